What follows belongs to an exercise in optimizing a design on an open flow for small area, a short achievable clock period and few clock cycles per item; a production flow would make more cautious choices.
At most, simulation tests tie the RTL to the original design; equivalence was not proved.
Order is by start time. A run may have started before the one above it ended, and the first run may already hold edits.
Not every run is shown, and edits may drop behaviour that the tests do not exercise.
The RTL of runs 4 to 7, 13 to 17 and 25 was laid out without a check of its function.
Power and IR drop assume default switching activity.

===== flow/run.sh =====
#!/bin/bash
# synth_recipe.tcl (not shown) runs the flow's synth.tcl, then flattens the netlist and writes it again
# the make line also repeats each setting of config.mk as NAME=value (left out here)
make -C /OpenROAD-flow-scripts/flow DESIGN_CONFIG=/design/flow/config.mk WORK_HOME=/design/flow/orfs CLKGATE_MAP_FILE= SYNTH_SCRIPT=/design/flow/synth_recipe.tcl finish

===== flow/config.mk =====
export PLATFORM = sky130hd
export DESIGN_NAME = touch_median_calibrate_map
export DESIGN_NICKNAME = touch_median_calibrate_map
export VERILOG_FILES = /design/flow/design.v
export SDC_FILE = /design/flow/constraint.sdc
export NUM_CORES = 4
export LEC_CHECK = 0
export CAP_MARGIN = 20
export CORE_MARGIN = 2
export CORE_UTILIZATION = 40
export SLEW_MARGIN = 20

===== flow/constraint.sdc =====
create_clock -name core_clock -period 7.0 [get_ports {clk}]
set_input_delay 1.4000 -clock core_clock [delete_from_list [all_inputs] [get_ports {clk}]]
set_output_delay 1.4000 -clock core_clock [all_outputs]
set_load 0.01 [all_outputs]

===== flow/design.v =====
package tmcm_pkg;
  localparam int SCR_BITS = 10;
  localparam int CFG_DATA_BITS = 32;
  localparam int CFG_ADDR_BITS = 5;
  localparam int REG_IDX_BITS = 3;
  localparam logic [REG_IDX_BITS-1:0] REG_RAW_MIN_X   = 3'd0;
  localparam logic [REG_IDX_BITS-1:0] REG_RAW_MAX_X   = 3'd1;
  localparam logic [REG_IDX_BITS-1:0] REG_RAW_MIN_Y   = 3'd2;
  localparam logic [REG_IDX_BITS-1:0] REG_RAW_MAX_Y   = 3'd3;
  localparam logic [REG_IDX_BITS-1:0] REG_PRESS_THR   = 3'd4;
  localparam logic [REG_IDX_BITS-1:0] REG_ORIENT      = 3'd5;
  localparam logic [REG_IDX_BITS-1:0] REG_SCR_MAX_X   = 3'd6;
  localparam logic [REG_IDX_BITS-1:0] REG_SCR_MAX_Y   = 3'd7;
  localparam int RST_RAW_MIN = 550;
  localparam int RST_RAW_MAX = 3650;
  localparam int RST_PRESS_THR = 850;
  localparam logic [3:0] RST_ORIENT = 4'd13;
  localparam logic [SCR_BITS-1:0] RST_SCR_MAX_X = 10'd319;
  localparam logic [SCR_BITS-1:0] RST_SCR_MAX_Y = 10'd239;
  localparam int FLG_SWAP = 0;
  localparam int FLG_INV_X = 1;
  localparam int FLG_INV_Y = 2;
  localparam int FLG_LOW_Z = 3;
  typedef enum logic [2:0] {
    TS_IDLE,
    TS_CHECK,
    TS_MIRROR,
    TS_CLAMP,
    TS_START,
    TS_WAIT,
    TS_OUT
  } top_state_t;
  typedef enum logic [1:0] {
    MD_IDLE,
    MD_MUL,
    MD_DIV,
    MD_DONE
  } md_state_t;
endpackage
module tmcm_regs #(
  parameter int RAW_BITS = 12
) (
  input  logic                                  clk,
  input  logic                                  rst_n,
  input  logic                                  psel,
  input  logic                                  penable,
  input  logic                                  pwrite,
  input  logic [tmcm_pkg::CFG_ADDR_BITS-1:0]    paddr,
  input  logic [tmcm_pkg::CFG_DATA_BITS-1:0]    pwdata,
  output logic [tmcm_pkg::CFG_DATA_BITS-1:0]    prdata,
  output logic [RAW_BITS-1:0]                   raw_min_x,
  output logic [RAW_BITS-1:0]                   raw_max_x,
  output logic [RAW_BITS-1:0]                   raw_min_y,
  output logic [RAW_BITS-1:0]                   raw_max_y,
  output logic [RAW_BITS-1:0]                   press_thr,
  output logic [3:0]                            orient,
  output logic [tmcm_pkg::SCR_BITS-1:0]         scr_max_x,
  output logic [tmcm_pkg::SCR_BITS-1:0]         scr_max_y
);
  localparam int DW = tmcm_pkg::CFG_DATA_BITS;
  logic [RAW_BITS-1:0] raw_min_x_r, raw_max_x_r, raw_min_y_r, raw_max_y_r, press_thr_r;
  logic [3:0] orient_r;
  logic [tmcm_pkg::SCR_BITS-1:0] scr_max_x_r, scr_max_y_r;
  logic [tmcm_pkg::REG_IDX_BITS-1:0] idx;
  logic wr_en;
  assign idx = paddr[tmcm_pkg::CFG_ADDR_BITS-1:2];
  assign wr_en = psel & penable & pwrite;
  always_ff @(posedge clk) begin
    if (!rst_n) begin
      raw_min_x_r <= RAW_BITS'(tmcm_pkg::RST_RAW_MIN);
      raw_max_x_r <= RAW_BITS'(tmcm_pkg::RST_RAW_MAX);
      raw_min_y_r <= RAW_BITS'(tmcm_pkg::RST_RAW_MIN);
      raw_max_y_r <= RAW_BITS'(tmcm_pkg::RST_RAW_MAX);
      press_thr_r <= RAW_BITS'(tmcm_pkg::RST_PRESS_THR);
      orient_r    <= tmcm_pkg::RST_ORIENT;
      scr_max_x_r <= tmcm_pkg::RST_SCR_MAX_X;
      scr_max_y_r <= tmcm_pkg::RST_SCR_MAX_Y;
    end else if (wr_en) begin
      case (idx)
        tmcm_pkg::REG_RAW_MIN_X: raw_min_x_r <= pwdata[RAW_BITS-1:0];
        tmcm_pkg::REG_RAW_MAX_X: raw_max_x_r <= pwdata[RAW_BITS-1:0];
        tmcm_pkg::REG_RAW_MIN_Y: raw_min_y_r <= pwdata[RAW_BITS-1:0];
        tmcm_pkg::REG_RAW_MAX_Y: raw_max_y_r <= pwdata[RAW_BITS-1:0];
        tmcm_pkg::REG_PRESS_THR: press_thr_r <= pwdata[RAW_BITS-1:0];
        tmcm_pkg::REG_ORIENT:    orient_r    <= pwdata[3:0];
        tmcm_pkg::REG_SCR_MAX_X: scr_max_x_r <= pwdata[tmcm_pkg::SCR_BITS-1:0];
        tmcm_pkg::REG_SCR_MAX_Y: scr_max_y_r <= pwdata[tmcm_pkg::SCR_BITS-1:0];
        default: ;
      endcase
    end
  end
  always_comb begin
    case (idx)
      tmcm_pkg::REG_RAW_MIN_X: prdata = DW'(raw_min_x_r);
      tmcm_pkg::REG_RAW_MAX_X: prdata = DW'(raw_max_x_r);
      tmcm_pkg::REG_RAW_MIN_Y: prdata = DW'(raw_min_y_r);
      tmcm_pkg::REG_RAW_MAX_Y: prdata = DW'(raw_max_y_r);
      tmcm_pkg::REG_PRESS_THR: prdata = DW'(press_thr_r);
      tmcm_pkg::REG_ORIENT:    prdata = DW'(orient_r);
      tmcm_pkg::REG_SCR_MAX_X: prdata = DW'(scr_max_x_r);
      tmcm_pkg::REG_SCR_MAX_Y: prdata = DW'(scr_max_y_r);
      default:                 prdata = '0;
    endcase
  end
  assign raw_min_x = raw_min_x_r;
  assign raw_max_x = raw_max_x_r;
  assign raw_min_y = raw_min_y_r;
  assign raw_max_y = raw_max_y_r;
  assign press_thr = press_thr_r;
  assign orient    = orient_r;
  assign scr_max_x = scr_max_x_r;
  assign scr_max_y = scr_max_y_r;
endmodule
module tmcm_median #(
  parameter int RAW_BITS = 12
) (
  input  logic                clk,
  input  logic                rst_n,
  input  logic                fire,
  input  logic [RAW_BITS-1:0] sx,
  input  logic [RAW_BITS-1:0] sy,
  input  logic [RAW_BITS-1:0] sz,
  output logic                med_valid,
  output logic [RAW_BITS-1:0] mx,
  output logic [RAW_BITS-1:0] my,
  output logic [RAW_BITS-1:0] mz
);
  logic [1:0] phase_r, phase_nxt;
  logic       med_valid_r;
  logic [RAW_BITS-1:0] held_x_r [2];
  logic [RAW_BITS-1:0] held_y_r [2];
  logic [RAW_BITS-1:0] held_z_r [2];
  logic [RAW_BITS-1:0] mx_r, my_r, mz_r;
  logic                hold;
  function automatic logic [RAW_BITS-1:0] med3(
    input logic [RAW_BITS-1:0] a,
    input logic [RAW_BITS-1:0] b,
    input logic [RAW_BITS-1:0] c
  );
    logic [RAW_BITS-1:0] lo;
    logic [RAW_BITS-1:0] hi;
    lo = (a < b) ? a : b;
    hi = (a < b) ? b : a;
    if (c <= lo) med3 = lo;
    else if (c >= hi) med3 = hi;
    else med3 = c;
  endfunction
  assign hold = (phase_r < 2'd2);
  always_comb begin
    phase_nxt = phase_r;
    if (fire) phase_nxt = hold ? phase_r + 2'd1 : 2'd0;
  end
  always_ff @(posedge clk) begin
    if (!rst_n) begin
      phase_r     <= 2'd0;
      med_valid_r <= 1'b0;
    end else begin
      phase_r     <= phase_nxt;
      med_valid_r <= fire & ~hold;
    end
  end
  always_ff @(posedge clk) begin
    if (fire && hold) begin
      held_x_r[phase_r[0]] <= sx;
      held_y_r[phase_r[0]] <= sy;
      held_z_r[phase_r[0]] <= sz;
    end
    if (fire && !hold) begin
      mx_r <= med3(held_x_r[0], held_x_r[1], sx);
      my_r <= med3(held_y_r[0], held_y_r[1], sy);
      mz_r <= med3(held_z_r[0], held_z_r[1], sz);
    end
  end
  assign med_valid = med_valid_r;
  assign mx = mx_r;
  assign my = my_r;
  assign mz = mz_r;
endmodule
module tmcm_muldiv #(
  parameter int RAW_BITS = 12
) (
  input  logic                          clk,
  input  logic                          rst_n,
  input  logic                          start,
  input  logic [RAW_BITS-1:0]           num,
  input  logic [tmcm_pkg::SCR_BITS-1:0] smax,
  input  logic [RAW_BITS-1:0]           den,
  output logic                          done,
  output logic [tmcm_pkg::SCR_BITS-1:0] quo
);
  localparam int SB = tmcm_pkg::SCR_BITS;
  localparam int W  = RAW_BITS + SB;
  localparam int CW = $clog2(W);
  tmcm_pkg::md_state_t state_r, state_nxt;
  logic [CW-1:0]       cnt_r;
  logic [W-1:0]        pq_r;
  logic [W-1:0]        mcand_r;
  logic [SB-1:0]       mult_r;
  logic [RAW_BITS-1:0] den_r;
  logic [RAW_BITS-1:0] rem_r;
  logic [RAW_BITS:0]   trial;
  logic                ge;
  logic [RAW_BITS:0]   diff;
  assign trial = {rem_r, pq_r[W-1]};
  assign ge    = (trial >= {1'b0, den_r});
  assign diff  = trial - {1'b0, den_r};
  always_comb begin
    state_nxt = state_r;
    case (state_r)
      tmcm_pkg::MD_IDLE: if (start) state_nxt = tmcm_pkg::MD_MUL;
      tmcm_pkg::MD_MUL:  if (cnt_r == CW'(SB - 1)) state_nxt = tmcm_pkg::MD_DIV;
      tmcm_pkg::MD_DIV:  if (cnt_r == CW'(W - 1)) state_nxt = tmcm_pkg::MD_DONE;
      tmcm_pkg::MD_DONE: state_nxt = tmcm_pkg::MD_IDLE;
      default:           state_nxt = tmcm_pkg::MD_IDLE;
    endcase
  end
  always_comb begin
    case (state_r)
      tmcm_pkg::MD_DONE: done = 1'b1;
      default:           done = 1'b0;
    endcase
  end
  always_ff @(posedge clk) begin
    if (!rst_n) state_r <= tmcm_pkg::MD_IDLE;
    else state_r <= state_nxt;
  end
  always_ff @(posedge clk) begin
    case (state_r)
      tmcm_pkg::MD_IDLE: begin
        cnt_r   <= '0;
        pq_r    <= '0;
        mcand_r <= W'(num);
        mult_r  <= smax;
        den_r   <= den;
        rem_r   <= '0;
      end
      tmcm_pkg::MD_MUL: begin
        if (mult_r[0]) pq_r <= pq_r + mcand_r;
        mcand_r <= {mcand_r[W-2:0], 1'b0};
        mult_r  <= {1'b0, mult_r[SB-1:1]};
        cnt_r   <= (cnt_r == CW'(SB - 1)) ? '0 : cnt_r + CW'(1);
      end
      tmcm_pkg::MD_DIV: begin
        rem_r <= ge ? diff[RAW_BITS-1:0] : trial[RAW_BITS-1:0];
        pq_r  <= {pq_r[W-2:0], ge};
        cnt_r <= cnt_r + CW'(1);
      end
      default: ;
    endcase
  end
  assign quo = pq_r[SB-1:0];
endmodule
module touch_median_calibrate_map #(
  parameter int RAW_BITS = 12
) (
  input  logic                                  clk,
  input  logic                                  rst_n,
  input  logic                                  in_tvalid,
  output logic                                  in_tready,
  input  logic [((3*RAW_BITS+7)/8)*8-1:0]       in_tdata,
  output logic                                  out_tvalid,
  input  logic                                  out_tready,
  output logic [23:0]                           out_tdata,
  output logic                                  out_tuser,
  input  logic                                  cfg_psel,
  input  logic                                  cfg_penable,
  input  logic                                  cfg_pwrite,
  input  logic [tmcm_pkg::CFG_ADDR_BITS-1:0]    cfg_paddr,
  input  logic [tmcm_pkg::CFG_DATA_BITS-1:0]    cfg_pwdata,
  output logic [tmcm_pkg::CFG_DATA_BITS-1:0]    cfg_prdata,
  output logic                                  cfg_pready
);
  localparam int SB = tmcm_pkg::SCR_BITS;
  logic [RAW_BITS-1:0] raw_min_x, raw_max_x, raw_min_y, raw_max_y, press_thr;
  logic [3:0]          orient;
  logic [SB-1:0]       scr_max_x, scr_max_y;
  logic                in_fire;
  logic                med_valid;
  logic [RAW_BITS-1:0] mx, my, mz;
  tmcm_pkg::top_state_t state_r, state_nxt;
  logic                axis_r;
  logic                touched_r;
  logic [RAW_BITS:0]   v_r;
  logic [RAW_BITS-1:0] num_r, den_r;
  logic                empty_r;
  logic [SB-1:0]       res_x_r, res_y_r;
  logic                out_valid_r;
  logic [SB-1:0]       out_x_r, out_y_r;
  logic                out_touched_r;
  logic                md_start, md_done;
  logic [SB-1:0]       md_quo;
  logic                out_load;
  logic [RAW_BITS-1:0] ax_lo, ax_hi, ax_v, clamped;
  logic [SB-1:0]       ax_smax;
  logic                ax_mirror;
  logic [RAW_BITS:0]   sum;
  logic                z_touch;
  assign cfg_pready = 1'b1;
  tmcm_regs #(.RAW_BITS(RAW_BITS)) u_regs (
    .clk       (clk),
    .rst_n     (rst_n),
    .psel      (cfg_psel),
    .penable   (cfg_penable),
    .pwrite    (cfg_pwrite),
    .paddr     (cfg_paddr),
    .pwdata    (cfg_pwdata),
    .prdata    (cfg_prdata),
    .raw_min_x (raw_min_x),
    .raw_max_x (raw_max_x),
    .raw_min_y (raw_min_y),
    .raw_max_y (raw_max_y),
    .press_thr (press_thr),
    .orient    (orient),
    .scr_max_x (scr_max_x),
    .scr_max_y (scr_max_y)
  );
  assign in_fire = in_tvalid & in_tready;
  tmcm_median #(.RAW_BITS(RAW_BITS)) u_median (
    .clk       (clk),
    .rst_n     (rst_n),
    .fire      (in_fire),
    .sx        (in_tdata[RAW_BITS-1:0]),
    .sy        (in_tdata[2*RAW_BITS-1:RAW_BITS]),
    .sz        (in_tdata[3*RAW_BITS-1:2*RAW_BITS]),
    .med_valid (med_valid),
    .mx        (mx),
    .my        (my),
    .mz        (mz)
  );
  tmcm_muldiv #(.RAW_BITS(RAW_BITS)) u_muldiv (
    .clk   (clk),
    .rst_n (rst_n),
    .start (md_start),
    .num   (num_r),
    .smax  (ax_smax),
    .den   (den_r),
    .done  (md_done),
    .quo   (md_quo)
  );
  always_comb begin
    if (!axis_r) begin
      ax_lo     = raw_min_x;
      ax_hi     = raw_max_x;
      ax_smax   = scr_max_x;
      ax_mirror = orient[tmcm_pkg::FLG_INV_X];
      ax_v      = orient[tmcm_pkg::FLG_SWAP] ? my : mx;
    end else begin
      ax_lo     = raw_min_y;
      ax_hi     = raw_max_y;
      ax_smax   = scr_max_y;
      ax_mirror = orient[tmcm_pkg::FLG_INV_Y];
      ax_v      = orient[tmcm_pkg::FLG_SWAP] ? mx : my;
    end
  end
  assign sum = {1'b0, ax_lo} + {1'b0, ax_hi};
  assign z_touch = orient[tmcm_pkg::FLG_LOW_Z] ? (mz <= press_thr) : (mz >= press_thr);
  always_comb begin
    if (v_r < {1'b0, ax_lo}) clamped = ax_lo;
    else if (v_r > {1'b0, ax_hi}) clamped = ax_hi;
    else clamped = v_r[RAW_BITS-1:0];
  end
  always_comb begin
    state_nxt = state_r;
    case (state_r)
      tmcm_pkg::TS_IDLE:   if (med_valid) state_nxt = tmcm_pkg::TS_CHECK;
      tmcm_pkg::TS_CHECK:  state_nxt = z_touch ? tmcm_pkg::TS_MIRROR : tmcm_pkg::TS_OUT;
      tmcm_pkg::TS_MIRROR: state_nxt = tmcm_pkg::TS_CLAMP;
      tmcm_pkg::TS_CLAMP:  state_nxt = tmcm_pkg::TS_START;
      tmcm_pkg::TS_START: begin
        if (empty_r) state_nxt = axis_r ? tmcm_pkg::TS_OUT : tmcm_pkg::TS_MIRROR;
        else state_nxt = tmcm_pkg::TS_WAIT;
      end
      tmcm_pkg::TS_WAIT: begin
        if (md_done) state_nxt = axis_r ? tmcm_pkg::TS_OUT : tmcm_pkg::TS_MIRROR;
      end
      tmcm_pkg::TS_OUT: begin
        if (!out_valid_r || out_tready) state_nxt = tmcm_pkg::TS_IDLE;
      end
      default: state_nxt = tmcm_pkg::TS_IDLE;
    endcase
  end
  always_comb begin
    in_tready = 1'b0;
    md_start  = 1'b0;
    out_load  = 1'b0;
    case (state_r)
      tmcm_pkg::TS_IDLE:  in_tready = 1'b1;
      tmcm_pkg::TS_START: md_start  = ~empty_r;
      tmcm_pkg::TS_OUT:   out_load  = ~out_valid_r | out_tready;
      default: ;
    endcase
  end
  always_ff @(posedge clk) begin
    if (!rst_n) state_r <= tmcm_pkg::TS_IDLE;
    else state_r <= state_nxt;
  end
  always_ff @(posedge clk) begin
    case (state_r)
      tmcm_pkg::TS_CHECK: begin
        touched_r <= z_touch;
        axis_r    <= 1'b0;
        res_x_r   <= '0;
        res_y_r   <= '0;
      end
      tmcm_pkg::TS_MIRROR: begin
        if (!ax_mirror) v_r <= {1'b0, ax_v};
        else if ({1'b0, ax_v} > sum) v_r <= {1'b0, ax_hi};
        else v_r <= sum - {1'b0, ax_v};
      end
      tmcm_pkg::TS_CLAMP: begin
        num_r   <= clamped - ax_lo;
        den_r   <= ax_hi - ax_lo;
        empty_r <= (ax_hi <= ax_lo);
      end
      tmcm_pkg::TS_START: begin
        if (empty_r) axis_r <= 1'b1;
      end
      tmcm_pkg::TS_WAIT: begin
        if (md_done) begin
          if (axis_r) res_y_r <= md_quo;
          else res_x_r <= md_quo;
          axis_r <= 1'b1;
        end
      end
      default: ;
    endcase
  end
  always_ff @(posedge clk) begin
    if (!rst_n) out_valid_r <= 1'b0;
    else if (out_load) out_valid_r <= 1'b1;
    else if (out_tready) out_valid_r <= 1'b0;
  end
  always_ff @(posedge clk) begin
    if (out_load) begin
      out_touched_r <= touched_r;
      out_x_r       <= res_x_r;
      out_y_r       <= res_y_r;
    end
  end
  assign out_tvalid = out_valid_r;
  assign out_tuser  = out_touched_r;
  assign out_tdata  = {4'd0, out_y_r, out_x_r};
endmodule

==> metrics.cfg, run 1 <==
[critical_path]
rrSetupSlack_ps = 1390
path_cells = buf_4, mux2i_1, ha_1, a21oi_1, o2111ai_1, a311oi_2, buf_4, a211oi_1, a21oi_1, ha_1, inv_1, fa_1, a21o_1, a21oi_1, o21bai_1, a21oi_1, o21ai_0, a21o_1, a21oi_1, xnor2_1
max_stage_delay_ps = 780
startpoint = axis_r$_DFFE_PP_
crit_arrival_ps = 5940
crit_path_end = num_r[10]$_DFFE_PN_
rr_endpoint = num_r[10]$_DFFE_PN_
slowest_stage = mux2i_1
end_kind = flip-flop
start_kind = flip-flop
crit_type = reg2reg
worst_ep_required_time_ps = 7330
worst-r2r-cell-count = 20
crit_top_cell = a21oi_1
crit-reg2reg-launch = axis_r$_DFFE_PP_
crit_fanout = 39

[placed_design]
place_congestion = 0.887
placement.io_buffers = 92
dpl.hpwl_um = 40600
placed_cells = 3084
dp_slack_ps = 1400

[die]
die_y_um = 243
row_count = 87
core_mm2 = 0.0565
die_area_mm2 = 0.0592
die_w_um = 243
start_util_pct = 40.6
io_pins = 144

[global_routing]
use_met3_pct = 2.36
grt_max_degree = 94
grt_overflow = 0
grt_util_met1_pct = 23.6
grt_pass1_wl_um = 88600
gr-max-usage-layer = met2
antenna_found_initial = 0
grtUsageTotal_pct = 18.5
grtUsageMet2_pct = 32.2
grt_pass1_vias = 16769

[sta]
fin_hold_ws_ps = 407
finalSetupViolCount = 0
relSlewSlack_pct = 27.7
fmax_mhz = 178
fin_worst_skew_ps = 26.0
fin_setup_tns_ps = 0
hold_viol = 0
finalCriticalPeriod_ps = 5610
worst_pin_slew_ps = 1080
rsz0062_at_grt = false
drv_slew = 0
fin_ws_ps = 1390
finalCritPeriodShare_pct = 80.1

[synthesis]
synth_top_area_share_pct = 35.6
synth_commonest_cells = nand2_1, edfxtp_1, ha_1
synth_area_per_cell_um2 = 9.94
syn_inst = 2307
synth_ff_type = edfxtp_1
yosysTopAreaCell = edfxtp_1
ys_warn_count = 4
netlist_area_mm2 = 0.0229
ys_ff_latch = 365
seq_area_frac_synth_pct = 43.8
yosysMostFrequentCell = nand2_1
synthArstFlopShare_pct = 0
synth_area_leaders = edfxtp_1, ha_1, dfxtp_1
yosysUniqueCellTypes = 89
synth-edff-count = 272

[finish]
fin_nets = 2691
area_growth_syn_to_layout_pct = 13.5
instances_no_fill = 3166
drive_gt1_share_pct = 7.39
diodes = 0

[power]
ir_worst_vdd_mv = 0.175
cellPowerDensity_mw_per_mm2 = 289
leakagePower_nw = 10.5

[clocking]
postCtsHoldBufs = 0
cts_tree = done
postCtsSetupBuffers = 0
cts.clk_slew.worst_paths_ps = 60
cts_htree_levels = 2
cts_resized = 0
clock_latency_ps = 580
cts.root.buffer_cell = clkbuf_16
numCtsBuffers = 44
cts.sinks = 365
cts.path.max_buffers = 3

[drt]
vias = 17129
ant_nets = 0
detail_route.iter0.violations = 1029
wirelength_um = 55400
drt-wirelength-per-cell_um = 17.5
via_per_inst = 5.41
drcViolationCount = 0
drtPass1Iterations = 5

[job]
cap_violations = 0

[hold_path]
min-delay-path-class = reg2reg

[run_status]
outcome = finished clean

registers in the layout, summed over array words and instances, names as in the netlist, 12 cells and up:
name / flops
v_r: 13
u_median.mz_r: 12
u_muldiv.mcand_r: 22
u_regs.raw_min_x_r: 12
u_median.held_x_r: 24
u_muldiv.den_r: 12
u_muldiv.rem_r: 12
u_median.held_y_r: 24
u_regs.raw_min_y_r: 12
num_r: 12
u_muldiv.pq_r: 22
den_r: 12
u_median.my_r: 12
u_median.held_z_r: 24
u_regs.raw_max_x_r: 12
u_regs.press_thr_r: 12
u_median.mx_r: 12
u_regs.raw_max_y_r: 12
stage by stage:
step	instance area (µm²)	util [%]	total power, mW
after floorplan	23000	-	4.61
after global placement	24500	43.4	5.20
after detailed placement	24500	43.5	5.27
after CTS	26000	46.0	7.60
after global routing	26000	46.1	7.98
final	26000	46.1	7.53
per-layer routing:
layer / part of all wire [%] / vias up
li1: - / 8476
met1: 44 / 8207
met2: 49 / 350
met3: 4.0 / 96
met4: 2.8 / 0
met5: 0 / -
worst min-delay path by stage:
stage | start | end | slack (ps) | cells past startpoint
after CTS | res_y_r[9]$_DFFE_PP_ | out_y_r[9]$_DFFE_PP_ | 410 | 0
after detailed placement | den_r[3]$_DFFE_PN_ | u_muldiv.den_r[3]$_DFFE_PP_ | 400 | 0
final | res_x_r[8]$_DFFE_PP_ | out_x_r[8]$_DFFE_PP_ | 410 | 0
after global placement | den_r[1]$_DFFE_PN_ | u_muldiv.den_r[1]$_DFFE_PP_ | 400 | 0
after global routing | res_y_r[5]$_DFFE_PP_ | out_y_r[5]$_DFFE_PP_ | 420 | 0
after floorplan | touched_r$_DFFE_PP_ | out_touched_r$_DFFE_PP_ | 400 | 0
logic make-up after synthesis:
kind of cell	after synthesis	share of synthesized area [%]
AOI/OAI and AO/OA	553	16.0
buffers and inverters	256	4.83
and+or+nand+nor	707	14.2
xor gates and xnor gates	65	2.48
DFF	365	43.8
other	2	0.0328
adders and majority gates	233	12.9
muxes	126	5.86
power breakdown:
part	leakage, nW	internal [mW]	switching (mW)	total, mW
logic	6.31	0.954	1.44	2.40
registers	3.42	2.69	0.146	2.84
clock network	0.718	1.36	0.932	2.30
total	10.5	5.01	2.52	7.53
cell type report:
class                   instances  area [µm²]
well taps                     756         946
fillers                      5263       30500
repair buffers                119        1120
flip-flops and latches        365       10000
clock buffers                  60        1240
inverters                     135         507
clock inverters                22         218
multi-input cells            1709       12000
cells in the final DEF, fill, tap and decap left out, types with 21 or more instances in the layout:
| cell type | count |
|---|---|
| a21boi_0 | 47 |
| a21o_1 | 37 |
| a21oi_1 | 149 |
| a221oi_1 | 21 |
| and2_1 | 28 |
| buf_4 | 27 |
| clkbuf_16 | 45 |
| clkdlybuf4s50_1 | 91 |
| conb_1 | 25 |
| dfxtp_1 | 93 |
| edfxtp_1 | 272 |
| ha_1 | 226 |
| inv_1 | 132 |
| mux2_2 | 31 |
| mux2i_1 | 86 |
| nand2_1 | 276 |
| nand2b_1 | 21 |
| nand3_1 | 71 |
| nor2_1 | 161 |
| nor2b_1 | 47 |
| nor3_1 | 24 |
| o21a_1 | 33 |
| o21ai_0 | 103 |
| o22ai_1 | 25 |
| xnor2_1 | 44 |
critical path: cells and delay by family (launching register included):
family / cells / cell delay, ps
muxes: 1 / 780
buffers and inverters: 3 / 900
AOI/OAI and AO/OA: 12 / 2220
adders and majority gates: 3 / 990
DFF: 1 / 360
xor gates and xnor gates: 1 / 80
Testbench counts, summed over its fixed seeds: cycles 421,872, items 6,400.
==> run 2: changes to the inputs <==
==> flow/design.v (replaced) <==
package tmcm_pkg;
  localparam int SCR_BITS = 10;
  localparam int CFG_DATA_BITS = 32;
  localparam int CFG_ADDR_BITS = 5;
  localparam int REG_IDX_BITS = 3;
  localparam logic [REG_IDX_BITS-1:0] REG_RAW_MIN_X   = 3'd0;
  localparam logic [REG_IDX_BITS-1:0] REG_RAW_MAX_X   = 3'd1;
  localparam logic [REG_IDX_BITS-1:0] REG_RAW_MIN_Y   = 3'd2;
  localparam logic [REG_IDX_BITS-1:0] REG_RAW_MAX_Y   = 3'd3;
  localparam logic [REG_IDX_BITS-1:0] REG_PRESS_THR   = 3'd4;
  localparam logic [REG_IDX_BITS-1:0] REG_ORIENT      = 3'd5;
  localparam logic [REG_IDX_BITS-1:0] REG_SCR_MAX_X   = 3'd6;
  localparam logic [REG_IDX_BITS-1:0] REG_SCR_MAX_Y   = 3'd7;
  localparam int RST_RAW_MIN = 550;
  localparam int RST_RAW_MAX = 3650;
  localparam int RST_PRESS_THR = 850;
  localparam logic [3:0] RST_ORIENT = 4'd13;
  localparam logic [SCR_BITS-1:0] RST_SCR_MAX_X = 10'd319;
  localparam logic [SCR_BITS-1:0] RST_SCR_MAX_Y = 10'd239;
  localparam int FLG_SWAP = 0;
  localparam int FLG_INV_X = 1;
  localparam int FLG_INV_Y = 2;
  localparam int FLG_LOW_Z = 3;
endpackage
module tmcm_regs #(
  parameter int RAW_BITS = 12
) (
  input  logic                                  clk,
  input  logic                                  rst_n,
  input  logic                                  psel,
  input  logic                                  penable,
  input  logic                                  pwrite,
  input  logic [tmcm_pkg::CFG_ADDR_BITS-1:0]    paddr,
  input  logic [tmcm_pkg::CFG_DATA_BITS-1:0]    pwdata,
  output logic [tmcm_pkg::CFG_DATA_BITS-1:0]    prdata,
  output logic [RAW_BITS-1:0]                   raw_min_x,
  output logic [RAW_BITS-1:0]                   raw_max_x,
  output logic [RAW_BITS-1:0]                   raw_min_y,
  output logic [RAW_BITS-1:0]                   raw_max_y,
  output logic [RAW_BITS-1:0]                   press_thr,
  output logic [3:0]                            orient,
  output logic [tmcm_pkg::SCR_BITS-1:0]         scr_max_x,
  output logic [tmcm_pkg::SCR_BITS-1:0]         scr_max_y
);
  localparam int DW = tmcm_pkg::CFG_DATA_BITS;
  logic [RAW_BITS-1:0] raw_min_x_r, raw_max_x_r, raw_min_y_r, raw_max_y_r, press_thr_r;
  logic [3:0] orient_r;
  logic [tmcm_pkg::SCR_BITS-1:0] scr_max_x_r, scr_max_y_r;
  logic [tmcm_pkg::REG_IDX_BITS-1:0] idx;
  logic wr_en;
  assign idx = paddr[tmcm_pkg::CFG_ADDR_BITS-1:2];
  assign wr_en = psel & penable & pwrite;
  always_ff @(posedge clk) begin
    if (!rst_n) begin
      raw_min_x_r <= RAW_BITS'(tmcm_pkg::RST_RAW_MIN);
      raw_max_x_r <= RAW_BITS'(tmcm_pkg::RST_RAW_MAX);
      raw_min_y_r <= RAW_BITS'(tmcm_pkg::RST_RAW_MIN);
      raw_max_y_r <= RAW_BITS'(tmcm_pkg::RST_RAW_MAX);
      press_thr_r <= RAW_BITS'(tmcm_pkg::RST_PRESS_THR);
      orient_r    <= tmcm_pkg::RST_ORIENT;
      scr_max_x_r <= tmcm_pkg::RST_SCR_MAX_X;
      scr_max_y_r <= tmcm_pkg::RST_SCR_MAX_Y;
    end else if (wr_en) begin
      case (idx)
        tmcm_pkg::REG_RAW_MIN_X: raw_min_x_r <= pwdata[RAW_BITS-1:0];
        tmcm_pkg::REG_RAW_MAX_X: raw_max_x_r <= pwdata[RAW_BITS-1:0];
        tmcm_pkg::REG_RAW_MIN_Y: raw_min_y_r <= pwdata[RAW_BITS-1:0];
        tmcm_pkg::REG_RAW_MAX_Y: raw_max_y_r <= pwdata[RAW_BITS-1:0];
        tmcm_pkg::REG_PRESS_THR: press_thr_r <= pwdata[RAW_BITS-1:0];
        tmcm_pkg::REG_ORIENT:    orient_r    <= pwdata[3:0];
        tmcm_pkg::REG_SCR_MAX_X: scr_max_x_r <= pwdata[tmcm_pkg::SCR_BITS-1:0];
        tmcm_pkg::REG_SCR_MAX_Y: scr_max_y_r <= pwdata[tmcm_pkg::SCR_BITS-1:0];
        default: ;
      endcase
    end
  end
  always_comb begin
    case (idx)
      tmcm_pkg::REG_RAW_MIN_X: prdata = DW'(raw_min_x_r);
      tmcm_pkg::REG_RAW_MAX_X: prdata = DW'(raw_max_x_r);
      tmcm_pkg::REG_RAW_MIN_Y: prdata = DW'(raw_min_y_r);
      tmcm_pkg::REG_RAW_MAX_Y: prdata = DW'(raw_max_y_r);
      tmcm_pkg::REG_PRESS_THR: prdata = DW'(press_thr_r);
      tmcm_pkg::REG_ORIENT:    prdata = DW'(orient_r);
      tmcm_pkg::REG_SCR_MAX_X: prdata = DW'(scr_max_x_r);
      tmcm_pkg::REG_SCR_MAX_Y: prdata = DW'(scr_max_y_r);
      default:                 prdata = '0;
    endcase
  end
  assign raw_min_x = raw_min_x_r;
  assign raw_max_x = raw_max_x_r;
  assign raw_min_y = raw_min_y_r;
  assign raw_max_y = raw_max_y_r;
  assign press_thr = press_thr_r;
  assign orient    = orient_r;
  assign scr_max_x = scr_max_x_r;
  assign scr_max_y = scr_max_y_r;
endmodule
module tmcm_median #(
  parameter int RAW_BITS = 12
) (
  input  logic                clk,
  input  logic                rst_n,
  input  logic                fire,
  input  logic [RAW_BITS-1:0] sx,
  input  logic [RAW_BITS-1:0] sy,
  input  logic [RAW_BITS-1:0] sz,
  input  logic [RAW_BITS-1:0] thr,
  input  logic                low_z,
  output logic                third,
  output logic [RAW_BITS-1:0] mx,
  output logic [RAW_BITS-1:0] my,
  output logic                touched
);
  logic [1:0]          phase_r;
  logic [RAW_BITS-1:0] hx0_r, hx1_r, hy0_r, hy1_r;
  logic                hz0_r, hz1_r;
  logic [RAW_BITS-1:0] mx_r, my_r;
  logic                t_r;
  logic                zpass;
  function automatic logic [RAW_BITS-1:0] med3(
    input logic [RAW_BITS-1:0] a,
    input logic [RAW_BITS-1:0] b,
    input logic [RAW_BITS-1:0] c
  );
    logic [RAW_BITS-1:0] lo;
    logic [RAW_BITS-1:0] hi;
    lo = (a < b) ? a : b;
    hi = (a < b) ? b : a;
    if (c <= lo) med3 = lo;
    else if (c >= hi) med3 = hi;
    else med3 = c;
  endfunction
  assign zpass = low_z ? (sz <= thr) : (sz >= thr);
  assign third = phase_r[1];
  always_ff @(posedge clk) begin
    if (!rst_n) phase_r <= 2'd0;
    else if (fire) phase_r <= phase_r[1] ? 2'd0 : phase_r + 2'd1;
  end
  always_ff @(posedge clk) begin
    if (fire && phase_r == 2'd0) begin
      hx0_r <= sx;
      hy0_r <= sy;
      hz0_r <= zpass;
    end
    if (fire && phase_r == 2'd1) begin
      hx1_r <= sx;
      hy1_r <= sy;
      hz1_r <= zpass;
    end
    if (fire && phase_r[1]) begin
      mx_r <= med3(hx0_r, hx1_r, sx);
      my_r <= med3(hy0_r, hy1_r, sy);
      t_r  <= (hz0_r & hz1_r) | (hz0_r & zpass) | (hz1_r & zpass);
    end
  end
  assign mx = mx_r;
  assign my = my_r;
  assign touched = t_r;
endmodule
module tmcm_muldiv #(
  parameter int RAW_BITS = 12
) (
  input  logic                                 clk,
  input  logic                                 load,
  input  logic                                 step,
  input  logic [RAW_BITS+tmcm_pkg::SCR_BITS-1:0] prod,
  input  logic [RAW_BITS-1:0]                  den,
  output logic [tmcm_pkg::SCR_BITS-1:0]        quo,
  output logic [tmcm_pkg::SCR_BITS-1:0]        quo_next
);
  localparam int SB = tmcm_pkg::SCR_BITS;
  logic [RAW_BITS-1:0] r_r, r1, r2;
  logic [SB-1:0]       pq_r;
  logic                q1, q2;
  function automatic logic [RAW_BITS:0] dstep(
    input logic [RAW_BITS-1:0] r,
    input logic                b,
    input logic [RAW_BITS-1:0] d
  );
    logic [RAW_BITS:0]   t;
    logic [RAW_BITS+1:0] s;
    t = {r, b};
    s = {1'b0, t} - {2'b0, d};
    dstep = s[RAW_BITS+1] ? {1'b0, t[RAW_BITS-1:0]} : {1'b1, s[RAW_BITS-1:0]};
  endfunction
  always_comb begin
    {q1, r1} = dstep(r_r, pq_r[SB-1], den);
    {q2, r2} = dstep(r1, pq_r[SB-2], den);
  end
  always_ff @(posedge clk) begin
    if (load) begin
      r_r  <= prod[RAW_BITS+SB-1:SB];
      pq_r <= prod[SB-1:0];
    end else if (step) begin
      r_r  <= r2;
      pq_r <= {pq_r[SB-3:0], q1, q2};
    end
  end
  assign quo = pq_r;
  assign quo_next = {pq_r[SB-3:0], q1, q2};
endmodule
module touch_median_calibrate_map #(
  parameter int RAW_BITS = 12
) (
  input  logic                                  clk,
  input  logic                                  rst_n,
  input  logic                                  in_tvalid,
  output logic                                  in_tready,
  input  logic [((3*RAW_BITS+7)/8)*8-1:0]       in_tdata,
  output logic                                  out_tvalid,
  input  logic                                  out_tready,
  output logic [23:0]                           out_tdata,
  output logic                                  out_tuser,
  input  logic                                  cfg_psel,
  input  logic                                  cfg_penable,
  input  logic                                  cfg_pwrite,
  input  logic [tmcm_pkg::CFG_ADDR_BITS-1:0]    cfg_paddr,
  input  logic [tmcm_pkg::CFG_DATA_BITS-1:0]    cfg_pwdata,
  output logic [tmcm_pkg::CFG_DATA_BITS-1:0]    cfg_prdata,
  output logic                                  cfg_pready
);
  localparam int SB = tmcm_pkg::SCR_BITS;
  localparam int PW = RAW_BITS + SB;
  logic [RAW_BITS-1:0] raw_min_x, raw_max_x, raw_min_y, raw_max_y, press_thr;
  logic [3:0]          orient;
  logic [SB-1:0]       scr_max_x, scr_max_y;
  logic                in_fire, third, start, adv;
  logic [RAW_BITS-1:0] mx, my;
  logic                touched;
  logic                wr_en;
  logic [RAW_BITS-1:0] thr_eff;
  logic                low_z_eff;
  logic [8:1]          v_r, s_r;
  logic                sel_r;
  logic [RAW_BITS-1:0] den_x_r, den_y_r;
  logic                empty_x, empty_y;
  logic                ax, mir;
  logic [RAW_BITS-1:0] v, lo, hi, dn, num, num_r;
  logic [RAW_BITS:0]   a, b;
  logic [RAW_BITS+1:0] c;
  logic [SB-1:0]       smax_m;
  logic [PW-1:0]       prod;
  logic [SB-1:0]       xq [2];
  logic [SB-1:0]       xqn [2];
  logic [SB-1:0]       yq [2];
  logic [SB-1:0]       yqn [2];
  logic [1:0]          xt_r;
  logic [SB-1:0]       qx, qy;
  logic                tt;
  logic                out_valid_r, out_touched_r;
  logic [SB-1:0]       out_x_r, out_y_r;
  assign cfg_pready = 1'b1;
  tmcm_regs #(.RAW_BITS(RAW_BITS)) u_regs (
    .clk       (clk),
    .rst_n     (rst_n),
    .psel      (cfg_psel),
    .penable   (cfg_penable),
    .pwrite    (cfg_pwrite),
    .paddr     (cfg_paddr),
    .pwdata    (cfg_pwdata),
    .prdata    (cfg_prdata),
    .raw_min_x (raw_min_x),
    .raw_max_x (raw_max_x),
    .raw_min_y (raw_min_y),
    .raw_max_y (raw_max_y),
    .press_thr (press_thr),
    .orient    (orient),
    .scr_max_x (scr_max_x),
    .scr_max_y (scr_max_y)
  );
  assign wr_en = cfg_psel & cfg_penable & cfg_pwrite;
  assign thr_eff = (wr_en && cfg_paddr[4:2] == tmcm_pkg::REG_PRESS_THR) ?
                   cfg_pwdata[RAW_BITS-1:0] : press_thr;
  assign low_z_eff = (wr_en && cfg_paddr[4:2] == tmcm_pkg::REG_ORIENT) ?
                     cfg_pwdata[tmcm_pkg::FLG_LOW_Z] : orient[tmcm_pkg::FLG_LOW_Z];
  assign in_tready = ~third | ~(v_r[1] | v_r[2] | v_r[8]);
  assign in_fire   = in_tvalid & in_tready;
  assign start     = in_fire & third;
  tmcm_median #(.RAW_BITS(RAW_BITS)) u_median (
    .clk     (clk),
    .rst_n   (rst_n),
    .fire    (in_fire),
    .sx      (in_tdata[RAW_BITS-1:0]),
    .sy      (in_tdata[2*RAW_BITS-1:RAW_BITS]),
    .sz      (in_tdata[3*RAW_BITS-1:2*RAW_BITS]),
    .thr     (thr_eff),
    .low_z   (low_z_eff),
    .third   (third),
    .mx      (mx),
    .my      (my),
    .touched (touched)
  );
  assign adv = ~(v_r[8] & out_valid_r & ~out_tready);
  always_ff @(posedge clk) begin
    if (!rst_n) begin
      v_r   <= '0;
      sel_r <= 1'b0;
    end else if (adv) begin
      v_r <= {v_r[7:1], start};
      if (start) sel_r <= ~sel_r;
    end
  end
  always_ff @(posedge clk) begin
    if (adv) s_r <= {s_r[7:1], sel_r};
  end
  always_ff @(posedge clk) begin
    den_x_r <= raw_max_x - raw_min_x;
    den_y_r <= raw_max_y - raw_min_y;
  end
  assign empty_x = (raw_max_x <= raw_min_x);
  assign empty_y = (raw_max_y <= raw_min_y);
  always_comb begin
    ax  = v_r[2];
    v   = (orient[tmcm_pkg::FLG_SWAP] ^ ax) ? my : mx;
    lo  = ax ? raw_min_y : raw_min_x;
    hi  = ax ? raw_max_y : raw_max_x;
    dn  = ax ? den_y_r : den_x_r;
    mir = ax ? orient[tmcm_pkg::FLG_INV_Y] : orient[tmcm_pkg::FLG_INV_X];
    a   = {1'b0, v} - {1'b0, lo};
    b   = {1'b0, hi} - {1'b0, v};
    c   = {2'b0, lo} + {2'b0, hi} - {2'b0, v};
    if (mir) begin
      if (c[RAW_BITS+1])    num = dn;
      else if (b[RAW_BITS]) num = '0;
      else if (a[RAW_BITS]) num = dn;
      else                  num = b[RAW_BITS-1:0];
    end else begin
      if (a[RAW_BITS])      num = '0;
      else if (b[RAW_BITS]) num = dn;
      else                  num = a[RAW_BITS-1:0];
    end
  end
  always_ff @(posedge clk) begin
    if (adv && (v_r[1] || v_r[2])) num_r <= num;
  end
  assign smax_m = v_r[3] ? scr_max_y : scr_max_x;
  assign prod   = num_r * smax_m;
  for (genvar e = 0; e < 2; e++) begin : g_eng
    logic x_load, x_step, y_load, y_step;
    assign x_load = adv & v_r[2] & (s_r[2] == e[0]);
    assign x_step = adv & |(v_r[7:3] & ~(s_r[7:3] ^ {5{e[0]}}));
    assign y_load = adv & v_r[3] & (s_r[3] == e[0]);
    assign y_step = adv & |(v_r[7:4] & ~(s_r[7:4] ^ {4{e[0]}}));
    tmcm_muldiv #(.RAW_BITS(RAW_BITS)) u_x (
      .clk      (clk),
      .load     (x_load),
      .step     (x_step),
      .prod     (prod),
      .den      (den_x_r),
      .quo      (xq[e]),
      .quo_next (xqn[e])
    );
    tmcm_muldiv #(.RAW_BITS(RAW_BITS)) u_y (
      .clk      (clk),
      .load     (y_load),
      .step     (y_step),
      .prod     (prod),
      .den      (den_y_r),
      .quo      (yq[e]),
      .quo_next (yqn[e])
    );
    always_ff @(posedge clk) begin
      if (x_load) xt_r[e] <= touched;
    end
  end
  assign qx = s_r[8] ? xq[1] : xq[0];
  assign qy = s_r[8] ? yqn[1] : yqn[0];
  assign tt = s_r[8] ? xt_r[1] : xt_r[0];
  always_ff @(posedge clk) begin
    if (!rst_n) out_valid_r <= 1'b0;
    else if (v_r[8] && adv) out_valid_r <= 1'b1;
    else if (out_tready) out_valid_r <= 1'b0;
  end
  always_ff @(posedge clk) begin
    if (v_r[8] && adv) begin
      out_touched_r <= tt;
      out_x_r       <= (tt && !empty_x) ? qx : '0;
      out_y_r       <= (tt && !empty_y) ? qy : '0;
    end
  end
  assign out_tvalid = out_valid_r;
  assign out_tuser  = out_touched_r;
  assign out_tdata  = {4'd0, out_y_r, out_x_r};
endmodule
==> run 2 against run 1 <==
Critical endpoint is now g_eng[0].u_y.r_r[11]$_DFFE_PP_. Sequential cell count down 39. Core utilization down 1.1 points. Highest routed layer unchanged. Register-to-register slack worse by 1000 ps. Worst hold slack better by 16 ps.
==> metrics.cfg, run 2 <==
[critical_path]
crit_fanout = 12  ; -69%
worst-r2r-cell-count = 21  ; +5.0%
path_cells = mux2_2, nand2_1, fa_1, inv_1, fa_1, inv_1, fa_1, fa_1, fa_1, inv_1, ha_1, a21o_1, a21o_1, a21oi_1, o41ai_2, a2111o_1, a31o_2, a21o_1, xor2_1, buf_4, o32ai_1
rrSetupSlack_ps = 380  ; -1010 ps
crit-reg2reg-launch = v_r[3]$_SDFFE_PN0N_
max_stage_delay_ps = 620  ; -160 ps
rr_endpoint = g_eng[0].u_y.r_r[11]$_DFFE_PP_
end_kind = flip-flop
worst_ep_required_time_ps = 7290  ; -40 ps
crit_type = reg2reg
start_kind = flip-flop
slowest_stage = dfxtp_1
crit_arrival_ps = 6910  ; +970 ps
crit_top_cell = fa_1

[power]
internal-power_mw = 4.14  ; -17%
power_mw = 6.24  ; -17%
seqPwrFrac_pct = 34.3  ; -3.4 points
combPwrFrac_pct = 30.7  ; -1.1 points
leakagePower_nw = 13.6  ; +30%
swShare_pct = 33.7  ; +0.20 points
p_clk_share_pct = 35.0  ; +4.5 points
ir_worst_vdd_mv = 0.180  ; +2.9%
p_switching_mw = 2.10  ; -17%
cellPowerDensity_mw_per_mm2 = 199  ; -31%

[drt]
vias = 21777  ; +27%
drtPass1Iterations = 6  ; +1
via_per_inst = 5.35  ; -1.2%
wirelength_um = 73800  ; +33%
detail_route.iter0.violations = 1553  ; +51%
ant_nets = 0  ; unchanged
drcViolationCount = 0  ; unchanged
drt-wirelength-per-cell_um = 18.1  ; +3.6%

[synthesis]
synth_commonest_cells = nand2_1, ha_1, inv_1
ys_ff_latch = 326  ; -11%
synth_area_leaders = edfxtp_1, ha_1, dfxtp_1
seq_area_frac_synth_pct = 30.6  ; -13 points
synth_area_per_cell_um2 = 9.23  ; -7.2%
yosysTopAreaCell = edfxtp_1
synth_ff_type = edfxtp_1
synthArstFlopShare_pct = 0  ; unchanged
yosysMostFrequentCell = nand2_1
synth-edff-count = 206  ; -24%
syn_inst = 3043  ; +32%
synth_top_area_share_pct = 22.0  ; -14 points
yosysUniqueCellTypes = 83  ; -6.7%
netlist_area_mm2 = 0.0281  ; +22%
ys_warn_count = 8  ; +4

[die]
core_mm2 = 0.0698  ; +24%
die_w_um = 269  ; +10%
die_area_mm2 = 0.0723  ; +22%
die_y_um = 269  ; +10%
io_pins = 144  ; unchanged
start_util_pct = 40.2  ; -0.35 points
row_count = 97  ; +11%

[clocking]
postCtsHoldBufs = 0  ; unchanged
cts_resized = 0  ; unchanged
numCtsBuffers = 42  ; -4.5%
clock_latency_ps = 610  ; +30 ps
cts.path.max_buffers = 3  ; unchanged
cts_htree_levels = 2  ; unchanged
cts.root.buffer_cell = clkbuf_16
cts.sinks = 326  ; -11%
postCtsSetupBuffers = 0  ; unchanged
cts_tree = done
cts.clk_slew.worst_paths_ps = 60  ; about the same

[placed_design]
place_congestion = 0.867  ; -2.3%
place_area_mm2 = 0.0300  ; +22%
placement.io_buffers = 92  ; unchanged
placed_cells = 3994  ; +30%
dpl.hpwl_um = 58000  ; +43%

[sta]
finalSetupViolCount = 0  ; unchanged
fin_setup_tns_ps = 0  ; unchanged
fmax_mhz = 151  ; -15%
fin_worst_skew_ps = 41.9  ; +16.0 ps
worst_pin_slew_ps = 1080  ; +4.35 ps
relSlewSlack_pct = 27.4  ; -0.29 points
rsz0062_at_grt = false
finalCriticalPeriod_ps = 6620  ; +1010 ps
finalCritPeriodShare_pct = 94.6  ; +14 points
drv_slew = 0  ; unchanged
hold_viol = 0  ; unchanged

[hold_path]
min_from = s_r[1]$_DFFE_PN_
hold_end = s_r[2]$_DFFE_PN_
min_path_cells = 0  ; unchanged
min-delay-path-class = reg2reg

[global_routing]
grt_pass1_wl_um = 117000  ; +32%
grt_max_degree = 66  ; -30%
grtUsageTotal_pct = 20.6  ; +2.1 points
grt_pass1_vias = 20814  ; +24%
antenna_found_initial = 0  ; unchanged
grt_overflow = 0  ; unchanged

[finish]
area_growth_syn_to_layout_pct = 11.8
drive_gt1_share_pct = 7.56  ; +0.18 points
stdcell_area_mm2 = 0.0314  ; +21%
diodes = 0  ; unchanged
multi_input_area_mm2 = 0.0179  ; +49%
n_fill_cell = 6842  ; +30%
regArea_mm2 = 0.00859  ; -14%
fin_nets = 3590  ; +33%
final_common_cell = nand2_1
instances_no_fill = 4073  ; +29%
mostFrequentLayoutCells = nand2_1, ha_1, inv_1, edfxtp_1, nor2_1

[run_status]
outcome = finished clean

[job]
cap_violations = 0  ; unchanged

run 2: layer usage:
metal	GRT usage, %	wire length [µm]	up-vias
met5	0	0	-
met1	29.2	34600	10397
li1	-	-	10749
met4	6.92	2470	0
met3	2.06	3550	114
met2	32.7	33200	517
run 2: power by group through the flow:
stage,Clock (mW),Combinational [mW],Sequential [mW]
detailed placement,0,1.91,2.18
floorplan,0,1.28,2.17
finish,2.18,1.91,2.14
global route,2.31,2.12,2.14
global placement,0,1.90,2.18
CTS,2.23,1.92,2.14
run 2: how the worst max path moves through the flow:
| stage | slack, ps | depth (start not counted) | to | startpoint |
|---|---|---|---|---|
| 4_1_cts | 290 | 18 | g_eng[0].u_y.r_r[11]$_DFFE_PP_ | v_r[3]$_SDFFE_PN0N_ |
| 5_1_grt | 100 | 18 | g_eng[0].u_x.r_r[6]$_DFFE_PP_ | v_r[3]$_SDFFE_PN0N_ |
| 6_report | 380 | 21 | g_eng[0].u_y.r_r[11]$_DFFE_PP_ | v_r[3]$_SDFFE_PN0N_ |
| 3_5_place_dp | 330 | 18 | g_eng[0].u_y.r_r[11]$_DFFE_PP_ | v_r[3]$_SDFFE_PN0N_ |
| 2_1_floorplan | 610 | 21 | g_eng[0].u_x.r_r[10]$_DFFE_PP_ | v_r[3]$_SDFFE_PN0N_ |
| 3_3_place_gp | 400 | 18 | g_eng[0].u_y.r_r[11]$_DFFE_PP_ | v_r[3]$_SDFFE_PN0N_ |
run 2: cell families after synthesis:
kind of cell	synth area share [%]
compound gates	15.1
xor+xnor	3.78
fa+ha+maj	20.8
buf+inv	6.25
flops	30.6
mux	8.98
other cells	0.0268
simple gates	14.5
run 2: worst max-delay path: cells and delay by family, from the launching register on:
kind / cells / cell delay [ps]
fa+ha+maj: 6 / 2840
compound gates: 8 / 1670
flops: 1 / 620
mux: 1 / 460
buf+inv: 4 / 330
xor+xnor: 1 / 230
simple gates: 1 / 130
run 2: metrics by stage:
step           setup slack (ps)  hold slack (ps)  util (%)
6_report                    380              422      45.0
5_1_grt                     102              429      45.0
4_1_cts                     290              423      44.9
3_5_place_dp                332              408      42.9
3_3_place_gp                402              404      42.9
2_1_floorplan               613              400         -
run 2: layout make-up:
class,count,area share (%)
clock buffer,47,3.47
clock inverter,30,1.02
inverter,288,3.44
multi-input combinational,2303,56.9
sequential,326,27.4
tap,940,3.75
timing repair buffer,139,4.04
Testbench counts for the RTL of run 2, summed over its fixed seeds: cycles 19,488, items 6,400.
==> run 3: changes to the inputs <==
--- a/flow/config.mk
+++ b/flow/config.mk
@@ -7,2 +7,3 @@
 export LEC_CHECK = 0
+export ABC_CLOCK_PERIOD_IN_PS = 3700
 export CAP_MARGIN = 20
@@ -10,2 +11,3 @@
 export CORE_UTILIZATION = 40
+export SETUP_SLACK_MARGIN = 3.3
 export SLEW_MARGIN = 20
==> run 3 against run 2 <==
Still clean on timing, DRC and antenna. Global-route usage increased by 3.2 points. Sequential share of layout area down 3.6 points. Cell count up 5.8%. Critical path depth is the same. Clock power increased by 3%. First-iteration DRC count grew 21%. Worst hold slack got worse by 2.8 ps. Worst setup slack better by 480 ps. Die area stayed put. Non-clock buffer count rose by 227. Core utilization is 7.1 points higher. Critical endpoint is now g_eng[0].u_y.r_r[10]$_DFFE_PP_. Largest power group is now combinational logic.
==> metrics.cfg, run 3 <==
[drt]
drt-wirelength-per-cell_um = 20.3  ; +12%
drtPass1Iterations = 7  ; +1
vias = 23939  ; +9.9%
detail_route.iter0.violations = 1885  ; +21%
drcViolationCount = 0  ; unchanged
via_per_inst = 5.56  ; +3.9%
ant_nets = 0  ; unchanged
wirelength_um = 87700  ; +19%

[finish]
fin_nets = 3827  ; +6.6%
instances_no_fill = 4308  ; +5.8%
stdcell_area_mm2 = 0.0364  ; +16%
diodes = 0  ; unchanged
drive_gt1_share_pct = 24.6  ; +17 points
area_growth_syn_to_layout_pct = 29.6
final_common_cell = nand2_1
mostFrequentLayoutCells = nand2_1, inv_1, ha_1, edfxtp_1, buf_4

[placed_design]
placed_cells = 3978  ; -0.40%
place_area_mm2 = 0.0306  ; +2.1%
dpl.hpwl_um = 61500  ; +6.1%
place_congestion = 0.931  ; +7.3%
placement.io_buffers = 92  ; unchanged

[sta]
fmax_mhz = 163  ; +7.8%
finalCritPeriodShare_pct = 87.7  ; -6.9 points
drv_slew = 0  ; unchanged
relSlewSlack_pct = 24.2  ; -3.2 points
fin_hold_ws_ps = 420  ; -2.82 ps
hold_viol = 0  ; unchanged
worst_pin_slew_ps = 1130  ; +48.0 ps
rsz0062_at_grt = true
fin_setup_tns_ps = 0  ; unchanged
fin_worst_skew_ps = 37.4  ; -4.55 ps
finalSetupViolCount = 0  ; unchanged
finalCriticalPeriod_ps = 6140  ; -480 ps

[global_routing]
grtUsageTotal_pct = 23.8  ; +3.2 points
grt_pass1_wl_um = 134000  ; +15%
grt_max_degree = 97  ; +47%
grt_overflow = 0  ; unchanged
use_met3_pct = 3.01  ; +0.95 points
grt_util_met1_pct = 31.4  ; +2.1 points
grt_pass1_vias = 23993  ; +15%
gr-max-usage-layer = met2
antenna_found_initial = 0  ; unchanged
grtUsageMet2_pct = 39.0  ; +6.3 points

[synthesis]
synth_area_per_cell_um2 = 9.23  ; unchanged
synthArstFlopShare_pct = 0  ; unchanged
netlist_area_mm2 = 0.0281  ; unchanged
yosysMostFrequentCell = nand2_1
seq_area_frac_synth_pct = 30.6  ; unchanged
syn_inst = 3043  ; unchanged
synth_area_leaders = edfxtp_1, ha_1, dfxtp_1
ys_ff_latch = 326  ; unchanged
synth_ff_type = edfxtp_1
synth-edff-count = 206  ; unchanged
ys_warn_count = 8  ; unchanged
synth_top_area_share_pct = 22.0  ; unchanged
yosysTopAreaCell = edfxtp_1
yosysUniqueCellTypes = 83  ; unchanged
synth_commonest_cells = nand2_1, ha_1, inv_1

[critical_path]
crit_fanout = 6  ; -6
crit_type = reg2reg
end_kind = flip-flop
crit_arrival_ps = 6460  ; -450 ps
worst-r2r-cell-count = 21  ; unchanged
start_kind = flip-flop
worst_ep_required_time_ps = 7320  ; +30 ps

[clocking]
cts.root.buffer_cell = clkbuf_16
cts.sinks = 326  ; unchanged
numCtsBuffers = 42  ; unchanged
cts_tree = done
clock_latency_ps = 600  ; about the same
cts.clk_slew.worst_paths_ps = 60  ; about the same
cts_htree_levels = 2  ; unchanged
cts.path.max_buffers = 3  ; unchanged

[die]
die_area_mm2 = 0.0723  ; unchanged
start_util_pct = 40.2  ; unchanged
row_count = 97  ; unchanged
die_w_um = 269  ; unchanged
core_mm2 = 0.0698  ; unchanged
die_y_um = 269  ; unchanged
io_pins = 144  ; unchanged

[power]
cellPowerDensity_mw_per_mm2 = 201  ; +1.0%
ir_worst_vdd_mv = 0.210  ; +17%
leakagePower_nw = 15.4  ; +14%

[job]
cap_violations = 0  ; unchanged

[run_status]
outcome = finished clean

[hold_path]
min-delay-path-class = reg2reg
min_path_cells = 0  ; unchanged

[run 3: cell counts after synthesis]
Identical to the previous run, type by type.
[run 3: timing repair]
item / in CTS / in global routing
pin swaps: 136 / 107
resized for setup: 413 / 137
cloned: 18 / 2
hold endpoints to repair: 0 / 0
setup endpoints to repair: 216 / 206
hold buffers: 0 / 0
setup buffers: 182 / 53
[run 3: path summary, 6_finish.rpt]
kind,startpoint,to,slack (ps)
min reg2reg,s_r[1]$_DFFE_PN_,s_r[2]$_DFFE_PN_,420
min,s_r[1]$_DFFE_PN_,s_r[2]$_DFFE_PN_,420
max reg2reg,v_r[3]$_SDFFE_PN0N_,g_eng[0].u_y.r_r[10]$_DFFE_PP_,860
max,v_r[3]$_SDFFE_PN0N_,g_eng[0].u_y.r_r[10]$_DFFE_PP_,860
[run 3: final cells by class]
class	count	area [µm²]
flip-flops and latches	326	8630
inverters	288	1130
clock buffers	53	1120
clock inverters	22	270
multi-input cells	2313	20500
well taps	940	1180
repair buffers	366	3540
fillers	6144	33400
[run 3: cells by family after synthesis]
family / after synthesis / share of synthesized area, %
adder cells (fa/ha/maj): 407 / 20.8
other: 2 / 0.0268
AND/OR/NAND/NOR: 885 / 14.5
multiplexers: 234 / 8.98
buffers and inverters: 437 / 6.25
flip-flops: 326 / 30.6
AO/OA/AOI/OAI: 631 / 15.1
XOR/XNOR: 121 / 3.78
[run 3: stage by stage]
stage                     util (%)  total power [mW]  worst slack (ps)
after global routing          52.1              7.61               706
final                         52.1              7.30               860
after CTS                     50.6              7.11               828
after floorplan                  -              3.59              1180
after global placement        43.8              4.22               442
after detailed placement      43.8              4.27               361
[run 3: where the power goes]
part | switching [mW] | internal (mW)
Sequential | 0.0343 | 2.11
Clock | 0.913 | 1.32
Combinational | 1.56 | 1.35
Total | 2.51 | 4.79
[run 3: per-layer routing]
metal / share of wire (%) / wire, µm
met5: 0 / 0
met4: 4.8 / 4240
met3: 5.7 / 5040
met2: 46 / 40700
met1: 43 / 37600
[run 3: critical path: stages (launching register included)]
cell and delay, ps:
dfxtp_4 420, buf_8 160, mux2_4 360, nand2_2 90, fa_1 440, fa_1 560, inv_1 50, fa_1 450
fa_1 500, inv_1 50, fa_1 500, inv_2 50, ha_4 210, a2111o_1 410, o22a_1 230, a41o_1 260
o41a_1 360, a21oi_2 180, o21ba_4 170, xor2_4 170, buf_12 140, o211ai_1 100
==> run 4: changes to the inputs <==
--- a/flow/design.v
+++ b/flow/design.v
@@ -116,2 +116,3 @@
   logic [RAW_BITS-1:0] hx0_r, hx1_r, hy0_r, hy1_r;
+  logic                ltx_r, lty_r;
   logic                hz0_r, hz1_r;
@@ -123,13 +124,13 @@
     input logic [RAW_BITS-1:0] b,
-    input logic [RAW_BITS-1:0] c
+    input logic [RAW_BITS-1:0] c,
+    input logic                ab
   );
-    logic [RAW_BITS-1:0] lo;
-    logic [RAW_BITS-1:0] hi;
-    lo = (a < b) ? a : b;
-    hi = (a < b) ? b : a;
-    if (c <= lo) med3 = lo;
-    else if (c >= hi) med3 = hi;
+    logic ac, bc;
+    ac = (a < c);
+    bc = (b < c);
+    if (ab ^ ac) med3 = a;
+    else if (ab == bc) med3 = b;
     else med3 = c;
   endfunction
-  assign zpass = low_z ? (sz <= thr) : (sz >= thr);
+  assign zpass = ~((sz ^ {RAW_BITS{low_z}}) < (thr ^ {RAW_BITS{low_z}}));
   assign third = phase_r[1];
@@ -149,6 +150,8 @@
       hz1_r <= zpass;
+      ltx_r <= (hx0_r < sx);
+      lty_r <= (hy0_r < sy);
     end
     if (fire && phase_r[1]) begin
-      mx_r <= med3(hx0_r, hx1_r, sx);
-      my_r <= med3(hy0_r, hy1_r, sy);
+      mx_r <= med3(hx0_r, hx1_r, sx, ltx_r);
+      my_r <= med3(hy0_r, hy1_r, sy, lty_r);
       t_r  <= (hz0_r & hz1_r) | (hz0_r & zpass) | (hz1_r & zpass);
@@ -160,2 +163,44 @@
 endmodule
+module tmcm_mulcsa #(
+  parameter int NW = 12,
+  parameter int MW = 10
+) (
+  input  logic [NW-1:0]    a,
+  input  logic [MW-1:0]    b,
+  output logic [NW+MW-1:0] s,
+  output logic [NW+MW-1:0] c
+);
+  localparam int W = NW + MW;
+  logic [W-1:0] row [MW];
+  logic [W-1:0] l1 [7];
+  logic [W-1:0] l2 [5];
+  logic [W-1:0] l3 [4];
+  logic [W-1:0] l4 [3];
+  function automatic logic [2*W-1:0] csa(
+    input logic [W-1:0] x,
+    input logic [W-1:0] y,
+    input logic [W-1:0] z
+  );
+    logic [W-1:0] sum, cy;
+    sum = x ^ y ^ z;
+    cy  = (x & y) | (x & z) | (y & z);
+    csa = {cy[W-2:0], 1'b0, sum};
+  endfunction
+  always_comb begin
+    for (int j = 0; j < MW; j++) row[j] = W'(a & {NW{b[j]}}) << j;
+    {l1[1], l1[0]} = csa(row[0], row[1], row[2]);
+    {l1[3], l1[2]} = csa(row[3], row[4], row[5]);
+    {l1[5], l1[4]} = csa(row[6], row[7], row[8]);
+    l1[6] = row[9];
+    {l2[1], l2[0]} = csa(l1[0], l1[1], l1[2]);
+    {l2[3], l2[2]} = csa(l1[3], l1[4], l1[5]);
+    l2[4] = l1[6];
+    {l3[1], l3[0]} = csa(l2[0], l2[1], l2[2]);
+    l3[2] = l2[3];
+    l3[3] = l2[4];
+    {l4[1], l4[0]} = csa(l3[0], l3[1], l3[2]);
+    l4[2] = l3[3];
+    {c, s} = csa(l4[0], l4[1], l4[2]);
+  end
+endmodule
 module tmcm_muldiv #(
@@ -163,16 +208,16 @@
 ) (
-  input  logic                                 clk,
-  input  logic                                 load,
-  input  logic                                 step,
+  input  logic                                   clk,
+  input  logic                                   load,
+  input  logic                                   step,
   input  logic [RAW_BITS+tmcm_pkg::SCR_BITS-1:0] prod,
-  input  logic [RAW_BITS-1:0]                  den,
-  output logic [tmcm_pkg::SCR_BITS-1:0]        quo,
-  output logic [tmcm_pkg::SCR_BITS-1:0]        quo_next
+  input  logic [RAW_BITS-1:0]                    den,
+  output logic [tmcm_pkg::SCR_BITS-1:0]          quo,
+  output logic [tmcm_pkg::SCR_BITS-1:0]          quo_next
 );
   localparam int SB = tmcm_pkg::SCR_BITS;
-  logic [RAW_BITS-1:0] r_r, r1, r2;
-  logic [SB-1:0]       pq_r;
-  logic                q1, q2;
-  function automatic logic [RAW_BITS:0] dstep(
-    input logic [RAW_BITS-1:0] r,
+  localparam int RW = RAW_BITS + 1;
+  logic [RW-1:0] r_r, r1, r2;
+  logic [SB-1:0] pq_r;
+  function automatic logic [RW-1:0] nstep(
+    input logic [RW-1:0]       r,
     input logic                b,
@@ -180,11 +225,12 @@
   );
-    logic [RAW_BITS:0]   t;
-    logic [RAW_BITS+1:0] s;
-    t = {r, b};
-    s = {1'b0, t} - {2'b0, d};
-    dstep = s[RAW_BITS+1] ? {1'b0, t[RAW_BITS-1:0]} : {1'b1, s[RAW_BITS-1:0]};
+    logic [RW-1:0] t, dd;
+    logic          sub;
+    sub = ~r[RW-1];
+    t   = {r[RW-2:0], b};
+    dd  = {1'b0, d} ^ {RW{sub}};
+    nstep = t + dd + {{(RW-1){1'b0}}, sub};
   endfunction
   always_comb begin
-    {q1, r1} = dstep(r_r, pq_r[SB-1], den);
-    {q2, r2} = dstep(r1, pq_r[SB-2], den);
+    r1 = nstep(r_r, pq_r[SB-1], den);
+    r2 = nstep(r1, pq_r[SB-2], den);
   end
@@ -192,3 +238,3 @@
     if (load) begin
-      r_r  <= prod[RAW_BITS+SB-1:SB];
+      r_r  <= {1'b0, prod[RAW_BITS+SB-1:SB]};
       pq_r <= prod[SB-1:0];
@@ -196,3 +242,3 @@
       r_r  <= r2;
-      pq_r <= {pq_r[SB-3:0], q1, q2};
+      pq_r <= {pq_r[SB-3:0], ~r1[RW-1], ~r2[RW-1]};
     end
@@ -200,3 +246,3 @@
   assign quo = pq_r;
-  assign quo_next = {pq_r[SB-3:0], q1, q2};
+  assign quo_next = {pq_r[SB-3:0], ~r1[RW-1], ~r2[RW-1]};
 endmodule
@@ -233,3 +279,3 @@
   logic                low_z_eff;
-  logic [8:1]          v_r, s_r;
+  logic [9:1]          v_r, s_r;
   logic                sel_r;
@@ -242,3 +288,3 @@
   logic [SB-1:0]       smax_m;
-  logic [PW-1:0]       prod;
+  logic [PW-1:0]       ps, pc, ps_r, pc_r, prod;
   logic [SB-1:0]       xq [2];
@@ -276,3 +322,3 @@
                      cfg_pwdata[tmcm_pkg::FLG_LOW_Z] : orient[tmcm_pkg::FLG_LOW_Z];
-  assign in_tready = ~third | ~(v_r[1] | v_r[2] | v_r[8]);
+  assign in_tready = ~third | (~(v_r[1] | v_r[2]) & adv);
   assign in_fire   = in_tvalid & in_tready;
@@ -293,3 +339,3 @@
   );
-  assign adv = ~(v_r[8] & out_valid_r & ~out_tready);
+  assign adv = ~(v_r[9] & out_valid_r & ~out_tready);
   always_ff @(posedge clk) begin
@@ -299,3 +345,3 @@
     end else if (adv) begin
-      v_r <= {v_r[7:1], start};
+      v_r <= {v_r[8:1], start};
       if (start) sel_r <= ~sel_r;
@@ -304,3 +350,3 @@
   always_ff @(posedge clk) begin
-    if (adv) s_r <= {s_r[7:1], sel_r};
+    if (adv) s_r <= {s_r[8:1], sel_r};
   end
@@ -334,12 +380,24 @@
   always_ff @(posedge clk) begin
-    if (adv && (v_r[1] || v_r[2])) num_r <= num;
+    if (adv) num_r <= num;
   end
   assign smax_m = v_r[3] ? scr_max_y : scr_max_x;
-  assign prod   = num_r * smax_m;
+  tmcm_mulcsa #(.NW(RAW_BITS), .MW(SB)) u_mul (
+    .a (num_r),
+    .b (smax_m),
+    .s (ps),
+    .c (pc)
+  );
+  always_ff @(posedge clk) begin
+    if (adv) begin
+      ps_r <= ps;
+      pc_r <= pc;
+    end
+  end
+  assign prod = ps_r + pc_r;
   for (genvar e = 0; e < 2; e++) begin : g_eng
     logic x_load, x_step, y_load, y_step;
-    assign x_load = adv & v_r[2] & (s_r[2] == e[0]);
-    assign x_step = adv & |(v_r[7:3] & ~(s_r[7:3] ^ {5{e[0]}}));
-    assign y_load = adv & v_r[3] & (s_r[3] == e[0]);
-    assign y_step = adv & |(v_r[7:4] & ~(s_r[7:4] ^ {4{e[0]}}));
+    assign x_load = adv & v_r[3] & (s_r[3] == e[0]);
+    assign x_step = adv & |(v_r[8:4] & ~(s_r[8:4] ^ {5{e[0]}}));
+    assign y_load = adv & v_r[4] & (s_r[4] == e[0]);
+    assign y_step = adv & |(v_r[8:5] & ~(s_r[8:5] ^ {4{e[0]}}));
     tmcm_muldiv #(.RAW_BITS(RAW_BITS)) u_x (
@@ -366,8 +424,8 @@
   end
-  assign qx = s_r[8] ? xq[1] : xq[0];
-  assign qy = s_r[8] ? yqn[1] : yqn[0];
-  assign tt = s_r[8] ? xt_r[1] : xt_r[0];
+  assign qx = s_r[9] ? xq[1] : xq[0];
+  assign qy = s_r[9] ? yqn[1] : yqn[0];
+  assign tt = s_r[9] ? xt_r[1] : xt_r[0];
   always_ff @(posedge clk) begin
     if (!rst_n) out_valid_r <= 1'b0;
-    else if (v_r[8] && adv) out_valid_r <= 1'b1;
+    else if (v_r[9] && adv) out_valid_r <= 1'b1;
     else if (out_tready) out_valid_r <= 1'b0;
@@ -375,3 +433,3 @@
   always_ff @(posedge clk) begin
-    if (v_r[8] && adv) begin
+    if (v_r[9] && adv) begin
       out_touched_r <= tt;
--- a/flow/config.mk
+++ b/flow/config.mk
@@ -7,3 +7,3 @@
 export LEC_CHECK = 0
-export ABC_CLOCK_PERIOD_IN_PS = 3700
+export ABC_CLOCK_PERIOD_IN_PS = 4100
 export CAP_MARGIN = 20
@@ -11,3 +11,3 @@
 export CORE_UTILIZATION = 40
-export SETUP_SLACK_MARGIN = 3.3
+export SETUP_SLACK_MARGIN = 2.9
 export SLEW_MARGIN = 20
==> run 4 against run 3 <==
Largest cell class unchanged. Sequential power grew about 30%. Cell area shrank 3.1%. Synthesized cell count shrank 1.9%. Global-route usage shrank 1.5 points. Worst hold slack gained 33 ps. Worst setup slack gained 1400 ps. Core utilization shrank 2.0 points. Combinational power grew 83%.
==> metrics.cfg, run 4 <==
[sta]
rsz0062_at_grt = true
fmax_mhz = 211  ; +29%
fin_setup_tns_ps = 0  ; unchanged
finalCritPeriodShare_pct = 67.8  ; -20 points
drv_slew = 0  ; unchanged
hold_viol = 0  ; unchanged
worst_pin_slew_ps = 1310  ; +179 ps
finalSetupViolCount = 0  ; unchanged
relSlewSlack_pct = 12.3  ; -12 points
fin_worst_skew_ps = 27.7  ; -9.70 ps
finalCriticalPeriod_ps = 4740  ; -1400 ps

[global_routing]
grt_pass1_wl_um = 129000  ; -4.1%
grt_max_degree = 98  ; +1.0%
antenna_found_initial = 0  ; unchanged
gr-max-usage-layer = met2
grtUsageMet2_pct = 38.3  ; -0.69 points
use_met3_pct = 2.40  ; -0.62 points
grtUsageTotal_pct = 22.3  ; -1.5 points
grt_pass1_vias = 22949  ; -4.4%
grt_util_met1_pct = 28.6  ; -2.7 points
grt_overflow = 0  ; unchanged

[drt]
detail_route.iter0.violations = 1555  ; -18%
drt-wirelength-per-cell_um = 20.0  ; -1.5%
ant_nets = 0  ; unchanged
vias = 22798  ; -4.8%
wirelength_um = 84300  ; -3.9%
drcViolationCount = 0  ; unchanged
via_per_inst = 5.42  ; -2.4%
drtPass1Iterations = 5  ; -2

[die]
start_util_pct = 40.5  ; +0.26 points
die_y_um = 271  ; +0.66%
core_mm2 = 0.0703  ; +0.70%
io_pins = 144  ; unchanged
die_area_mm2 = 0.0733  ; +1.3%
row_count = 97  ; unchanged
die_w_um = 271  ; +0.66%

[synthesis]
synth_area_per_cell_um2 = 9.53  ; +3.3%
syn_inst = 2986  ; -1.9%
yosysTopAreaCell = edfxtp_1
yosysMostFrequentCell = nand2_1
seq_area_frac_synth_pct = 34.8  ; +4.2 points
synth_area_leaders = edfxtp_1, ha_1, dfxtp_1
netlist_area_mm2 = 0.0284  ; +1.3%
synth_commonest_cells = nand2_1, edfxtp_1, ha_1
synthArstFlopShare_pct = 0  ; unchanged
synth-edff-count = 246  ; +19%
ys_ff_latch = 371  ; +14%
yosysUniqueCellTypes = 82  ; -1.2%
ys_warn_count = 14  ; +6
synth_ff_type = edfxtp_1
synth_top_area_share_pct = 26.0  ; +3.9 points

[run_status]
outcome = finished clean

[finish]
multi_input_area_mm2 = 0.0185  ; -9.8%
diodes = 0  ; unchanged
final_common_cell = nand2_1
stdcell_area_mm2 = 0.0353  ; -3.1%
regArea_mm2 = 0.00996  ; +15%
fin_nets = 3661  ; -4.3%
n_fill_cell = 6302  ; +2.6%
drive_gt1_share_pct = 19.4  ; -5.2 points
mostFrequentLayoutCells = nand2_1, edfxtp_1, ha_1, inv_1, buf_4
area_growth_syn_to_layout_pct = 23.9

[hold_path]
min-delay-path-class = reg2reg
min_from = s_r[2]$_DFFE_PN_

[placed_design]
place_area_mm2 = 0.0305  ; -0.34%
placement.io_buffers = 92  ; unchanged
place_congestion = 0.897  ; -3.7%
dpl.hpwl_um = 60000  ; -2.5%

[power]
cellPowerDensity_mw_per_mm2 = 303  ; +51%
leakagePower_nw = 14.6  ; -5.4%
ir_worst_vdd_mv = 0.201  ; -4.4%

[critical_path]
start_kind = flip-flop
crit_type = reg2reg
startpoint = g_eng[0].u_x.pq_r[9]$_DFFE_PP_
worst_ep_required_time_ps = 7350  ; +30 ps
crit-reg2reg-launch = g_eng[0].u_x.pq_r[9]$_DFFE_PP_
crit_fanout = 8  ; +2
end_kind = flip-flop
crit_arrival_ps = 5090  ; -1370 ps

[clocking]
cts.path.max_buffers = 3  ; unchanged
cts.clk_slew.worst_paths_ps = 60  ; about the same
clock_latency_ps = 610  ; about the same
cts.root.buffer_cell = clkbuf_16
postCtsHoldBufs = 0  ; unchanged
cts.sinks = 371  ; +14%
cts_htree_levels = 2  ; unchanged
numCtsBuffers = 46  ; +9.5%
cts_tree = done

[job]
cap_violations = 0  ; unchanged

==> run 4: cell types whose count changed after synthesis, moves of 19 or more <==
cell and change:
nor2b_1 +52, xor2_1 +20, mux2i_1 -55, inv_1 -70, nor2_1 -23, mux2_2 -33
o21a_1 -27, and2_1 -26, ha_1 -63, edfxtp_1 +40, xnor2_1 +115, o22ai_1 -20
buf_1 +19, o21ai_1 +23
==> run 4: path summary, 6_finish.rpt <==
check / to / slack (ps) / cells after the start
max: g_eng[0].u_x.pq_r[0]$_DFFE_PP_ / 2260 / 24
min: s_r[3]$_DFFE_PN_ / 450 / 0
max reg2reg: g_eng[0].u_x.pq_r[0]$_DFFE_PP_ / 2260 / 24
min reg2reg: s_r[3]$_DFFE_PN_ / 450 / 0
==> run 4: area by class of cell <==
class / instances / area share, %
Sequential cell: 371 / 28.2
Clock inverter: 25 / 0.987
Inverter: 222 / 2.40
Tap cell: 940 / 3.34
Clock buffer: 61 / 3.66
Multi-Input combinational cell: 2251 / 52.5
Timing Repair Buffer: 335 / 8.87
==> run 4: kinds of logic (layout without fill, tap and decap cells) <==
kind of cell,Yosys count,in the layout,share of synthesized area (%)
simple gates,879,879,14.3
compound gates,596,596,13.8
buf+inv,387,643,5.45
flops,371,371,34.8
fa+ha+maj,351,351,18.3
xor+xnor,257,257,7.96
mux,143,143,5.37
other cells,2,25,0.0264
==> run 4: where the power goes <==
part	switching (mW)	internal, mW	total [mW]
combinational	2.77	2.56	5.33
sequential	0.120	2.66	2.78
clock	1.02	1.54	2.56
==> run 4: worst max-delay path, stage by stage (launching register included) <==
cell and delay (ps):
edfxtp_1 420, nand2b_4 160, and2_4 150, fa_2 360, a21oi_2 150, o211ai_1 120
o211a_1 250, nor2_2 110, nor2b_1 70, nor2_2 210, xnor2_4 100, buf_12 170
buf_8 130, buf_6 110, xnor2_1 110, ha_1 320, a21o_1 220, a21oi_2 120
o21ai_2 80, a21o_1 190, a21oi_2 130, xor2_1 180, xnor2_1 190, xnor2_2 140
mux2_4 270
==> run 4: repair_timing <==
| item | 4_1_cts | 5_1_grt |
|---|---|---|
| gates resized for setup | 236 | 152 |
| gates cloned | 3 | 4 |
| endpoints found under the setup margin | 160 | 89 |
| pin swaps | 85 | 87 |
| setup buffers | 127 | 66 |
==> run 4: layer usage <==
layer | share of wire [%] | wire length (µm) | vias up
met5 | 0 | 0 | -
met4 | 4.6 | 3850 | 0
met3 | 4.6 | 3900 | 184
met2 | 48 | 40600 | 685
met1 | 43 | 35800 | 11116
li1 | - | - | 10813
==> run 4: stage by stage <==
step	total power, mW	instances	hold slack [ps]	util (%)	setup slack (ps)
finish	10.7	4205	453	50.2	2260
global route	11.4	4205	446	50.2	2020
CTS	10.2	4134	453	48.4	2300
detailed placement	7.00	3918	421	43.4	1290
global placement	6.89	3917	409	43.4	1450
floorplan	6.01	3009	400	-	2470
==> run 5: changes to the inputs <==
--- a/flow/config.mk
+++ b/flow/config.mk
@@ -7,3 +7,2 @@
 export LEC_CHECK = 0
-export ABC_CLOCK_PERIOD_IN_PS = 4100
 export CAP_MARGIN = 20
@@ -11,3 +10,3 @@
 export CORE_UTILIZATION = 40
-export SETUP_SLACK_MARGIN = 2.9
+export SETUP_SLACK_MARGIN = 2.5
 export SLEW_MARGIN = 20
==> run 5 against run 4 <==
Still clean. Register-to-register slack lost 30 ps. Critical path depth is 3 lower. First-iteration DRC count down 0.13%. Synthesized cell count stayed put. Via count is 1.8% lower. Sequential cell count unchanged. Routed wire length is 2.5% lower. Worst hold slack worse by 22 ps. Sequential power about the same. Critical path type unchanged. Largest power group unchanged.
==> metrics.cfg, run 5 <==
[sta]
fin_hold_ws_ps = 431  ; -22.1 ps
drv_slew = 0  ; unchanged
finalCritPeriodShare_pct = 68.1  ; +0.37 points
finalCriticalPeriod_ps = 4770  ; +25.9 ps
fin_worst_skew_ps = 26.2  ; -1.43 ps
fmax_mhz = 210  ; -0.54%
relSlewSlack_pct = 21.9  ; +9.6 points
hold_viol = 0  ; unchanged
rsz0062_at_grt = true
fin_setup_tns_ps = 0  ; unchanged
finalSetupViolCount = 0  ; unchanged
worst_pin_slew_ps = 1160  ; -147 ps

[power]
leakagePower_nw = 13.9  ; -4.9%
cellPowerDensity_mw_per_mm2 = 304  ; +0.51%
ir_worst_vdd_mv = 0.189  ; -5.9%
power_mw = 10.3  ; -4.0%

[die]
core_mm2 = 0.0703  ; unchanged
io_pins = 144  ; unchanged
start_util_pct = 40.5  ; unchanged
die_y_um = 271  ; unchanged
row_count = 97  ; unchanged
die_area_mm2 = 0.0733  ; unchanged
die_w_um = 271  ; unchanged

[critical_path]
crit_type = reg2reg
path_delay_family = compound AO/OA/AOI/OAI gates
worst_ep_required_time_ps = 7330  ; -20 ps
crit_arrival_ps = 5090  ; about the same
slowest_stage = edfxtp_1
critPathBufInv = 0  ; -3
start_kind = flip-flop
path_cells = nand2b_4, and2_4, fa_2, a21oi_2, o211ai_1, o211a_1, nor2_2, nor2b_1, nor2_2, xnor2_4, xnor2_2, ha_1, a31o_2, a21o_1, nand3_1, nand3_1, a22o_1, a311o_1, a21oi_2, nor4b_1, a211o_1
max_stage_delay_ps = 430  ; about the same
end_kind = flip-flop
crit_fanout = 4  ; -4

[synthesis]
yosysTopAreaCell = edfxtp_1
netlist_area_mm2 = 0.0284  ; unchanged
synth_ff_type = edfxtp_1
synth_commonest_cells = nand2_1, edfxtp_1, ha_1
synthArstFlopShare_pct = 0  ; unchanged
synth_top_area_share_pct = 26.0  ; unchanged
synth_area_leaders = edfxtp_1, ha_1, dfxtp_1
ys_warn_count = 14  ; unchanged
synth-edff-count = 246  ; unchanged
yosysMostFrequentCell = nand2_1
syn_inst = 2986  ; unchanged
ys_ff_latch = 371  ; unchanged
synth_area_per_cell_um2 = 9.53  ; unchanged
seq_area_frac_synth_pct = 34.8  ; unchanged
yosysUniqueCellTypes = 82  ; unchanged

[finish]
drive_gt1_share_pct = 14.2  ; -5.2 points
final_util_pct = 47.9  ; -2.2 points
fin_nets = 3569  ; -2.5%
diodes = 0  ; unchanged
area_growth_syn_to_layout_pct = 18.4
mostFrequentLayoutCells = nand2_1, edfxtp_1, ha_1, inv_1, xnor2_1
final_common_cell = nand2_1
instances_no_fill = 4110  ; -2.3%

[job]
cap_violations = 0  ; unchanged

[drt]
drcViolationCount = 0  ; unchanged
wirelength_um = 82200  ; -2.5%
drtPass1Iterations = 6  ; +1
via_per_inst = 5.45  ; +0.45%
detail_route.iter0.violations = 1553  ; -0.13%
vias = 22383  ; -1.8%
drt-wirelength-per-cell_um = 20.0  ; -0.22%
ant_nets = 0  ; unchanged

[global_routing]
grt_overflow = 0  ; unchanged
grt_pass1_vias = 22261  ; -3.0%
antenna_found_initial = 1  ; +1
grt_pass1_wl_um = 126000  ; -2.2%
grt_max_degree = 98  ; unchanged
grtUsageTotal_pct = 21.8  ; -0.51 points

[placed_design]
placement.io_buffers = 92  ; unchanged
place_congestion = 0.928  ; +3.5%
placed_cells = 3915  ; -0.077%
dpl.hpwl_um = 59400  ; -0.87%

[clocking]
clock_latency_ps = 600  ; about the same
cts.clk_slew.worst_paths_ps = 60  ; about the same
cts.sinks = 371  ; unchanged
cts.path.max_buffers = 3  ; unchanged
numCtsBuffers = 43  ; -6.5%
cts.root.buffer_cell = clkbuf_16
cts_htree_levels = 2  ; unchanged
cts_tree = done

[run_status]
outcome = finished clean

[hold_path]
min-delay-path-class = reg2reg

run 5: timing repair:
action / in CTS / in global routing
pin swaps: 56 / 68
hold buffers: 0 / 0
setup endpoints to repair: 105 / 47
setup buffers: 64 / 46
resized for setup: 123 / 96
gates cloned: 3 / 2
run 5: area by class of cell:
cell class	count	area, µm²
Timing Repair Buffer	245	2290
Sequential cell	371	9940
Fill cell	6473	36600
Inverter	222	841
Timing Repair inverter	1	5.00
Clock buffer	60	1280
Tap cell	940	1180
Clock inverter	20	229
Multi-Input combinational cell	2251	17900
run 5: worst paths after layout:
path	from	end	slack, ps	cells past startpoint
max	g_eng[0].u_x.pq_r[9]$_DFFE_PP_	g_eng[0].u_x.r_r[9]$_DFFE_PP_	2230	21
min	s_r[2]$_DFFE_PN_	s_r[3]$_DFFE_PN_	430	0
max reg2reg	g_eng[0].u_x.pq_r[9]$_DFFE_PP_	g_eng[0].u_x.r_r[9]$_DFFE_PP_	2230	21
min reg2reg	s_r[2]$_DFFE_PN_	s_r[3]$_DFFE_PN_	430	0
run 5: per-layer routing:
| layer | share of wire, % | GRT usage [%] |
|---|---|---|
| met1 | 43 | 28.5 |
| met2 | 47 | 37.0 |
| met3 | 5.3 | 2.26 |
| met4 | 4.2 | 8.77 |
| met5 | 0 | 0 |
run 5: power breakdown:
| group | switching (mW) | total (mW) | internal [mW] |
|---|---|---|---|
| sequential | 0.127 | 2.79 | 2.66 |
| clock | 0.987 | 2.39 | 1.40 |
| combinational | 2.70 | 5.08 | 2.37 |
| total | 3.82 | 10.3 | 6.44 |
run 5: kinds of logic after synthesis:
group	after synthesis	share of synthesized area, %
xor gates and xnor gates	257	7.96
other	2	0.0264
buffers and inverters	387	5.45
adders and majority gates	351	18.3
and+or+nand+nor	879	14.3
muxes	143	5.37
DFF	371	34.8
AOI/OAI and AO/OA	596	13.8
run 5: stage by stage:
step	cell area (µm²)	worst slack, ps
finish	33700	2230
global route	33700	2070
CTS	32900	2300
detailed placement	30400	1320
global placement	30300	1420
floorplan	28700	2360
==> run 6: changes to the inputs <==
--- a/flow/design.v
+++ b/flow/design.v
@@ -109,3 +109,3 @@
   input  logic                low_z,
-  output logic                third,
+  output logic [1:0]          phase,
   output logic [RAW_BITS-1:0] mx,
@@ -118,6 +118,6 @@
   logic                hz0_r, hz1_r;
-  logic [RAW_BITS-1:0] mx_r, my_r;
   logic                t_r;
   logic                zpass;
-  function automatic logic [RAW_BITS-1:0] med3(
+  logic                x_a, x_b, y_a, y_b;
+  function automatic logic [1:0] med_pick(
     input logic [RAW_BITS-1:0] a,
@@ -130,8 +130,8 @@
     bc = (b < c);
-    if (ab ^ ac) med3 = a;
-    else if (ab == bc) med3 = b;
-    else med3 = c;
+    med_pick = {ab ^ ac, ab == bc};
   endfunction
   assign zpass = ~((sz ^ {RAW_BITS{low_z}}) < (thr ^ {RAW_BITS{low_z}}));
-  assign third = phase_r[1];
+  assign phase = phase_r;
+  assign {x_a, x_b} = med_pick(hx0_r, hx1_r, sx, ltx_r);
+  assign {y_a, y_b} = med_pick(hy0_r, hy1_r, sy, lty_r);
   always_ff @(posedge clk) begin
@@ -147,4 +147,2 @@
     if (fire && phase_r == 2'd1) begin
-      hx1_r <= sx;
-      hy1_r <= sy;
       hz1_r <= zpass;
@@ -153,10 +151,11 @@
     end
-    if (fire && phase_r[1]) begin
-      mx_r <= med3(hx0_r, hx1_r, sx, ltx_r);
-      my_r <= med3(hy0_r, hy1_r, sy, lty_r);
-      t_r  <= (hz0_r & hz1_r) | (hz0_r & zpass) | (hz1_r & zpass);
-    end
+    if (fire && (phase_r == 2'd1 || (phase_r[1] && (x_a || !x_b))))
+      hx1_r <= (phase_r[1] && x_a) ? hx0_r : sx;
+    if (fire && (phase_r == 2'd1 || (phase_r[1] && (y_a || !y_b))))
+      hy1_r <= (phase_r[1] && y_a) ? hy0_r : sy;
+    if (fire && phase_r[1])
+      t_r <= (hz0_r & hz1_r) | (hz0_r & zpass) | (hz1_r & zpass);
   end
-  assign mx = mx_r;
-  assign my = my_r;
+  assign mx = hx1_r;
+  assign my = hy1_r;
   assign touched = t_r;
@@ -220,17 +219,35 @@
   logic [SB-1:0] pq_r;
-  function automatic logic [RW-1:0] nstep(
-    input logic [RW-1:0]       r,
-    input logic                b,
-    input logic [RAW_BITS-1:0] d
-  );
-    logic [RW-1:0] t, dd;
-    logic          sub;
-    sub = ~r[RW-1];
-    t   = {r[RW-2:0], b};
-    dd  = {1'b0, d} ^ {RW{sub}};
-    nstep = t + dd + {{(RW-1){1'b0}}, sub};
+  function automatic logic [RW-1:0] add_bk(
+    input logic [RW-1:0] x,
+    input logic [RW-1:0] y,
+    input logic          cin
+  );
+    logic [RW-1:0] g, p, gg, pp;
+    g  = x & y;
+    p  = x ^ y;
+    gg = g;
+    pp = p;
+    gg[0] = g[0] | (p[0] & cin);
+    for (int d = 1; d < RW; d = d * 2)
+      for (int i = 2 * d - 1; i < RW; i = i + 2 * d) begin
+        gg[i] = gg[i] | (pp[i] & gg[i-d]);
+        pp[i] = pp[i] & pp[i-d];
+      end
+    for (int d = 8; d >= 1; d = d / 2)
+      for (int i = 3 * d - 1; i < RW; i = i + 2 * d) begin
+        gg[i] = gg[i] | (pp[i] & gg[i-d]);
+        pp[i] = pp[i] & pp[i-d];
+      end
+    add_bk = p ^ {gg[RW-2:0], cin};
   endfunction
+  logic [RW-1:0] dd, ndd, t1, t2;
+  logic          sub1;
   always_comb begin
-    r1 = nstep(r_r, pq_r[SB-1], den);
-    r2 = nstep(r1, pq_r[SB-2], den);
+    dd   = {1'b0, den};
+    ndd  = ~dd;
+    sub1 = ~r_r[RW-1];
+    t1   = {r_r[RW-2:0], pq_r[SB-1]};
+    r1   = add_bk(t1, sub1 ? ndd : dd, sub1);
+    t2   = {r1[RW-2:0], pq_r[SB-2]};
+    r2   = r1[RW-1] ? add_bk(t2, dd, 1'b0) : add_bk(t2, ndd, 1'b1);
   end
@@ -273,3 +290,4 @@
   logic [SB-1:0]       scr_max_x, scr_max_y;
-  logic                in_fire, third, start, adv;
+  logic                in_fire, start, adv;
+  logic [1:0]          phase;
   logic [RAW_BITS-1:0] mx, my;
@@ -322,5 +340,11 @@
                      cfg_pwdata[tmcm_pkg::FLG_LOW_Z] : orient[tmcm_pkg::FLG_LOW_Z];
-  assign in_tready = ~third | (~(v_r[1] | v_r[2]) & adv);
-  assign in_fire   = in_tvalid & in_tready;
-  assign start     = in_fire & third;
+  always_comb begin
+    case (phase)
+      2'd0:    in_tready = 1'b1;
+      2'd1:    in_tready = ~v_r[1] & (~v_r[2] | adv);
+      default: in_tready = ~(v_r[1] | v_r[2]) & adv;
+    endcase
+  end
+  assign in_fire = in_tvalid & in_tready;
+  assign start   = in_fire & phase[1];
   tmcm_median #(.RAW_BITS(RAW_BITS)) u_median (
@@ -334,3 +358,3 @@
     .low_z   (low_z_eff),
-    .third   (third),
+    .phase   (phase),
     .mx      (mx),
@@ -352,8 +376,26 @@
   end
+  function automatic logic [RAW_BITS:0] span(
+    input logic [RAW_BITS-1:0] hi_v,
+    input logic [RAW_BITS-1:0] lo_v
+  );
+    logic c;
+    c = 1'b1;
+    for (int i = 0; i < RAW_BITS; i++) begin
+      span[i] = hi_v[i] ^ ~lo_v[i] ^ c;
+      c = (hi_v[i] & ~lo_v[i]) | (hi_v[i] & c) | (~lo_v[i] & c);
+    end
+    span[RAW_BITS] = ~c;
+  endfunction
+  logic [RAW_BITS:0] span_x, span_y;
+  logic              empty_x_r, empty_y_r;
+  assign span_x = span(raw_max_x, raw_min_x);
+  assign span_y = span(raw_max_y, raw_min_y);
   always_ff @(posedge clk) begin
-    den_x_r <= raw_max_x - raw_min_x;
-    den_y_r <= raw_max_y - raw_min_y;
+    den_x_r   <= span_x[RAW_BITS-1:0];
+    den_y_r   <= span_y[RAW_BITS-1:0];
+    empty_x_r <= span_x[RAW_BITS] | ~|span_x[RAW_BITS-1:0];
+    empty_y_r <= span_y[RAW_BITS] | ~|span_y[RAW_BITS-1:0];
   end
-  assign empty_x = (raw_max_x <= raw_min_x);
-  assign empty_y = (raw_max_y <= raw_min_y);
+  assign empty_x = empty_x_r;
+  assign empty_y = empty_y_r;
   always_comb begin
--- a/flow/config.mk
+++ b/flow/config.mk
@@ -10,3 +10,3 @@
 export CORE_UTILIZATION = 40
-export SETUP_SLACK_MARGIN = 2.5
+export SETUP_SLACK_MARGIN = 2.6
 export SLEW_MARGIN = 20
==> run 6 against run 5 <==
Clock skew increased by 6.8 ps. Non-clock buffer count decreased by 59. Total power decreased by 13%. Critical path depth decreased by 6. Clock-buffer cell count decreased by 4. Worst hold slack got worse by 3.5 ps. Critical path type unchanged. Area after synthesis increased by 1.8%. Cell count decreased by 1.2%.
==> metrics.cfg, run 6 <==
[synthesis]
synth_top_area_share_pct = 23.0  ; -2.9 points
synth_ff_type = edfxtp_1
syn_inst = 2961  ; -0.84%
yosysMostFrequentCell = nand2_1
yosysUniqueCellTypes = 82  ; unchanged
synthArstFlopShare_pct = 0  ; unchanged
seq_area_frac_synth_pct = 31.8  ; -3.0 points
ys_warn_count = 14  ; unchanged
synth-edff-count = 222  ; -9.8%
netlist_area_mm2 = 0.0290  ; +1.8%
yosysTopAreaCell = edfxtp_1
synth_commonest_cells = nand2_1, inv_1, ha_1
synth_area_leaders = edfxtp_1, fa_1, ha_1
ys_ff_latch = 349  ; -5.9%
synth_area_per_cell_um2 = 9.78  ; +2.6%

[sta]
hold_viol = 0  ; unchanged
rsz0062_at_grt = true
drv_slew = 0  ; unchanged
finalCritPeriodShare_pct = 72.3  ; +4.2 points
fin_worst_skew_ps = 33.0  ; +6.76 ps
relSlewSlack_pct = 19.7  ; -2.1 points
fmax_mhz = 198  ; -5.8%
finalCriticalPeriod_ps = 5060  ; +294 ps
worst_pin_slew_ps = 1200  ; +36.1 ps
fin_setup_tns_ps = 0  ; unchanged
finalSetupViolCount = 0  ; unchanged
fin_ws_ps = 1940  ; -294 ps

[clocking]
cts.sinks = 349  ; -5.9%
numCtsBuffers = 44  ; +2.3%
clock_latency_ps = 580  ; -20 ps
cts.clk_slew.worst_paths_ps = 70  ; about the same
cts.root.buffer_cell = clkbuf_16
cts.path.max_buffers = 3  ; unchanged
postCtsHoldBufs = 0  ; unchanged
cts_htree_levels = 2  ; unchanged
cts_tree = done

[placed_design]
placement.io_buffers = 92  ; unchanged
dpl.hpwl_um = 60900  ; +2.5%
place_area_mm2 = 0.0310  ; +2.1%
dp_slack_ps = 1140  ; -188 ps
place_congestion = 0.896  ; -3.4%

[drt]
wirelength_um = 80400  ; -2.2%
drcViolationCount = 0  ; unchanged
drt-wirelength-per-cell_um = 19.8  ; -0.94%
drtPass1Iterations = 6  ; unchanged
ant_nets = 0  ; unchanged
detail_route.iter0.violations = 1422  ; -8.4%
vias = 21716  ; -3.0%
via_per_inst = 5.35  ; -1.8%

[critical_path]
crit_path_end = empty_y_r$_DFF_P_
crit_arrival_ps = 5550  ; +460 ps
path_cells = inv_4, ha_4, fa_2, fa_2, fa_2, fa_2, fa_2, fa_2, fa_2, fa_2, fa_2, fa_2, fa_1, nand4_1, o31ai_4
crit-reg2reg-launch = u_regs.raw_max_y_r[0]$_SDFFE_PN0P_
crit_top_cell = fa_2
rr_endpoint = empty_y_r$_DFF_P_
end_kind = flip-flop
start_kind = flip-flop
slowest_stage = fa_1
crit_fanout = 2  ; -2
crit_type = reg2reg
max_stage_delay_ps = 550  ; +120 ps
worst-r2r-cell-count = 15  ; -29%
rrSetupSlack_ps = 1940  ; -290 ps
startpoint = u_regs.raw_max_y_r[0]$_SDFFE_PN0P_
worst_ep_required_time_ps = 7490  ; +160 ps

[die]
die_w_um = 273  ; +0.87%
start_util_pct = 40.4  ; -0.049 points
die_y_um = 273  ; +0.87%
io_pins = 144  ; unchanged
die_area_mm2 = 0.0746  ; +1.8%
row_count = 98  ; +1.0%
core_mm2 = 0.0716  ; +1.9%

[power]
leakagePower_nw = 14.1  ; +1.7%
cellPowerDensity_mw_per_mm2 = 264  ; -13%
power_mw = 8.90  ; -13%
ir_worst_vdd_mv = 0.176  ; -6.7%

[global_routing]
grt_max_degree = 98  ; unchanged
grt_pass1_vias = 22372  ; +0.50%
antenna_found_initial = 0  ; -1
grt_pass1_wl_um = 125000  ; -1.2%
grtUsageTotal_pct = 21.3  ; -0.50 points
grt_overflow = 0  ; unchanged

[finish]
regArea_mm2 = 0.00926  ; -6.8%
final_common_cell = nand2_1
mostFrequentLayoutCells = nand2_1, inv_1, ha_1, edfxtp_1, fa_1
drive_gt1_share_pct = 12.8  ; -1.5 points
n_fill_cell = 6661  ; +2.9%
area_growth_syn_to_layout_pct = 16.3
stdcell_area_mm2 = 0.0337  ; about the same
final_util_pct = 47.0  ; -0.90 points
multi_input_area_mm2 = 0.0188  ; +4.7%
fin_nets = 3630  ; +1.7%
diodes = 0  ; unchanged

[run_status]
outcome = finished clean

[job]
cap_violations = 0  ; unchanged

[hold_path]
min_path_cells = 0  ; unchanged
min_from = s_r[2]$_DFFE_PN_
min-delay-path-class = reg2reg

-- run 6: cell count changes after synthesis, moves of 22 or more --
| cell | delta |
|---|---|
| inv_1 | +101 |
| xnor2_1 | -83 |
| nand2_1 | -31 |
| edfxtp_1 | -24 |
| a21o_1 | -31 |
| o21ai_1 | -22 |
| fa_1 | +84 |
| nor2_1 | -34 |
| buf_1 | -22 |
| ha_1 | +37 |
-- run 6: where the power goes --
part | switching [mW] | total (mW) | internal, mW
Combinational | 2.28 | 4.03 | 1.75
Clock | 0.964 | 2.27 | 1.31
Sequential | 0.123 | 2.60 | 2.48
Total | 3.37 | 8.90 | 5.53
-- run 6: cell type report --
class                   count  share of cell area, %
multi-input cells        2174                   55.8
flip-flops and latches    349                   27.5
repair buffers            186                   5.35
inverters                 320                   3.58
clock buffers              56                   3.56
well taps                 950                   3.53
clock inverters            24                  0.724
-- run 6: logic make-up after synthesis --
logic type      share of synthesized area [%]
xor+xnor                                 5.05
fa+ha+maj                                25.4
simple gates                             13.3
buf+inv                                  6.39
flops                                    31.8
compound gates                           12.0
mux                                      6.01
other cells                            0.0259
-- run 6: per-layer routing --
layer / GRT usage [%] / vias to the layer above / share of wire [%]
met5: 0 / - / 0
met4: 7.89 / 0 / 3.9
met3: 3.38 / 148 / 6.0
met2: 36.7 / 639 / 48
met1: 26.9 / 10629 / 42
li1: - / 10300 / -
-- run 6: worst max-delay path, delay by kind of cell, from the launching register on --
kind                     cells  cell delay, ps
flip-flops                   1             370
buffers and inverters        1              30
AND/OR/NAND/NOR              1             160
AO/OA/AOI/OAI                1             250
adder cells (fa/ha/maj)     12            4140
-- run 6: timing repair --
action / CTS / global route
cloned: 3 / 2
endpoints found under the setup margin: 159 / 98
resized for setup: 110 / 89
setup buffers: 27 / 24
pin swaps: 12 / 17
-- run 6: metrics by stage --
stage / std cells / hold slack [ps]
after floorplan: 2984 / 400
after global placement: 3923 / 405
after detailed placement: 3923 / 405
after CTS: 4033 / 422
after global routing: 4059 / 427
final: 4059 / 427
-- run 6: worst min-delay path by stage --
stage / to / slack (ps)
after CTS: s_r[2]$_DFFE_PN_ / 420
after global placement: s_r[3]$_DFFE_PN_ / 400
after detailed placement: s_r[2]$_DFFE_PN_ / 410
final: s_r[3]$_DFFE_PN_ / 430
after global routing: s_r[2]$_DFFE_PN_ / 430
after floorplan: s_r[2]$_DFFE_PN_ / 400
==> run 7: changes to the inputs <==
--- a/flow/config.mk
+++ b/flow/config.mk
@@ -10,3 +10,3 @@
 export CORE_UTILIZATION = 40
-export SETUP_SLACK_MARGIN = 2.6
+export SETUP_SLACK_MARGIN = 2.95
 export SLEW_MARGIN = 20
==> run 7 against run 6 <==
Still clean on timing, DRC and antenna. Clock skew rose by 11 ps. Cell count up 0.57%. Clock power up 4%. Cell area grew 3.0%. Worst hold slack worse by 6.5 ps. Routed wire length increased by 0.57%. Critical path depth stayed put. Sequential power about the same. Die area did not move. Sequential share of layout area decreased by 0.83 points. Worst setup slack improved by 79 ps. Critical path type unchanged. Critical endpoint unchanged. Highest routed layer unchanged.
==> metrics.cfg, run 7 <==
[clocking]
postCtsHoldBufs = 0  ; unchanged
cts.path.max_buffers = 3  ; unchanged
cts_htree_levels = 2  ; unchanged
cts.clk_slew.worst_paths_ps = 60  ; about the same
cts.root.buffer_cell = clkbuf_16
cts_tree = done
numCtsBuffers = 42  ; -4.5%
clock_latency_ps = 610  ; +30 ps
cts.sinks = 349  ; unchanged

[drt]
ant_nets = 0  ; unchanged
drcViolationCount = 0  ; unchanged
vias = 21929  ; +0.98%
drtPass1Iterations = 5  ; -1
via_per_inst = 5.37  ; +0.41%
wirelength_um = 80800  ; +0.57%
drt-wirelength-per-cell_um = 19.8  ; about the same
detail_route.iter0.violations = 1417  ; -0.35%

[synthesis]
ys_warn_count = 14  ; unchanged
yosysUniqueCellTypes = 82  ; unchanged
synthArstFlopShare_pct = 0  ; unchanged
netlist_area_mm2 = 0.0290  ; unchanged
synth_top_area_share_pct = 23.0  ; unchanged
synth_ff_type = edfxtp_1
synth-edff-count = 222  ; unchanged
syn_inst = 2961  ; unchanged
synth_commonest_cells = nand2_1, inv_1, ha_1
ys_ff_latch = 349  ; unchanged
yosysMostFrequentCell = nand2_1
yosysTopAreaCell = edfxtp_1
synth_area_per_cell_um2 = 9.78  ; unchanged
seq_area_frac_synth_pct = 31.8  ; unchanged
synth_area_leaders = edfxtp_1, fa_1, ha_1

[die]
die_w_um = 273  ; unchanged
io_pins = 144  ; unchanged
die_y_um = 273  ; unchanged
start_util_pct = 40.4  ; unchanged
die_area_mm2 = 0.0746  ; unchanged
row_count = 98  ; unchanged
core_mm2 = 0.0716  ; unchanged

[power]
leakagePower_nw = 14.4  ; +2.2%
cellPowerDensity_mw_per_mm2 = 269  ; +1.8%
ir_worst_vdd_mv = 0.202  ; +15%

[sta]
fin_worst_skew_ps = 43.7  ; +10.7 ps
fin_setup_tns_ps = 0  ; unchanged
drv_slew = 0  ; unchanged
finalCritPeriodShare_pct = 71.2  ; -1.1 points
relSlewSlack_pct = 33.1  ; +13 points
rsz0062_at_grt = true
finalSetupViolCount = 0  ; unchanged
worst_pin_slew_ps = 997  ; -203 ps
fmax_mhz = 201  ; +1.6%
finalCriticalPeriod_ps = 4980  ; -78.5 ps
hold_viol = 0  ; unchanged

[global_routing]
grt_pass1_vias = 22618  ; +1.1%
antenna_found_initial = 1  ; +1
grt_overflow = 0  ; unchanged
grt_max_degree = 98  ; unchanged
grtUsageTotal_pct = 21.6  ; +0.24 points
grt_pass1_wl_um = 126000  ; +1.4%

[critical_path]
crit-reg2reg-launch = u_regs.raw_max_y_r[0]$_SDFFE_PN0P_
startpoint = u_regs.raw_max_y_r[0]$_SDFFE_PN0P_
crit_top_cell = fa_2
slowest_stage = fa_2
crit_arrival_ps = 5500  ; -50 ps
rr_endpoint = empty_y_r$_DFF_P_
crit_path_end = empty_y_r$_DFF_P_
start_kind = flip-flop
max_stage_delay_ps = 590  ; +40 ps
worst_ep_required_time_ps = 7520  ; +30 ps
worst-r2r-cell-count = 15  ; unchanged
crit_type = reg2reg
rrSetupSlack_ps = 2020  ; +80 ps
crit_fanout = 2  ; unchanged
end_kind = flip-flop
path_cells = inv_2, ha_4, fa_2, fa_2, fa_2, fa_2, fa_2, fa_2, fa_2, fa_2, fa_2, fa_2, fa_2, nand4_1, o31ai_1

[finish]
instances_no_fill = 4082  ; +0.57%
final_common_cell = nand2_1
stdcell_area_mm2 = 0.0347  ; +3.0%
fin_nets = 3653  ; +0.63%
drive_gt1_share_pct = 16.4  ; +3.7 points
area_growth_syn_to_layout_pct = 19.8
mostFrequentLayoutCells = nand2_1, inv_1, ha_1, edfxtp_1, fa_1
diodes = 0  ; unchanged

[hold_path]
min-delay-path-class = reg2reg
min_from = s_r[1]$_DFFE_PN_

[placed_design]
placed_cells = 3919  ; -0.10%
placement.io_buffers = 92  ; unchanged
place_area_mm2 = 0.0311  ; +0.27%
dpl.hpwl_um = 60800  ; about the same
place_congestion = 0.960  ; +7.1%

[run_status]
outcome = finished clean

[job]
cap_violations = 0  ; unchanged

==> run 7: changes by cell type in the layout (fill, tap and decap cells not counted), sizes merged, moves of 4 or more <==
cell	previous run	this run
clkdlybuf4s50	78	71
clkbuf	57	63
dlygate4sd2	7	3
buf	94	131
clkinv	13	9
==> run 7: cell type report <==
cell class / instances / area, µm²
Clock buffer: 61 / 1210
Clock inverter: 17 / 270
Fill cell: 6582 / 36900
Inverter: 320 / 1200
Multi-Input combinational cell: 2172 / 19500
Sequential cell: 349 / 9250
Tap cell: 950 / 1190
Timing Repair Buffer: 213 / 2090
==> run 7: how the worst min path moves through the flow <==
stage | end | cells past startpoint
after floorplan | s_r[2]$_DFFE_PN_ | 0
after CTS | s_r[2]$_DFFE_PN_ | 0
after detailed placement | s_r[2]$_DFFE_PN_ | 0
final | s_r[2]$_DFFE_PN_ | 0
after global routing | s_r[2]$_DFFE_PN_ | 0
after global placement | s_r[2]$_DFFE_PN_ | 0
==> run 7: what timing repair did <==
action                     4_1_cts  5_1_grt
cloned                           2        2
pin swaps                       51       52
setup buffers                   50       30
resized for setup              250      109
setup endpoints to repair      179       69
==> run 7: worst max-delay path, delay by kind of cell (launching register included) <==
kind | cells | cell delay, ps
DFF | 1 | 340
buffers and inverters | 1 | 40
and+or+nand+nor | 1 | 100
adders and majority gates | 12 | 4210
AOI/OAI and AO/OA | 1 | 200
==> run 7: power by group <==
group	switching, mW	leakage (nW)	internal [mW]
sequential	0.135	3.20	2.48
clock	0.950	0.722	1.41
combinational	2.42	10.5	1.93
==> run 7: through the flow <==
stage          hold slack (ps)  util, %  setup WS, ps  total power, mW
4_1_cts                    418     47.3          1950             9.12
3_5_place_dp               407     43.4          1170             6.43
3_3_place_gp               404     43.4          1210             6.32
5_1_grt                    436     48.4          1880             10.0
6_report                   421     48.4          2020             9.33
2_1_floorplan              400        -          2240             5.37
==> run 7: cell families (layout without fill, tap and decap cells) <==
kind of cell / after synthesis / in the layout / share of synthesized area (%)
muxes: 162 / 162 / 6.01
adders and majority gates: 473 / 473 / 25.4
buffers and inverters: 463 / 611 / 6.39
DFF: 349 / 349 / 31.8
AOI/OAI and AO/OA: 532 / 532 / 12.0
other: 2 / 25 / 0.0259
and+or+nand+nor: 813 / 813 / 13.3
xor gates and xnor gates: 167 / 167 / 5.05
==> run 7: metal layers <==
metal	track usage, %	share of wire [%]	wire, µm	up-vias
met1	28.0	43	34400	10863
met4	7.52	3.3	2630	0
met5	0	0	0	-
met2	37.4	50	40200	586
li1	-	-	-	10344
met3	2.19	4.5	3600	136
==> run 8: changes to the inputs <==
--- a/flow/design.v
+++ b/flow/design.v
@@ -212,2 +212,3 @@
   input  logic [RAW_BITS-1:0]                    den,
+  input  logic [RAW_BITS:0]                      den3,
   output logic [tmcm_pkg::SCR_BITS-1:0]          quo,
@@ -242,3 +243,3 @@
   endfunction
-  logic [RW-1:0] dd, ndd, t1, t2;
+  logic [RW-1:0] dd, dd3, t1, t2, k_ge, k_lt, c_ge, c_lt;
   logic          sub1;
@@ -246,8 +247,12 @@
     dd   = {1'b0, den};
-    ndd  = ~dd;
+    dd3  = den3;
     sub1 = ~r_r[RW-1];
     t1   = {r_r[RW-2:0], pq_r[SB-1]};
-    r1   = add_bk(t1, sub1 ? ndd : dd, sub1);
-    t2   = {r1[RW-2:0], pq_r[SB-2]};
-    r2   = r1[RW-1] ? add_bk(t2, dd, 1'b0) : add_bk(t2, ndd, 1'b1);
+    t2   = {r_r[RW-3:0], pq_r[SB-1], pq_r[SB-2]};
+    r1   = add_bk(t1, sub1 ? ~dd : dd, sub1);
+    k_ge = sub1 ? ~dd3 : dd;
+    k_lt = sub1 ? ~dd : dd3;
+    c_ge = add_bk(t2, k_ge, sub1);
+    c_lt = add_bk(t2, k_lt, sub1);
+    r2   = r1[RW-1] ? c_lt : c_ge;
   end
@@ -376,18 +381,7 @@
   end
-  function automatic logic [RAW_BITS:0] span(
-    input logic [RAW_BITS-1:0] hi_v,
-    input logic [RAW_BITS-1:0] lo_v
-  );
-    logic c;
-    c = 1'b1;
-    for (int i = 0; i < RAW_BITS; i++) begin
-      span[i] = hi_v[i] ^ ~lo_v[i] ^ c;
-      c = (hi_v[i] & ~lo_v[i]) | (hi_v[i] & c) | (~lo_v[i] & c);
-    end
-    span[RAW_BITS] = ~c;
-  endfunction
   logic [RAW_BITS:0] span_x, span_y;
+  logic [RAW_BITS:0] den3_x_r, den3_y_r;
   logic              empty_x_r, empty_y_r;
-  assign span_x = span(raw_max_x, raw_min_x);
-  assign span_y = span(raw_max_y, raw_min_y);
+  assign span_x = {1'b0, raw_max_x} - {1'b0, raw_min_x};
+  assign span_y = {1'b0, raw_max_y} - {1'b0, raw_min_y};
   always_ff @(posedge clk) begin
@@ -397,2 +391,4 @@
     empty_y_r <= span_y[RAW_BITS] | ~|span_y[RAW_BITS-1:0];
+    den3_x_r  <= {1'b0, den_x_r} + {den_x_r, 1'b0};
+    den3_y_r  <= {1'b0, den_y_r} + {den_y_r, 1'b0};
   end
@@ -450,2 +446,3 @@
       .den      (den_x_r),
+      .den3     (den3_x_r),
       .quo      (xq[e]),
@@ -459,2 +456,3 @@
       .den      (den_y_r),
+      .den3     (den3_y_r),
       .quo      (yq[e]),
--- a/flow/config.mk
+++ b/flow/config.mk
@@ -10,3 +10,3 @@
 export CORE_UTILIZATION = 40
-export SETUP_SLACK_MARGIN = 2.95
+export SETUP_SLACK_MARGIN = 2.7
 export SLEW_MARGIN = 20
==> run 8 against run 7 <==
Global-route usage decreased by 0.37 points. Via count grew 6.0%. Worst setup slack improved by 700 ps. Largest cell class unchanged.
==> metrics.cfg, run 8 <==
[sta]
worst_pin_slew_ps = 1080  ; +80.3 ps
relSlewSlack_pct = 27.9  ; -5.1 points
finalSetupViolCount = 0  ; unchanged
fin_setup_tns_ps = 0  ; unchanged
rsz0062_at_grt = false
fin_worst_skew_ps = 18.9  ; -24.8 ps
finalCritPeriodShare_pct = 61.2  ; -10 points
fmax_mhz = 233  ; +16%
hold_viol = 0  ; unchanged
fin_ws_ps = 2710  ; +699 ps
finalCriticalPeriod_ps = 4290  ; -699 ps
drv_slew = 0  ; unchanged

[power]
seqPwrFrac_pct = 32.0  ; +4.0 points
p_clk_share_pct = 29.2  ; +3.9 points
ir_worst_vdd_mv = 0.212  ; +4.9%
p_switching_mw = 3.12  ; -11%
internal-power_mw = 5.68  ; -2.4%
cellPowerDensity_mw_per_mm2 = 251  ; -6.8%
leakagePower_nw = 15.0  ; +4.2%
swShare_pct = 35.4  ; -2.1 points
combPwrFrac_pct = 38.8  ; -7.9 points

[clocking]
cts.path.max_buffers = 3  ; unchanged
cts.clk_slew.worst_paths_ps = 60  ; about the same
numCtsBuffers = 46  ; +9.5%
cts_htree_levels = 2  ; unchanged
clock_latency_ps = 590  ; -20 ps
cts.root.buffer_cell = clkbuf_16
cts.sinks = 375  ; +7.4%
cts_tree = done

[synthesis]
ys_warn_count = 14  ; unchanged
synth_area_per_cell_um2 = 9.34  ; -4.4%
synth_ff_type = edfxtp_1
synth_area_leaders = edfxtp_1, ha_1, fa_1
syn_inst = 3299  ; +11%
netlist_area_mm2 = 0.0308  ; +6.5%
synth_top_area_share_pct = 21.6  ; -1.4 points
synth_commonest_cells = nand2_1, ha_1, inv_1
yosysMostFrequentCell = nand2_1
yosysUniqueCellTypes = 87  ; +6.1%
seq_area_frac_synth_pct = 31.6  ; -0.24 points
synthArstFlopShare_pct = 0  ; unchanged
yosysTopAreaCell = edfxtp_1
ys_ff_latch = 375  ; +7.4%
synth-edff-count = 222  ; unchanged

[die]
core_mm2 = 0.0761  ; +6.2%
io_pins = 144  ; unchanged
die_w_um = 282  ; +3.1%
row_count = 101  ; +3.1%
start_util_pct = 40.5  ; +0.085 points
die_area_mm2 = 0.0793  ; +6.4%
die_y_um = 282  ; +3.1%

[critical_path]
crit_arrival_ps = 2890  ; -2610 ps
path_cells = clkdlybuf4s15_2, buf_12, or3_4, o221a_2, dlygate4sd2_1
worst_ep_required_time_ps = 5600  ; -1920 ps
rr_endpoint = num_r[10]$_DFFE_PN_
slowest_stage = or3_4
crit_fanout = 20  ; +18
worst-r2r-cell-count = 14  ; -1
end_kind = output pin
start_kind = input pin
max_stage_delay_ps = 440  ; -150 ps
crit-reg2reg-launch = u_regs.orient_r[0]$_SDFFE_PN1N_
crit_type = in2out
rrSetupSlack_ps = 2880  ; +860 ps

[finish]
mostFrequentLayoutCells = nand2_1, ha_1, inv_1, edfxtp_1, nor2_1
regArea_mm2 = 0.00975  ; +5.4%
drive_gt1_share_pct = 7.62  ; -8.8 points
n_fill_cell = 7356  ; +12%
final_common_cell = nand2_1
area_growth_syn_to_layout_pct = 13.8
fin_nets = 3919  ; +7.3%
diodes = 0  ; unchanged
multi_input_area_mm2 = 0.0196  ; +0.81%

[placed_design]
place_congestion = 0.890  ; -7.3%
dp_slack_ps = 1520  ; +347 ps
placement.io_buffers = 92  ; unchanged
dpl.hpwl_um = 63600  ; +4.5%

[hold_path]
min-delay-path-class = reg2reg
min_path_cells = 0  ; unchanged
min_from = s_r[1]$_DFFE_PN_
hold_end = s_r[2]$_DFFE_PN_

[job]
cap_violations = 0  ; unchanged

[drt]
vias = 23253  ; +6.0%
drt-wirelength-per-cell_um = 18.9  ; -4.8%
via_per_inst = 5.23  ; -2.6%
drcViolationCount = 0  ; unchanged
wirelength_um = 83800  ; +3.6%
drtPass1Iterations = 8  ; +3
ant_nets = 0  ; unchanged
detail_route.iter0.violations = 1659  ; +17%

[global_routing]
grt_pass1_wl_um = 130000  ; +3.0%
grt_max_degree = 98  ; unchanged
antenna_found_initial = 1  ; unchanged
grtUsageTotal_pct = 21.2  ; -0.37 points
grt_pass1_vias = 23202  ; +2.6%
grt_overflow = 0  ; unchanged

[run_status]
outcome = finished clean

## run 8: cells by family after synthesis
logic type,share of synthesized area [%]
simple gates,14.7
other cells,0.0244
compound gates,13.1
xor+xnor,5.19
buf+inv,5.95
mux,6.86
fa+ha+maj,22.6
flops,31.6
## run 8: power by group through the flow
stage / Sequential, mW / Combinational (mW) / Clock, mW
finish: 2.81 / 3.42 / 2.57
detailed placement: 2.85 / 3.35 / 0
floorplan: 2.75 / 2.47 / 0
global route: 2.83 / 3.92 / 2.70
CTS: 2.81 / 3.39 / 2.62
global placement: 2.85 / 3.29 / 0
## run 8: worst max-delay path: cells and delay by family
kind / cells / cell delay, ps
compound gates: 1 / 320
buf+inv: 3 / 720
simple gates: 1 / 440
## run 8: worst max-delay path by stage
| stage | startpoint | endpoint | slack [ps] | cells after the start |
|---|---|---|---|---|
| final | cfg_paddr[4] | cfg_prdata[6] | 2710 | 5 |
| after global routing | g_eng[0].u_y.r_r[12]$_SDFFE_PP0P_ | out_y_r[0]$_SDFFCE_PN0P_ | 2680 | 16 |
| after CTS | cfg_paddr[2] | cfg_prdata[9] | 2550 | 8 |
| after detailed placement | cfg_psel | u_median.t_r$_DFFE_PP_ | 1520 | 16 |
| after global placement | cfg_psel | u_median.t_r$_DFFE_PP_ | 1540 | 16 |
| after floorplan | cfg_paddr[2] | u_median.t_r$_DFFE_PP_ | 2390 | 17 |
## run 8: final cells by class
| cell class | count | area share [%] |
|---|---|---|
| Clock buffer | 66 | 3.90 |
| Clock inverter | 20 | 0.745 |
| Inverter | 293 | 3.17 |
| Multi-Input combinational cell | 2488 | 55.9 |
| Sequential cell | 375 | 27.8 |
| Tap cell | 1030 | 3.67 |
| Timing Repair Buffer | 170 | 4.77 |
## run 8: metal layers
metal | up-vias | track usage [%] | share of wire (%)
met1 | 11003 | 27.4 | 44
met3 | 160 | 3.83 | 6.2
met4 | 0 | 7.87 | 3.9
met5 | - | 0 | 0
li1 | 11477 | - | -
met2 | 613 | 35.4 | 46
## run 8: through the flow
step	std cells	area, µm²	utilization (%)	hold slack [ps]	power [mW]
2_1_floorplan	3322	31000	-	400	5.22
3_3_place_gp	4324	32800	43.1	403	6.14
3_5_place_dp	4324	32800	43.1	422	6.20
4_1_cts	4433	34800	45.8	435	8.82
5_1_grt	4442	35100	46.1	434	9.45
6_report	4442	35100	46.1	431	8.80
## run 8: what timing repair did
action | in CTS | in global routing
pin swaps | 11 | 12
setup endpoints to repair | 117 | 59
setup buffers | 19 | 5
gates resized for setup | 82 | 40
hold endpoints to repair | 0 | 0
hold buffers | 0 | 0
cloned | 4 | 3
Testbench counts for the RTL of run 8, summed over its fixed seeds: cycles 19,520, items 6,400.
==> run 9: changes to the inputs <==
--- a/flow/config.mk
+++ b/flow/config.mk
@@ -10,3 +10,3 @@
 export CORE_UTILIZATION = 40
-export SETUP_SLACK_MARGIN = 2.7
+export SETUP_SLACK_MARGIN = 2.95
 export SLEW_MARGIN = 20
==> run 9 against run 8 <==
Still clean. Via count up 1.0%. Core utilization increased by 0.52 points. Non-clock buffer count is 39 higher. Clock-buffer cell count decreased by 3. Sequential share of layout area down 0.32 points. Routed wire length grew 0.98%. Combinational power grew 1%. Area after synthesis stayed put. First-iteration DRC count decreased by 5.4%. Maximum frequency is 6.4% higher. Critical path type unchanged. Largest cell class unchanged. Largest power group unchanged. Highest routed layer is now met5.
==> metrics.cfg, run 9 <==
[synthesis]
netlist_area_mm2 = 0.0308  ; unchanged
synth_area_leaders = edfxtp_1, ha_1, fa_1
yosysTopAreaCell = edfxtp_1
synth_top_area_share_pct = 21.6  ; unchanged
synthXorXnorAreaFrac_pct = 5.19  ; unchanged
yosysMostFrequentCell = nand2_1
yosys.area_share.simple_pct = 14.7  ; unchanged
synth_comb_area_leader = adder cells
ys_warn_count = 14  ; unchanged
synth_commonest_cells = nand2_1, ha_1, inv_1
synth_ff_type = edfxtp_1
yosysUniqueCellTypes = 87  ; unchanged
synth-edff-count = 222  ; unchanged
seq_area_frac_synth_pct = 31.6  ; unchanged
synth_mux_area_share_pct = 6.86  ; unchanged
syn_inst = 3299  ; unchanged
ys_ff_latch = 375  ; unchanged
synthAdderAreaFrac_pct = 22.6  ; unchanged
synthArstFlopShare_pct = 0  ; unchanged
synth_compound_area_share_pct = 13.1  ; unchanged
synth_area_per_cell_um2 = 9.34  ; unchanged

[critical_path]
crit_fanout = 24  ; +20%
crit-reg2reg-launch = v_r[2]$_SDFFE_PN0N_
slowest_stage = or3_4
path_cells = buf_12, buf_12, or3_4, o21a_1, clkdlybuf4s15_1
crit_top_cell = buf_12
start_kind = input pin
max_stage_delay_ps = 450  ; about the same
end_kind = output pin
crit_arrival_ps = 2630  ; -260 ps
worst_ep_required_time_ps = 5600  ; about the same
crit_type = in2out
startpoint = cfg_paddr[2]

[drt]
via_per_inst = 5.24  ; +0.19%
detail_route.iter0.violations = 1569  ; -5.4%
vias = 23491  ; +1.0%
drt-wirelength-per-cell_um = 18.9  ; +0.15%
drtPass1Iterations = 5  ; -3
ant_nets = 0  ; unchanged
drcViolationCount = 0  ; unchanged
wirelength_um = 84600  ; +0.98%

[clocking]
numCtsBuffers = 46  ; unchanged
clock_latency_ps = 600  ; about the same
cts_htree_levels = 2  ; unchanged
cts.clk_slew.worst_paths_ps = 60  ; about the same
postCtsHoldBufs = 0  ; unchanged
cts.root.buffer_cell = clkbuf_16
cts_tree = done
cts.sinks = 375  ; unchanged
cts.path.max_buffers = 3  ; unchanged

[power]
swShare_pct = 36.0  ; +0.58 points
combPwrFrac_pct = 39.9  ; +1.1 points
cellPowerDensity_mw_per_mm2 = 245  ; -2.3%
p_clk_share_pct = 27.8  ; -1.4 points
ir_worst_vdd_mv = 0.180  ; -15%
p_switching_mw = 3.13  ; +0.40%
seqPwrFrac_pct = 32.2  ; +0.2 points
leakagePower_nw = 15.2  ; +1.3%
internal-power_mw = 5.56  ; -2.1%
power_mw = 8.69  ; -1.2%

[hold_path]
min_from = s_r[2]$_DFFE_PN_
min-delay-path-class = reg2reg

[global_routing]
grtUsageTotal_pct = 21.4  ; +0.18 points
grt_overflow = 0  ; unchanged
grt_pass1_wl_um = 131000  ; +0.93%
antenna_found_initial = 3  ; +2
grt_pass1_vias = 23105  ; -0.42%
grt_max_degree = 98  ; unchanged

[sta]
finalCritPeriodShare_pct = 57.5  ; -3.7 points
hold_viol = 0  ; unchanged
drv_slew = 0  ; unchanged
rsz0062_at_grt = true
fin_worst_skew_ps = 22.3  ; +3.39 ps
finalCriticalPeriod_ps = 4030  ; -257 ps
relSlewSlack_pct = 23.6  ; -4.3 points
finalSetupViolCount = 0  ; unchanged
fmax_mhz = 248  ; +6.4%
fin_setup_tns_ps = 0  ; unchanged
worst_pin_slew_ps = 1140  ; +65.1 ps

[finish]
drive_gt1_share_pct = 9.77  ; +2.2 points
area_growth_syn_to_layout_pct = 15.1
final_util_pct = 46.6  ; +0.52 points
final_common_cell = nand2_1
diodes = 0  ; unchanged
fin_nets = 3958  ; +1.0%
mostFrequentLayoutCells = nand2_1, ha_1, inv_1, edfxtp_1, nor2_1

[die]
row_count = 101  ; unchanged
start_util_pct = 40.5  ; unchanged
io_pins = 144  ; unchanged
die_w_um = 282  ; unchanged
die_area_mm2 = 0.0793  ; unchanged
die_y_um = 282  ; unchanged
core_mm2 = 0.0761  ; unchanged

[placed_design]
placement.io_buffers = 92  ; unchanged
dpl.hpwl_um = 63500  ; about the same
place_congestion = 0.877  ; -1.4%

[job]
cap_violations = 0  ; unchanged

[run_status]
outcome = finished clean

==> run 9: worst max-delay path, delay by kind of cell <==
family	cells	cell delay [ps]
simple gates	1	450
compound gates	1	230
buf+inv	3	530
==> run 9: cell type report <==
class | instances | area (µm²)
Inverter | 293 | 1110
Multi-Input combinational cell | 2488 | 19800
Clock inverter | 21 | 199
Clock buffer | 63 | 1300
Timing Repair Buffer | 209 | 2000
Tap cell | 1030 | 1290
Fill cell | 7264 | 40600
Sequential cell | 375 | 9750
==> run 9: final timing paths <==
path	endpoint	slack [ps]	depth (start not counted)
worst max register to register	num_r[0]$_DFFE_PN_	3010	16
worst min-delay path	s_r[3]$_DFFE_PN_	430	0
worst max-delay path	cfg_prdata[10]	2970	5
worst min register to register	s_r[3]$_DFFE_PN_	430	0
==> run 9: kinds of logic after synthesis <==
kind of cell | Yosys count
DFF | 375
muxes | 206
other | 2
AOI/OAI and AO/OA | 623
xor gates and xnor gates | 181
buffers and inverters | 461
and+or+nand+nor | 988
adders and majority gates | 463
==> run 9: metrics by stage <==
step	hold slack, ps	std cells	setup WS, ps	cell area [µm²]
after global routing	447	4479	2900	35500
after CTS	434	4450	2850	35000
after floorplan	400	3322	2580	31000
final	431	4479	2970	35500
after detailed placement	421	4321	1460	32800
after global placement	417	4321	1510	32800
==> run 9: power groups by stage <==
stage / clock network [mW] / logic, mW / registers (mW)
final: 2.42 / 3.47 / 2.80
after global routing: 2.54 / 3.94 / 2.82
after CTS: 2.46 / 3.41 / 2.80
after detailed placement: 0 / 3.34 / 2.84
after global placement: 0 / 3.28 / 2.84
after floorplan: 0 / 2.47 / 2.75
==> run 9: layer usage <==
layer | vias to the layer above | GRT usage (%) | share of wire (%) | wire length, µm
met4 | 2 | 7.00 | 3.5 | 3000
met3 | 143 | 3.40 | 5.8 | 4920
met5 | - | 0 | 0.021 | 18
met1 | 11189 | 28.2 | 44 | 37500
li1 | 11560 | - | - | -
met2 | 597 | 35.7 | 46 | 39200
==> run 9: what timing repair did <==
action / 4_1_cts / 5_1_grt
gates cloned: 4 / 3
pin swaps: 25 / 24
setup buffers: 41 / 25
gates resized for setup: 155 / 74
endpoints found under the setup margin: 146 / 123
==> run 10: changes to the inputs <==
--- a/flow/config.mk
+++ b/flow/config.mk
@@ -10,3 +10,3 @@
 export CORE_UTILIZATION = 40
-export SETUP_SLACK_MARGIN = 2.95
+export SETUP_SLACK_MARGIN = 3.25
 export SLEW_MARGIN = 20
==> run 10 against run 9 <==
Still clean on timing, DRC and antenna. Clock skew grew 17 ps. Worst hold slack lost 12 ps. Total power grew 3.5%. First-iteration DRC count grew 13%. Synthesized cell count is the same. Routed wire length grew 3.3%. Clock-buffer cell count grew 5. Core utilization grew 2.2 points. Highest routed layer is now met4.
==> metrics.cfg, run 10 <==
[run_status]
outcome = finished clean

[hold_path]
min_path_cells = 0  ; unchanged
min-delay-path-class = reg2reg

[finish]
stdcell_area_mm2 = 0.0371  ; +4.6%
area_growth_syn_to_layout_pct = 20.5
drive_gt1_share_pct = 15.5  ; +5.7 points
diodes = 0  ; unchanged
final_util_pct = 48.8  ; +2.2 points
multi_input_area_mm2 = 0.0206  ; +3.8%
fin_nets = 4023  ; +1.6%
regArea_mm2 = 0.00977  ; +0.22%
final_common_cell = nand2_1
n_fill_cell = 7135  ; -1.8%
mostFrequentLayoutCells = nand2_1, ha_1, inv_1, edfxtp_1, nor2_1

[sta]
worst_pin_slew_ps = 1070  ; -74.4 ps
finalCritPeriodShare_pct = 58.5  ; +0.96 points
fin_worst_skew_ps = 39.3  ; +17.1 ps
rsz0062_at_grt = true
finalCriticalPeriod_ps = 4100  ; +66.9 ps
finalSetupViolCount = 0  ; unchanged
fmax_mhz = 244  ; -1.6%
drv_slew = 0  ; unchanged
hold_viol = 0  ; unchanged
relSlewSlack_pct = 28.6  ; +5.0 points
fin_setup_tns_ps = 0  ; unchanged

[global_routing]
grt_pass1_wl_um = 135000  ; +2.7%
gr-max-usage-layer = met2
grt_util_met1_pct = 29.2  ; +1.0 points
grt_pass1_vias = 23528  ; +1.8%
grt_overflow = 0  ; unchanged
grtUsageMet2_pct = 36.0  ; +0.28 points
use_met3_pct = 2.88  ; -0.51 points
antenna_found_initial = 2  ; -1
grt_max_degree = 98  ; unchanged
grtUsageTotal_pct = 21.9  ; +0.51 points

[die]
start_util_pct = 40.5  ; unchanged
io_pins = 144  ; unchanged
core_mm2 = 0.0761  ; unchanged
die_y_um = 282  ; unchanged
die_area_mm2 = 0.0793  ; unchanged
row_count = 101  ; unchanged
die_w_um = 282  ; unchanged

[drt]
drt-wirelength-per-cell_um = 19.2  ; +1.8%
via_per_inst = 5.30  ; +1.1%
drcViolationCount = 0  ; unchanged
drtPass1Iterations = 6  ; +1
wirelength_um = 87400  ; +3.3%
vias = 24103  ; +2.6%
detail_route.iter0.violations = 1772  ; +13%
ant_nets = 0  ; unchanged

[critical_path]
worst-r2r-cell-count = 11  ; -5
crit_fanout = 6  ; -75%
max_stage_delay_ps = 330  ; -120 ps
start_kind = input pin
crit_arrival_ps = 2700  ; +70 ps
slowest_stage = mux2_2
worst_ep_required_time_ps = 5600  ; about the same
crit_type = in2out
end_kind = output pin
crit_top_cell = buf_12
path_cells = buf_12, buf_12, buf_12, mux2_2, nand2_2, o21ai_2, a221oi_2, nor2_1, buf_2

[synthesis]
synth-edff-count = 222  ; unchanged
synth_commonest_cells = nand2_1, ha_1, inv_1
synth_ff_type = edfxtp_1
synth_area_leaders = edfxtp_1, ha_1, fa_1
synth_top_area_share_pct = 21.6  ; unchanged
ys_ff_latch = 375  ; unchanged
ys_warn_count = 14  ; unchanged
yosysUniqueCellTypes = 87  ; unchanged
synth_area_per_cell_um2 = 9.34  ; unchanged
netlist_area_mm2 = 0.0308  ; unchanged
yosysMostFrequentCell = nand2_1
seq_area_frac_synth_pct = 31.6  ; unchanged
synthArstFlopShare_pct = 0  ; unchanged
yosysTopAreaCell = edfxtp_1
syn_inst = 3299  ; unchanged

[clocking]
clock_latency_ps = 610  ; about the same
cts.sinks = 375  ; unchanged
cts_tree = done
cts.path.max_buffers = 3  ; unchanged
numCtsBuffers = 46  ; unchanged
cts.clk_slew.worst_paths_ps = 60  ; about the same
cts_htree_levels = 2  ; unchanged
cts.root.buffer_cell = clkbuf_16

[power]
leakagePower_nw = 15.8  ; +3.7%
power_mw = 9.00  ; +3.5%
ir_worst_vdd_mv = 0.206  ; +14%
cellPowerDensity_mw_per_mm2 = 242  ; -1.1%

[placed_design]
place_area_mm2 = 0.0329  ; +0.23%
dpl.hpwl_um = 63300  ; -0.40%
place_congestion = 0.918  ; +4.7%
placement.io_buffers = 92  ; unchanged

[job]
cap_violations = 0  ; unchanged

-- run 10: what timing repair did --
| action | CTS | global route |
|---|---|---|
| cloned | 14 | 4 |
| setup buffers | 81 | 41 |
| gates resized for setup | 299 | 171 |
| pin swaps | 94 | 97 |
| endpoints found under the setup margin | 269 | 174 |
| hold buffers | 0 | 0 |
-- run 10: per-stage QoR --
stage / hold slack (ps) / setup slack [ps] / cells
detailed placement: 405 / 1430 / 4320
floorplan: 400 / 2580 / 3322
CTS: 419 / 2900 / 4499
finish: 419 / 2900 / 4544
global placement: 408 / 1460 / 4320
global route: 424 / 2870 / 4544
-- run 10: power by group --
part	switching (mW)	total (mW)	internal, mW
clock network	1.01	2.42	1.42
registers	0.165	2.80	2.63
logic	2.07	3.78	1.71
total	3.24	9.00	5.76
-- run 10: metal layers --
metal | vias up | wire [µm]
met4 | 0 | 3900
met1 | 11470 | 38100
met5 | - | 0
li1 | 11707 | -
met3 | 190 | 4860
met2 | 736 | 40500
-- run 10: cell type report --
type | count | share of cell area, %
Clock buffer | 68 | 3.54
Clock inverter | 16 | 0.499
Inverter | 293 | 3.04
Multi-Input combinational cell | 2490 | 55.5
Sequential cell | 375 | 26.3
Tap cell | 1030 | 3.47
Timing Repair Buffer | 271 | 7.67
Timing Repair inverter | 1 | 0.0202
-- run 10: logic make-up (layout without fill, tap and decap cells) --
group	after synthesis	count (layout)	synth area share, %
flops	375	375	31.6
xor+xnor	181	181	5.19
simple gates	988	990	14.7
mux	206	207	6.86
compound gates	623	624	13.1
other cells	2	25	0.0244
fa+ha+maj	463	463	22.6
buf+inv	461	649	5.95
-- run 10: worst max-delay path: cells and delay by family --
kind            cells  cell delay, ps
compound gates      2             320
buf+inv             4             460
mux                 1             330
simple gates        2             180
-- run 10: worst paths after layout --
check	start	slack [ps]	end
min reg2reg	s_r[2]$_DFFE_PN_	420	s_r[3]$_DFFE_PN_
max	cfg_paddr[3]	2900	cfg_prdata[0]
max reg2reg	v_r[3]$_SDFFE_PN0N_	2950	ps_r[11]$_DFFE_PN_
min	s_r[2]$_DFFE_PN_	420	s_r[3]$_DFFE_PN_
==> run 11: changes to the inputs <==
--- a/flow/design.v
+++ b/flow/design.v
@@ -162,2 +162,31 @@
 endmodule
+module tmcm_addbk #(
+  parameter int W = 13
+) (
+  input  logic [W-1:0] a,
+  input  logic [W-1:0] b,
+  input  logic         cin,
+  output logic [W-1:0] s
+);
+  localparam int TOP = 2 ** ($clog2(W) - 1);
+  logic [W-1:0] g, p, gg, pp;
+  always_comb begin
+    g  = a & b;
+    p  = a ^ b;
+    gg = g;
+    pp = p;
+    gg[0] = g[0] | (p[0] & cin);
+    for (int d = 1; d < W; d = d * 2)
+      for (int i = 2 * d - 1; i < W; i = i + 2 * d) begin
+        gg[i] = gg[i] | (pp[i] & gg[i-d]);
+        pp[i] = pp[i] & pp[i-d];
+      end
+    for (int d = TOP; d >= 1; d = d / 2)
+      for (int i = 3 * d - 1; i < W; i = i + 2 * d) begin
+        gg[i] = gg[i] | (pp[i] & gg[i-d]);
+        pp[i] = pp[i] & pp[i-d];
+      end
+    s = p ^ {gg[W-2:0], cin};
+  end
+endmodule
 module tmcm_mulcsa #(
@@ -345,2 +374,4 @@
                      cfg_pwdata[tmcm_pkg::FLG_LOW_Z] : orient[tmcm_pkg::FLG_LOW_Z];
+  logic sure;
+  assign sure = ~(v_r[9] & out_valid_r);
   always_comb begin
@@ -348,4 +379,4 @@
       2'd0:    in_tready = 1'b1;
-      2'd1:    in_tready = ~v_r[1] & (~v_r[2] | adv);
-      default: in_tready = ~(v_r[1] | v_r[2]) & adv;
+      2'd1:    in_tready = ~v_r[1] & (~v_r[2] | sure);
+      default: in_tready = ~(v_r[1] | v_r[2]) & sure;
     endcase
@@ -384,4 +415,11 @@
   logic              empty_x_r, empty_y_r;
-  assign span_x = {1'b0, raw_max_x} - {1'b0, raw_min_x};
-  assign span_y = {1'b0, raw_max_y} - {1'b0, raw_min_y};
+  logic [RAW_BITS:0] den3_x, den3_y;
+  tmcm_addbk #(.W(RAW_BITS+1)) u_span_x (
+    .a ({1'b0, raw_max_x}), .b (~{1'b0, raw_min_x}), .cin (1'b1), .s (span_x));
+  tmcm_addbk #(.W(RAW_BITS+1)) u_span_y (
+    .a ({1'b0, raw_max_y}), .b (~{1'b0, raw_min_y}), .cin (1'b1), .s (span_y));
+  tmcm_addbk #(.W(RAW_BITS+1)) u_den3_x (
+    .a ({1'b0, den_x_r}), .b ({den_x_r, 1'b0}), .cin (1'b0), .s (den3_x));
+  tmcm_addbk #(.W(RAW_BITS+1)) u_den3_y (
+    .a ({1'b0, den_y_r}), .b ({den_y_r, 1'b0}), .cin (1'b0), .s (den3_y));
   always_ff @(posedge clk) begin
@@ -391,4 +429,4 @@
     empty_y_r <= span_y[RAW_BITS] | ~|span_y[RAW_BITS-1:0];
-    den3_x_r  <= {1'b0, den_x_r} + {den_x_r, 1'b0};
-    den3_y_r  <= {1'b0, den_y_r} + {den_y_r, 1'b0};
+    den3_x_r  <= den3_x;
+    den3_y_r  <= den3_y;
   end
@@ -433,3 +471,3 @@
   end
-  assign prod = ps_r + pc_r;
+  tmcm_addbk #(.W(PW)) u_cpa (.a (ps_r), .b (pc_r), .cin (1'b0), .s (prod));
   for (genvar e = 0; e < 2; e++) begin : g_eng
--- a/flow/config.mk
+++ b/flow/config.mk
@@ -10,3 +10,3 @@
 export CORE_UTILIZATION = 40
-export SETUP_SLACK_MARGIN = 3.25
+export SETUP_SLACK_MARGIN = 2.95
 export SLEW_MARGIN = 20
==> run 11 against run 10 <==
Largest power group is now sequential cells. Die area decreased by 1.8%. Highest routed layer unchanged. Largest cell class unchanged. Register-to-register slack improved by 90 ps. Critical path type unchanged. Worst setup slack improved by 41 ps.
==> metrics.cfg, run 11 <==
[critical_path]
crit_fanout = 9  ; +3
crit_arrival_ps = 2650  ; -50 ps
crit_path_end = cfg_prdata[2]
crit_type = in2out
rr_endpoint = ps_r[13]$_DFFE_PN_
end_kind = output pin
start_kind = input pin
worst-r2r-cell-count = 11  ; unchanged
rrSetupSlack_ps = 3040  ; +90 ps
worst_ep_required_time_ps = 5600  ; about the same
crit-reg2reg-launch = v_r[3]$_SDFFE_PN0N_
startpoint = cfg_paddr[3]

[drt]
vias = 22793  ; -5.4%
wirelength_um = 84400  ; -3.4%
drt-wirelength-per-cell_um = 19.9  ; +3.3%
drtPass1Iterations = 8  ; +2
drcViolationCount = 0  ; unchanged
via_per_inst = 5.37  ; +1.2%
detail_route.iter0.violations = 1729  ; -2.4%
ant_nets = 0  ; unchanged

[global_routing]
grtUsageTotal_pct = 21.3  ; -0.53 points
grt_pass1_vias = 22357  ; -5.0%
antenna_found_initial = 1  ; -1
gr-max-usage-layer = met2
grt_overflow = 0  ; unchanged
grt_max_degree = 98  ; unchanged
grtUsageMet2_pct = 34.8  ; -1.3 points
grt_util_met1_pct = 29.4  ; +0.21 points
use_met3_pct = 2.43  ; -0.46 points
grt_pass1_wl_um = 130000  ; -4.0%

[placed_design]
dpl.hpwl_um = 62300  ; -1.6%
place_congestion = 0.888  ; -3.3%
placement.io_buffers = 92  ; unchanged
dp_slack_ps = 1380  ; -51.5 ps
place_area_mm2 = 0.0321  ; -2.2%
placed_cells = 4087  ; -5.4%

[run_status]
outcome = finished clean

[synthesis]
synth_commonest_cells = nand2_1, ha_1, inv_1
netlist_area_mm2 = 0.0303  ; -1.8%
ys_warn_count = 16  ; +2
ys_ff_latch = 375  ; unchanged
yosysUniqueCellTypes = 77  ; -11%
synth_top_area_share_pct = 22.0  ; +0.39 points
synth_area_per_cell_um2 = 9.68  ; +3.6%
synth_ff_type = edfxtp_1
yosysTopAreaCell = edfxtp_1
seq_area_frac_synth_pct = 32.1  ; +0.57 points
syn_inst = 3127  ; -5.2%
synth-edff-count = 222  ; unchanged
synth_area_leaders = edfxtp_1, ha_1, fa_1
synthArstFlopShare_pct = 0  ; unchanged
yosysMostFrequentCell = nand2_1

[sta]
relSlewSlack_pct = 23.9  ; -4.7 points
finalSetupViolCount = 0  ; unchanged
finalCritPeriodShare_pct = 57.9  ; -0.58 points
rsz0062_at_grt = true
fin_ws_ps = 2950  ; +40.7 ps
finalCriticalPeriod_ps = 4050  ; -40.7 ps
hold_viol = 0  ; unchanged
fin_hold_ws_ps = 426  ; +6.93 ps
fin_worst_skew_ps = 32.6  ; -6.71 ps
fmax_mhz = 247  ; +1.0%
drv_slew = 0  ; unchanged
fin_setup_tns_ps = 0  ; unchanged
worst_pin_slew_ps = 1140  ; +69.4 ps

[power]
ir_worst_vdd_mv = 0.170  ; -18%
cellPowerDensity_mw_per_mm2 = 222  ; -8.6%
internal-power_mw = 5.14  ; -11%
leakagePower_nw = 14.7  ; -6.9%
combPwrFrac_pct = 32.8  ; -9.2 points
p_clk_share_pct = 31.8  ; +4.9 points
swShare_pct = 34.0  ; -2.0 points
seqPwrFrac_pct = 35.4  ; +4.3 points
p_switching_mw = 2.65  ; -18%

[clocking]
cts.path.max_buffers = 3  ; unchanged
cts.sinks = 375  ; unchanged
clock_latency_ps = 590  ; -20 ps
numCtsBuffers = 45  ; -2.2%
cts.root.buffer_cell = clkbuf_16
cts.clk_slew.worst_paths_ps = 50  ; about the same
cts_htree_levels = 2  ; unchanged
cts_tree = done

[hold_path]
min-delay-path-class = reg2reg

[finish]
final_common_cell = nand2_1
area_growth_syn_to_layout_pct = 16.0
mostFrequentLayoutCells = nand2_1, ha_1, inv_1, edfxtp_1, fa_1
drive_gt1_share_pct = 11.5  ; -4.0 points
instances_no_fill = 4248  ; -6.5%
fin_nets = 3806  ; -5.4%
stdcell_area_mm2 = 0.0351  ; -5.4%

[job]
cap_violations = 0  ; unchanged

[die]
core_mm2 = 0.0747  ; -1.8%
row_count = 100  ; -0.99%
die_w_um = 279  ; -0.88%
io_pins = 144  ; unchanged
start_util_pct = 40.5  ; about the same
die_area_mm2 = 0.0779  ; -1.8%
die_y_um = 279  ; -0.88%

## run 11: power by group through the flow
stage / Combinational, mW / Clock, mW / Sequential [mW]
2_1_floorplan: 1.74 / 0 / 2.70
3_3_place_gp: 2.41 / 0 / 2.80
3_5_place_dp: 2.44 / 0 / 2.80
4_1_cts: 2.51 / 2.52 / 2.75
5_1_grt: 2.88 / 2.61 / 2.77
6_report: 2.55 / 2.48 / 2.75
## run 11: repair_timing
item,in CTS,in global routing
hold buffers,0,0
setup buffers,29,35
setup endpoints to repair,158,172
cloned,5,6
gates resized for setup,128,101
pin swaps,18,31
## run 11: how the worst min path moves through the flow
stage                     startpoint          endpoint  slack [ps]  cells past startpoint
finish              s_r[2]$_DFFE_PN_  s_r[3]$_DFFE_PN_         430                      0
global route        s_r[2]$_DFFE_PN_  s_r[3]$_DFFE_PN_         430                      0
CTS                 s_r[2]$_DFFE_PN_  s_r[3]$_DFFE_PN_         430                      0
detailed placement  s_r[2]$_DFFE_PN_  s_r[3]$_DFFE_PN_         410                      0
global placement    s_r[2]$_DFFE_PN_  s_r[3]$_DFFE_PN_         410                      0
floorplan           s_r[1]$_DFFE_PN_  s_r[2]$_DFFE_PN_         400                      0
## run 11: cells by family after synthesis
group | synth area share [%]
compound gates | 12.5
xor+xnor | 4.80
fa+ha+maj | 24.5
buf+inv | 5.83
flops | 32.1
mux | 6.84
other cells | 0.0248
simple gates | 13.4
## run 11: worst max-delay path, cell delays in order
cell and delay, ps:
buf_6 130, buf_8 130, buf_12 120, nor2_4 230, o21ai_2 90, o221ai_1 80, a21oi_1 80, nor2_2 210
buf_2 170
## run 11: final cells by class
type | instances | area, µm²
fillers | 6993 | 39600
multi-input cells | 2335 | 19500
flip-flops and latches | 375 | 9750
repair buffers | 195 | 1970
clock buffers | 62 | 1300
well taps | 969 | 1210
inverters | 286 | 1090
clock inverters | 22 | 250
repair inverters | 2 | 12.5
diodes | 2 | 5.00
## run 11: stage by stage
step	utilization, %	power (mW)
final	47.0	7.78
after global routing	47.0	8.26
after CTS	46.0	7.77
after detailed placement	43.0	5.24
after global placement	43.0	5.21
after floorplan	-	4.44
## run 11: layer usage
metal / wire length, µm / up-vias
li1: - / 10954
met1: 38400 / 11048
met2: 38700 / 656
met3: 4340 / 135
met4: 2950 / 0
met5: 0 / -
Testbench counts for the RTL of run 11, summed over its fixed seeds: cycles 19,520, items 6,400.
==> run 12: changes to the inputs <==
--- a/flow/config.mk
+++ b/flow/config.mk
@@ -9,3 +9,3 @@
 export CORE_MARGIN = 2
-export CORE_UTILIZATION = 40
+export CORE_UTILIZATION = 65
 export SETUP_SLACK_MARGIN = 2.95
==> run 12 against run 11 <==
Area after synthesis is the same. Total power shrank 3.5%. Highest routed layer unchanged. Cell area shrank 1.7%. Critical path depth shrank 1. Largest cell class unchanged.
==> metrics.cfg, run 12 <==
[run_status]
outcome = finished clean

[sta]
hold_viol = 0  ; unchanged
finalCriticalPeriod_ps = 4100  ; +44.2 ps
rsz0062_at_grt = true
fmax_mhz = 244  ; -1.1%
relSlewSlack_pct = 20.7  ; -3.2 points
worst_pin_slew_ps = 1180  ; +43.6 ps
finalSetupViolCount = 0  ; unchanged
drv_slew = 0  ; unchanged
fin_setup_tns_ps = 0  ; unchanged
fin_hold_ws_ps = 446  ; +20.7 ps
finalCritPeriodShare_pct = 58.6  ; +0.63 points
fin_worst_skew_ps = 28.7  ; -3.90 ps

[global_routing]
grt_pass1_wl_um = 126000  ; -2.4%
antenna_found_initial = 1  ; unchanged
grtUsageTotal_pct = 34.1  ; +13 points
grt_max_degree = 63  ; -36%
grt_overflow = 0  ; unchanged
grt_pass1_vias = 23231  ; +3.9%

[power]
p_switching_mw = 2.53  ; -4.5%
combPwrFrac_pct = 33.0  ; +0.2 points
p_clk_share_pct = 30.5  ; -1.3 points
seqPwrFrac_pct = 36.5  ; +1.1 points
ir_worst_vdd_mv = 0.209  ; +23%
cellPowerDensity_mw_per_mm2 = 218  ; -1.8%
leakagePower_nw = 14.6  ; -0.90%
swShare_pct = 33.6  ; -0.36 points
power_mw = 7.51  ; -3.5%
internal-power_mw = 4.99  ; -2.9%

[placed_design]
placement.io_buffers = 92  ; unchanged
dpl.hpwl_um = 60900  ; -2.2%
place_area_mm2 = 0.0317  ; -1.5%
place_congestion = 0.966  ; +8.8%

[job]
cap_violations = 0  ; unchanged

[synthesis]
ys_warn_count = 16  ; unchanged
synth_area_per_cell_um2 = 9.68  ; unchanged
netlist_area_mm2 = 0.0303  ; unchanged
synth_commonest_cells = nand2_1, ha_1, inv_1
synth_top_area_share_pct = 22.0  ; unchanged
seq_area_frac_synth_pct = 32.1  ; unchanged
yosysUniqueCellTypes = 77  ; unchanged
yosysTopAreaCell = edfxtp_1
synthArstFlopShare_pct = 0  ; unchanged
ys_ff_latch = 375  ; unchanged
yosysMostFrequentCell = nand2_1
synth-edff-count = 222  ; unchanged
synth_ff_type = edfxtp_1
synth_area_leaders = edfxtp_1, ha_1, fa_1
syn_inst = 3127  ; unchanged

[clocking]
cts.sinks = 375  ; unchanged
clock_latency_ps = 600  ; about the same
cts.clk_slew.worst_paths_ps = 60  ; about the same
cts.path.max_buffers = 3  ; unchanged
numCtsBuffers = 43  ; -4.4%
postCtsHoldBufs = 0  ; unchanged
cts_htree_levels = 2  ; unchanged
cts.root.buffer_cell = clkbuf_16
cts_tree = done

[drt]
drt-wirelength-per-cell_um = 21.2  ; +6.5%
ant_nets = 0  ; unchanged
detail_route.iter0.violations = 1810  ; +4.7%
wirelength_um = 81900  ; -3.0%
vias = 23340  ; +2.4%
via_per_inst = 6.03  ; +12%
drcViolationCount = 0  ; unchanged
drtPass1Iterations = 6  ; -2

[finish]
mostFrequentLayoutCells = nand2_1, ha_1, inv_1, edfxtp_1, fa_1
fin_nets = 3793  ; -0.34%
final_common_cell = nand2_1
drive_gt1_share_pct = 11.4  ; -0.097 points
stdcell_area_mm2 = 0.0345  ; -1.7%
area_growth_syn_to_layout_pct = 14.0

[die]
row_count = 79  ; -21%
die_y_um = 220  ; -21%
core_mm2 = 0.0463  ; -38%
die_area_mm2 = 0.0483  ; -38%
io_pins = 144  ; unchanged
die_w_um = 220  ; -21%
start_util_pct = 65.5  ; +25 points

[hold_path]
min-delay-path-class = reg2reg
min_path_cells = 0  ; unchanged

[critical_path]
crit_arrival_ps = 2700  ; +50 ps
worst_ep_required_time_ps = 5600  ; about the same
crit_fanout = 6  ; -3
end_kind = output pin
rrSetupSlack_ps = 2990  ; -50 ps
worst-r2r-cell-count = 18  ; +7
crit_type = in2out
start_kind = input pin

## run 12: changes by cell type in the layout (fill, tap and decap cells not counted), moves of 5 or more
cell	before	now
clkbuf_16	50	45
buf_4	75	67
buf_12	15	8
o221ai_1	10	3
a21oi_1	129	124
a21oi_2	6	12
o221ai_2	2	9
## run 12: kinds of logic (layout without fill, tap and decap cells)
family | after synthesis | count (layout) | share of synthesized area (%)
AND/OR/NAND/NOR | 888 | 889 | 13.4
multiplexers | 198 | 199 | 6.84
XOR/XNOR | 166 | 166 | 4.80
adder cells (fa/ha/maj) | 483 | 483 | 24.5
other | 2 | 26 | 0.0248
flip-flops | 375 | 375 | 32.1
buffers and inverters | 444 | 553 | 5.83
AO/OA/AOI/OAI | 571 | 571 | 12.5
## run 12: layout make-up
cell class,count,area [µm²]
sequential,375,9750
fill,3266,11700
tap,607,759
timing repair buffer,186,1930
timing repair inverter,2,15.0
clock buffer,52,1150
multi-input combinational,2333,19600
antenna,1,2.50
inverter,286,1090
clock inverter,27,263
## run 12: per-stage QoR
stage | setup WS (ps) | instances | util (%)
5_1_grt | 2860 | 3868 | 74.6
6_report | 2900 | 3869 | 74.6
2_1_floorplan | 2960 | 3150 | -
3_5_place_dp | 1350 | 3721 | 68.5
4_1_cts | 2830 | 3847 | 73.5
3_3_place_gp | 1410 | 3719 | 68.4
## run 12: power groups by stage
stage,sequential [mW],combinational (mW),clock [mW]
6_report,2.74,2.48,2.29
5_1_grt,2.76,2.80,2.40
4_1_cts,2.74,2.44,2.32
3_5_place_dp,2.79,2.36,0
3_3_place_gp,2.78,2.27,0
2_1_floorplan,2.70,1.74,0
## run 12: repair_timing
item,CTS,global route
gates cloned,10,1
pin swaps,28,39
setup endpoints to repair,186,113
setup buffers,37,20
resized for setup,140,94
## run 12: routing by layer
metal | vias to the layer above | part of all wire (%) | track usage (%)
li1 | 10937 | - | -
met1 | 11279 | 40 | 43.1
met2 | 897 | 48 | 58.3
met3 | 227 | 6.7 | 4.54
met4 | 0 | 5.1 | 15.5
met5 | - | 0 | 0
## run 12: worst paths after layout
kind / startpoint / end
hold reg to reg: den_x_r[0]$_DFF_P_ / den3_x_r[0]$_DFF_P_
setup reg to reg: v_r[2]$_SDFFE_PN0N_ / num_r[4]$_DFFE_PN_
hold / removal: den_x_r[0]$_DFF_P_ / den3_x_r[0]$_DFF_P_
setup / recovery: cfg_paddr[3] / cfg_prdata[10]
## run 12: critical path: stages
cell	delay [ps]
buf_4	150
buf_12	150
buf_12	120
mux2i_2	150
nor2_1	190
a21oi_2	70
o32ai_2	190
clkdlybuf4s15_2	280
==> run 13: changes to the inputs <==
--- a/flow/design.v
+++ b/flow/design.v
@@ -122,16 +122,17 @@
   function automatic logic [1:0] med_pick(
-    input logic [RAW_BITS-1:0] a,
-    input logic [RAW_BITS-1:0] b,
-    input logic [RAW_BITS-1:0] c,
-    input logic                ab
+    input logic ab,
+    input logic ac,
+    input logic bc
   );
-    logic ac, bc;
-    ac = (a < c);
-    bc = (b < c);
     med_pick = {ab ^ ac, ab == bc};
   endfunction
+  logic x_0s, x_1s, y_0s, y_1s;
+  assign x_0s = (hx0_r < sx);
+  assign x_1s = (hx1_r < sx);
+  assign y_0s = (hy0_r < sy);
+  assign y_1s = (hy1_r < sy);
   assign zpass = ~((sz ^ {RAW_BITS{low_z}}) < (thr ^ {RAW_BITS{low_z}}));
   assign phase = phase_r;
-  assign {x_a, x_b} = med_pick(hx0_r, hx1_r, sx, ltx_r);
-  assign {y_a, y_b} = med_pick(hy0_r, hy1_r, sy, lty_r);
+  assign {x_a, x_b} = med_pick(ltx_r, x_0s, x_1s);
+  assign {y_a, y_b} = med_pick(lty_r, y_0s, y_1s);
   always_ff @(posedge clk) begin
@@ -148,4 +149,4 @@
       hz1_r <= zpass;
-      ltx_r <= (hx0_r < sx);
-      lty_r <= (hy0_r < sy);
+      ltx_r <= x_0s;
+      lty_r <= y_0s;
     end
--- a/flow/config.mk
+++ b/flow/config.mk
@@ -9,4 +9,5 @@
 export CORE_MARGIN = 2
-export CORE_UTILIZATION = 65
+export CORE_UTILIZATION = 40
 export SETUP_SLACK_MARGIN = 2.95
 export SLEW_MARGIN = 20
+export TNS_END_PERCENT = 10
==> run 13 against run 12 <==
Sequential share of layout area about the same. Highest routed layer is now met5. Core utilization decreased by 28 points. Sequential power increased by 2%. Routed wire length increased by 1.3%. Global-route usage decreased by 13 points. Still clean. Synthesized cell count decreased by 0.83%. Total power increased by 8.1%.
==> metrics.cfg, run 13 <==
[run_status]
outcome = finished clean

[finish]
final_common_cell = nand2_1
final_util_pct = 46.4  ; -28 points
mostFrequentLayoutCells = nand2_1, ha_1, inv_1, edfxtp_1, fa_1
drive_gt1_share_pct = 10.1  ; -1.3 points
area_growth_syn_to_layout_pct = 14.7
instances_no_fill = 4209  ; +8.8%
fin_nets = 3767  ; -0.69%

[global_routing]
grt_max_degree = 84  ; +33%
grt_overflow = 0  ; unchanged
grt_pass1_wl_um = 128000  ; +1.5%
grt_pass1_vias = 22174  ; -4.5%
grtUsageTotal_pct = 21.4  ; -13 points
antenna_found_initial = 2  ; +1

[clocking]
clock_latency_ps = 600  ; about the same
numCtsBuffers = 47  ; +9.3%
cts.path.max_buffers = 3  ; unchanged
cts_htree_levels = 2  ; unchanged
cts.root.buffer_cell = clkbuf_16
cts.sinks = 375  ; unchanged
cts.clk_slew.worst_paths_ps = 60  ; about the same
cts_tree = done

[critical_path]
crit_fanout = 8  ; +2
crit_type = in2out
crit_arrival_ps = 2720  ; +20 ps
worst-r2r-cell-count = 15  ; -3
crit-reg2reg-launch = u_regs.orient_r[0]$_SDFFE_PN1N_
crit_path_end = cfg_prdata[9]
start_kind = input pin
startpoint = cfg_paddr[4]
rr_endpoint = num_r[1]$_DFFE_PN_
rrSetupSlack_ps = 3020  ; +30 ps
end_kind = output pin
worst_ep_required_time_ps = 5600  ; about the same

[sta]
finalCriticalPeriod_ps = 4120  ; +20.4 ps
hold_viol = 0  ; unchanged
finalCritPeriodShare_pct = 58.8  ; +0.29 points
fin_setup_tns_ps = 0  ; unchanged
rsz0062_at_grt = true
fin_ws_ps = 2880  ; -20.4 ps
finalSetupViolCount = 0  ; unchanged
fin_worst_skew_ps = 21.5  ; -7.25 ps
drv_slew = 0  ; unchanged
relSlewSlack_pct = 16.4  ; -4.3 points
worst_pin_slew_ps = 1240  ; +63.9 ps
fmax_mhz = 243  ; -0.50%

[drt]
ant_nets = 0  ; unchanged
via_per_inst = 5.30  ; -12%
detail_route.iter0.violations = 1581  ; -13%
drt-wirelength-per-cell_um = 19.7  ; -6.9%
vias = 22304  ; -4.4%
drtPass1Iterations = 5  ; -1
wirelength_um = 83000  ; +1.3%
drcViolationCount = 0  ; unchanged

[synthesis]
yosysUniqueCellTypes = 77  ; unchanged
synth_commonest_cells = nand2_1, ha_1, inv_1
syn_inst = 3101  ; -0.83%
ys_warn_count = 16  ; unchanged
synth_area_leaders = edfxtp_1, ha_1, fa_1
netlist_area_mm2 = 0.0301  ; -0.48%
ys_ff_latch = 375  ; unchanged
synth-edff-count = 222  ; unchanged
yosysMostFrequentCell = nand2_1
seq_area_frac_synth_pct = 32.3  ; +0.15 points
synthArstFlopShare_pct = 0  ; unchanged
synth_area_per_cell_um2 = 9.72  ; +0.36%
yosysTopAreaCell = edfxtp_1
synth_top_area_share_pct = 22.1  ; +0.11 points
synth_ff_type = edfxtp_1

[die]
start_util_pct = 40.4  ; -25 points
row_count = 100  ; +27%
core_mm2 = 0.0746  ; +61%
io_pins = 144  ; unchanged
die_area_mm2 = 0.0775  ; +60%
die_w_um = 278  ; +27%
die_y_um = 278  ; +27%

[placed_design]
place_congestion = 0.890  ; -7.9%
placed_cells = 4065  ; +9.2%
dpl.hpwl_um = 62000  ; +1.8%
dp_slack_ps = 1600  ; +245 ps
placement.io_buffers = 92  ; unchanged

[power]
ir_worst_vdd_mv = 0.165  ; -21%
power_mw = 8.12  ; +8.1%
cellPowerDensity_mw_per_mm2 = 235  ; +8.0%
leakagePower_nw = 14.8  ; +1.2%

[job]
cap_violations = 0  ; unchanged

[hold_path]
min-delay-path-class = reg2reg

run 13: cell types whose count changed after synthesis, sizes merged, moves of 7 or more:
cell,change
nor2,-12
o21a,-11
nand3,+21
inv,+7
nand2,-35
a211oi,-8
clkbuf,-8
a22oi,+9
a21oi,-15
buf,+7
o21ai,+25
mux2i,+10
run 13: stage by stage:
step	cell area (µm²)	hold WS (ps)
after floorplan	30300	400
after global placement	32000	403
after detailed placement	32000	407
after CTS	34000	421
after global routing	34600	435
final	34600	419
run 13: critical path: stages:
cell	delay, ps
buf_4	130
buf_12	130
or3_4	430
o221a_2	320
dlygate4sd2_1	290
run 13: where the power goes:
group          switching (mW)  total, mW  internal (mW)
sequential              0.187       2.80           2.61
combinational            1.65       2.87           1.22
clock                    1.05       2.46           1.41
run 13: worst min path at each step:
stage,cells after the start,startpoint,slack [ps],to
after floorplan,0,s_r[1]$_DFFE_PN_,400,s_r[2]$_DFFE_PN_
after global placement,0,s_r[2]$_DFFE_PN_,400,s_r[3]$_DFFE_PN_
after detailed placement,0,s_r[2]$_DFFE_PN_,410,s_r[3]$_DFFE_PN_
after CTS,0,s_r[2]$_DFFE_PN_,420,s_r[3]$_DFFE_PN_
after global routing,0,s_r[2]$_DFFE_PN_,430,s_r[3]$_DFFE_PN_
final,0,s_r[2]$_DFFE_PN_,420,s_r[3]$_DFFE_PN_
run 13: timing repair:
item / 4_1_cts / 5_1_grt
endpoints found under the setup margin: 110 / 133
gates resized for setup: 105 / 63
pin swaps: 16 / 11
hold buffers: 0 / 0
setup buffers: 20 / 28
gates cloned: 5 / 3
hold endpoints to repair: 0 / 0
run 13: cell type report:
type	instances	area [µm²]
tap	969	1210
inverter	294	1110
timing repair buffer	185	1890
antenna	1	2.50
clock inverter	29	274
clock buffer	58	1260
fill	7006	40000
sequential	375	9760
multi-input combinational	2298	19100
run 13: logic make-up after synthesis:
family	synth area share (%)
AND/OR/NAND/NOR	13.2
AO/OA/AOI/OAI	11.9
adder cells (fa/ha/maj)	24.6
buffers and inverters	6.00
flip-flops	32.3
multiplexers	7.16
XOR/XNOR	4.85
other	0.0249
run 13: metal layers:
| metal | vias to the layer above | part of all wire, % | track usage [%] |
|---|---|---|---|
| met4 | 2 | 3.8 | 7.25 |
| met3 | 131 | 5.6 | 3.37 |
| met1 | 10763 | 45 | 29.0 |
| met2 | 581 | 46 | 34.7 |
| met5 | - | 0.016 | 0 |
| li1 | 10827 | - | - |
==> run 14: changes to the inputs <==
--- a/flow/design.v
+++ b/flow/design.v
@@ -242,3 +242,2 @@
   input  logic [RAW_BITS-1:0]                    den,
-  input  logic [RAW_BITS:0]                      den3,
   output logic [tmcm_pkg::SCR_BITS-1:0]          quo,
@@ -250,26 +249,3 @@
   logic [SB-1:0] pq_r;
-  function automatic logic [RW-1:0] add_bk(
-    input logic [RW-1:0] x,
-    input logic [RW-1:0] y,
-    input logic          cin
-  );
-    logic [RW-1:0] g, p, gg, pp;
-    g  = x & y;
-    p  = x ^ y;
-    gg = g;
-    pp = p;
-    gg[0] = g[0] | (p[0] & cin);
-    for (int d = 1; d < RW; d = d * 2)
-      for (int i = 2 * d - 1; i < RW; i = i + 2 * d) begin
-        gg[i] = gg[i] | (pp[i] & gg[i-d]);
-        pp[i] = pp[i] & pp[i-d];
-      end
-    for (int d = 8; d >= 1; d = d / 2)
-      for (int i = 3 * d - 1; i < RW; i = i + 2 * d) begin
-        gg[i] = gg[i] | (pp[i] & gg[i-d]);
-        pp[i] = pp[i] & pp[i-d];
-      end
-    add_bk = p ^ {gg[RW-2:0], cin};
-  endfunction
-  logic [RW-1:0] dd, dd3, t1, t2, k_ge, k_lt, c_ge, c_lt;
+  logic [RW-1:0] dd, t1, t2;
   logic          sub1;
@@ -277,12 +253,7 @@
     dd   = {1'b0, den};
-    dd3  = den3;
     sub1 = ~r_r[RW-1];
     t1   = {r_r[RW-2:0], pq_r[SB-1]};
-    t2   = {r_r[RW-3:0], pq_r[SB-1], pq_r[SB-2]};
-    r1   = add_bk(t1, sub1 ? ~dd : dd, sub1);
-    k_ge = sub1 ? ~dd3 : dd;
-    k_lt = sub1 ? ~dd : dd3;
-    c_ge = add_bk(t2, k_ge, sub1);
-    c_lt = add_bk(t2, k_lt, sub1);
-    r2   = r1[RW-1] ? c_lt : c_ge;
+    r1   = t1 + (sub1 ? ~dd : dd) + {{(RW-1){1'b0}}, sub1};
+    t2   = {r1[RW-2:0], pq_r[SB-2]};
+    r2   = r1[RW-1] ? t2 + dd : t2 - dd;
   end
@@ -414,5 +385,3 @@
   logic [RAW_BITS:0] span_x, span_y;
-  logic [RAW_BITS:0] den3_x_r, den3_y_r;
   logic              empty_x_r, empty_y_r;
-  logic [RAW_BITS:0] den3_x, den3_y;
   tmcm_addbk #(.W(RAW_BITS+1)) u_span_x (
@@ -421,6 +390,2 @@
     .a ({1'b0, raw_max_y}), .b (~{1'b0, raw_min_y}), .cin (1'b1), .s (span_y));
-  tmcm_addbk #(.W(RAW_BITS+1)) u_den3_x (
-    .a ({1'b0, den_x_r}), .b ({den_x_r, 1'b0}), .cin (1'b0), .s (den3_x));
-  tmcm_addbk #(.W(RAW_BITS+1)) u_den3_y (
-    .a ({1'b0, den_y_r}), .b ({den_y_r, 1'b0}), .cin (1'b0), .s (den3_y));
   always_ff @(posedge clk) begin
@@ -430,4 +395,2 @@
     empty_y_r <= span_y[RAW_BITS] | ~|span_y[RAW_BITS-1:0];
-    den3_x_r  <= den3_x;
-    den3_y_r  <= den3_y;
   end
@@ -485,3 +448,2 @@
       .den      (den_x_r),
-      .den3     (den3_x_r),
       .quo      (xq[e]),
@@ -495,3 +457,2 @@
       .den      (den_y_r),
-      .den3     (den3_y_r),
       .quo      (yq[e]),
--- a/flow/config.mk
+++ b/flow/config.mk
@@ -10,4 +10,5 @@
 export CORE_UTILIZATION = 40
+export CTS_BUF_LIST = sky130_fd_sc_hd__clkbuf_4 sky130_fd_sc_hd__clkbuf_8
+export CTS_CLUSTER_SIZE = 40
 export SETUP_SLACK_MARGIN = 2.95
 export SLEW_MARGIN = 20
-export TNS_END_PERCENT = 10
==> run 14 against run 13 <==
Critical path depth rose by 14. Cell count fell by 2.7%. Still clean. Largest cell class unchanged. Critical path type is now reg2reg. Highest routed layer unchanged. Total power rose by 9.3%. Sequential share of layout area fell by 0.98 points. Clock skew rose by 23 ps.
==> metrics.cfg, run 14 <==
[synthesis]
yosysMostFrequentCell = nand2_1
netlist_area_mm2 = 0.0276  ; -8.3%
synth_commonest_cells = nand2_1, ha_1, inv_1
yosysUniqueCellTypes = 81  ; +5.2%
synth-edff-count = 222  ; unchanged
synth_area_leaders = edfxtp_1, ha_1, dfxtp_1
synth_area_per_cell_um2 = 9.51  ; -2.1%
ys_ff_latch = 349  ; -6.9%
synth_ff_type = edfxtp_1
syn_inst = 2906  ; -6.3%
synthArstFlopShare_pct = 0  ; unchanged
seq_area_frac_synth_pct = 33.3  ; +1.0 points
yosysTopAreaCell = edfxtp_1
synth_top_area_share_pct = 24.1  ; +2.0 points
ys_warn_count = 16  ; unchanged

[placed_design]
place_congestion = 0.951  ; +6.9%
dpl.hpwl_um = 59600  ; -4.0%
placement.io_buffers = 92  ; unchanged
placed_cells = 3789  ; -6.8%

[die]
start_util_pct = 40.4  ; -0.049 points
row_count = 96  ; -4.0%
die_w_um = 267  ; -4.2%
die_area_mm2 = 0.0712  ; -8.2%
io_pins = 144  ; unchanged
core_mm2 = 0.0685  ; -8.2%
die_y_um = 267  ; -4.2%

[run_status]
outcome = finished clean

[drt]
ant_nets = 0  ; unchanged
drt-wirelength-per-cell_um = 20.0  ; +1.5%
via_per_inst = 5.39  ; +1.7%
drtPass1Iterations = 6  ; +1
detail_route.iter0.violations = 1467  ; -7.2%
wirelength_um = 82000  ; -1.2%
vias = 22071  ; -1.0%
drcViolationCount = 0  ; unchanged

[global_routing]
grtUsageTotal_pct = 22.4  ; +1.1 points
grt_pass1_wl_um = 124000  ; -3.5%
grt_max_degree = 57  ; -32%
grt_overflow = 0  ; unchanged
grt_pass1_vias = 21897  ; -1.2%
antenna_found_initial = 2  ; unchanged

[critical_path]
crit_fanout = 6  ; -2
max_stage_delay_ps = 480  ; +50 ps
path_cells = buf_12, xnor2_4, fa_2, a21oi_2, o211ai_1, or4_4, and3_4, buf_4, nor4_4, xor2_1, ha_1, a21o_1, a31oi_4, a211oi_2, o31ai_2, nand2b_1, a21o_1, xnor3_2, mux2_4
crit_top_cell = a21o_1
end_kind = flip-flop
start_kind = flip-flop
crit_arrival_ps = 5190  ; +2470 ps
worst_ep_required_time_ps = 7420  ; +1820 ps
slowest_stage = or4_4
crit_type = reg2reg

[clocking]
cts.root.buffer_cell = clkbuf_8
cts.clk_slew.worst_paths_ps = 70  ; about the same
numCtsBuffers = 67  ; +43%
cts.path.max_buffers = 3  ; unchanged
cts.sinks = 349  ; -6.9%
cts_htree_levels = 3  ; +1
postCtsHoldBufs = 0  ; unchanged
cts_tree = done
clock_latency_ps = 670  ; +70 ps

[power]
cellPowerDensity_mw_per_mm2 = 261  ; +11%
p_switching_mw = 3.28  ; +14%
seqPwrFrac_pct = 29.5  ; -4.9 points
ir_worst_vdd_mv = 0.149  ; -9.6%
leakagePower_nw = 14.3  ; -2.8%
internal-power_mw = 5.60  ; +6.9%
swShare_pct = 37.0  ; +1.4 points
p_clk_share_pct = 24.6  ; -5.6 points
combPwrFrac_pct = 45.9  ; +10 points

[finish]
drive_gt1_share_pct = 20.4  ; +10 points
final_common_cell = nand2_1
mostFrequentLayoutCells = nand2_1, inv_1, ha_1, edfxtp_1, buf_4
instances_no_fill = 4096  ; -2.7%
final_util_pct = 49.7  ; +3.4 points
fin_nets = 3615  ; -4.0%
area_growth_syn_to_layout_pct = 23.2

[sta]
hold_viol = 0  ; unchanged
rsz0062_at_grt = true
finalSetupViolCount = 0  ; unchanged
fin_worst_skew_ps = 44.3  ; +22.8 ps
worst_pin_slew_ps = 1220  ; -29.0 ps
relSlewSlack_pct = 18.7  ; +2.3 points
drv_slew = 0  ; unchanged
finalCritPeriodShare_pct = 68.2  ; +9.4 points
finalCriticalPeriod_ps = 4770  ; +655 ps
fmax_mhz = 209  ; -14%
fin_setup_tns_ps = 0  ; unchanged

[hold_path]
min-delay-path-class = reg2reg

[job]
cap_violations = 0  ; unchanged

## run 14: stage by stage
step           cell area, µm²  setup WS, ps  hold WS, ps  power, mW
6_report                34000          2230          435       8.88
5_1_grt                 34000          2060          453       9.47
4_1_cts                 32700          2300          416       8.58
3_5_place_dp            29700          1540          422       6.05
3_3_place_gp            29600          1650          413       5.95
2_1_floorplan           28300          2390          400       5.15
## run 14: layer usage
layer  GRT usage, %  vias to the layer above  wire (µm)
met1           28.9                    10720      34300
met2           37.1                      692      38800
met4           9.25                        2       3580
li1               -                    10502          -
met5              0                        -         18
met3           4.14                      155       5290
## run 14: cell families (layout without fill, tap and decap cells)
kind of cell,Yosys count,count (layout),synth area share (%)
compound gates,528,528,12.5
xor+xnor,221,221,7.05
fa+ha+maj,370,370,20.1
buf+inv,389,672,6.08
flops,349,349,33.3
mux,145,146,5.60
other cells,2,26,0.0272
simple gates,902,902,15.3
## run 14: worst paths after layout
kind / cells past startpoint / slack [ps] / from / end
setup / recovery: 19 / 2230 / g_eng[1].u_y.r_r[12]$_SDFFE_PP0P_ / g_eng[1].u_y.pq_r[0]$_DFFE_PP_
setup reg to reg: 19 / 2230 / g_eng[1].u_y.r_r[12]$_SDFFE_PP0P_ / g_eng[1].u_y.pq_r[0]$_DFFE_PP_
hold / removal: 0 / 430 / s_r[2]$_DFFE_PN_ / s_r[3]$_DFFE_PN_
hold reg to reg: 0 / 430 / s_r[2]$_DFFE_PN_ / s_r[3]$_DFFE_PN_
## run 14: what timing repair did
item | CTS | global route
endpoints found under the setup margin | 105 | 94
resized for setup | 210 | 145
pin swaps | 86 | 89
setup buffers | 118 | 59
cloned | 4 | 5
## run 14: power by group through the flow
stage | sequential, mW | combinational (mW) | clock, mW
5_1_grt | 2.63 | 4.51 | 2.33
3_3_place_gp | 2.66 | 3.29 | 0
6_report | 2.62 | 4.07 | 2.19
4_1_cts | 2.62 | 3.73 | 2.24
3_5_place_dp | 2.67 | 3.38 | 0
2_1_floorplan | 2.58 | 2.57 | 0
## run 14: area by class of cell
| cell class | count | area, µm² |
|---|---|---|
| fill | 6128 | 34400 |
| multi-input combinational | 2192 | 18300 |
| sequential | 349 | 9270 |
| timing repair buffer | 312 | 2980 |
| clock buffer | 95 | 1170 |
| tap | 882 | 1100 |
| inverter | 240 | 917 |
| clock inverter | 25 | 253 |
| antenna | 1 | 2.50 |
## run 14: critical path, delay by kind of cell (launching register included)
kind | cells | cell delay [ps]
compound gates | 7 | 1280
xor+xnor | 3 | 650
fa+ha+maj | 2 | 650
buf+inv | 2 | 290
flops | 1 | 380
mux | 1 | 290
simple gates | 4 | 1000
==> run 15: changes to the inputs <==
--- a/flow/design.v
+++ b/flow/design.v
@@ -242,2 +242,3 @@
   input  logic [RAW_BITS-1:0]                    den,
+  input  logic [RAW_BITS:0]                      den3,
   output logic [tmcm_pkg::SCR_BITS-1:0]          quo,
@@ -249,3 +250,3 @@
   logic [SB-1:0] pq_r;
-  logic [RW-1:0] dd, t1, t2;
+  logic [RW-1:0] dd, dd3, t1, t2, k_ge, k_lt, c_ge, c_lt;
   logic          sub1;
@@ -253,7 +254,12 @@
     dd   = {1'b0, den};
+    dd3  = den3;
     sub1 = ~r_r[RW-1];
     t1   = {r_r[RW-2:0], pq_r[SB-1]};
+    t2   = {r_r[RW-3:0], pq_r[SB-1], pq_r[SB-2]};
     r1   = t1 + (sub1 ? ~dd : dd) + {{(RW-1){1'b0}}, sub1};
-    t2   = {r1[RW-2:0], pq_r[SB-2]};
-    r2   = r1[RW-1] ? t2 + dd : t2 - dd;
+    k_ge = sub1 ? ~dd3 : dd;
+    k_lt = sub1 ? ~dd : dd3;
+    c_ge = t2 + k_ge + {{(RW-1){1'b0}}, sub1};
+    c_lt = t2 + k_lt + {{(RW-1){1'b0}}, sub1};
+    r2   = r1[RW-1] ? c_lt : c_ge;
   end
@@ -385,3 +391,5 @@
   logic [RAW_BITS:0] span_x, span_y;
+  logic [RAW_BITS:0] den3_x_r, den3_y_r;
   logic              empty_x_r, empty_y_r;
+  logic [RAW_BITS:0] den3_x, den3_y;
   tmcm_addbk #(.W(RAW_BITS+1)) u_span_x (
@@ -390,2 +398,6 @@
     .a ({1'b0, raw_max_y}), .b (~{1'b0, raw_min_y}), .cin (1'b1), .s (span_y));
+  tmcm_addbk #(.W(RAW_BITS+1)) u_den3_x (
+    .a ({1'b0, den_x_r}), .b ({den_x_r, 1'b0}), .cin (1'b0), .s (den3_x));
+  tmcm_addbk #(.W(RAW_BITS+1)) u_den3_y (
+    .a ({1'b0, den_y_r}), .b ({den_y_r, 1'b0}), .cin (1'b0), .s (den3_y));
   always_ff @(posedge clk) begin
@@ -395,2 +407,4 @@
     empty_y_r <= span_y[RAW_BITS] | ~|span_y[RAW_BITS-1:0];
+    den3_x_r  <= den3_x;
+    den3_y_r  <= den3_y;
   end
@@ -448,2 +462,3 @@
       .den      (den_x_r),
+      .den3     (den3_x_r),
       .quo      (xq[e]),
@@ -457,2 +472,3 @@
       .den      (den_y_r),
+      .den3     (den3_y_r),
       .quo      (yq[e]),
==> run 15 against run 14 <==
Critical path depth down 9. Register-to-register slack better by 770 ps. Still clean on timing, DRC and antenna. Clock skew down 0.98 ps. Cell count grew 9.1%. Area after synthesis is 11% higher. First-iteration DRC count rose by 20%. Combinational power shrank 35%. Critical path type is now in2out. Via count is 7.3% higher. Worst setup slack better by 730 ps. Maximum frequency rose by 18%. Core utilization decreased by 2.7 points.
==> metrics.cfg, run 15 <==
[global_routing]
grt_pass1_wl_um = 132000  ; +6.4%
grt_pass1_vias = 23170  ; +5.8%
grt_overflow = 0  ; unchanged
grt_max_degree = 98  ; +72%
grtUsageTotal_pct = 21.6  ; -0.78 points
antenna_found_initial = 3  ; +1

[drt]
ant_nets = 0  ; unchanged
detail_route.iter0.violations = 1760  ; +20%
drtPass1Iterations = 6  ; unchanged
drcViolationCount = 0  ; unchanged
vias = 23684  ; +7.3%
via_per_inst = 5.30  ; -1.6%
drt-wirelength-per-cell_um = 19.0  ; -5.0%
wirelength_um = 85000  ; +3.6%

[sta]
relSlewSlack_pct = 25.3  ; +6.7 points
finalCriticalPeriod_ps = 4040  ; -734 ps
worst_pin_slew_ps = 1120  ; -99.5 ps
fin_worst_skew_ps = 43.3  ; -0.976 ps
hold_viol = 0  ; unchanged
rsz0062_at_grt = true
fin_setup_tns_ps = 0  ; unchanged
fin_hold_ws_ps = 419  ; -16.0 ps
finalSetupViolCount = 0  ; unchanged
fmax_mhz = 248  ; +18%
drv_slew = 0  ; unchanged
finalCritPeriodShare_pct = 57.7  ; -10 points

[synthesis]
synthArstFlopShare_pct = 0  ; unchanged
netlist_area_mm2 = 0.0306  ; +11%
synth_top_area_share_pct = 21.8  ; -2.3 points
yosysMostFrequentCell = nand2_1
synth_ff_type = edfxtp_1
seq_area_frac_synth_pct = 31.8  ; -1.5 points
synth-edff-count = 222  ; unchanged
syn_inst = 3261  ; +12%
ys_ff_latch = 375  ; +7.4%
synth_area_leaders = edfxtp_1, ha_1, dfxtp_1
yosysTopAreaCell = edfxtp_1
ys_warn_count = 16  ; unchanged
synth_commonest_cells = nand2_1, ha_1, inv_1
yosysUniqueCellTypes = 76  ; -6.2%
synth_area_per_cell_um2 = 9.39  ; -1.3%

[clocking]
cts.clk_slew.worst_paths_ps = 60  ; about the same
cts.root.buffer_cell = clkbuf_8
clock_latency_ps = 670  ; about the same
numCtsBuffers = 73  ; +9.0%
postCtsHoldBufs = 0  ; unchanged
cts_tree = done
cts_htree_levels = 3  ; unchanged
cts.path.max_buffers = 3  ; unchanged
cts.sinks = 375  ; +7.4%

[placed_design]
dpl.hpwl_um = 62600  ; +5.2%
place_congestion = 0.878  ; -7.7%
placement.io_buffers = 92  ; unchanged

[die]
die_w_um = 281  ; +5.2%
start_util_pct = 40.4  ; about the same
io_pins = 144  ; unchanged
core_mm2 = 0.0758  ; +11%
die_y_um = 281  ; +5.2%
row_count = 101  ; +5.2%
die_area_mm2 = 0.0788  ; +11%

[finish]
mostFrequentLayoutCells = nand2_1, ha_1, inv_1, edfxtp_1, nor2_1
area_growth_syn_to_layout_pct = 16.4
fin_nets = 3968  ; +9.8%
drive_gt1_share_pct = 12.4  ; -8.0 points
final_common_cell = nand2_1

[critical_path]
worst_ep_required_time_ps = 5600  ; -1820 ps
crit_arrival_ps = 2640  ; -2550 ps
start_kind = input pin
end_kind = output pin
crit_fanout = 5  ; -1
crit_type = in2out
rrSetupSlack_ps = 3000  ; +770 ps

[job]
cap_violations = 0  ; unchanged

[run_status]
outcome = finished clean

[hold_path]
min-delay-path-class = reg2reg

[power]
leakagePower_nw = 15.2  ; +5.7%
cellPowerDensity_mw_per_mm2 = 217  ; -17%
ir_worst_vdd_mv = 0.127  ; -15%

-- run 15: final timing paths --
path / startpoint / depth (start not counted) / to
max reg2reg: u_regs.orient_r[0]$_SDFFE_PN1N_ / 18 / num_r[2]$_DFFE_PN_
min: s_r[1]$_DFFE_PN_ / 0 / s_r[2]$_DFFE_PN_
max: cfg_paddr[4] / 10 / cfg_prdata[0]
min reg2reg: s_r[1]$_DFFE_PN_ / 0 / s_r[2]$_DFFE_PN_
-- run 15: per-stage QoR --
step                      total power, mW  cell area (µm²)  util, %  setup WS [ps]  instances
after detailed placement             5.34            32500     42.9           1400       4235
after global placement               5.29            32500     42.9           1430       4235
after CTS                            7.76            34900     46.0           2850       4421
after floorplan                      4.56            30800        -           2940       3284
after global routing                 8.27            35600     47.0           2870       4466
final                                7.75            35600     47.0           2960       4467
-- run 15: worst max-delay path, stage by stage --
cell        delay, ps
buf_8              80
buf_12            100
clkinvlp_4        140
buf_6             160
nand2_4            60
buf_6             120
o21ai_2            60
a221oi_2          270
nor2_2             90
buf_2             150
-- run 15: repair_timing --
item,CTS,global route
gates cloned,8,3
pin swaps,14,23
setup endpoints to repair,140,152
resized for setup,148,96
setup buffers,44,41
-- run 15: cell type report --
class                           count  area, µm²
Fill cell                        7266      40200
Multi-Input combinational cell   2482      19800
Sequential cell                   375       9750
Timing Repair Buffer              223       2240
Clock buffer                      102       1290
Tap cell                          978       1220
Inverter                          271       1040
Clock inverter                     32        256
Timing Repair inverter              2       15.0
Antenna cell                        2       5.00
-- run 15: per-layer routing --
metal  global-route usage [%]  wire, µm  vias to the layer above
met2                     35.2     39200                      651
met1                     28.9     37800                    11218
met4                     8.19      3500                        0
met3                     3.52      4510                      187
li1                         -         -                    11628
met5                        0         0                        -
-- run 15: cells by family (layout without fill, tap and decap cells) --
| family | after synthesis | in the layout | share of synthesized area [%] |
|---|---|---|---|
| and+or+nand+nor | 965 | 965 | 14.4 |
| AOI/OAI and AO/OA | 646 | 646 | 13.9 |
| adders and majority gates | 457 | 457 | 22.2 |
| buffers and inverters | 427 | 630 | 5.62 |
| DFF | 375 | 375 | 31.8 |
| xor gates and xnor gates | 195 | 195 | 5.60 |
| muxes | 194 | 194 | 6.50 |
| other | 2 | 27 | 0.0245 |
-- run 15: report_power, final --
| part | switching [mW] | leakage (nW) | internal [mW] |
|---|---|---|---|
| Clock | 1.05 | 0.818 | 1.32 |
| Combinational | 1.50 | 10.9 | 1.15 |
| Sequential | 0.158 | 3.42 | 2.58 |
==> run 16: changes to the inputs <==
--- a/flow/config.mk
+++ b/flow/config.mk
@@ -12,3 +12,3 @@
 export CTS_CLUSTER_SIZE = 40
-export SETUP_SLACK_MARGIN = 2.95
+export SETUP_SLACK_MARGIN = 3.1
 export SLEW_MARGIN = 20
==> run 16 against run 15 <==
Sequential share of layout area decreased by 0.69 points. Global-route usage grew 0.32 points. Critical endpoint is now cfg_prdata[1]. Area after synthesis is the same. Combinational power grew 4%. Total power rose by 2.0%. Cell count is 0.87% higher. Cell area increased by 2.7%. Largest power group unchanged. Clock skew down 3.7 ps. Via count up 1.6%. Largest cell class unchanged. Die area is the same. Critical path depth decreased by 2. Still clean.
==> metrics.cfg, run 16 <==
[critical_path]
crit_fanout = 5  ; unchanged
end_kind = output pin
start_kind = input pin
crit_arrival_ps = 2680  ; +40 ps
path_delay_family = compound AO/OA/AOI/OAI gates
worst_ep_required_time_ps = 5600  ; about the same
worst-r2r-cell-count = 12  ; -6
critPathBufInv = 5  ; -1
path_cells = buf_16, buf_12, buf_8, clkinvlp_4, a21oi_1, o22ai_1, o22a_1, buf_2
crit_type = in2out
critical_path_depth = 8  ; -2
slowest_stage = a21oi_1
max_stage_delay_ps = 280  ; about the same

[placed_design]
placed_cells = 4232  ; -0.071%
place_congestion = 0.924  ; +5.3%
place_area_mm2 = 0.0325  ; about the same
dpl.hpwl_um = 63600  ; +1.6%
placement.io_buffers = 92  ; unchanged
dp_slack_ps = 1330  ; -69.2 ps

[sta]
worst_pin_slew_ps = 1020  ; -93.7 ps
drv_slew = 0  ; unchanged
relSlewSlack_pct = 31.7  ; +6.3 points
hold_viol = 0  ; unchanged
fin_ws_ps = 2920  ; -43.7 ps
fin_worst_skew_ps = 39.6  ; -3.73 ps
finalCriticalPeriod_ps = 4080  ; +43.7 ps
fin_hold_ws_ps = 447  ; +28.4 ps
rsz0062_at_grt = true
fmax_mhz = 245  ; -1.1%
finalSetupViolCount = 0  ; unchanged
fin_setup_tns_ps = 0  ; unchanged
finalCritPeriodShare_pct = 58.3  ; +0.62 points

[die]
core_mm2 = 0.0758  ; unchanged
start_util_pct = 40.4  ; unchanged
io_pins = 144  ; unchanged
die_area_mm2 = 0.0788  ; unchanged
die_y_um = 281  ; unchanged
row_count = 101  ; unchanged
die_w_um = 281  ; unchanged

[global_routing]
grt_max_degree = 98  ; unchanged
grt_overflow = 0  ; unchanged
grt_pass1_wl_um = 134000  ; +1.4%
grtUsageTotal_pct = 22.0  ; +0.32 points
grt_pass1_vias = 23663  ; +2.1%
antenna_found_initial = 1  ; -2

[power]
ir_worst_vdd_mv = 0.140  ; +10%
swShare_pct = 35.4  ; +0.54 points
combPwrFrac_pct = 34.8  ; +0.6 points
cellPowerDensity_mw_per_mm2 = 216  ; -0.65%
power_mw = 7.90  ; +2.0%
seqPwrFrac_pct = 35.0  ; -0.3 points
internal-power_mw = 5.10  ; +1.2%
leakagePower_nw = 15.6  ; +2.6%
p_clk_share_pct = 30.2  ; -0.3 points
p_switching_mw = 2.80  ; +3.6%

[finish]
area_growth_syn_to_layout_pct = 19.5
stdcell_area_mm2 = 0.0366  ; +2.7%
fin_nets = 4008  ; +1.0%
final_common_cell = nand2_1
instances_no_fill = 4506  ; +0.87%
mostFrequentLayoutCells = nand2_1, ha_1, inv_1, edfxtp_1, nor2_1
drive_gt1_share_pct = 15.8  ; +3.4 points
final_util_pct = 48.3  ; +1.3 points

[drt]
wirelength_um = 87500  ; +2.9%
drcViolationCount = 0  ; unchanged
drt-wirelength-per-cell_um = 19.4  ; +2.0%
ant_nets = 0  ; unchanged
detail_route.iter0.violations = 1435  ; -18%
vias = 24063  ; +1.6%
via_per_inst = 5.34  ; +0.72%
drtPass1Iterations = 5  ; -1

[synthesis]
synthArstFlopShare_pct = 0  ; unchanged
seq_area_frac_synth_pct = 31.8  ; unchanged
synth-edff-count = 222  ; unchanged
ys_warn_count = 16  ; unchanged
ys_ff_latch = 375  ; unchanged
synth_top_area_share_pct = 21.8  ; unchanged
synth_area_leaders = edfxtp_1, ha_1, dfxtp_1
yosysTopAreaCell = edfxtp_1
netlist_area_mm2 = 0.0306  ; unchanged
yosysUniqueCellTypes = 76  ; unchanged
yosysMostFrequentCell = nand2_1
synth_ff_type = edfxtp_1
synth_commonest_cells = nand2_1, ha_1, inv_1
syn_inst = 3261  ; unchanged
synth_area_per_cell_um2 = 9.39  ; unchanged

[clocking]
cts.sinks = 375  ; unchanged
cts.root.buffer_cell = clkbuf_8
numCtsBuffers = 73  ; unchanged
clock_latency_ps = 680  ; about the same
cts_htree_levels = 3  ; unchanged
cts_tree = done
cts.path.max_buffers = 3  ; unchanged
cts.clk_slew.worst_paths_ps = 60  ; about the same

[hold_path]
min_path_cells = 0  ; unchanged
min-delay-path-class = reg2reg

[run_status]
outcome = finished clean

[job]
cap_violations = 0  ; unchanged

[run 16: cell types whose count changed in the layout (fill, tap and decap cells not counted), sizes merged, moves of 2 or more]
cell | previous run | this run
buf | 141 | 176
clkbuf | 104 | 100
inv | 270 | 274
clkdlybuf4s50 | 75 | 72
clkinvlp | 9 | 6
clkinv | 23 | 25
dlymetal6s2s | 1 | 3
mux2 | 28 | 30
mux2i | 165 | 167
[run 16: cells by family after synthesis]
logic type | share of synthesized area, %
AND/OR/NAND/NOR | 14.4
AO/OA/AOI/OAI | 13.9
adder cells (fa/ha/maj) | 22.2
buffers and inverters | 5.62
flip-flops | 31.8
XOR/XNOR | 5.60
multiplexers | 6.50
other | 0.0245
[run 16: final timing paths]
kind	startpoint	slack (ps)	to
hold reg to reg	s_r[1]$_DFFE_PN_	450	s_r[2]$_DFFE_PN_
setup reg to reg	v_r[3]$_SDFFE_PN0N_	3050	ps_r[10]$_DFFE_PN_
setup / recovery	cfg_paddr[3]	2920	cfg_prdata[1]
hold / removal	s_r[1]$_DFFE_PN_	450	s_r[2]$_DFFE_PN_
[run 16: cell type report]
type,count,area (µm²)
repair inverters,1,7.51
clock inverters,37,318
diodes,1,2.50
well taps,978,1220
inverters,271,1030
repair buffers,259,2770
multi-input cells,2487,20200
fillers,7177,39200
flip-flops and latches,375,9760
clock buffers,97,1240
[run 16: power by group through the flow]
stage / registers, mW / logic (mW) / clock network [mW]
5_1_grt: 2.78 / 3.10 / 2.54
2_1_floorplan: 2.69 / 1.86 / 0
3_3_place_gp: 2.80 / 2.54 / 0
4_1_cts: 2.76 / 2.68 / 2.44
3_5_place_dp: 2.80 / 2.58 / 0
6_report: 2.76 / 2.75 / 2.39
[run 16: layer usage]
metal | share of wire [%] | vias up | track usage [%]
met4 | 4.0 | 0 | 8.43
met1 | 44 | 11474 | 28.9
met5 | 0 | - | 0
li1 | - | 11688 | -
met2 | 46 | 706 | 35.9
met3 | 6.2 | 195 | 4.02
[run 16: repair_timing]
action	in CTS	in global routing
cloned	11	4
resized for setup	232	133
endpoints found under the setup margin	99	122
hold buffers	0	0
pin swaps	54	77
setup buffers	80	44
[run 16: worst reg2reg max path: cells and delay by family, from the launching register on]
kind | cells | cell delay (ps)
flops | 1 | 430
simple gates | 1 | 40
mux | 1 | 280
fa+ha+maj | 5 | 2490
buf+inv | 5 | 490
==> run 17: changes to the inputs <==
--- a/flow/design.v
+++ b/flow/design.v
@@ -250,2 +250,25 @@
   logic [SB-1:0] pq_r;
+  function automatic logic [RW-1:0] add_bk(
+    input logic [RW-1:0] x,
+    input logic [RW-1:0] y,
+    input logic          cin
+  );
+    logic [RW-1:0] g, p, gg, pp;
+    g  = x & y;
+    p  = x ^ y;
+    gg = g;
+    pp = p;
+    gg[0] = g[0] | (p[0] & cin);
+    for (int d = 1; d < RW; d = d * 2)
+      for (int i = 2 * d - 1; i < RW; i = i + 2 * d) begin
+        gg[i] = gg[i] | (pp[i] & gg[i-d]);
+        pp[i] = pp[i] & pp[i-d];
+      end
+    for (int d = 8; d >= 1; d = d / 2)
+      for (int i = 3 * d - 1; i < RW; i = i + 2 * d) begin
+        gg[i] = gg[i] | (pp[i] & gg[i-d]);
+        pp[i] = pp[i] & pp[i-d];
+      end
+    add_bk = p ^ {gg[RW-2:0], cin};
+  endfunction
   logic [RW-1:0] dd, dd3, t1, t2, k_ge, k_lt, c_ge, c_lt;
@@ -258,7 +281,7 @@
     t2   = {r_r[RW-3:0], pq_r[SB-1], pq_r[SB-2]};
-    r1   = t1 + (sub1 ? ~dd : dd) + {{(RW-1){1'b0}}, sub1};
+    r1   = add_bk(t1, sub1 ? ~dd : dd, sub1);
     k_ge = sub1 ? ~dd3 : dd;
     k_lt = sub1 ? ~dd : dd3;
-    c_ge = t2 + k_ge + {{(RW-1){1'b0}}, sub1};
-    c_lt = t2 + k_lt + {{(RW-1){1'b0}}, sub1};
+    c_ge = add_bk(t2, k_ge, sub1);
+    c_lt = add_bk(t2, k_lt, sub1);
     r2   = r1[RW-1] ? c_lt : c_ge;
--- a/flow/config.mk
+++ b/flow/config.mk
@@ -12,3 +12,3 @@
 export CTS_CLUSTER_SIZE = 40
-export SETUP_SLACK_MARGIN = 3.1
+export SETUP_SLACK_MARGIN = 2.95
 export SLEW_MARGIN = 20
==> run 17 against run 16 <==
Clock skew up 11 ps. Register-to-register slack got worse by 30 ps. Sequential power barely moved. Total power increased by 2.8%. Routed wire length shrank 2.0%. Die area decreased by 1.5%. Maximum frequency fell by 0.27%. Sequential share of layout area grew 0.94 points. Clock power is 3% higher. Cell count fell by 4.7%. Critical endpoint is now cfg_prdata[2]. Largest cell class unchanged.
==> metrics.cfg, run 17 <==
[run_status]
outcome = finished clean

[placed_design]
place_congestion = 0.866  ; -6.3%
placed_cells = 4069  ; -3.9%
placement.io_buffers = 92  ; unchanged
dp_slack_ps = 1330  ; -4.70 ps
dpl.hpwl_um = 62800  ; -1.3%

[drt]
drt-wirelength-per-cell_um = 20.0  ; +2.8%
detail_route.iter0.violations = 1590  ; +11%
wirelength_um = 85800  ; -2.0%
via_per_inst = 5.33  ; -0.23%
drtPass1Iterations = 5  ; unchanged
drcViolationCount = 0  ; unchanged
vias = 22889  ; -4.9%
ant_nets = 0  ; unchanged

[die]
die_area_mm2 = 0.0775  ; -1.5%
io_pins = 144  ; unchanged
row_count = 100  ; -0.99%
start_util_pct = 40.4  ; about the same
die_w_um = 278  ; -0.77%
die_y_um = 278  ; -0.77%
core_mm2 = 0.0746  ; -1.7%

[finish]
multi_input_area_mm2 = 0.0193  ; -4.5%
n_fill_cell = 6984  ; -2.7%
area_growth_syn_to_layout_pct = 17.3
fin_nets = 3832  ; -4.4%
drive_gt1_share_pct = 13.6  ; -2.2 points
instances_no_fill = 4296  ; -4.7%
regArea_mm2 = 0.00976  ; about the same
mostFrequentLayoutCells = nand2_1, ha_1, inv_1, edfxtp_1, fa_1
final_util_pct = 47.4  ; -0.87 points
final_common_cell = nand2_1

[sta]
drv_slew = 0  ; unchanged
finalCritPeriodShare_pct = 58.5  ; +0.16 points
fin_ws_ps = 2910  ; -11.1 ps
relSlewSlack_pct = 25.7  ; -5.9 points
rsz0062_at_grt = true
fin_setup_tns_ps = 0  ; unchanged
worst_pin_slew_ps = 1080  ; +60.7 ps
finalSetupViolCount = 0  ; unchanged
fin_worst_skew_ps = 50.3  ; +10.8 ps
fmax_mhz = 244  ; -0.27%
finalCriticalPeriod_ps = 4090  ; +11.1 ps
hold_viol = 0  ; unchanged

[critical_path]
crit_type = in2out
crit_fanout = 4  ; -1
crit_arrival_ps = 2690  ; about the same
end_kind = output pin
worst_ep_required_time_ps = 5600  ; about the same
start_kind = input pin

[power]
internal-power_mw = 5.29  ; +3.7%
cellPowerDensity_mw_per_mm2 = 230  ; +6.5%
p_clk_share_pct = 30.4  ; +0.2 points
leakagePower_nw = 15.1  ; -2.7%
swShare_pct = 34.9  ; -0.54 points
ir_worst_vdd_mv = 0.125  ; -11%
p_switching_mw = 2.83  ; +1.3%
power_mw = 8.13  ; +2.8%
combPwrFrac_pct = 35.3  ; +0.5 points
seqPwrFrac_pct = 34.2  ; -0.8 points

[clocking]
cts_tree = done
cts.path.max_buffers = 3  ; unchanged
numCtsBuffers = 72  ; -1.4%
clock_latency_ps = 670  ; about the same
cts.root.buffer_cell = clkbuf_8
cts.clk_slew.worst_paths_ps = 50  ; about the same
cts.sinks = 375  ; unchanged
cts_htree_levels = 3  ; unchanged

[global_routing]
grt_pass1_vias = 22501  ; -4.9%
grtUsageTotal_pct = 21.9  ; -0.048 points
antenna_found_initial = 3  ; +2
grt_overflow = 0  ; unchanged
grt_pass1_wl_um = 131000  ; -1.9%
grt_max_degree = 98  ; unchanged

[synthesis]
ys_warn_count = 16  ; unchanged
netlist_area_mm2 = 0.0301  ; -1.6%
ys_ff_latch = 375  ; unchanged
yosysMostFrequentCell = nand2_1
seq_area_frac_synth_pct = 32.3  ; +0.50 points
synth_top_area_share_pct = 22.1  ; +0.35 points
yosysUniqueCellTypes = 77  ; +1.3%
synth_commonest_cells = nand2_1, ha_1, inv_1
syn_inst = 3101  ; -4.9%
synth_area_leaders = edfxtp_1, ha_1, fa_1
synthArstFlopShare_pct = 0  ; unchanged
synth_area_per_cell_um2 = 9.72  ; +3.5%
synth-edff-count = 222  ; unchanged
yosysTopAreaCell = edfxtp_1
synth_ff_type = edfxtp_1

[hold_path]
min-delay-path-class = reg2reg

[job]
cap_violations = 0  ; unchanged

run 17: worst paths after layout:
path	startpoint	to	slack (ps)	cells past startpoint
worst min register to register	s_r[2]$_DFFE_PN_	s_r[3]$_DFFE_PN_	420	0
worst max-delay path	cfg_paddr[4]	cfg_prdata[2]	2910	8
worst min-delay path	s_r[2]$_DFFE_PN_	s_r[3]$_DFFE_PN_	420	0
worst max register to register	v_r[3]$_SDFFE_PN0N_	ps_r[9]$_DFFE_PN_	3020	13
run 17: cells by family after synthesis:
family / Yosys count / share of synthesized area (%)
simple gates: 856 / 13.2
compound gates: 559 / 11.9
fa+ha+maj: 483 / 24.6
buf+inv: 451 / 6.00
flops: 375 / 32.3
mux: 208 / 7.16
xor+xnor: 167 / 4.85
other cells: 2 / 0.0249
run 17: power groups by stage:
| stage | registers (mW) | logic (mW) | clock network (mW) |
|---|---|---|---|
| CTS | 2.78 | 2.79 | 2.53 |
| detailed placement | 2.82 | 2.71 | 0 |
| finish | 2.78 | 2.87 | 2.47 |
| floorplan | 2.73 | 1.96 | 0 |
| global placement | 2.82 | 2.66 | 0 |
| global route | 2.80 | 3.25 | 2.62 |
run 17: critical path: stages:
cell,delay [ps]
buf_12,110
buf_12,120
or3_4,410
buf_6,150
buf_4,140
nor2_1,130
nor2_2,80
buf_2,150
run 17: metal layers:
layer / global-route usage (%) / wire (µm)
met3: 3.90 / 5130
met1: 29.3 / 37900
met2: 35.2 / 39100
met4: 8.60 / 3560
met5: 0 / 0
run 17: area by class of cell:
| cell class | instances | share of cell area (%) |
|---|---|---|
| repair inverters | 2 | 0.0425 |
| clock inverters | 23 | 0.850 |
| inverters | 294 | 3.18 |
| flip-flops and latches | 375 | 27.6 |
| diodes | 3 | 0.0212 |
| clock buffers | 109 | 3.73 |
| repair buffers | 222 | 6.48 |
| multi-input cells | 2299 | 54.7 |
| well taps | 969 | 3.43 |
run 17: stage by stage:
step / hold WS, ps / cell area (µm²)
2_1_floorplan: 400 / 30300
3_3_place_gp: 403 / 32000
3_5_place_dp: 408 / 32100
4_1_cts: 421 / 34500
5_1_grt: 428 / 35300
6_report: 423 / 35300
run 17: repair_timing:
item,CTS,global route
cloned,8,2
pin swaps,13,29
setup endpoints to repair,101,103
setup buffers,38,44
hold buffers,0,0
gates resized for setup,132,109
==> run 18: changes to the inputs <==
--- a/flow/design.v
+++ b/flow/design.v
@@ -122,17 +122,16 @@
   function automatic logic [1:0] med_pick(
-    input logic ab,
-    input logic ac,
-    input logic bc
+    input logic [RAW_BITS-1:0] a,
+    input logic [RAW_BITS-1:0] b,
+    input logic [RAW_BITS-1:0] c,
+    input logic                ab
   );
+    logic ac, bc;
+    ac = (a < c);
+    bc = (b < c);
     med_pick = {ab ^ ac, ab == bc};
   endfunction
-  logic x_0s, x_1s, y_0s, y_1s;
-  assign x_0s = (hx0_r < sx);
-  assign x_1s = (hx1_r < sx);
-  assign y_0s = (hy0_r < sy);
-  assign y_1s = (hy1_r < sy);
   assign zpass = ~((sz ^ {RAW_BITS{low_z}}) < (thr ^ {RAW_BITS{low_z}}));
   assign phase = phase_r;
-  assign {x_a, x_b} = med_pick(ltx_r, x_0s, x_1s);
-  assign {y_a, y_b} = med_pick(lty_r, y_0s, y_1s);
+  assign {x_a, x_b} = med_pick(hx0_r, hx1_r, sx, ltx_r);
+  assign {y_a, y_b} = med_pick(hy0_r, hy1_r, sy, lty_r);
   always_ff @(posedge clk) begin
@@ -149,4 +148,4 @@
       hz1_r <= zpass;
-      ltx_r <= x_0s;
-      lty_r <= y_0s;
+      ltx_r <= (hx0_r < sx);
+      lty_r <= (hy0_r < sy);
     end
--- a/flow/config.mk
+++ b/flow/config.mk
@@ -11,3 +11,4 @@
 export CTS_BUF_LIST = sky130_fd_sc_hd__clkbuf_4 sky130_fd_sc_hd__clkbuf_8
-export CTS_CLUSTER_SIZE = 40
+export CTS_CLUSTER_DIAMETER = 55
+export CTS_CLUSTER_SIZE = 30
 export SETUP_SLACK_MARGIN = 2.95
==> run 18 against run 17 <==
Non-clock buffer count fell by 47. Highest routed layer unchanged. Clock skew rose by 19 ps. Still clean. Synthesized cell count rose by 0.84%. Largest power group is now sequential cells. Largest cell class unchanged.
==> metrics.cfg, run 18 <==
[synthesis]
synth_area_per_cell_um2 = 9.68  ; -0.36%
seq_area_frac_synth_pct = 32.1  ; -0.15 points
synthAdderAreaFrac_pct = 24.5  ; -0.12 points
yosys.area_share.simple_pct = 13.4  ; +0.20 points
synth_commonest_cells = nand2_1, ha_1, inv_1
synth_compound_area_share_pct = 12.5  ; +0.61 points
yosysMostFrequentCell = nand2_1
yosysTopAreaCell = edfxtp_1
synth_mux_area_share_pct = 6.84  ; -0.32 points
netlist_area_mm2 = 0.0303  ; +0.48%
synth_comb_area_leader = adder cells
synth_area_leaders = edfxtp_1, ha_1, fa_1
ys_warn_count = 16  ; unchanged
synthXorXnorAreaFrac_pct = 4.80  ; -0.052 points
synthArstFlopShare_pct = 0  ; unchanged
synth-edff-count = 222  ; unchanged
synth_top_area_share_pct = 22.0  ; -0.11 points
syn_inst = 3127  ; +0.84%
yosysUniqueCellTypes = 77  ; unchanged
synth_ff_type = edfxtp_1
ys_ff_latch = 375  ; unchanged

[die]
start_util_pct = 40.5  ; +0.12 points
die_area_mm2 = 0.0779  ; +0.47%
io_pins = 144  ; unchanged
core_mm2 = 0.0747  ; +0.17%
die_y_um = 279  ; +0.24%
row_count = 100  ; unchanged
die_w_um = 279  ; +0.24%

[power]
seqPwrFrac_pct = 38.0  ; +3.8 points
swShare_pct = 37.0  ; +2.2 points
leakagePower_nw = 14.4  ; -5.1%
internal-power_mw = 4.54  ; -14%
power_mw = 7.21  ; -11%
cellPowerDensity_mw_per_mm2 = 210  ; -8.8%
p_switching_mw = 2.67  ; -5.7%
combPwrFrac_pct = 35.0  ; -0.3 points
ir_worst_vdd_mv = 0.160  ; +28%
p_clk_share_pct = 27.0  ; -3.4 points

[global_routing]
grt_pass1_wl_um = 129000  ; -1.3%
grt_pass1_vias = 22292  ; -0.93%
grt_max_degree = 98  ; unchanged
antenna_found_initial = 2  ; -1
grt_overflow = 0  ; unchanged
grtUsageTotal_pct = 21.4  ; -0.56 points

[clocking]
cts.clk_slew.worst_paths_ps = 80  ; +30 ps
cts_tree = done
clock_latency_ps = 700  ; +30 ps
cts_htree_levels = 2  ; -1
numCtsBuffers = 49  ; -32%
postCtsHoldBufs = 0  ; unchanged
cts.root.buffer_cell = clkbuf_8
cts.sinks = 375  ; unchanged
cts.path.max_buffers = 3  ; unchanged

[finish]
final_util_pct = 46.1  ; -1.3 points
area_growth_syn_to_layout_pct = 13.7
instances_no_fill = 4234  ; -1.4%
fin_nets = 3789  ; -1.1%
final_common_cell = nand2_1
drive_gt1_share_pct = 10.9  ; -2.7 points
mostFrequentLayoutCells = nand2_1, ha_1, inv_1, edfxtp_1, fa_1
stdcell_area_mm2 = 0.0344  ; -2.6%

[placed_design]
place_congestion = 0.888  ; +2.5%
placed_cells = 4087  ; +0.44%
dp_slack_ps = 1380  ; +48.1 ps
place_area_mm2 = 0.0321  ; +0.30%
dpl.hpwl_um = 62300  ; -0.91%
placement.io_buffers = 92  ; unchanged

[hold_path]
min_path_cells = 0  ; unchanged
min-delay-path-class = reg2reg

[drt]
via_per_inst = 5.34  ; +0.18%
ant_nets = 0  ; unchanged
drcViolationCount = 0  ; unchanged
vias = 22599  ; -1.3%
drt-wirelength-per-cell_um = 19.7  ; -1.4%
detail_route.iter0.violations = 1888  ; +19%
wirelength_um = 83300  ; -2.8%
drtPass1Iterations = 5  ; unchanged

[sta]
fin_ws_ps = 2950  ; +43.4 ps
worst_pin_slew_ps = 1100  ; +18.6 ps
fin_hold_ws_ps = 431  ; +8.01 ps
drv_slew = 0  ; unchanged
finalCritPeriodShare_pct = 57.9  ; -0.62 points
finalCriticalPeriod_ps = 4050  ; -43.4 ps
finalSetupViolCount = 0  ; unchanged
hold_viol = 0  ; unchanged
fmax_mhz = 247  ; +1.1%
relSlewSlack_pct = 26.3  ; +0.56 points
rsz0062_at_grt = true
fin_setup_tns_ps = 0  ; unchanged
fin_worst_skew_ps = 69.3  ; +19.0 ps

[critical_path]
crit_type = in2out
worst_ep_required_time_ps = 5600  ; about the same
crit_fanout = 9  ; +5
end_kind = output pin
crit_top_cell = buf_12
start_kind = input pin
path_cells = buf_12, buf_8, buf_12, nor2_4, a221oi_2, a211oi_2, clkdlybuf4s15_2
worst-r2r-cell-count = 11  ; -2
slowest_stage = clkdlybuf4s15_2
max_stage_delay_ps = 280  ; -130 ps
crit_arrival_ps = 2650  ; -40 ps

[job]
cap_violations = 0  ; unchanged

[run_status]
outcome = finished clean

## run 18: cell types whose count changed after synthesis, sizes merged, moves of 7 or more
cell    delta
a211oi     +8
clkbuf     +8
nand2     +35
a21oi     +15
nor2      +12
mux2i     -10
o21a      +11
buf        -7
a22oi      -9
o21ai     -25
nand3     -21
inv        -7
## run 18: cells by family (layout without fill, tap and decap cells)
kind of cell,after synthesis,count (layout)
adders and majority gates,483,483
and+or+nand+nor,888,890
AOI/OAI and AO/OA,571,571
other,2,28
muxes,198,199
buffers and inverters,444,553
DFF,375,375
xor gates and xnor gates,166,166
## run 18: worst paths after layout
kind / to / slack (ps) / from
worst max-delay path: cfg_prdata[7] / 2950 / cfg_paddr[3]
worst max register to register: ps_r[10]$_DFFE_PN_ / 3030 / v_r[3]$_SDFFE_PN0N_
worst min-delay path: s_r[3]$_DFFE_PN_ / 430 / s_r[2]$_DFFE_PN_
worst min register to register: s_r[3]$_DFFE_PN_ / 430 / s_r[2]$_DFFE_PN_
## run 18: what timing repair did
action	4_1_cts	5_1_grt
gates cloned	5	3
setup buffers	27	19
pin swaps	15	20
setup endpoints to repair	144	125
gates resized for setup	121	75
## run 18: layout make-up
class	instances	area, µm²
Antenna cell	3	7.51
Timing Repair inverter	2	12.5
Timing Repair Buffer	175	1800
Clock buffer	55	732
Clock inverter	35	419
Fill cell	7037	40300
Inverter	286	1090
Sequential cell	375	9750
Tap cell	969	1210
Multi-Input combinational cell	2334	19400
## run 18: worst max-delay path: cells and delay by family
kind	cells	cell delay, ps
AND/OR/NAND/NOR	1	230
buffers and inverters	4	650
AO/OA/AOI/OAI	2	360
## run 18: layer usage
metal  global-route usage (%)  wire length, µm
met5                        0                0
met4                     7.75             3130
met3                     2.26             4300
met2                     34.6            38000
met1                     29.6            37900
## run 18: power by group through the flow
stage               Combinational (mW)  Clock (mW)  Sequential [mW]
floorplan                         1.74           0             2.70
finish                            2.52        1.95             2.74
detailed placement                2.44           0             2.80
CTS                               2.51        2.00             2.74
global route                      2.86        2.07             2.76
global placement                  2.41           0             2.80
Testbench counts for the RTL of run 18, summed over its fixed seeds: cycles 19,520, items 6,400.
==> run 19: changes to the inputs <==
--- a/flow/config.mk
+++ b/flow/config.mk
@@ -7,3 +7,3 @@
 export LEC_CHECK = 0
-export CAP_MARGIN = 20
+export CAP_MARGIN = 5
 export CORE_MARGIN = 2
@@ -11,5 +11,4 @@
 export CTS_BUF_LIST = sky130_fd_sc_hd__clkbuf_4 sky130_fd_sc_hd__clkbuf_8
-export CTS_CLUSTER_DIAMETER = 55
-export CTS_CLUSTER_SIZE = 30
+export CTS_CLUSTER_SIZE = 40
 export SETUP_SLACK_MARGIN = 2.95
-export SLEW_MARGIN = 20
+export SLEW_MARGIN = 5
==> run 19 against run 18 <==
Core utilization up 0.47 points. Non-clock buffer count is 3 higher. Global-route usage increased by 0.16 points. Critical path type unchanged.
==> metrics.cfg, run 19 <==
[run_status]
outcome = finished clean

[critical_path]
crit_arrival_ps = 2640  ; about the same
max_stage_delay_ps = 280  ; about the same
end_kind = output pin
critPathBufInv = 4  ; unchanged
crit_type = in2out
slowest_stage = clkdlybuf4s15_2
worst_ep_required_time_ps = 5600  ; about the same
start_kind = input pin
path_cells = buf_12, buf_8, buf_12, nor2_4, a221oi_2, a211oi_2, clkdlybuf4s15_2
crit_top_cell = buf_12
path_delay_family = buffers and inverters
crit_fanout = 9  ; unchanged

[sta]
worst_pin_slew_ps = 1180  ; +80.0 ps
finalCritPeriodShare_pct = 57.7  ; -0.18 points
fin_setup_tns_ps = 0  ; unchanged
fin_worst_skew_ps = 39.5  ; -29.8 ps
fmax_mhz = 248  ; +0.31%
relSlewSlack_pct = 20.6  ; -5.7 points
fin_ws_ps = 2960  ; +12.7 ps
finalSetupViolCount = 0  ; unchanged
drv_slew = 0  ; unchanged
hold_viol = 0  ; unchanged
finalCriticalPeriod_ps = 4040  ; -12.7 ps
rsz0062_at_grt = true

[finish]
instances_no_fill = 4272  ; +0.90%
fin_nets = 3814  ; +0.66%
mostFrequentLayoutCells = nand2_1, ha_1, inv_1, edfxtp_1, fa_1
drive_gt1_share_pct = 11.8  ; +0.84 points
area_growth_syn_to_layout_pct = 14.8
final_common_cell = nand2_1

[synthesis]
ys_ff_latch = 375  ; unchanged
synthArstFlopShare_pct = 0  ; unchanged
synth_commonest_cells = nand2_1, ha_1, inv_1
synth_area_leaders = edfxtp_1, ha_1, fa_1
syn_inst = 3127  ; unchanged
yosysTopAreaCell = edfxtp_1
seq_area_frac_synth_pct = 32.1  ; unchanged
yosysMostFrequentCell = nand2_1
netlist_area_mm2 = 0.0303  ; unchanged
synth_area_per_cell_um2 = 9.68  ; unchanged
synth_top_area_share_pct = 22.0  ; unchanged
yosysUniqueCellTypes = 77  ; unchanged
synth-edff-count = 222  ; unchanged
synth_ff_type = edfxtp_1
ys_warn_count = 16  ; unchanged

[drt]
ant_nets = 0  ; unchanged
drcViolationCount = 0  ; unchanged
via_per_inst = 5.33  ; -0.21%
vias = 22753  ; +0.68%
wirelength_um = 84100  ; +0.89%
drt-wirelength-per-cell_um = 19.7  ; about the same
drtPass1Iterations = 5  ; unchanged
detail_route.iter0.violations = 1655  ; -12%

[power]
cellPowerDensity_mw_per_mm2 = 217  ; +3.7%
leakagePower_nw = 14.6  ; +1.6%
power_mw = 7.56  ; +4.8%
ir_worst_vdd_mv = 0.139  ; -13%

[clocking]
cts.path.max_buffers = 3  ; unchanged
clock_latency_ps = 670  ; -30 ps
cts_htree_levels = 3  ; +1
postCtsHoldBufs = 0  ; unchanged
numCtsBuffers = 71  ; +45%
cts.root.buffer_cell = clkbuf_8
cts.sinks = 375  ; unchanged
cts_tree = done
cts.clk_slew.worst_paths_ps = 50  ; -30 ps

[placed_design]
placed_cells = 4087  ; unchanged
placement.io_buffers = 92  ; unchanged
place_congestion = 0.888  ; unchanged
dpl.hpwl_um = 62300  ; unchanged
dp_slack_ps = 1380  ; unchanged

[hold_path]
min-delay-path-class = reg2reg

[die]
io_pins = 144  ; unchanged
die_area_mm2 = 0.0779  ; unchanged
core_mm2 = 0.0747  ; unchanged
die_y_um = 279  ; unchanged
die_w_um = 279  ; unchanged
start_util_pct = 40.5  ; unchanged
row_count = 100  ; unchanged

[global_routing]
grt_pass1_wl_um = 130000  ; +0.36%
grt_max_degree = 98  ; unchanged
grtUsageTotal_pct = 21.5  ; +0.16 points
grt_pass1_vias = 22542  ; +1.1%
antenna_found_initial = 1  ; -1
grt_overflow = 0  ; unchanged

[job]
cap_violations = 0  ; unchanged

==> run 19: area by class of cell <==
class | count | area, µm²
clock buffer | 107 | 1310
inverter | 286 | 1090
sequential | 375 | 9750
clock inverter | 19 | 166
tap | 969 | 1210
timing repair buffer | 178 | 1830
fill | 7041 | 39900
antenna | 2 | 5.00
multi-input combinational | 2334 | 19400
timing repair inverter | 2 | 12.5
==> run 19: cell families after synthesis <==
| kind of cell | Yosys count | synth area share [%] |
|---|---|---|
| fa+ha+maj | 483 | 24.5 |
| simple gates | 888 | 13.4 |
| mux | 198 | 6.84 |
| compound gates | 571 | 12.5 |
| other cells | 2 | 0.0248 |
| buf+inv | 444 | 5.83 |
| flops | 375 | 32.1 |
| xor+xnor | 166 | 4.80 |
==> run 19: worst paths after layout <==
kind | slack, ps | start | to | depth (start not counted)
min | 430 | s_r[2]$_DFFE_PN_ | s_r[3]$_DFFE_PN_ | 0
max reg2reg | 3040 | v_r[3]$_SDFFE_PN0N_ | ps_r[12]$_DFFE_PN_ | 11
max | 2960 | cfg_paddr[3] | cfg_prdata[7] | 7
min reg2reg | 430 | s_r[2]$_DFFE_PN_ | s_r[3]$_DFFE_PN_ | 0
==> run 19: per-layer routing <==
| metal | wire (µm) | track usage [%] | vias to the layer above |
|---|---|---|---|
| li1 | - | - | 10969 |
| met3 | 4170 | 2.75 | 160 |
| met4 | 3140 | 8.15 | 0 |
| met2 | 38500 | 34.9 | 682 |
| met5 | 0 | 0 | - |
| met1 | 38300 | 29.3 | 10942 |
==> run 19: per-stage QoR <==
step,hold WS [ps],instance area (µm²),util [%]
CTS,429,34300,45.9
detailed placement,414,32100,43.0
finish,433,34800,46.5
global placement,408,32100,43.0
floorplan,400,30500,-
global route,430,34800,46.5
==> run 19: power breakdown <==
part           switching [mW]  internal [mW]  leakage (nW)
Combinational            1.44           1.09          10.4
Clock                    1.01           1.27         0.791
Sequential              0.171           2.58          3.42
Total                    2.62           4.94          14.6
==> run 19: timing repair <==
action / CTS / global route
endpoints found under the setup margin: 155 / 126
gates cloned: 5 / 4
pin swaps: 15 / 17
resized for setup: 124 / 77
endpoints found under the hold margin: 0 / 0
setup buffers: 29 / 19
==> run 20: changes to the inputs <==
--- a/flow/config.mk
+++ b/flow/config.mk
@@ -7,3 +7,3 @@
 export LEC_CHECK = 0
-export CAP_MARGIN = 5
+export CAP_MARGIN = 20
 export CORE_MARGIN = 2
@@ -13,2 +13,2 @@
 export SETUP_SLACK_MARGIN = 2.95
-export SLEW_MARGIN = 5
+export SLEW_MARGIN = 20
==> run 20 against run 19 <==
Cell area barely moved. Critical path depth did not move. Largest power group unchanged. Core utilization barely moved. Maximum frequency rose by 0.15%. Synthesized cell count did not move. Critical endpoint unchanged. Total power rose by 0.22%. Sequential share of layout area barely moved.
==> metrics.cfg, run 20 <==
[die]
row_count = 100  ; unchanged
die_area_mm2 = 0.0779  ; unchanged
die_w_um = 279  ; unchanged
core_mm2 = 0.0747  ; unchanged
start_util_pct = 40.5  ; unchanged
io_pins = 144  ; unchanged
die_y_um = 279  ; unchanged

[sta]
worst_pin_slew_ps = 1160  ; -17.9 ps
fin_setup_tns_ps = 0  ; unchanged
finalCritPeriodShare_pct = 57.6  ; -0.086 points
rsz0062_at_grt = true
fin_worst_skew_ps = 35.7  ; -3.76 ps
drv_slew = 0  ; unchanged
fmax_mhz = 248  ; +0.15%
hold_viol = 0  ; unchanged
finalSetupViolCount = 0  ; unchanged
finalCriticalPeriod_ps = 4030  ; -6.00 ps
relSlewSlack_pct = 21.9  ; +1.2 points

[synthesis]
synth_top_area_share_pct = 22.0  ; unchanged
ys_ff_latch = 375  ; unchanged
synth-edff-count = 222  ; unchanged
synth_area_leaders = edfxtp_1, ha_1, fa_1
yosysTopAreaCell = edfxtp_1
synth_ff_type = edfxtp_1
yosysMostFrequentCell = nand2_1
netlist_area_mm2 = 0.0303  ; unchanged
synth_commonest_cells = nand2_1, ha_1, inv_1
yosysUniqueCellTypes = 77  ; unchanged
syn_inst = 3127  ; unchanged
ys_warn_count = 16  ; unchanged
seq_area_frac_synth_pct = 32.1  ; unchanged
synth_area_per_cell_um2 = 9.68  ; unchanged
synthArstFlopShare_pct = 0  ; unchanged

[critical_path]
worst-r2r-cell-count = 11  ; unchanged
worst_ep_required_time_ps = 5600  ; about the same
crit_fanout = 9  ; unchanged
rrSetupSlack_ps = 3040  ; about the same
crit_top_cell = buf_12
slowest_stage = or3_4
crit_arrival_ps = 2630  ; about the same
path_cells = buf_12, buf_8, buf_12, or3_4, nor2_1, a211oi_2, clkdlybuf4s15_2
end_kind = output pin
max_stage_delay_ps = 390  ; +110 ps
start_kind = input pin
crit-reg2reg-launch = v_r[3]$_SDFFE_PN0N_
crit_type = in2out
rr_endpoint = ps_r[10]$_DFFE_PN_

[power]
p_switching_mw = 2.63  ; +0.57%
p_clk_share_pct = 30.2  ; about the same
cellPowerDensity_mw_per_mm2 = 218  ; +0.20%
internal-power_mw = 4.94  ; about the same
combPwrFrac_pct = 33.4  ; about the same
ir_worst_vdd_mv = 0.138  ; -0.40%
seqPwrFrac_pct = 36.3  ; about the same
swShare_pct = 34.8  ; +0.12 points
leakagePower_nw = 14.6  ; about the same

[finish]
final_util_pct = 46.6  ; about the same
drive_gt1_share_pct = 11.8  ; +0.061 points
instances_no_fill = 4271  ; -0.023%
final_common_cell = nand2_1
fin_nets = 3814  ; unchanged
mostFrequentLayoutCells = nand2_1, ha_1, inv_1, edfxtp_1, fa_1
area_growth_syn_to_layout_pct = 14.9  ; about the same

[hold_path]
min_from = s_r[2]$_DFFE_PN_
min-delay-path-class = reg2reg
min_path_cells = 0  ; unchanged
hold_end = s_r[3]$_DFFE_PN_

[drt]
via_per_inst = 5.32  ; about the same
drt-wirelength-per-cell_um = 19.7  ; +0.19%
ant_nets = 0  ; unchanged
vias = 22739  ; -0.062%
detail_route.iter0.violations = 1691  ; +2.2%
drcViolationCount = 0  ; unchanged
drtPass1Iterations = 5  ; unchanged
wirelength_um = 84200  ; +0.16%

[global_routing]
grt_pass1_vias = 22542  ; unchanged
grtUsageTotal_pct = 21.5  ; unchanged
grt_max_degree = 98  ; unchanged
grt_overflow = 0  ; unchanged
grt_pass1_wl_um = 130000  ; unchanged
antenna_found_initial = 1  ; unchanged

[clocking]
cts_htree_levels = 3  ; unchanged
cts.clk_slew.worst_paths_ps = 50  ; about the same
cts_tree = done
clock_latency_ps = 670  ; about the same
cts.path.max_buffers = 3  ; unchanged
cts.root.buffer_cell = clkbuf_8
numCtsBuffers = 71  ; unchanged
cts.sinks = 375  ; unchanged

[placed_design]
placed_cells = 4087  ; unchanged
dpl.hpwl_um = 62300  ; unchanged
placement.io_buffers = 92  ; unchanged
place_congestion = 0.888  ; unchanged

[run_status]
outcome = finished clean

[job]
cap_violations = 0  ; unchanged

[run 20: logic make-up (layout without fill, tap and decap cells)]
| group | after synthesis | in the layout | share of synthesized area (%) |
|---|---|---|---|
| muxes | 198 | 199 | 6.84 |
| other | 2 | 26 | 0.0248 |
| buffers and inverters | 444 | 592 | 5.83 |
| AOI/OAI and AO/OA | 571 | 571 | 12.5 |
| and+or+nand+nor | 888 | 890 | 13.4 |
| xor gates and xnor gates | 166 | 166 | 4.80 |
| DFF | 375 | 375 | 32.1 |
| adders and majority gates | 483 | 483 | 24.5 |
[run 20: area by class of cell]
cell class | count | area [µm²]
diodes | 1 | 2.50
clock buffers | 107 | 1310
clock inverters | 19 | 166
fillers | 7041 | 39900
inverters | 286 | 1090
multi-input cells | 2334 | 19400
flip-flops and latches | 375 | 9750
well taps | 969 | 1210
repair buffers | 178 | 1830
repair inverters | 2 | 12.5
[run 20: metal layers]
| layer | vias to the layer above | wire, µm | GRT usage (%) | part of all wire [%] |
|---|---|---|---|---|
| met3 | 166 | 4190 | 2.75 | 5.0 |
| met2 | 650 | 38600 | 34.9 | 46 |
| li1 | 10972 | - | - | - |
| met4 | 0 | 3140 | 8.15 | 3.7 |
| met5 | - | 0 | 0 | 0 |
| met1 | 10951 | 38300 | 29.3 | 45 |
[run 20: worst max-delay path by stage]
stage          slack (ps)                     end  cells past startpoint                 from
2_1_floorplan        2960  u_median.t_r$_DFFE_PP_                     13         cfg_paddr[4]
3_3_place_gp         1320  u_median.t_r$_DFFE_PP_                     12         cfg_paddr[4]
3_5_place_dp         1380  u_median.t_r$_DFFE_PP_                      9         cfg_paddr[4]
4_1_cts              2800           cfg_prdata[9]                      7         cfg_paddr[3]
5_1_grt              2920     num_r[11]$_DFFE_PN_                     16  v_r[2]$_SDFFE_PN0N_
6_report             2970           cfg_prdata[7]                      7         cfg_paddr[3]
[run 20: through the flow]
step | cell area, µm² | power (mW) | setup slack, ps | hold WS [ps]
floorplan | 30500 | 4.44 | 2960 | 400
global placement | 32100 | 5.21 | 1320 | 408
detailed placement | 32100 | 5.24 | 1380 | 414
CTS | 34300 | 7.61 | 2800 | 429
global route | 34800 | 8.07 | 2920 | 430
finish | 34800 | 7.58 | 2970 | 431
[run 20: timing repair]
action / in CTS / in global routing
hold buffers: 0 / 0
setup buffers: 29 / 19
endpoints found under the setup margin: 155 / 128
pin swaps: 15 / 17
resized for setup: 124 / 77
gates cloned: 5 / 4
[run 20: worst max-delay path: cells and delay by family]
kind | cells | cell delay [ps]
AO/OA/AOI/OAI | 1 | 80
buffers and inverters | 4 | 620
AND/OR/NAND/NOR | 2 | 540
[run 20: power groups by stage]
stage	Combinational, mW	Clock [mW]	Sequential, mW
finish	2.53	2.29	2.75
global route	2.86	2.43	2.77
CTS	2.50	2.36	2.75
detailed placement	2.44	0	2.80
global placement	2.41	0	2.80
floorplan	1.74	0	2.70
==> run 21: changes to the inputs <==
--- a/flow/config.mk
+++ b/flow/config.mk
@@ -7,2 +7,3 @@
 export LEC_CHECK = 0
+export ABC_CLOCK_PERIOD_IN_PS = 4000
 export CAP_MARGIN = 20
==> run 21 against run 20 <==
Area after synthesis is the same. Global-route usage is the same. Via count is the same. Largest power group unchanged. Clock-buffer cell count is the same. First-iteration DRC count is the same. Critical path type unchanged. Critical endpoint unchanged. Core utilization is the same. Sequential share of layout area is the same. Largest cell class unchanged. Register-to-register slack is essentially flat. Combinational power is essentially flat. Non-clock buffer count is the same.
==> metrics.cfg, run 21 <==
[run_status]
outcome = finished clean

[clocking]
cts.clk_slew.worst_paths_ps = 50  ; about the same
cts_htree_levels = 3  ; unchanged
cts.path.max_buffers = 3  ; unchanged
clock_latency_ps = 670  ; about the same
postCtsHoldBufs = 0  ; unchanged
cts_tree = done
cts.sinks = 375  ; unchanged
numCtsBuffers = 71  ; unchanged
cts.root.buffer_cell = clkbuf_8

[power]
power_mw = 7.58  ; unchanged
combPwrFrac_pct = 33.4  ; about the same
leakagePower_nw = 14.6  ; unchanged
ir_worst_vdd_mv = 0.138  ; unchanged
p_switching_mw = 2.63  ; unchanged
swShare_pct = 34.8  ; unchanged
p_clk_share_pct = 30.2  ; about the same
internal-power_mw = 4.94  ; unchanged
cellPowerDensity_mw_per_mm2 = 218  ; unchanged
seqPwrFrac_pct = 36.3  ; about the same

[die]
start_util_pct = 40.5  ; unchanged
row_count = 100  ; unchanged
die_w_um = 279  ; unchanged
die_area_mm2 = 0.0779  ; unchanged
die_y_um = 279  ; unchanged
core_mm2 = 0.0747  ; unchanged
io_pins = 144  ; unchanged

[critical_path]
crit_arrival_ps = 2630  ; about the same
crit_fanout = 9  ; unchanged
crit_type = in2out
start_kind = input pin
startpoint = cfg_paddr[3]
worst_ep_required_time_ps = 5600  ; about the same
end_kind = output pin
crit-reg2reg-launch = v_r[3]$_SDFFE_PN0N_
rrSetupSlack_ps = 3040  ; about the same
worst-r2r-cell-count = 11  ; unchanged

[drt]
ant_nets = 0  ; unchanged
drcViolationCount = 0  ; unchanged
drtPass1Iterations = 5  ; unchanged
via_per_inst = 5.32  ; unchanged
drt-wirelength-per-cell_um = 19.7  ; unchanged
wirelength_um = 84200  ; unchanged
detail_route.iter0.violations = 1691  ; unchanged
vias = 22739  ; unchanged

[sta]
fin_worst_skew_ps = 35.7  ; unchanged
fin_setup_tns_ps = 0  ; unchanged
rsz0062_at_grt = true
finalCriticalPeriod_ps = 4030  ; unchanged
drv_slew = 0  ; unchanged
hold_viol = 0  ; unchanged
finalCritPeriodShare_pct = 57.6  ; unchanged
finalSetupViolCount = 0  ; unchanged
relSlewSlack_pct = 21.9  ; unchanged
worst_pin_slew_ps = 1160  ; unchanged
fmax_mhz = 248  ; unchanged

[synthesis]
netlist_area_mm2 = 0.0303  ; unchanged
synth_commonest_cells = nand2_1, ha_1, inv_1
synth_area_per_cell_um2 = 9.68  ; unchanged
yosysTopAreaCell = edfxtp_1
ys_warn_count = 16  ; unchanged
synth-edff-count = 222  ; unchanged
synthArstFlopShare_pct = 0  ; unchanged
synth_ff_type = edfxtp_1
yosysMostFrequentCell = nand2_1
yosysUniqueCellTypes = 77  ; unchanged
seq_area_frac_synth_pct = 32.1  ; unchanged
syn_inst = 3127  ; unchanged
synth_top_area_share_pct = 22.0  ; unchanged
ys_ff_latch = 375  ; unchanged
synth_area_leaders = edfxtp_1, ha_1, fa_1

[finish]
area_growth_syn_to_layout_pct = 14.9  ; unchanged
fin_nets = 3814  ; unchanged
n_fill_cell = 7041  ; unchanged
drive_gt1_share_pct = 11.8  ; unchanged
mostFrequentLayoutCells = nand2_1, ha_1, inv_1, edfxtp_1, fa_1
final_common_cell = nand2_1
multi_input_area_mm2 = 0.0194  ; unchanged
regArea_mm2 = 0.00975  ; unchanged

[job]
cap_violations = 0  ; unchanged

[global_routing]
grt_max_degree = 98  ; unchanged
grt_overflow = 0  ; unchanged
grt_pass1_wl_um = 130000  ; unchanged
grt_pass1_vias = 22542  ; unchanged
grtUsageTotal_pct = 21.5  ; unchanged
antenna_found_initial = 1  ; unchanged

[hold_path]
min-delay-path-class = reg2reg
min_from = s_r[2]$_DFFE_PN_
min_path_cells = 0  ; unchanged

[placed_design]
dpl.hpwl_um = 62300  ; unchanged
placement.io_buffers = 92  ; unchanged
place_congestion = 0.888  ; unchanged

run 21: power groups by stage:
stage	Sequential [mW]	Combinational, mW	Clock, mW
6_report	2.75	2.53	2.29
5_1_grt	2.77	2.86	2.43
4_1_cts	2.75	2.50	2.36
3_5_place_dp	2.80	2.44	0
3_3_place_gp	2.80	2.41	0
2_1_floorplan	2.70	1.74	0
run 21: kinds of logic (layout without fill, tap and decap cells):
kind of cell | Yosys count | after routing | synth area share, %
AND/OR/NAND/NOR | 888 | 890 | 13.4
XOR/XNOR | 166 | 166 | 4.80
buffers and inverters | 444 | 592 | 5.83
adder cells (fa/ha/maj) | 483 | 483 | 24.5
AO/OA/AOI/OAI | 571 | 571 | 12.5
other | 2 | 26 | 0.0248
flip-flops | 375 | 375 | 32.1
multiplexers | 198 | 199 | 6.84
run 21: final timing paths:
kind,endpoint
hold / removal,s_r[3]$_DFFE_PN_
setup / recovery,cfg_prdata[7]
hold reg to reg,s_r[3]$_DFFE_PN_
setup reg to reg,ps_r[10]$_DFFE_PN_
run 21: per-stage QoR:
step / hold WS [ps] / setup slack (ps) / cell area (µm²) / std cells / utilization, %
after floorplan: 400 / 2960 / 30500 / 3150 / -
after global placement: 408 / 1320 / 32100 / 4087 / 43.0
after detailed placement: 414 / 1380 / 32100 / 4087 / 43.0
after CTS: 429 / 2800 / 34300 / 4247 / 45.9
after global routing: 430 / 2920 / 34800 / 4271 / 46.6
final: 431 / 2970 / 34800 / 4271 / 46.6
run 21: routing by layer:
metal  GRT usage [%]  part of all wire (%)  vias up
li1                -                     -    10972
met1            29.3                    45    10951
met2            34.9                    46      650
met3            2.75                   5.0      166
met4            8.15                   3.7        0
met5               0                     0        -
run 21: critical path, stage by stage:
cell and delay (ps):
buf_12 120, buf_8 120, buf_12 130, or3_4 390
nor2_1 150, a211oi_2 80, clkdlybuf4s15_2 250
run 21: area by class of cell:
| type | count | area share [%] |
|---|---|---|
| Antenna cell | 1 | 0.00720 |
| Clock buffer | 107 | 3.77 |
| Clock inverter | 19 | 0.479 |
| Inverter | 286 | 3.14 |
| Multi-Input combinational cell | 2334 | 55.8 |
| Sequential cell | 375 | 28.0 |
| Tap cell | 969 | 3.49 |
| Timing Repair Buffer | 178 | 5.25 |
| Timing Repair inverter | 2 | 0.0360 |
run 21: repair_timing:
item	4_1_cts	5_1_grt
setup buffers	29	19
pin swaps	15	17
gates cloned	5	4
gates resized for setup	124	77
setup endpoints to repair	155	128
==> run 22: changes to the inputs <==
--- a/flow/config.mk
+++ b/flow/config.mk
@@ -7,3 +7,2 @@
 export LEC_CHECK = 0
-export ABC_CLOCK_PERIOD_IN_PS = 4000
 export CAP_MARGIN = 20
@@ -15 +14,2 @@
 export SLEW_MARGIN = 20
+export TNS_END_PERCENT = 10
==> run 22 against run 21 <==
Still clean on timing, DRC and antenna. Cell area rose by 0.88%. Clock skew rose by 13 ps. Clock-buffer cell count rose by 12. Sequential cell count did not move. Sequential power barely moved. Synthesized cell count did not move. Non-clock buffer count rose by 32. Routed wire length fell by 0.27%. Register-to-register slack got worse by 40 ps. Total power rose by 1.0%. Maximum frequency fell by 1.4%. Global-route usage fell by 0.19 points.
==> metrics.cfg, run 22 <==
[synthesis]
yosysTopAreaCell = edfxtp_1
yosysMostFrequentCell = nand2_1
synth_ff_type = edfxtp_1
syn_inst = 3127  ; unchanged
synthArstFlopShare_pct = 0  ; unchanged
synth-edff-count = 222  ; unchanged
ys_ff_latch = 375  ; unchanged
ys_warn_count = 16  ; unchanged
synth_commonest_cells = nand2_1, ha_1, inv_1
synth_area_per_cell_um2 = 9.68  ; unchanged
seq_area_frac_synth_pct = 32.1  ; unchanged
netlist_area_mm2 = 0.0303  ; unchanged
synth_area_leaders = edfxtp_1, ha_1, fa_1
yosysUniqueCellTypes = 77  ; unchanged
synth_top_area_share_pct = 22.0  ; unchanged

[finish]
drive_gt1_share_pct = 12.8  ; +0.91 points
mostFrequentLayoutCells = nand2_1, ha_1, inv_1, edfxtp_1, fa_1
final_util_pct = 47.0  ; +0.41 points
regArea_mm2 = 0.00976  ; about the same
final_common_cell = nand2_1
area_growth_syn_to_layout_pct = 15.9
n_fill_cell = 7027  ; -0.20%
multi_input_area_mm2 = 0.0194  ; -0.11%
fin_nets = 3846  ; +0.84%

[die]
start_util_pct = 40.5  ; unchanged
die_area_mm2 = 0.0779  ; unchanged
row_count = 100  ; unchanged
io_pins = 144  ; unchanged
core_mm2 = 0.0747  ; unchanged
die_y_um = 279  ; unchanged
die_w_um = 279  ; unchanged

[drt]
via_per_inst = 5.27  ; -0.95%
wirelength_um = 84000  ; -0.27%
drt-wirelength-per-cell_um = 19.5  ; -1.2%
ant_nets = 0  ; unchanged
vias = 22739  ; unchanged
drtPass1Iterations = 7  ; +2
detail_route.iter0.violations = 1484  ; -12%
drcViolationCount = 0  ; unchanged

[critical_path]
max_stage_delay_ps = 170  ; -220 ps
end_kind = output pin
path_cells = buf_4, buf_8, clkinvlp_4, buf_4, nor2_1, a22o_1, a21oi_1, nor2_1, buf_2
start_kind = input pin
crit_type = in2out
slowest_stage = buf_4
crit_fanout = 7  ; -2
worst_ep_required_time_ps = 5600  ; about the same
rrSetupSlack_ps = 3000  ; -40 ps
crit_arrival_ps = 2690  ; +60 ps

[clocking]
cts.root.buffer_cell = clkbuf_8
postCtsHoldBufs = 0  ; unchanged
cts_tree = done
cts.clk_slew.worst_paths_ps = 50  ; about the same
cts.path.max_buffers = 3  ; unchanged
clock_latency_ps = 690  ; +20 ps
cts_htree_levels = 3  ; unchanged
cts.sinks = 375  ; unchanged
numCtsBuffers = 73  ; +2.8%

[run_status]
outcome = finished clean

[sta]
hold_viol = 0  ; unchanged
worst_pin_slew_ps = 1020  ; -142 ps
drv_slew = 0  ; unchanged
fin_worst_skew_ps = 48.3  ; +12.5 ps
rsz0062_at_grt = true
fmax_mhz = 245  ; -1.4%
finalCritPeriodShare_pct = 58.4  ; +0.79 points
relSlewSlack_pct = 31.4  ; +9.5 points
finalCriticalPeriod_ps = 4090  ; +55.3 ps
finalSetupViolCount = 0  ; unchanged
fin_setup_tns_ps = 0  ; unchanged
fin_ws_ps = 2910  ; -55.3 ps

[placed_design]
placement.io_buffers = 92  ; unchanged
place_congestion = 0.870  ; -2.0%
dp_slack_ps = 1500  ; +129 ps
dpl.hpwl_um = 62800  ; +0.83%

[hold_path]
min-delay-path-class = reg2reg

[global_routing]
grt_pass1_vias = 22605  ; +0.28%
grtUsageTotal_pct = 21.3  ; -0.19 points
antenna_found_initial = 2  ; +1
grt_max_degree = 98  ; unchanged
grt_overflow = 0  ; unchanged
grt_pass1_wl_um = 129000  ; -0.58%

[power]
p_clk_share_pct = 31.7  ; +1.5 points
p_switching_mw = 2.60  ; -1.4%
internal-power_mw = 5.06  ; +2.3%
cellPowerDensity_mw_per_mm2 = 218  ; +0.13%
combPwrFrac_pct = 32.3  ; -1.1 points
swShare_pct = 33.9  ; -0.83 points
leakagePower_nw = 14.8  ; +1.7%
seqPwrFrac_pct = 36.0  ; -0.3 points
power_mw = 7.65  ; +1.0%
ir_worst_vdd_mv = 0.158  ; +14%

[job]
cap_violations = 0  ; unchanged

[run 22: cell counts after synthesis]
Identical to the previous run, type by type.
[run 22: worst max-delay path: cells and delay by family]
kind | cells | cell delay, ps
AO/OA/AOI/OAI | 2 | 230
AND/OR/NAND/NOR | 2 | 280
buffers and inverters | 5 | 770
[run 22: per-layer routing]
| layer | global-route usage, % | routed length, µm | vias to the layer above |
|---|---|---|---|
| met2 | 34.9 | 38800 | 638 |
| met3 | 3.36 | 4740 | 152 |
| li1 | - | - | 11042 |
| met4 | 7.91 | 3000 | 0 |
| met5 | 0 | 0 | - |
| met1 | 28.5 | 37400 | 10907 |
[run 22: cell families (layout without fill, tap and decap cells)]
family | count (synthesis) | count (layout) | share of synthesized area (%)
xor gates and xnor gates | 166 | 166 | 4.80
other | 2 | 28 | 0.0248
buffers and inverters | 444 | 632 | 5.83
DFF | 375 | 375 | 32.1
and+or+nand+nor | 888 | 889 | 13.4
adders and majority gates | 483 | 483 | 24.5
muxes | 198 | 199 | 6.84
AOI/OAI and AO/OA | 571 | 571 | 12.5
[run 22: final timing paths]
path,cells past startpoint,to,from
max reg2reg,17,num_r[9]$_DFFE_PN_,v_r[2]$_SDFFE_PN0N_
min,0,s_r[3]$_DFFE_PN_,s_r[2]$_DFFE_PN_
max,9,cfg_prdata[2],cfg_paddr[2]
min reg2reg,0,s_r[3]$_DFFE_PN_,s_r[2]$_DFFE_PN_
[run 22: power by group through the flow]
| stage | clock, mW | combinational [mW] | sequential [mW] |
|---|---|---|---|
| after CTS | 2.47 | 2.43 | 2.76 |
| after floorplan | 0 | 1.74 | 2.70 |
| after detailed placement | 0 | 2.39 | 2.80 |
| final | 2.43 | 2.47 | 2.76 |
| after global routing | 2.56 | 2.80 | 2.77 |
| after global placement | 0 | 2.35 | 2.80 |
[run 22: timing repair]
item                                    in CTS  in global routing
pin swaps                                    8                 18
setup buffers                               36                 40
cloned                                       3                  5
endpoints found under the setup margin     165                130
gates resized for setup                    112                 77
[run 22: layout make-up]
| class | instances | share of cell area, % |
|---|---|---|
| Multi-Input combinational cell | 2333 | 55.2 |
| Tap cell | 969 | 3.46 |
| Timing Repair inverter | 1 | 0.0214 |
| Inverter | 286 | 3.12 |
| Clock inverter | 16 | 0.546 |
| Timing Repair Buffer | 210 | 5.77 |
| Antenna cell | 3 | 0.0214 |
| Clock buffer | 119 | 4.01 |
| Sequential cell | 375 | 27.8 |
[run 22: stage by stage]
stage	hold WS [ps]	cells	area [µm²]
after floorplan	400	3150	30400
after global placement	401	4090	32100
after detailed placement	410	4090	32100
after CTS	418	4264	34300
after global routing	425	4310	35100
final	417	4312	35100
==> run 23: changes to the inputs <==
--- a/flow/config.mk
+++ b/flow/config.mk
@@ -11,5 +11,5 @@
 export CTS_BUF_LIST = sky130_fd_sc_hd__clkbuf_4 sky130_fd_sc_hd__clkbuf_8
-export CTS_CLUSTER_SIZE = 40
+export CTS_CLUSTER_DIAMETER = 45
+export CTS_CLUSTER_SIZE = 30
 export SETUP_SLACK_MARGIN = 2.95
 export SLEW_MARGIN = 20
-export TNS_END_PERCENT = 10
==> run 23 against run 22 <==
Still clean. Worst hold slack better by 17 ps. Routed wire length about the same. Clock skew is 7.3 ps higher. Sequential share of layout area increased by 0.11 points. Maximum frequency increased by 1.8%. Synthesized cell count did not move. Cell area is 0.46% lower. Sequential power barely moved. Critical path type unchanged. Critical endpoint is now cfg_prdata[1]. Largest cell class unchanged.
==> metrics.cfg, run 23 <==
[drt]
wirelength_um = 84000  ; about the same
drt-wirelength-per-cell_um = 19.7  ; +0.93%
ant_nets = 0  ; unchanged
drcViolationCount = 0  ; unchanged
via_per_inst = 5.31  ; +0.78%
vias = 22699  ; -0.18%
detail_route.iter0.violations = 1713  ; +15%
drtPass1Iterations = 6  ; -1

[clocking]
cts_htree_levels = 3  ; unchanged
postCtsHoldBufs = 0  ; unchanged
cts.root.buffer_cell = clkbuf_8
cts_tree = done
cts.sinks = 375  ; unchanged
clock_latency_ps = 670  ; -20 ps
numCtsBuffers = 67  ; -8.2%
cts.clk_slew.worst_paths_ps = 80  ; +30 ps
cts.path.max_buffers = 3  ; unchanged

[sta]
fmax_mhz = 249  ; +1.8%
finalSetupViolCount = 0  ; unchanged
fin_hold_ws_ps = 433  ; +16.5 ps
hold_viol = 0  ; unchanged
worst_pin_slew_ps = 1160  ; +139 ps
finalCriticalPeriod_ps = 4020  ; -70.7 ps
fin_worst_skew_ps = 55.5  ; +7.28 ps
relSlewSlack_pct = 22.1  ; -9.3 points
drv_slew = 0  ; unchanged
rsz0062_at_grt = true
finalCritPeriodShare_pct = 57.4  ; -1.0 points
fin_setup_tns_ps = 0  ; unchanged

[finish]
multi_input_area_mm2 = 0.0194  ; +0.10%
area_growth_syn_to_layout_pct = 15.3
drive_gt1_share_pct = 11.9  ; -0.81 points
n_fill_cell = 7016  ; -0.16%
regArea_mm2 = 0.00975  ; about the same
final_common_cell = nand2_1
instances_no_fill = 4271  ; -0.95%
fin_nets = 3812  ; -0.88%
mostFrequentLayoutCells = nand2_1, ha_1, inv_1, edfxtp_1, fa_1

[synthesis]
synth_area_per_cell_um2 = 9.68  ; unchanged
netlist_area_mm2 = 0.0303  ; unchanged
ys_ff_latch = 375  ; unchanged
synth_top_area_share_pct = 22.0  ; unchanged
yosysUniqueCellTypes = 77  ; unchanged
synth_ff_type = edfxtp_1
yosysTopAreaCell = edfxtp_1
synthArstFlopShare_pct = 0  ; unchanged
syn_inst = 3127  ; unchanged
synth_area_leaders = edfxtp_1, ha_1, fa_1
synth_commonest_cells = nand2_1, ha_1, inv_1
seq_area_frac_synth_pct = 32.1  ; unchanged
yosysMostFrequentCell = nand2_1
synth-edff-count = 222  ; unchanged
ys_warn_count = 16  ; unchanged

[critical_path]
crit_arrival_ps = 2620  ; -70 ps
startpoint = cfg_paddr[3]
start_kind = input pin
path_cells = buf_12, buf_8, buf_12, or3_4, buf_4, nor2_2, nor2_2, buf_2
crit_path_end = cfg_prdata[1]
crit_type = in2out
slowest_stage = or3_4
max_stage_delay_ps = 390  ; +220 ps
crit_fanout = 9  ; +2
rr_endpoint = ps_r[13]$_DFFE_PN_
critPathBufInv = 5  ; unchanged
worst_ep_required_time_ps = 5600  ; about the same
worst-r2r-cell-count = 11  ; -6
rrSetupSlack_ps = 3050  ; +50 ps
end_kind = output pin
critical_path_depth = 8  ; -1
crit-reg2reg-launch = v_r[3]$_SDFFE_PN0N_
path_delay_family = buffers and inverters

[die]
core_mm2 = 0.0747  ; unchanged
start_util_pct = 40.5  ; unchanged
row_count = 100  ; unchanged
die_area_mm2 = 0.0779  ; unchanged
die_y_um = 279  ; unchanged
io_pins = 144  ; unchanged
die_w_um = 279  ; unchanged

[placed_design]
place_congestion = 0.888  ; +2.0%
placement.io_buffers = 92  ; unchanged
dpl.hpwl_um = 62300  ; -0.82%
placed_cells = 4087  ; -0.073%

[hold_path]
min-delay-path-class = reg2reg

[job]
cap_violations = 0  ; unchanged

[global_routing]
grt_pass1_wl_um = 130000  ; +0.86%
grt_pass1_vias = 22527  ; -0.35%
grtUsageTotal_pct = 21.5  ; +0.20 points
grt_overflow = 0  ; unchanged
grt_max_degree = 98  ; unchanged
antenna_found_initial = 1  ; -1

[power]
cellPowerDensity_mw_per_mm2 = 223  ; +2.2%
leakagePower_nw = 14.6  ; -1.4%
power_mw = 7.79  ; +1.8%
ir_worst_vdd_mv = 0.155  ; -1.9%

[run_status]
outcome = finished clean

==> run 23: cell count changes in the layout (fill, tap and decap cells not counted), sizes merged, moves of 2 or more <==
cell,delta
buf,-29
bufinv,+7
clkinv,+8
clkbuf,-39
inv,+2
clkinvlp,+9
==> run 23: area by class of cell <==
class / count / share of cell area (%)
Inverter: 286 / 3.13
Multi-Input combinational cell: 2334 / 55.6
Antenna cell: 3 / 0.0215
Tap cell: 969 / 3.47
Timing Repair inverter: 2 / 0.0358
Timing Repair Buffer: 180 / 5.25
Clock inverter: 41 / 1.62
Sequential cell: 375 / 27.9
Clock buffer: 81 / 3.00
==> run 23: power by group <==
| group | internal (mW) | total, mW | leakage (nW) | switching (mW) |
|---|---|---|---|---|
| registers | 2.58 | 2.75 | 3.41 | 0.172 |
| clock network | 1.41 | 2.49 | 0.803 | 1.09 |
| logic | 1.09 | 2.54 | 10.4 | 1.45 |
| total | 5.08 | 7.79 | 14.6 | 2.71 |
==> run 23: stage by stage <==
stage / utilization [%] / instance area [µm²] / setup slack [ps]
5_1_grt: 46.7 / 34900 / 2890
3_3_place_gp: 43.0 / 32100 / 1320
4_1_cts: 46.1 / 34500 / 2800
3_5_place_dp: 43.0 / 32100 / 1380
2_1_floorplan: - / 30500 / 2960
6_report: 46.7 / 34900 / 2980
==> run 23: metal layers <==
layer	up-vias	routed length [µm]	global-route usage, %
met5	-	0	0
met4	0	3140	8.04
met3	155	4660	2.90
met2	646	38300	34.6
met1	10920	37800	29.5
li1	10978	-	-
==> run 23: worst min path at each step <==
stage,from,end,slack (ps),cells past startpoint
global placement,s_r[2]$_DFFE_PN_,s_r[3]$_DFFE_PN_,410,0
floorplan,s_r[1]$_DFFE_PN_,s_r[2]$_DFFE_PN_,400,0
finish,s_r[2]$_DFFE_PN_,s_r[3]$_DFFE_PN_,430,0
CTS,s_r[2]$_DFFE_PN_,s_r[3]$_DFFE_PN_,430,0
global route,s_r[2]$_DFFE_PN_,s_r[3]$_DFFE_PN_,440,0
detailed placement,s_r[2]$_DFFE_PN_,s_r[3]$_DFFE_PN_,410,0
==> run 23: logic make-up after synthesis <==
| group | Yosys count | synth area share (%) |
|---|---|---|
| AOI/OAI and AO/OA | 571 | 12.5 |
| xor gates and xnor gates | 166 | 4.80 |
| adders and majority gates | 483 | 24.5 |
| buffers and inverters | 444 | 5.83 |
| DFF | 375 | 32.1 |
| muxes | 198 | 6.84 |
| other | 2 | 0.0248 |
| and+or+nand+nor | 888 | 13.4 |
==> run 23: worst reg2reg max path, cell delays in order, from the launching register on <==
cell,delay [ps]
dfxtp_2,400
buf_12,200
mux2i_1,240
buf_4,220
nor2b_1,90
fa_1,480
fa_1,530
inv_1,60
fa_1,550
fa_1,430
fa_1,490
inv_1,40
==> run 23: repair_timing <==
item                       CTS  global route
cloned                       5             3
resized for setup          123            77
setup endpoints to repair  152           124
hold endpoints to repair     0             0
setup buffers               30            21
pin swaps                   16            23
==> run 24: changes to the inputs <==
--- a/flow/config.mk
+++ b/flow/config.mk
@@ -11,5 +11,4 @@
 export CTS_BUF_LIST = sky130_fd_sc_hd__clkbuf_4 sky130_fd_sc_hd__clkbuf_8
-export CTS_CLUSTER_DIAMETER = 45
-export CTS_CLUSTER_SIZE = 30
-export SETUP_SLACK_MARGIN = 2.95
+export CTS_CLUSTER_SIZE = 40
+export SETUP_SLACK_MARGIN = 3.05
 export SLEW_MARGIN = 20
==> run 24 against run 23 <==
Still clean. Die area did not move. Area after synthesis did not move. Via count rose by 1.3%. Register-to-register slack barely moved. Routed wire length rose by 1.9%. Global-route usage barely moved. Synthesized cell count did not move. Core utilization rose by 1.0 points. First-iteration DRC count fell by 4.4%. Cell area rose by 2.2%. Cell count rose by 1.3%. Critical endpoint unchanged. Highest routed layer unchanged.
==> metrics.cfg, run 24 <==
[finish]
final_util_pct = 47.8  ; +1.0 points
stdcell_area_mm2 = 0.0357  ; +2.2%
mostFrequentLayoutCells = nand2_1, ha_1, inv_1, edfxtp_1, fa_1
area_growth_syn_to_layout_pct = 17.8
regArea_mm2 = 0.00976  ; +0.13%
fin_nets = 3864  ; +1.4%
final_common_cell = nand2_1
multi_input_area_mm2 = 0.0198  ; +1.9%
n_fill_cell = 6945  ; -1.0%
drive_gt1_share_pct = 14.7  ; +2.8 points

[sta]
hold_viol = 0  ; unchanged
rsz0062_at_grt = true
worst_pin_slew_ps = 1040  ; -117 ps
finalSetupViolCount = 0  ; unchanged
fin_worst_skew_ps = 34.7  ; -20.9 ps
fin_setup_tns_ps = 0  ; unchanged
finalCriticalPeriod_ps = 4000  ; -18.0 ps
drv_slew = 0  ; unchanged
fmax_mhz = 250  ; +0.45%
relSlewSlack_pct = 29.9  ; +7.8 points
finalCritPeriodShare_pct = 57.1  ; -0.26 points

[critical_path]
crit-reg2reg-launch = v_r[3]$_SDFFE_PN0N_
crit_path_end = cfg_prdata[1]
worst_ep_required_time_ps = 5600  ; about the same
end_kind = output pin
rrSetupSlack_ps = 3040  ; about the same
startpoint = cfg_paddr[4]
crit_arrival_ps = 2600  ; -20 ps
start_kind = input pin
worst-r2r-cell-count = 13  ; +2
crit_type = in2out
crit_fanout = 7  ; -2
rr_endpoint = ps_r[12]$_DFFE_PN_

[job]
cap_violations = 0  ; unchanged

[synthesis]
synth_commonest_cells = nand2_1, ha_1, inv_1
ys_ff_latch = 375  ; unchanged
synth_ff_type = edfxtp_1
yosysTopAreaCell = edfxtp_1
syn_inst = 3127  ; unchanged
synthArstFlopShare_pct = 0  ; unchanged
synth_area_leaders = edfxtp_1, ha_1, fa_1
yosysMostFrequentCell = nand2_1
netlist_area_mm2 = 0.0303  ; unchanged
synth_top_area_share_pct = 22.0  ; unchanged
ys_warn_count = 16  ; unchanged
yosysUniqueCellTypes = 77  ; unchanged
seq_area_frac_synth_pct = 32.1  ; unchanged
synth_area_per_cell_um2 = 9.68  ; unchanged
synth-edff-count = 222  ; unchanged

[die]
core_mm2 = 0.0747  ; unchanged
io_pins = 144  ; unchanged
die_y_um = 279  ; unchanged
die_w_um = 279  ; unchanged
die_area_mm2 = 0.0779  ; unchanged
row_count = 100  ; unchanged
start_util_pct = 40.5  ; unchanged

[drt]
wirelength_um = 85600  ; +1.9%
detail_route.iter0.violations = 1638  ; -4.4%
drcViolationCount = 0  ; unchanged
via_per_inst = 5.32  ; about the same
ant_nets = 0  ; unchanged
vias = 22999  ; +1.3%
drt-wirelength-per-cell_um = 19.8  ; +0.64%
drtPass1Iterations = 5  ; -1

[clocking]
cts.root.buffer_cell = clkbuf_8
cts.sinks = 375  ; unchanged
cts_tree = done
numCtsBuffers = 72  ; +7.5%
cts_htree_levels = 3  ; unchanged
cts.clk_slew.worst_paths_ps = 50  ; -30 ps
clock_latency_ps = 680  ; about the same
cts.path.max_buffers = 3  ; unchanged

[hold_path]
min-delay-path-class = reg2reg

[run_status]
outcome = finished clean

[power]
leakagePower_nw = 15.0  ; +2.4%
ir_worst_vdd_mv = 0.138  ; -11%
cellPowerDensity_mw_per_mm2 = 213  ; -4.5%

[global_routing]
grt_overflow = 0  ; unchanged
grt_pass1_wl_um = 130000  ; -0.30%
grt_pass1_vias = 22587  ; +0.27%
grtUsageTotal_pct = 21.5  ; about the same
grt_max_degree = 98  ; unchanged
antenna_found_initial = 2  ; +1

[placed_design]
place_area_mm2 = 0.0322  ; about the same
place_congestion = 0.917  ; +3.3%
placement.io_buffers = 92  ; unchanged
dpl.hpwl_um = 62600  ; +0.59%

[run 24: cell type report]
type / instances / share of cell area, %
clock inverters: 37 / 0.701
repair buffers: 227 / 6.61
multi-input cells: 2334 / 55.4
diodes: 2 / 0.0140
repair inverters: 2 / 0.0421
clock buffers: 94 / 3.38
well taps: 969 / 3.40
flip-flops and latches: 375 / 27.4
inverters: 286 / 3.08
[run 24: repair_timing]
| item | 4_1_cts | 5_1_grt |
|---|---|---|
| hold buffers | 0 | 0 |
| gates cloned | 7 | 5 |
| gates resized for setup | 168 | 129 |
| setup buffers | 41 | 54 |
| pin swaps | 19 | 50 |
| endpoints found under the setup margin | 159 | 114 |
[run 24: logic make-up after synthesis]
kind of cell | count (synthesis) | synth area share (%)
AOI/OAI and AO/OA | 571 | 12.5
xor gates and xnor gates | 166 | 4.80
adders and majority gates | 483 | 24.5
buffers and inverters | 444 | 5.83
DFF | 375 | 32.1
muxes | 198 | 6.84
other | 2 | 0.0248
and+or+nand+nor | 888 | 13.4
[run 24: routing by layer]
| layer | wire length, µm | part of all wire (%) | global-route usage, % | vias to the layer above |
|---|---|---|---|---|
| met5 | 0 | 0 | 0 | - |
| met4 | 3780 | 4.4 | 8.88 | 0 |
| met3 | 5070 | 5.9 | 3.05 | 203 |
| met2 | 38700 | 45 | 34.7 | 696 |
| met1 | 38000 | 44 | 29.1 | 11025 |
| li1 | - | - | - | 11075 |
[run 24: how the worst min path moves through the flow]
stage | to | slack, ps | cells after the start | from
after floorplan | s_r[2]$_DFFE_PN_ | 400 | 0 | s_r[1]$_DFFE_PN_
after global placement | s_r[3]$_DFFE_PN_ | 400 | 0 | s_r[2]$_DFFE_PN_
after detailed placement | s_r[3]$_DFFE_PN_ | 410 | 0 | s_r[2]$_DFFE_PN_
after CTS | s_r[3]$_DFFE_PN_ | 420 | 0 | s_r[2]$_DFFE_PN_
after global routing | s_r[3]$_DFFE_PN_ | 420 | 0 | s_r[2]$_DFFE_PN_
final | s_r[3]$_DFFE_PN_ | 420 | 0 | s_r[2]$_DFFE_PN_
[run 24: critical path, stage by stage]
cell,delay (ps)
buf_16,110
buf_8,140
mux4_2,560
a21oi_2,180
nor2_1,70
buf_2,140
[run 24: power breakdown]
group / internal (mW) / total, mW / switching, mW
registers: 2.58 / 2.75 / 0.170
logic: 1.13 / 2.61 / 1.48
clock network: 1.18 / 2.24 / 1.06
total: 4.89 / 7.60 / 2.71
[run 24: stage by stage]
step / hold slack (ps) / setup slack [ps] / power, mW / instances
3_5_place_dp: 408 / 1520 / 5.26 / 4086
5_1_grt: 424 / 2970 / 8.08 / 4326
6_report: 418 / 3000 / 7.60 / 4326
2_1_floorplan: 400 / 2970 / 4.44 / 3150
4_1_cts: 421 / 2880 / 7.58 / 4265
3_3_place_gp: 402 / 1440 / 5.20 / 4086
==> run 25: changes to the inputs <==
--- a/flow/design.v
+++ b/flow/design.v
@@ -52,25 +52,22 @@
   assign wr_en = psel & penable & pwrite;
+  localparam int DB = RAW_BITS;
+  logic [DB-1:0] wd0, wd1;
+  logic [7:0]    en;
+  assign wd0 = pwdata[DB-1:0] & {DB{rst_n}};
+  assign wd1 = pwdata[DB-1:0] | {DB{~rst_n}};
+  function automatic logic [DB-1:0] pick(input logic [DB-1:0] rv);
+    for (int i = 0; i < DB; i++) pick[i] = rv[i] ? wd1[i] : wd0[i];
+  endfunction
+  always_comb begin
+    for (int i = 0; i < 8; i++) en[i] = ~rst_n | (wr_en & (idx == i[2:0]));
+  end
   always_ff @(posedge clk) begin
-    if (!rst_n) begin
-      raw_min_x_r <= RAW_BITS'(tmcm_pkg::RST_RAW_MIN);
-      raw_max_x_r <= RAW_BITS'(tmcm_pkg::RST_RAW_MAX);
-      raw_min_y_r <= RAW_BITS'(tmcm_pkg::RST_RAW_MIN);
-      raw_max_y_r <= RAW_BITS'(tmcm_pkg::RST_RAW_MAX);
-      press_thr_r <= RAW_BITS'(tmcm_pkg::RST_PRESS_THR);
-      orient_r    <= tmcm_pkg::RST_ORIENT;
-      scr_max_x_r <= tmcm_pkg::RST_SCR_MAX_X;
-      scr_max_y_r <= tmcm_pkg::RST_SCR_MAX_Y;
-    end else if (wr_en) begin
-      case (idx)
-        tmcm_pkg::REG_RAW_MIN_X: raw_min_x_r <= pwdata[RAW_BITS-1:0];
-        tmcm_pkg::REG_RAW_MAX_X: raw_max_x_r <= pwdata[RAW_BITS-1:0];
-        tmcm_pkg::REG_RAW_MIN_Y: raw_min_y_r <= pwdata[RAW_BITS-1:0];
-        tmcm_pkg::REG_RAW_MAX_Y: raw_max_y_r <= pwdata[RAW_BITS-1:0];
-        tmcm_pkg::REG_PRESS_THR: press_thr_r <= pwdata[RAW_BITS-1:0];
-        tmcm_pkg::REG_ORIENT:    orient_r    <= pwdata[3:0];
-        tmcm_pkg::REG_SCR_MAX_X: scr_max_x_r <= pwdata[tmcm_pkg::SCR_BITS-1:0];
-        tmcm_pkg::REG_SCR_MAX_Y: scr_max_y_r <= pwdata[tmcm_pkg::SCR_BITS-1:0];
-        default: ;
-      endcase
-    end
+    if (en[tmcm_pkg::REG_RAW_MIN_X]) raw_min_x_r <= pick(DB'(tmcm_pkg::RST_RAW_MIN));
+    if (en[tmcm_pkg::REG_RAW_MAX_X]) raw_max_x_r <= pick(DB'(tmcm_pkg::RST_RAW_MAX));
+    if (en[tmcm_pkg::REG_RAW_MIN_Y]) raw_min_y_r <= pick(DB'(tmcm_pkg::RST_RAW_MIN));
+    if (en[tmcm_pkg::REG_RAW_MAX_Y]) raw_max_y_r <= pick(DB'(tmcm_pkg::RST_RAW_MAX));
+    if (en[tmcm_pkg::REG_PRESS_THR]) press_thr_r <= pick(DB'(tmcm_pkg::RST_PRESS_THR));
+    if (en[tmcm_pkg::REG_ORIENT])    orient_r    <= pick(DB'(tmcm_pkg::RST_ORIENT)) & 4'hF;
+    if (en[tmcm_pkg::REG_SCR_MAX_X]) scr_max_x_r <= pick(DB'(tmcm_pkg::RST_SCR_MAX_X));
+    if (en[tmcm_pkg::REG_SCR_MAX_Y]) scr_max_y_r <= pick(DB'(tmcm_pkg::RST_SCR_MAX_Y));
   end
--- a/flow/config.mk
+++ b/flow/config.mk
@@ -12,3 +12,3 @@
 export CTS_CLUSTER_SIZE = 40
-export SETUP_SLACK_MARGIN = 3.05
+export SETUP_SLACK_MARGIN = 2.95
 export SLEW_MARGIN = 20
==> run 25 against run 24 <==
Sequential share of layout area rose by 2.8 points. Routed wire length fell by 4.7%. Clock-buffer cell count did not move. Still clean on timing, DRC and antenna. Critical path depth rose by 1. Synthesized cell count fell by 7.0%.
==> metrics.cfg, run 25 <==
[synthesis]
seq_area_frac_synth_pct = 35.0  ; +2.9 points
synthArstFlopShare_pct = 0  ; unchanged
synth_ff_type = edfxtp_1
yosysUniqueCellTypes = 78  ; +1.3%
syn_inst = 2908  ; -7.0%
yosysMostFrequentCell = edfxtp_1
synth_area_leaders = edfxtp_1, ha_1, fa_1
synth_commonest_cells = edfxtp_1, ha_1, inv_1
ys_ff_latch = 375  ; unchanged
netlist_area_mm2 = 0.0302  ; -0.31%
synth_area_per_cell_um2 = 10.4  ; +7.2%
synth-edff-count = 306  ; +38%
yosysTopAreaCell = edfxtp_1
synth_top_area_share_pct = 30.4  ; +8.4 points
ys_warn_count = 16  ; unchanged

[sta]
fin_worst_skew_ps = 44.5  ; +9.82 ps
finalCriticalPeriod_ps = 4190  ; +195 ps
relSlewSlack_pct = 39.1  ; +9.1 points
hold_viol = 0  ; unchanged
drv_slew = 0  ; unchanged
finalCritPeriodShare_pct = 59.9  ; +2.8 points
fin_hold_ws_ps = 429  ; +10.8 ps
finalSetupViolCount = 0  ; unchanged
fmax_mhz = 238  ; -4.6%
fin_setup_tns_ps = 0  ; unchanged
worst_pin_slew_ps = 888  ; -155 ps
rsz0062_at_grt = true

[global_routing]
antenna_found_initial = 3  ; +1
grt_pass1_vias = 22466  ; -0.54%
grtUsageTotal_pct = 20.9  ; -0.64 points
grt_overflow = 0  ; unchanged
grt_max_degree = 53  ; -46%
grt_pass1_wl_um = 126000  ; -2.6%

[finish]
mostFrequentLayoutCells = edfxtp_1, ha_1, inv_1, nand2_1, fa_1
fin_nets = 3638  ; -5.8%
area_growth_syn_to_layout_pct = 16.3
final_util_pct = 47.1  ; -0.68 points
final_common_cell = edfxtp_1
instances_no_fill = 4103  ; -5.2%
drive_gt1_share_pct = 13.3  ; -1.5 points

[die]
core_mm2 = 0.0746  ; -0.17%
row_count = 100  ; unchanged
io_pins = 144  ; unchanged
die_area_mm2 = 0.0777  ; -0.30%
start_util_pct = 40.5  ; -0.056 points
die_w_um = 279  ; -0.15%
die_y_um = 279  ; -0.15%

[placed_design]
dpl.hpwl_um = 62000  ; -1.1%
placement.io_buffers = 92  ; unchanged
placed_cells = 3895  ; -4.7%
place_congestion = 0.883  ; -3.7%

[power]
power_mw = 11.3  ; +49%
ir_worst_vdd_mv = 0.149  ; +7.9%
leakagePower_nw = 15.0  ; +0.11%
cellPowerDensity_mw_per_mm2 = 322  ; +51%

[drt]
via_per_inst = 5.35  ; +0.71%
drcViolationCount = 0  ; unchanged
drt-wirelength-per-cell_um = 19.9  ; +0.52%
vias = 21968  ; -4.5%
detail_route.iter0.violations = 1417  ; -13%
ant_nets = 0  ; unchanged
wirelength_um = 81600  ; -4.7%
drtPass1Iterations = 5  ; unchanged

[clocking]
cts_tree = done
cts.sinks = 375  ; unchanged
cts_htree_levels = 3  ; unchanged
cts.clk_slew.worst_paths_ps = 60  ; about the same
cts.root.buffer_cell = clkbuf_8
cts.path.max_buffers = 3  ; unchanged
postCtsHoldBufs = 0  ; unchanged
numCtsBuffers = 72  ; unchanged
clock_latency_ps = 670  ; about the same

[job]
cap_violations = 0  ; unchanged

[critical_path]
crit_fanout = 8  ; +1
worst_ep_required_time_ps = 5600  ; about the same
crit_type = in2out
crit_arrival_ps = 2790  ; +190 ps
startpoint = cfg_paddr[2]
crit-reg2reg-launch = v_r[2]$_SDFFE_PN0N_
rrSetupSlack_ps = 3020  ; -20 ps
start_kind = input pin
end_kind = output pin

[run_status]
outcome = finished clean

[hold_path]
min-delay-path-class = reg2reg
min_from = s_r[1]$_DFFE_PN_

## run 25: area by class of cell
type	instances	area [µm²]
fillers	6820	39500
multi-input cells	2131	18500
flip-flops and latches	375	10600
repair buffers	204	2120
well taps	969	1210
clock buffers	94	1190
inverters	287	1110
clock inverters	39	355
repair inverters	1	7.51
diodes	3	7.51
## run 25: critical path: stages
cell      delay (ps)
buf_12            80
buf_12           120
buf_6            100
mux4_2           530
o311ai_2         230
nand2_1          150
buf_2            170
## run 25: kinds of logic (layout without fill, tap and decap cells)
kind of cell	Yosys count	in the layout	synth area share (%)
AOI/OAI and AO/OA	541	541	11.4
xor gates and xnor gates	164	164	4.80
adders and majority gates	483	483	24.6
buffers and inverters	425	625	5.64
DFF	375	375	35.0
muxes	201	201	7.13
other	2	28	0.0249
and+or+nand+nor	717	717	11.4
## run 25: final timing paths
kind	to	cells past startpoint
setup / recovery	cfg_prdata[3]	7
hold / removal	s_r[2]$_DFFE_PN_	0
hold reg to reg	s_r[2]$_DFFE_PN_	0
setup reg to reg	num_r[1]$_DFFE_PN_	14
## run 25: timing repair
item                       4_1_cts  5_1_grt
resized for setup              136       84
pin swaps                       12       33
setup buffers                   35       28
setup endpoints to repair      110      102
cloned                           4        5
## run 25: power by group
| part | switching [mW] | internal (mW) | leakage (nW) |
|---|---|---|---|
| sequential | 0.486 | 2.94 | 3.58 |
| combinational | 3.07 | 2.47 | 10.6 |
| clock | 1.03 | 1.31 | 0.810 |
## run 25: per-layer routing
layer	vias to the layer above	GRT usage, %	wire [µm]
met4	0	9.19	3580
li1	10461	-	-
met1	10766	26.5	35000
met5	-	0	0
met2	582	34.9	38800
met3	159	3.72	4280
## run 25: per-stage QoR
step           setup slack [ps]  area [µm²]
4_1_cts                    2750       34500
5_1_grt                    2750       35100
3_5_place_dp               1350       32200
3_3_place_gp               1350       32200
2_1_floorplan              2950       30400
6_report                   2810       35100

-- static timing again, ports no longer ideal --
How much do the figures lean on ideal ports? The routed layouts below were timed once more, with nothing changed but the port constraints.
Step 1 (the two cells are an assumption about what drives the block):
set clk [get_ports {clk}]
set_driving_cell -lib_cell sky130_fd_sc_hd__clkbuf_16 $clk
set_driving_cell -lib_cell sky130_fd_sc_hd__buf_2 [delete_from_list [all_inputs] $clk]
Step 2 times the ports against the registers' clock, not the clock port: input delays grow and output delays shrink by t, the midpoint of the rising clock arrivals with the driver on.
Slacks: ideal ports / drivers / drivers and shift; pairs: ideal ports / drivers.
run	t (ns)	setup WS [ns]	clock arrival spread, ns	worst data-port slew with drivers (ns)	pins driven straight from the clock port
run 1	0.622	1.393 / 1.393 / 1.393	0.029 / 0.028	0.09	1
run 2	0.647	0.380 / 0.380 / 0.380	0.043 / 0.043	0.04	1
run 3	0.638	0.860 / 0.860 / 0.860	0.038 / 0.038	0.21	1
run 4	0.657	2.257 / 2.257 / 2.257	0.029 / 0.029	0.15	1
run 5	0.648	2.231 / 2.231 / 1.660	0.029 / 0.028	0.06	1
run 6	0.625	1.937 / 1.937 / 1.937	0.037 / 0.038	0.06	1
run 7	0.647	2.016 / 2.016 / 2.016	0.052 / 0.052	0.10	1
run 8	0.645	2.714 / 2.682 / 2.281	0.020 / 0.020	0.05	1
run 9	0.651	2.972 / 2.921 / 2.396	0.022 / 0.023	0.06	1
run 10	0.651	2.905 / 2.843 / 2.426	0.041 / 0.041	0.06	1
run 11	0.637	2.945 / 2.895 / 2.461	0.033 / 0.033	0.14	1
run 12	0.647	2.901 / 2.838 / 2.397	0.029 / 0.029	0.14	1
run 13	0.647	2.881 / 2.737 / 2.369	0.024 / 0.024	0.16	1
run 14	0.707	2.226 / 2.226 / 2.226	0.044 / 0.044	0.06	1
run 15	0.714	2.960 / 2.904 / 2.319	0.044 / 0.044	0.07	1
run 16	0.724	2.916 / 2.832 / 2.442	0.040 / 0.040	0.08	1
run 17	0.711	2.905 / 2.801 / 2.353	0.053 / 0.053	0.15	1
run 18	0.720	2.949 / 2.898 / 2.395	0.070 / 0.069	0.14	1
run 19	0.714	2.961 / 2.909 / 2.369	0.040 / 0.040	0.14	1
run 20	0.713	2.967 / 2.914 / 2.373	0.035 / 0.036	0.13	1
run 21	0.713	2.967 / 2.914 / 2.373	0.035 / 0.036	0.13	1
run 22	0.728	2.912 / 2.745 / 2.389	0.049 / 0.049	0.18	1
run 23	0.709	2.983 / 2.896 / 2.398	0.073 / 0.073	0.14	1
run 24	0.730	3.001 / 2.835 / 2.486	0.041 / 0.040	0.17	1
run 25	0.706	2.806 / 2.742 / 2.315	0.045 / 0.045	0.07	1
After both steps every run listed still meets setup and hold. For run 15, which loses most, drivers alone change the setup slack by -0.056 ns; drivers and shift together by -0.641 ns.
